Context: an optimization exercise on an open-source flow, tuned for small area and a short achievable clock period. The choices shown serve that exercise and are no tape-out recipe.
At most, simulation tests tie the RTL to the original design; equivalence was not proved.
Runs are listed by start time; runs that overlapped did not see each other's results, and the first one shown may already differ from the original design.
The series may have gaps, and a smaller design here may also do less where the tests do not look.
Function not checked in run 3: the RTL went through the layout flow alone.
Power figures rest on the tool's default switching activity, not on a simulated workload.

### config.mk
export PLATFORM = sky130hd
export DESIGN_NAME = mem_responder
export DESIGN_NICKNAME = mem_responder
export VERILOG_FILES = /design/flow/design.v
export SDC_FILE = /design/flow/constraint.sdc
export NUM_CORES = 4
export LEC_CHECK = 0
export CAP_MARGIN = 20
export CORE_MARGIN = 2
export CORE_UTILIZATION = 40
export SLEW_MARGIN = 20
### constraint.sdc
create_clock -name core_clock -period 3.6 [get_ports {clk}]
set_input_delay 0.7200 -clock core_clock [delete_from_list [all_inputs] [get_ports {clk}]]
set_output_delay 0.7200 -clock core_clock [all_outputs]
set_load 0.01 [all_outputs]
### design.v
module mem_responder #(
    parameter int DATA_W      = 8,
    parameter int ADDR_W      = 8,
    parameter int WAIT_CYCLES = 1
) (
    input  logic              clk,
    input  logic              rst,
    input  logic              MemRead,
    input  logic              MemWrite,
    input  logic [ADDR_W-1:0] Addr,
    input  logic [DATA_W-1:0] WriteData,
    output logic [DATA_W-1:0] ReadData,
    output logic              Ready,
    output logic              Busy,
    output logic              Err,
    output logic [DATA_W-1:0] IOOut
);
    localparam int DEPTH = 1 << ADDR_W;
    localparam logic [3:0] WAIT_INIT = 4'(WAIT_CYCLES);
    typedef enum logic [2:0] {
        ST_IDLE,
        ST_WAIT,
        ST_ACCESS,
        ST_DONE,
        ST_ERROR
    } state_t;
    state_t              r_state;
    state_t              w_nextState;
    logic                r_isWrite;
    logic [ADDR_W-1:0]   r_addr;
    logic [DATA_W-1:0]   r_wdata;
    logic [3:0]          r_waitCnt;
    logic [DATA_W-1:0]   r_readData;
    logic [DATA_W-1:0]   r_ram [DEPTH];
    logic                w_accept;
    logic                w_illegal;
    logic                w_ramWe;
    assign w_accept  = (r_state == ST_IDLE) && (MemRead ^ MemWrite);
    assign w_illegal = (r_state == ST_IDLE) && MemRead && MemWrite;
    logic                w_isIo;
    logic [DATA_W-1:0]   r_ioOut;
    assign w_isIo  = (r_addr == {ADDR_W{1'b1}});
    assign w_ramWe = (r_state == ST_ACCESS) && r_isWrite && !w_isIo;
    assign IOOut   = r_ioOut;
    always_ff @(posedge clk) begin
        if (rst) begin
            r_ioOut <= '0;
        end else if ((r_state == ST_ACCESS) && r_isWrite && w_isIo) begin
            r_ioOut <= r_wdata;
        end
    end
    always_ff @(posedge clk) begin
        if (rst) begin
            r_state <= ST_IDLE;
        end else begin
            r_state <= w_nextState;
        end
    end
    always_comb begin
        w_nextState = r_state;
        case (r_state)
            ST_IDLE: begin
                if (w_illegal) begin
                    w_nextState = ST_ERROR;
                end else if (w_accept) begin
                    w_nextState = (WAIT_CYCLES == 0) ? ST_ACCESS : ST_WAIT;
                end
            end
            ST_WAIT: begin
                if (r_waitCnt <= 4'd1) begin
                    w_nextState = ST_ACCESS;
                end
            end
            ST_ACCESS: w_nextState = ST_DONE;
            ST_DONE:   w_nextState = ST_IDLE;
            ST_ERROR:  w_nextState = ST_IDLE;
            default:   w_nextState = ST_IDLE;
        endcase
    end
    always_ff @(posedge clk) begin
        if (rst) begin
            r_isWrite <= 1'b0;
            r_addr    <= '0;
            r_wdata   <= '0;
            r_waitCnt <= 4'd0;
        end else if (w_accept) begin
            r_isWrite <= MemWrite;
            r_addr    <= Addr;
            r_wdata   <= WriteData;
            r_waitCnt <= WAIT_INIT;
        end else if ((r_state == ST_WAIT) && (r_waitCnt != 4'd0)) begin
            r_waitCnt <= r_waitCnt - 4'd1;
        end
    end
    always_ff @(posedge clk) begin
        if (!rst && w_ramWe) begin
            r_ram[r_addr] <= r_wdata;
        end
    end
    always_ff @(posedge clk) begin
        if (rst) begin
            r_readData <= '0;
        end else if ((r_state == ST_ACCESS) && !r_isWrite) begin
            if (w_isIo) begin
                r_readData <= r_ioOut;
            end else begin
                r_readData <= r_ram[r_addr];
            end
        end
    end
    assign ReadData = r_readData;
    assign Ready    = (r_state == ST_DONE);
    assign Err      = (r_state == ST_ERROR);
    assign Busy     = (r_state != ST_IDLE);
endmodule
### run.sh
#!/bin/bash
# synth_recipe.tcl (not shown) runs the flow's synth.tcl, then flattens the netlist and writes it again
# the make line also repeats each setting of config.mk as NAME=value (left out here)
make -C /OpenROAD-flow-scripts/flow DESIGN_CONFIG=/design/flow/config.mk WORK_HOME=/design/flow/orfs CLKGATE_MAP_FILE= SYNTH_SCRIPT=/design/flow/synth_recipe.tcl finish
==> flow_summary.rst, run 1 <==
.. list-table::
   :header-rows: 1

   * - Metric
     - Value
   * - Cell area power density
     - 570 nW/um2
   * - Number of nets in the layout
     - 4389
   * - Depth of the worst register-to-register path
     - 11
   * - Unrepaired setup endpoints after global routing
     - no
   * - Cell count of the worst hold path
     - 3
   * - Global-route wire length before repair
     - 295000 um
   * - Most used DFF post-synth
     - sky130_fd_sc_hd__edfxtp_1
   * - Leakage power total
     - 29.7 nW
   * - Outcome
     - no timing/DRC/antenna violations
   * - Critical path class
     - reg2reg
   * - Max-slew violation total from the final report
     - 0
   * - Effective utilization at floorplan
     - 40.2%
   * - Final period demand of the worst path
     - 3.44 ns
   * - Summed negative setup slack over all endpoints
     - 0 ns
   * - FF-to-FF setup slack
     - 0.16 ns
   * - Number of hold buffers added after CTS
     - 0
   * - Final Routed Wirelength
     - 205000 um
   * - Postcts setup bufs
     - 0
   * - Synthesis-to-layout area growth
     - 16.4%
   * - TritonCTS clock tree
     - built
   * - Pin count of the biggest net entering global routing
     - 147
   * - Number of vias after detailed routing
     - 40500
   * - Count of endpoints failing hold in the final timing report
     - 0
   * - Element type at the critical path end
     - register
   * - Number of placed I/O pins
     - 39
   * - Crit-path cells
     - buf_12, buf_12, buf_12, buf_4, mux2i_1, o221ai_1, o22ai_1, o21ai_0, a21oi_1, nor4b_1, a2111o_1
   * - Detailed Place HPWL
     - 129000 um
   * - Most frequent cells in the layout
     - sky130_fd_sc_hd__edfxtp_1 (2048), sky130_fd_sc_hd__mux4_2 (536), sky130_fd_sc_hd__buf_4 (434)
   * - Clk buf depth
     - 3
   * - MaxCap Viol Count
     - 0
   * - Period Utilization, post-route
     - 95.7%
   * - All-layer global routing usage
     - 19.8%
   * - Seq/Total Area, Yosys
     - 76.7%
   * - Final setup violating endpoints
     - 0
   * - Classification of the worst-slack hold path
     - in2reg
   * - Count of instances resized after the clock tree is built
     - 0
   * - Slew at the pin closest to its max-slew limit
     - 0.996 ns
   * - Achievable clock frequency
     - 0.290 GHz
   * - Number of library cell types mapped by synthesis
     - 65
   * - Commonest non-fill, non-tap cell in the layout
     - sky130_fd_sc_hd__edfxtp_1
   * - Critical Path Slowest Stage Cell
     - sky130_fd_sc_hd__a21oi_1
   * - Critical path data required time
     - 4.33 ns
   * - Highest fanout seen on the critical path
     - 34
   * - Crit path DAT
     - 4.17 ns
   * - Worst-skew pair later-pin latency
     - 0.86 ns
   * - Setup slack after layout
     - 0.156 ns
   * - Fraction of post-synthesis cell area in the top cell type by area
     - 75.5%
   * - Mean instance size in the synthesized netlist
     - 21.1 um2
   * - Seq cells post-synth
     - 2096
   * - Setup skew after layout
     - 0.0581 ns
   * - Number of fillers in the final layout
     - 16600
   * - R2r endpoint
     - r_readData[3]
   * - Worst-case hold path end point
     - r_wdata[0]
   * - Die height
     - 455 um
   * - Number of synthesis warnings
     - 1
   * - Top cells by area, synth
     - sky130_fd_sc_hd__edfxtp_1 (76%), sky130_fd_sc_hd__mux4_2 (15%), sky130_fd_sc_hd__mux2i_1 (1.6%)
   * - Buffer type at the clock tree root
     - sky130_fd_sc_hd__clkbuf_16
   * - Fraction of synthesis flops using an asynchronous set or reset pin
     - 0%
   * - Post-route DRC
     - 0
   * - Hold_sp
     - WriteData[0]
   * - Level count of the clock H-tree
     - 4
   * - Number of buffers added by the clock tree synthesis step
     - 202
   * - Number of clock sinks seen by CTS
     - 2096
   * - Number of antenna violations at the first check in global routing
     - 4
   * - Largest area contributor in the netlist
     - sky130_fd_sc_hd__edfxtp_1
   * - Number of global-route vias before repair
     - 40600
   * - Slew Limit Headroom
     - 33.4%
   * - Most prevalent standard cell on the critical path
     - sky130_fd_sc_hd__buf_12
   * - Max IR drop VDD
     - 511 uV
   * - Routability Congestion
     - 0.858
   * - Count of port buffers added during placement
     - 38
   * - Summed instance area of the synthesized netlist
     - 81400 um2
   * - X dimension of the die
     - 455 um
   * - Overall overflow remaining after global route
     - 0
   * - Per-cell routed wire length
     - 28.5 um
   * - Number of enable-type register cells in the synthesized netlist
     - 2048
   * - Count of TritonRoute iterations in the first routing pass
     - 6
   * - Kind of start point of the critical path
     - register
   * - Starting DRT DRC Count
     - 4568
   * - Placement row count
     - 165
   * - Full die area
     - 207000 um2
   * - Vias per cell
     - 5.63
   * - Placeable core area
     - 202000 um2
   * - Number of nets with antenna violations after detailed routing
     - 0
   * - Delay contributed by the slowest stage of the critical path
     - 0.59 ns
   * - Clock slew at the register clock pins of the worst setup and hold paths
     - 0.06 ns
   * - Share of post-route cells with drive strength above 1
     - 29.6%
   * - Syn Inst Count
     - 3852
   * - Pre-CTS setup slack
     - 0.0989 ns
-- worst max-delay path by stage --
stage	start	to	slack, ns
4_1_cts	register	r_readData[1]	0.22
5_1_grt	register	r_readData[3]	0.02
6_report	register	r_readData[3]	0.16
3_5_place_dp	rst	r_ram[197][6]	0.1
2_1_floorplan	rst	r_ram[182][0]	1.02
3_3_place_gp	rst	r_ram[197][6]	0.09
-- power breakdown --
group          internal [mW]  switching, mW  leakage, nW  total [mW]
Clock                   11.3           9.27         3.13        20.6
Combinational           2.27           3.45         7.44        5.71
Sequential              27.4          0.374         19.1        27.7
Total                   41.0           13.1         29.7        54.0
-- state kept, by name, summed over array words and instances (netlist names), named ones only --
| name | cells |
|---|---|
| r_addr | 8 |
| r_waitCnt | 4 |
| r_wdata | 8 |
| r_ram | 2048 |
| r_state | 3 |
| r_readData | 8 |
| r_ioOut | 8 |
| r_isWrite | 1 |
-- stage by stage --
stage | instances | hold WS, ns | utilization (%) | cell area, um2 | total power [mW]
6_report | 7208 | 0.407 | 46.9 | 94800 | 54.0
5_1_grt | 7208 | 0.390 | 46.9 | 94800 | 55.7
4_1_cts | 7204 | 0.356 | 46.8 | 94800 | 54.4
3_5_place_dp | 6832 | 0.516 | 43.7 | 88300 | 34.0
3_3_place_gp | 6832 | 0.512 | 43.7 | 88300 | 33.9
2_1_floorplan | 3859 | 0.484 | - | 81500 | 31.5
-- layer usage --
metal  part of all wire [%]  vias to the layer above  wire length [um]  track usage (%)
met2                     48                     1548             98700             31.6
met4                    3.2                        2              6620             6.38
met1                     42                    21700             85700             27.5
li1                       -                    17000                 -                -
met3                    6.9                      317             14100             3.76
met5                 0.0063                        -                13                0
-- logic make-up (layout without fill, tap and decap cells) --
group / after synthesis / in the layout / synth area share [%]
buf+inv: 234 / 909 / 1.61
mux: 670 / 670 / 16.5
simple gates: 601 / 601 / 3.11
other cells: 1 / 10 / 0.00461
fa+ha+maj: 3 / 3 / 0.0461
xor+xnor: 4 / 4 / 0.0430
flops: 2096 / 2096 / 76.7
compound gates: 243 / 243 / 2.01
-- worst max-delay path: cells and delay by family (launching register included) --
kind,cells,cell delay [ns]
AO/OA/AOI/OAI,5,1.50
buffers and inverters,4,0.96
AND/OR/NAND/NOR,1,0.18
multiplexers,1,0.22
flip-flops,1,0.39
-- cells in the mapped netlist, types with 24 or more instances --
library cell               instances
sky130_fd_sc_hd__mux4_2          536
sky130_fd_sc_hd__nand2_1         156
sky130_fd_sc_hd__a21oi_1          54
sky130_fd_sc_hd__o22ai_1          44
sky130_fd_sc_hd__nand3_1          27
sky130_fd_sc_hd__o221ai_1         24
sky130_fd_sc_hd__o21ai_0          31
sky130_fd_sc_hd__edfxtp_1       2048
sky130_fd_sc_hd__clkbuf_1         98
sky130_fd_sc_hd__dfxtp_1          48
sky130_fd_sc_hd__buf_6            32
sky130_fd_sc_hd__mux2i_1         133
sky130_fd_sc_hd__nor3_1           31
sky130_fd_sc_hd__buf_2            58
sky130_fd_sc_hd__nor2_1          319
-- final cells by class --
class / count / area [um2] / area share, %
Antenna cell: 2 / 5.00 / 0.00528
Timing Repair Buffer: 528 / 4770 / 5.04
Tap cell: 2672 / 3340 / 3.53
Multi-Input combinational cell: 1529 / 17700 / 18.7
Clock inverter: 133 / 1200 / 1.27
Sequential cell: 2096 / 62500 / 65.9
Clock buffer: 239 / 5230 / 5.52
Inverter: 9 / 33.8 / 0.0356
==> run 2: changes to the inputs <==
==> design.v (replaced) <==
module mem_responder #(
    parameter int DATA_W      = 8,
    parameter int ADDR_W      = 8,
    parameter int WAIT_CYCLES = 1
) (
    input  logic              clk,
    input  logic              rst,
    input  logic              MemRead,
    input  logic              MemWrite,
    input  logic [ADDR_W-1:0] Addr,
    input  logic [DATA_W-1:0] WriteData,
    output logic [DATA_W-1:0] ReadData,
    output logic              Ready,
    output logic              Busy,
    output logic              Err,
    output logic [DATA_W-1:0] IOOut
);
    localparam int RL    = 2;                  
    localparam int RLEN  = 1 << RL;            
    localparam int NRING = 1 << (ADDR_W - RL);
    logic r_busy, r_wait, r_access, r_done, r_err;
    always_ff @(posedge clk) begin
        if (rst) begin
            r_busy   <= 1'b0;
            r_wait   <= 1'b0;
            r_access <= 1'b0;
            r_done   <= 1'b0;
            r_err    <= 1'b0;
        end else begin
            r_busy   <= (!r_busy && (MemRead || MemWrite)) || r_wait || r_access;
            r_wait   <= !r_busy && (MemRead ^ MemWrite);
            r_access <= r_wait;
            r_done   <= r_access;
            r_err    <= !r_busy && MemRead && MemWrite;
        end
    end
    logic              r_isWrite;
    logic [ADDR_W-1:0] r_addr;
    logic [DATA_W-1:0] r_wdata;
    always_ff @(posedge clk) begin
        if (!r_busy) begin
            r_isWrite <= MemWrite;
            r_addr    <= Addr;
            r_wdata   <= WriteData;
        end
    end
    logic w_isIo;
    assign w_isIo = &r_addr;
    logic [RL:0]   r_cnt;
    logic [RL-1:0] r_phase;
    always_ff @(posedge clk) begin
        r_cnt <= r_cnt + 1'b1;
    end
    assign r_phase = r_cnt[RL-1:0];
    logic              w_load;
    logic [ADDR_W-1:0] r_wbAddr;
    logic [DATA_W-1:0] r_wbData;
    logic [ADDR_W-1:0] w_wbAddrNext;
    logic              r_wbMatch;     
    logic              r_wbMatchB;    
    logic              r_wbFlip;      
    logic [RL:0]       w_wbVNext;
    assign w_load       = r_access && r_isWrite && !rst && !w_isIo;
    assign w_wbAddrNext = w_load ? r_addr : r_wbAddr;
    always_ff @(posedge clk) begin
        if (w_load) begin
            r_wbAddr <= r_addr;
            r_wbData <= r_wdata;
        end
        r_wbMatch  <= (w_wbVNext[RL-1:0] == RL'(RLEN - 1));
        r_wbMatchB <= (w_wbVNext[RL-1:0] == RL'(RLEN - 1));
        r_wbFlip   <= w_wbVNext[RL];
    end
    assign w_wbVNext = (RL + 1)'(w_wbAddrNext[RL-1:0] + r_cnt + 1'b1);
    logic [DATA_W-1:0] r_ring [NRING][RLEN];
    logic [NRING-1:0]  w_we;
    logic [NRING-1:0]  w_keep;
    logic [DATA_W-1:0] w_wd;          
    assign w_wd = r_wbData ^ {DATA_W{r_wbFlip}};
    for (genvar j = 0; j < NRING; j++) begin : g_ring
        assign w_we[j]   = r_wbMatch && (r_wbAddr[ADDR_W-1:RL] == (ADDR_W - RL)'(j));
        assign w_keep[j] = !(r_wbMatchB && (r_wbAddr[ADDR_W-1:RL] == (ADDR_W - RL)'(j)));
        always_ff @(posedge clk) begin
            r_ring[j][0] <= ~((r_ring[j][RLEN-1] & {DATA_W{w_keep[j]}}) | (w_wd & {DATA_W{w_we[j]}}));
            for (int k = 1; k < RLEN; k++) r_ring[j][k] <= r_ring[j][k-1];
        end
    end
    localparam int NTAP  = RLEN / 2;
    localparam int NWL   = NRING * NTAP;
    localparam int NGRP  = 4;
    localparam int GSIZE = NWL / NGRP;
    logic [ADDR_W-1:0]  w_aSrc;        
    logic [RL-1:0]      w_slotNow;
    logic [NTAP-1:0]    w_tap;
    logic [NRING-1:0]   w_ringSel;
    logic [NWL-1:0]     w_wl;
    logic [NGRP-1:0]    r_part [DATA_W];
    logic [DATA_W-1:0]  w_look;        
    logic [DATA_W-1:0]  r_rdHold;
    logic               r_fwd;
    logic               r_rdPol;
    logic [RL:0]        w_vPrev;
    assign w_aSrc    = r_busy ? r_addr : Addr;
    assign w_slotNow = RL'(w_aSrc[RL-1:0] + r_phase);
    for (genvar i = 0; i < NTAP; i++) begin : g_tapSel
        assign w_tap[i] = (w_slotNow == RL'(2 * i + 1));
    end
    for (genvar j = 0; j < NRING; j++) begin : g_wl
        assign w_ringSel[j] = (w_aSrc[ADDR_W-1:RL] == (ADDR_W - RL)'(j));
        for (genvar i = 0; i < NTAP; i++) begin : g_tap
            assign w_wl[j * NTAP + i] = w_ringSel[j] && w_tap[i];
        end
    end
    always_ff @(posedge clk) begin
        for (int b = 0; b < DATA_W; b++) begin
            for (int g = 0; g < NGRP; g++) begin
                logic acc;
                acc = 1'b0;
                for (int x = 0; x < GSIZE; x++) begin
                    acc = acc | (w_wl[g * GSIZE + x]
                                 && r_ring[(g * GSIZE + x) / NTAP][2 * ((g * GSIZE + x) % NTAP) + 1][b]);
                end
                r_part[b][g] <= acc;
            end
        end
    end
    always_comb begin
        for (int b = 0; b < DATA_W; b++) w_look[b] = |r_part[b];
    end
    assign w_vPrev = (RL + 1)'(r_addr[RL-1:0] + r_cnt - 1'b1);
    always_ff @(posedge clk) begin
        r_rdHold <= w_look;
        r_fwd    <= (r_addr == r_wbAddr);
        r_rdPol  <= w_vPrev[RL];
    end
    logic [DATA_W-1:0] r_ioOut;
    always_ff @(posedge clk) begin
        if (rst) begin
            r_ioOut <= '0;
        end else if (r_access && r_isWrite && w_isIo) begin
            r_ioOut <= r_wdata;
        end
    end
    assign IOOut = r_ioOut;
    logic [DATA_W-1:0] r_readData;
    always_ff @(posedge clk) begin
        if (rst) begin
            r_readData <= '0;
        end else if (r_access && !r_isWrite) begin
            r_readData <= w_isIo ? r_ioOut : (r_fwd ? r_wbData : (r_rdHold | w_look) ^ {DATA_W{r_rdPol}});
        end
    end
    assign ReadData = r_readData;
    assign Ready    = r_done;
    assign Busy     = r_busy;
    assign Err      = r_err;
endmodule
--- a/config.mk
+++ b/config.mk
@@ -7,5 +7,6 @@
 export LEC_CHECK = 0
 export CAP_MARGIN = 20
 export CORE_MARGIN = 2
-export CORE_UTILIZATION = 40
+export CORE_UTILIZATION = 55
+export SETUP_SLACK_MARGIN = 1.4
 export SLEW_MARGIN = 20
==> flow_summary.rst, run 2 <==
.. list-table::
   :header-rows: 1

   * - Metric
     - Value
   * - Delay contributed by the slowest stage of the critical path
     - 0.53 ns (-0.06 ns)
   * - Total power after layout
     - 49.9 mW (-7.7%)
   * - Worst flop-to-flop path startpoint
     - r_busy
   * - Launch point of the critical path
     - r_busy
   * - Mean instance size in the synthesized netlist
     - 12.2 um2 (-42%)
   * - TritonCTS clock tree
     - built
   * - Cell area power density
     - 696 nW/um2 (+22%)
   * - Leading post-synthesis cells by instance count
     - sky130_fd_sc_hd__dfxtp_1 (2126), sky130_fd_sc_hd__nor2_1 (442), sky130_fd_sc_hd__a21oi_1 (394), sky130_fd_sc_hd__nand2_1 (255), sky130_fd_sc_hd__clkbuf_1 (178)
   * - Period Utilization, post-route
     - 85.7% (-9.9 points)
   * - Critical Path Slowest Stage Cell
     - sky130_fd_sc_hd__or4_1
   * - Achievable clock frequency
     - 0.324 GHz (+12%)
   * - Setup slack after layout
     - 0.514 ns (+0.358 ns)
   * - Post-route DRC
     - 0 (unchanged)
   * - Number of buffers added by the clock tree synthesis step
     - 195 (-3.5%)
   * - Register share of total power
     - 50.5% (-0.8 points)
   * - Full die area
     - 108000 um2 (-48%)
   * - Number of vias after detailed routing
     - 39600 (-2.4%)
   * - Number of clock sinks seen by CTS
     - 2149 (+2.5%)
   * - Outcome
     - no timing/DRC/antenna violations
   * - Clk network pwr share
     - 43.1% (+5.0 points)
   * - Starting DRT DRC Count
     - 5016 (+9.8%)
   * - Global-route wire length before repair
     - 264000 um (-11%)
   * - Library cell with the highest instance count after synthesis
     - sky130_fd_sc_hd__dfxtp_1
   * - Hold_sp
     - r_ring[0][1]
   * - Routability Congestion
     - 0.948 (+10%)
   * - Count of port buffers added during placement
     - 38 (unchanged)
   * - Overall overflow remaining after global route
     - 0 (unchanged)
   * - GR Layer Usage met2
     - 50.4% (+19 points)
   * - Number of placed I/O pins
     - 39 (unchanged)
   * - Fraction of post-synthesis cell area in the top cell type by area
     - 73.7% (-1.8 points)
   * - Leading registers by flop count
     - r_ring x2048, r_part x32
   * - Number of antenna violations at the first check in global routing
     - 4 (unchanged)
   * - Effective utilization at floorplan
     - 55.6% (+15 points)
   * - MaxCap Viol Count
     - 0 (unchanged)
   * - Commonest non-fill, non-tap cell in the layout
     - sky130_fd_sc_hd__dfxtp_1
   * - FF-to-FF setup slack
     - 0.51 ns (+0.36 ns)
   * - Net switching power
     - 11.5 mW (-12%)
   * - Most heavily used metal layer in global routing
     - met2
   * - X dimension of the die
     - 328 um (-28%)
   * - Level count of the clock H-tree
     - 4 (unchanged)
   * - Biggest register
     - r_ring
   * - Synthesis-to-layout area growth
     - 24.2%
   * - Vias per cell
     - 5.87 (+4.3%)
   * - Unrepaired setup endpoints after global routing
     - yes
   * - Per-cell routed wire length
     - 27.6 um (-2.8%)
   * - Met1 track utilization from global routing
     - 49.7% (+22 points)
   * - Number of nets in the layout
     - 5218 (+19%)
   * - Critical path class
     - reg2reg
   * - Final cell area excluding filler cells
     - 71700 um2 (-24%)
   * - Number of global-route vias before repair
     - 37700 (-7.2%)
   * - Final setup violating endpoints
     - 0 (unchanged)
   * - Slew at the pin closest to its max-slew limit
     - 0.752 ns (-0.244 ns)
   * - Die height
     - 328 um (-28%)
   * - Share of post-route cells with drive strength above 1
     - 19.8% (-9.9 points)
   * - Slew Limit Headroom
     - 49.9% (+16 points)
   * - Top cells by area, synth
     - sky130_fd_sc_hd__dfxtp_1 (74%), sky130_fd_sc_hd__a21oi_1 (3.4%), sky130_fd_sc_hd__nor2_1 (2.9%)
   * - Pin count of the biggest net entering global routing
     - 65 (-56%)
   * - Crit path DAT
     - 3.74 ns (-0.43 ns)
   * - Number of enable-type register cells in the synthesized netlist
     - 23 (-99%)
   * - Most frequent cells in the layout
     - sky130_fd_sc_hd__dfxtp_1 (2116), sky130_fd_sc_hd__nor2_1 (426), sky130_fd_sc_hd__buf_4 (396)
   * - Clock slew at the register clock pins of the worst setup and hold paths
     - 0.06 ns (about the same)
   * - Number of hold buffers added after CTS
     - 0 (unchanged)
   * - Placement row count
     - 118 (-28%)
   * - Max-slew violation total from the final report
     - 0 (unchanged)
   * - Combinational share of power
     - 6.3% (-4.3 points)
   * - Clk buf depth
     - 3 (unchanged)
   * - All-layer global routing usage
     - 34.1% (+14 points)
   * - Largest register FFs
     - 2048 (unchanged)
   * - Number of synthesis warnings
     - 3 (+2)
   * - Largest area contributor in the netlist
     - sky130_fd_sc_hd__dfxtp_1
   * - Classification of the worst-slack hold path
     - reg2reg
   * - Detailed Place HPWL
     - 122000 um (-5.3%)
   * - Count of endpoints failing hold in the final timing report
     - 0 (unchanged)
   * - End-of-flow core utilization
     - 69.1% (+22 points)
   * - Max IR drop VDD
     - 669 uV (+31%)
   * - Kind of start point of the critical path
     - register
   * - Most used DFF post-synth
     - sky130_fd_sc_hd__dfxtp_1
   * - # placed instances
     - 6299 (-7.8%)
   * - Design internal power
     - 38.3 mW (-6.4%)
   * - Buffer type at the clock tree root
     - sky130_fd_sc_hd__clkbuf_16
   * - Setup skew after layout
     - 0.0228 ns (-0.0353 ns)
   * - Switching power as a share of total power
     - 23.1% (-1.1 points)
   * - Syn Inst Count
     - 4715 (+22%)
   * - Summed negative setup slack over all endpoints
     - 0 ns (unchanged)
   * - Placeable core area
     - 104000 um2 (-49%)
   * - Pre-CTS setup slack
     - -0.415 ns (-0.514 ns)
   * - Number of nets with antenna violations after detailed routing
     - 0 (unchanged)
   * - Number of standard cells in the layout, taps in and fillers out
     - 6741 (-6.5%)
   * - Leakage power total
     - 28.1 nW (-5.3%)
   * - Final period demand of the worst path
     - 3.09 ns (-0.358 ns)
   * - Worst Hold Slack
     - 0.314 ns (-0.0927 ns)
   * - Seq cells post-synth
     - 2149 (+2.5%)
   * - Highest fanout seen on the critical path
     - 26 (-24%)
   * - GR Util met3
     - 5.88% (+2.1 points)
   * - Worst-skew pair later-pin latency
     - 0.80 ns (-0.06 ns)
   * - Crit-path cells
     - buf_4, clkbuf_16, and3b_1, o22ai_1, buf_4, nor3_2, a221o_1, or4_1, or4_1
   * - Count of TritonRoute iterations in the first routing pass
     - 7 (+1)
   * - Number of library cell types mapped by synthesis
     - 74 (+14%)
   * - Critical path data required time
     - 4.25 ns (-0.08 ns)
   * - Seq/Total Area, Yosys
     - 74.9% (-1.8 points)
   * - DP Area
     - 63000 um2 (-29%)
   * - Fraction of synthesis flops using an asynchronous set or reset pin
     - 0% (unchanged)
   * - Summed instance area of the synthesized netlist
     - 57700 um2 (-29%)
   * - Final Routed Wirelength
     - 186000 um (-9.1%)
   * - Element type at the critical path end
     - register
-- run 2: changes by cell type after synthesis, moves of 118 or more --
cell                       delta
sky130_fd_sc_hd__nand4_1    +118
sky130_fd_sc_hd__dfxtp_1   +2078
sky130_fd_sc_hd__mux4_2     -536
sky130_fd_sc_hd__a22oi_1    +171
sky130_fd_sc_hd__edfxtp_1  -2025
sky130_fd_sc_hd__o21ai_0    +140
sky130_fd_sc_hd__nor2_1     +123
sky130_fd_sc_hd__a21oi_1    +340
-- run 2: cell type report --
class / instances / area (um2)
timing repair buffer: 549 / 5380
multi-input combinational: 2281 / 14500
antenna: 2 / 5.00
clock inverter: 75 / 990
sequential: 2149 / 43300
inverter: 16 / 60.1
fill: 7560 / 32100
tap: 1380 / 1730
clock buffer: 289 / 5770
-- run 2: logic make-up after synthesis --
| group | share of synthesized area (%) |
|---|---|
| AO/OA/AOI/OAI | 12.5 |
| XOR/XNOR | 0.529 |
| adder cells (fa/ha/maj) | 0.143 |
| buffers and inverters | 2.10 |
| flip-flops | 74.9 |
| multiplexers | 0.668 |
| AND/OR/NAND/NOR | 9.17 |
-- run 2: layer usage --
| layer | share of wire (%) | up-vias |
|---|---|---|
| met4 | 3.9 | 0 |
| met1 | 44 | 19300 |
| li1 | - | 17700 |
| met5 | 0 | - |
| met3 | 9.0 | 417 |
| met2 | 43 | 2108 |
-- run 2: worst paths after layout --
path,to,depth (start not counted)
worst max-delay path,r_part[0][2],9
worst min-delay path,r_ring[1][1],0
worst max register to register,r_part[0][2],9
worst min register to register,r_ring[1][1],0
-- run 2: power groups by stage --
stage               clock network (mW)  registers, mW  logic, mW
floorplan                            0           25.5       1.30
global placement                     0           25.7       2.72
detailed placement                   0           25.7       2.72
CTS                               21.7           25.2       2.95
global route                      22.6           25.3       3.24
finish                            21.5           25.2       3.16
-- run 2: what timing repair did --
| action | in CTS | in global routing |
|---|---|---|
| setup buffers | 44 | 23 |
| gates cloned | 6 | 3 |
| pin swaps | 42 | 37 |
| gates resized for setup | 184 | 104 |
| setup endpoints to repair | 200 | 164 |
-- run 2: critical path, delay by kind of cell (launching register included) --
kind                   cells  cell delay, ns
flip-flops                 1            0.35
AO/OA/AOI/OAI              2            0.71
AND/OR/NAND/NOR            4            1.29
buffers and inverters      3            0.61
==> run 3: changes to the inputs <==
==> design.v (replaced) <==
module mem_responder #(
    parameter int DATA_W      = 8,
    parameter int ADDR_W      = 8,
    parameter int WAIT_CYCLES = 1
) (
    input  logic              clk,
    input  logic              rst,
    input  logic              MemRead,
    input  logic              MemWrite,
    input  logic [ADDR_W-1:0] Addr,
    input  logic [DATA_W-1:0] WriteData,
    output logic [DATA_W-1:0] ReadData,
    output logic              Ready,
    output logic              Busy,
    output logic              Err,
    output logic [DATA_W-1:0] IOOut
);
    localparam int RL    = 2;                   
    localparam int RLEN  = 1 << RL;             
    localparam int MB    = (ADDR_W - RL) / 2;   
    localparam int HB    = ADDR_W - RL - MB;    
    localparam int NM    = 1 << MB;
    localparam int NH    = 1 << HB;
    localparam int NRING = NH * NM;
    localparam int NTAP  = RLEN / 2;            
    localparam int NWL   = NRING * NTAP;
    localparam int NGRP  = 8;                   
    localparam int GSIZE = NWL / NGRP;
    logic r_busy, r_busyOut, r_wait, r_access, r_done, r_err;
    logic w_accept, w_illegal;
    assign w_accept  = !r_busy && (MemRead ^ MemWrite);
    assign w_illegal = !r_busy && MemRead && MemWrite;
    always_ff @(posedge clk) begin
        if (rst) begin
            r_busy    <= 1'b0;
            r_busyOut <= 1'b0;
            r_wait    <= 1'b0;
            r_access  <= 1'b0;
            r_done    <= 1'b0;
            r_err     <= 1'b0;
        end else begin
            r_busy    <= (!r_busy && (MemRead || MemWrite)) || r_wait || r_access;
            r_busyOut <= w_accept || w_illegal || r_wait || r_access;
            r_wait    <= w_accept;
            r_access  <= r_wait;
            r_done    <= r_access;
            r_err     <= w_illegal;
        end
    end
    logic [RL:0]   r_cnt;
    logic [RL-1:0] w_phase;
    always_ff @(posedge clk) begin
        r_cnt <= r_cnt + 1'b1;
    end
    assign w_phase = r_cnt[RL-1:0];
    logic [NH-1:0]     w_hiIn;
    logic [NM-1:0]     w_midIn;
    logic [NTAP-1:0]   w_tapIn;       
    logic [NTAP-1:0]   w_tapNext;     
    logic [RL-1:0]     w_slotNext;
    logic [RLEN-1:0]   r_lsel [NTAP];  
    always_ff @(posedge clk) begin
        for (int i = 0; i < NTAP; i++)
            for (int l = 0; l < RLEN; l++)
                r_lsel[i][l] <= (RL'(l + w_phase + 1'b1) == RL'(2 * i + 1));
    end
    assign w_slotNext = RL'(Addr[RL-1:0] + w_phase + 1'b1);
    for (genvar i = 0; i < NH; i++) begin : g_hiIn
        assign w_hiIn[i] = (Addr[ADDR_W-1:ADDR_W-HB] == HB'(i));
    end
    for (genvar i = 0; i < NM; i++) begin : g_midIn
        assign w_midIn[i] = (Addr[RL+MB-1:RL] == MB'(i));
    end
    for (genvar i = 0; i < NTAP; i++) begin : g_tapIn
        assign w_tapIn[i]   = r_lsel[i][Addr[RL-1:0]];
        assign w_tapNext[i] = (w_slotNext == RL'(2 * i + 1));
    end
    logic              r_isWrite;
    logic              r_isIo;
    logic [NH-1:0]     r_hi;
    logic [NM-1:0]     r_mid;
    logic [RL-1:0]     r_lo;
    logic [DATA_W-1:0] r_wdata;
    logic [NTAP-1:0]   r_tapW;        
    always_ff @(posedge clk) begin
        if (!r_busy) begin
            r_isWrite <= MemWrite;
            r_isIo    <= &Addr;
            r_hi      <= w_hiIn;
            r_mid     <= w_midIn;
            r_lo      <= Addr[RL-1:0];
            r_wdata   <= WriteData;
        end
        r_tapW <= w_tapNext;
    end
    logic              w_load;
    logic [NH-1:0]     r_wbHi;
    logic [NM-1:0]     r_wbMid;
    logic [RL-1:0]     r_wbLo;
    logic [DATA_W-1:0] r_wbData;
    logic [RL:0]       w_wbVNext;
    logic              r_wbMatch;     
    logic              r_wbMatchB;    
    logic              r_wbFlip;      
    assign w_load    = r_access && r_isWrite && !rst && !r_isIo;
    assign w_wbVNext = (RL + 1)'((w_load ? r_lo : r_wbLo) + r_cnt + 1'b1);
    always_ff @(posedge clk) begin
        if (w_load) begin
            r_wbHi   <= r_hi;
            r_wbMid  <= r_mid;
            r_wbLo   <= r_lo;
            r_wbData <= r_wdata;
        end
        r_wbMatch  <= (w_wbVNext[RL-1:0] == RL'(RLEN - 1));
        r_wbMatchB <= (w_wbVNext[RL-1:0] == RL'(RLEN - 1));
        r_wbFlip   <= w_wbVNext[RL];
    end
    logic [DATA_W-1:0] r_ring [NRING][RLEN];
    logic [NRING-1:0]  w_we;
    logic [NRING-1:0]  w_keep;
    logic [DATA_W-1:0] w_wd;
    assign w_wd = r_wbData ^ {DATA_W{r_wbFlip}};
    for (genvar j = 0; j < NRING; j++) begin : g_ring
        assign w_we[j]   = r_wbMatch && r_wbHi[j / NM] && r_wbMid[j % NM];
        assign w_keep[j] = !(r_wbMatchB && r_wbHi[j / NM] && r_wbMid[j % NM]);
        always_ff @(posedge clk) begin
            r_ring[j][0] <= ~((r_ring[j][RLEN-1] & {DATA_W{w_keep[j]}}) | (w_wd & {DATA_W{w_we[j]}}));
            for (int k = 1; k < RLEN; k++) r_ring[j][k] <= r_ring[j][k-1];
        end
    end
    logic [NH-1:0]      w_hiS;
    logic [NM-1:0]      w_midS;
    logic [NTAP-1:0]    w_tapS;
    logic [NWL-1:0]     w_wl;
    logic [NGRP-1:0]    r_part [DATA_W];
    logic [DATA_W-1:0]  w_look;        
    logic [DATA_W-1:0]  r_rdHold;
    logic               r_fwd;
    logic               r_rdPol;
    logic [RL:0]        w_vPrev;
    assign w_hiS  = r_busy ? r_hi  : w_hiIn;
    assign w_midS = r_busy ? r_mid : w_midIn;
    assign w_tapS = r_busy ? r_tapW : w_tapIn;
    for (genvar j = 0; j < NRING; j++) begin : g_wl
        for (genvar i = 0; i < NTAP; i++) begin : g_tap
            assign w_wl[j * NTAP + i] = w_hiS[j / NM] && w_midS[j % NM] && w_tapS[i];
        end
    end
    always_ff @(posedge clk) begin
        for (int b = 0; b < DATA_W; b++) begin
            for (int g = 0; g < NGRP; g++) begin
                logic acc;
                acc = 1'b0;
                for (int x = g * GSIZE; x < (g + 1) * GSIZE; x++) begin
                    acc = acc | (w_wl[x] && r_ring[x / NTAP][2 * (x % NTAP) + 1][b]);
                end
                r_part[b][g] <= acc;
            end
        end
    end
    always_comb begin
        for (int b = 0; b < DATA_W; b++) w_look[b] = |r_part[b];
    end
    assign w_vPrev = (RL + 1)'(r_lo + r_cnt - 1'b1);
    always_ff @(posedge clk) begin
        r_rdHold <= w_look;
        r_fwd    <= (r_hi == r_wbHi) && (r_mid == r_wbMid) && (r_lo == r_wbLo);
        r_rdPol  <= w_vPrev[RL];
    end
    logic [DATA_W-1:0] r_ioOut;
    always_ff @(posedge clk) begin
        if (rst) begin
            r_ioOut <= '0;
        end else if (r_access && r_isWrite && r_isIo) begin
            r_ioOut <= r_wdata;
        end
    end
    assign IOOut = r_ioOut;
    logic [DATA_W-1:0] r_readData;
    always_ff @(posedge clk) begin
        if (rst) begin
            r_readData <= '0;
        end else if (r_access && !r_isWrite) begin
            r_readData <= r_isIo ? r_ioOut : (r_fwd ? r_wbData : (r_rdHold | w_look) ^ {DATA_W{r_rdPol}});
        end
    end
    assign ReadData = r_readData;
    assign Ready    = r_done;
    assign Busy     = r_busyOut;
    assign Err      = r_err;
endmodule
==> flow/run.sh (new file) <==
#!/bin/bash
# Layout flow: the standard ORFS flow (standard.sh), with the port buffers made
# from a plain buffer instead of the delay buffer buffer_ports picks by itself, and
# with repair_timing allowed to resize across cell footprints. The make output goes
# to flow_make.log here; ORFS keeps each step's log under orfs/logs/.
set -euo pipefail
bash standard.sh \
    "BUFFER_PORTS_ARGS=-buffer_cell sky130_fd_sc_hd__buf_4" \
    "MATCH_CELL_FOOTPRINT=0" \
    finish > flow_make.log 2>&1
==> standard.sh (new file) <==
#!/bin/bash
# synth_recipe.tcl (not shown) runs the flow's synth.tcl, then flattens the netlist and writes it again
# the make line also repeats each setting of config.mk as NAME=value (left out here)
make -C /OpenROAD-flow-scripts/flow DESIGN_CONFIG=/design/flow/config.mk WORK_HOME=/design/flow/orfs CLKGATE_MAP_FILE= SYNTH_SCRIPT=/design/flow/synth_recipe.tcl "${@:-finish}"
removed: run.sh
==> flow_summary.rst, run 3 <==
.. list-table::
   :header-rows: 1

   * - Metric
     - Value
   * - Fraction of post-synthesis cell area in the top cell type by area
     - 74.6% (+0.82 points)
   * - Element type at the critical path end
     - register
   * - Number of synthesis warnings
     - 4 (+1)
   * - Fraction of synthesis flops using an asynchronous set or reset pin
     - 0% (unchanged)
   * - Kind of start point of the critical path
     - register
   * - Full die area
     - 109000 um2 (+1.1%)
   * - Leading post-synthesis cells by instance count
     - sky130_fd_sc_hd__dfxtp_1 (2173), sky130_fd_sc_hd__nor2_1 (536), sky130_fd_sc_hd__a21oi_1 (516), sky130_fd_sc_hd__o21ai_0 (278), sky130_fd_sc_hd__clkbuf_1 (220)
   * - Share of synthesized area spent on multiplexers
     - 0.247% (-0.42 points)
   * - Count of port buffers added during placement
     - 38 (unchanged)
   * - Xor and xnor fraction of the mapped netlist area
     - 0.600% (+0.071 points)
   * - DR WL met2
     - 75200 um (-5.7%)
   * - Summed negative setup slack over all endpoints
     - 0 ns (unchanged)
   * - Critical Path Slowest Stage Cell
     - sky130_fd_sc_hd__or4_1
   * - Clk buf depth
     - 3 (unchanged)
   * - Placeable core area
     - 105000 um2 (+1.4%)
   * - Overall overflow remaining after global route
     - 0 (unchanged)
   * - Seq/Total Area, Yosys
     - 76.4% (+1.5 points)
   * - Final setup violating endpoints
     - 0 (unchanged)
   * - Critical path class
     - reg2reg
   * - Worst-skew pair later-pin latency
     - 0.81 ns (about the same)
   * - Number of nets with antenna violations after detailed routing
     - 0 (unchanged)
   * - Outcome
     - no timing/DRC/antenna violations
   * - Max IR drop VDD
     - 782 uV (+17%)
   * - Compound-gate portion of the synthesized area
     - 13.7% (+1.2 points)
   * - Number of nets in the layout
     - 4964 (-4.9%)
   * - All-layer global routing usage
     - 30.7% (-3.4 points)
   * - Area used by multi-input combinational logic
     - 13300 um2 (-7.8%)
   * - Cell area power density
     - 954 nW/um2 (+37%)
   * - Adder and majority gate portion of the synthesized area
     - 0.206% (+0.063 points)
   * - Effective utilization at floorplan
     - 55.4% (-0.18 points)
   * - Placement row count
     - 119 (+0.85%)
   * - Count of endpoints failing hold in the final timing report
     - 0 (unchanged)
   * - Leakage power total
     - 28.1 nW (+0.20%)
   * - Unrepaired setup endpoints after global routing
     - yes
   * - Largest register FFs
     - 2048 (unchanged)
   * - Setup slack after layout
     - 1.19 ns (+0.672 ns)
   * - Number of standard cells in the layout, taps in and fillers out
     - 6502 (-3.5%)
   * - Dominant combinational cell family by area after synthesis
     - compound AO/OA/AOI/OAI gates
   * - Level count of the clock H-tree
     - 4 (unchanged)
   * - Detailed Place HPWL
     - 96400 um (-21%)
   * - Number of library cell types mapped by synthesis
     - 68 (-8.1%)
   * - Depth of the worst register-to-register path
     - 8 (-1)
   * - Per-cell routed wire length
     - 26.4 um (-4.4%)
   * - Routability Congestion
     - 0.860 (-9.3%)
   * - Die height
     - 330 um (+0.54%)
   * - Seq cells post-synth
     - 2209 (+2.8%)
   * - Top cells by area, synth
     - sky130_fd_sc_hd__dfxtp_1 (75%), sky130_fd_sc_hd__a21oi_1 (4.4%), sky130_fd_sc_hd__nor2_1 (3.4%)
   * - Number of buffers added by the clock tree synthesis step
     - 201 (+3.1%)
   * - Crit-path cells
     - buf_12, inv_1, buf_4, nor2_1, nor2_4, buf_6, and3_1, or4_1
   * - Pre-CTS setup slack
     - 0.506 ns (+0.920 ns)
   * - Sequential Area
     - 44600 um2 (+3.0%)
   * - Setup skew after layout
     - 0.0353 ns (+0.0125 ns)
   * - Cell count of the worst hold path
     - 1 (+1)
   * - Largest area contributor in the netlist
     - sky130_fd_sc_hd__dfxtp_1
   * - Starting DRT DRC Count
     - 3971 (-21%)
   * - Number of fillers in the final layout
     - 7761 (+2.7%)
   * - MaxCap Viol Count
     - 0 (unchanged)
   * - Share of post-route cells with drive strength above 1
     - 15.1% (-4.7 points)
   * - Classification of the worst-slack hold path
     - in2reg
   * - Achievable clock frequency
     - 0.414 GHz (+28%)
   * - Syn Inst Count
     - 4747 (+0.68%)
   * - Post-route DRC
     - 0 (unchanged)
   * - Metal3 WL
     - 14800 um (-12%)
   * - Delay contributed by the slowest stage of the critical path
     - 0.54 ns (about the same)
   * - Length of routed wiring on met1
     - 75800 um (-8.1%)
   * - Highest fanout seen on the critical path
     - 14 (-46%)
   * - Period Utilization, post-route
     - 67.1% (-19 points)
   * - Commonest non-fill, non-tap cell in the layout
     - sky130_fd_sc_hd__dfxtp_1
   * - X dimension of the die
     - 330 um (+0.54%)
   * - Count of TritonRoute iterations in the first routing pass
     - 6 (-1)
   * - Final period demand of the worst path
     - 2.41 ns (-0.672 ns)
   * - Mean instance size in the synthesized netlist
     - 12.3 um2 (+0.41%)
   * - Crit path DAT
     - 3.07 ns (-0.67 ns)
   * - TritonCTS clock tree
     - built
   * - Leading registers by flop count
     - r_ring x2048, r_part x64
   * - Max-slew violation total from the final report
     - 0 (unchanged)
   * - Critical path data required time
     - 4.26 ns (about the same)
   * - Synthesis-to-layout area growth
     - 19.9%
   * - Number of global-route vias before repair
     - 35200 (-6.7%)
   * - Highest Signal Layer
     - met5
   * - Biggest register
     - r_ring
   * - Buffer type at the clock tree root
     - sky130_fd_sc_hd__clkbuf_16
   * - Most used DFF post-synth
     - sky130_fd_sc_hd__dfxtp_1
   * - Number of clock sinks seen by CTS
     - 2209 (+2.8%)
   * - Pin count of the biggest net entering global routing
     - 65 (unchanged)
   * - Global-route wire length before repair
     - 242000 um (-8.6%)
   * - Slew at the pin closest to its max-slew limit
     - 1.08 ns (+0.332 ns)
   * - Clock slew at the register clock pins of the worst setup and hold paths
     - 0.06 ns (about the same)
   * - Number of enable-type register cells in the synthesized netlist
     - 36 (+57%)
   * - Most frequent cells in the layout
     - sky130_fd_sc_hd__dfxtp_1 (2171), sky130_fd_sc_hd__nor2_1 (534), sky130_fd_sc_hd__a21oi_1 (516)
   * - Number of placed I/O pins
     - 39 (unchanged)
   * - Vias per cell
     - 5.74 (-2.2%)
   * - Library cell with the highest instance count after synthesis
     - sky130_fd_sc_hd__dfxtp_1
   * - Summed instance area of the synthesized netlist
     - 58300 um2 (+1.1%)
   * - Number of antenna violations at the first check in global routing
     - 10 (+6)
   * - Final Routed Wirelength
     - 172000 um (-7.8%)
   * - Slew Limit Headroom
     - 27.7% (-22 points)
   * - Post-synthesis simple-gate area fraction
     - 6.74% (-2.4 points)
   * - Number of vias after detailed routing
     - 37300 (-5.7%)
   * - # placed instances
     - 5998 (-4.8%)
[run 3: layout make-up]
| cell class | instances | share of cell area (%) |
|---|---|---|
| Clock buffer | 303 | 8.84 |
| Timing Repair inverter | 3 | 0.0411 |
| Multi-Input combinational cell | 2240 | 19.1 |
| Timing Repair Buffer | 261 | 4.40 |
| Sequential cell | 2209 | 63.7 |
| Tap cell | 1391 | 2.49 |
| Inverter | 19 | 0.186 |
| Clock inverter | 73 | 1.26 |
| Antenna cell | 3 | 0.0107 |
[run 3: critical path: cells and delay by family (launching register included)]
family,cells,cell delay (ns)
and+or+nand+nor,4,1.21
buffers and inverters,4,0.64
DFF,1,0.40
[run 3: logic make-up after synthesis]
family          Yosys count
simple gates            884
buf+inv                 302
flops                  2209
xor+xnor                 40
fa+ha+maj                 9
mux                      14
compound gates         1289
[run 3: stage by stage]
stage                     utilization, %  hold slack (ns)  area (um2)  power (mW)
after floorplan                        -            0.310       58700        40.6
after global placement              57.4            0.309       60500        43.8
after detailed placement            57.4            0.312       60500        44.1
after CTS                           65.3           0.0627       68800        66.5
after global routing                66.5           0.0770       70000        69.2
final                               66.5           0.0968       70000        66.8
[run 3: repair_timing]
action	in CTS	in global routing
hold buffers	0	0
pin swaps	46	131
setup endpoints to repair	137	101
resized for setup	95	135
gates cloned	21	12
setup buffers	60	32
[run 3: final timing paths]
kind | startpoint | endpoint | slack, ns
setup / recovery | r_busy | r_part[1][3] | 1.19
hold / removal | WriteData[7] | r_wdata[7] | 0.1
setup reg to reg | r_busy | r_part[1][3] | 1.19
hold reg to reg | r_ring[184][4] | r_ring[185][4] | 0.31
[run 3: per-layer routing]
| metal | global-route usage [%] | up-vias |
|---|---|---|
| met1 | 43.1 | 18300 |
| met2 | 46.6 | 1654 |
| met3 | 6.92 | 394 |
| met5 | 0 | - |
| met4 | 11.3 | 12 |
| li1 | - | 17000 |
[run 3: where the power goes]
group	internal, mW	switching, mW
Sequential	34.5	4.23
Combinational	2.24	3.61
Clock	13.1	9.08
==> run 4: changes to the inputs <==
--- a/design.v
+++ b/design.v
@@ -27,6 +27,7 @@
     localparam int NGRP  = 8;                   
     localparam int GSIZE = NWL / NGRP;
     logic r_busy, r_busyOut, r_wait, r_access, r_done, r_err;
+    logic r_selHi, r_selMid, r_selTap;
     logic w_accept, w_illegal;
     assign w_accept  = !r_busy && (MemRead ^ MemWrite);
     assign w_illegal = !r_busy && MemRead && MemWrite;
@@ -34,6 +35,9 @@
         if (rst) begin
             r_busy    <= 1'b0;
             r_busyOut <= 1'b0;
+            r_selHi   <= 1'b0;
+            r_selMid  <= 1'b0;
+            r_selTap  <= 1'b0;
             r_wait    <= 1'b0;
             r_access  <= 1'b0;
             r_done    <= 1'b0;
@@ -41,6 +45,9 @@
         end else begin
             r_busy    <= (!r_busy && (MemRead || MemWrite)) || r_wait || r_access;
             r_busyOut <= w_accept || w_illegal || r_wait || r_access;
+            r_selHi   <= (!r_busyOut && (MemRead || MemWrite)) || r_wait || r_access;
+            r_selMid  <= (!r_selHi && (MemRead || MemWrite)) || r_wait || r_access;
+            r_selTap  <= (!r_selMid && (MemRead || MemWrite)) || r_wait || r_access;
             r_wait    <= w_accept;
             r_access  <= r_wait;
             r_done    <= r_access;
@@ -138,9 +145,9 @@
     logic               r_fwd;
     logic               r_rdPol;
     logic [RL:0]        w_vPrev;
-    assign w_hiS  = r_busy ? r_hi  : w_hiIn;
-    assign w_midS = r_busy ? r_mid : w_midIn;
-    assign w_tapS = r_busy ? r_tapW : w_tapIn;
+    assign w_hiS  = r_selHi  ? r_hi   : w_hiIn;
+    assign w_midS = r_selMid ? r_mid  : w_midIn;
+    assign w_tapS = r_selTap ? r_tapW : w_tapIn;
     for (genvar j = 0; j < NRING; j++) begin : g_wl
         for (genvar i = 0; i < NTAP; i++) begin : g_tap
             assign w_wl[j * NTAP + i] = w_hiS[j / NM] && w_midS[j % NM] && w_tapS[i];
==> flow/run.sh (replaced) <==
#!/bin/bash
# Layout flow: the standard ORFS flow (standard.sh) with three changes:
# - the port buffers are a plain buffer instead of the delay buffer that
#   buffer_ports picks by itself;
# - repair_timing may resize across cell footprints;
# - clock tree synthesis adds no dummy loads.
# The make output goes to flow_make.log here; ORFS keeps each step's log under
# orfs/logs/.
set -euo pipefail
bash standard.sh \
    "BUFFER_PORTS_ARGS=-buffer_cell sky130_fd_sc_hd__buf_4" \
    "MATCH_CELL_FOOTPRINT=0" \
    "CTS_ARGS=-sink_clustering_enable -repair_clock_nets -dont_use_dummy_load" \
    finish > flow_make.log 2>&1
--- a/config.mk
+++ b/config.mk
@@ -8,5 +8,5 @@
 export CAP_MARGIN = 20
 export CORE_MARGIN = 2
 export CORE_UTILIZATION = 55
-export SETUP_SLACK_MARGIN = 1.4
+export SETUP_SLACK_MARGIN = 1.5
 export SLEW_MARGIN = 20
==> flow_summary.rst, run 4 <==
.. list-table::
   :header-rows: 1

   * - Metric
     - Value
   * - Highest fanout seen on the critical path
     - 9 (-5)
   * - Final cell area excluding filler cells
     - 69000 um2 (-1.4%)
   * - Post-route DRC
     - 0 (unchanged)
   * - Syn Inst Count
     - 4600 (-3.1%)
   * - Number of hold buffers added after CTS
     - 0 (unchanged)
   * - Design internal power
     - 45.1 mW (-9.5%)
   * - MaxCap Viol Count
     - 0 (unchanged)
   * - Number of nets with antenna violations after detailed routing
     - 0 (unchanged)
   * - Element type at the critical path end
     - register
   * - Placement row count
     - 119 (unchanged)
   * - Setup slack after layout
     - 1.30 ns (+0.111 ns)
   * - Count of port buffers added during placement
     - 38 (unchanged)
   * - Starting DRT DRC Count
     - 4127 (+3.9%)
   * - Placeable core area
     - 105000 um2 (-0.28%)
   * - Total power after layout
     - 60.9 mW (-8.8%)
   * - Global-route wire length before repair
     - 237000 um (-2.1%)
   * - Critical path class
     - in2reg
   * - Top cells by area, synth
     - sky130_fd_sc_hd__dfxtp_1 (75%), sky130_fd_sc_hd__a21oi_1 (4.9%), sky130_fd_sc_hd__a22oi_1 (4.1%)
   * - Number of global-route vias before repair
     - 34700 (-1.3%)
   * - Seq cells post-synth
     - 2212 (+0.14%)
   * - Max-slew violation total from the final report
     - 0 (unchanged)
   * - Synthesis-to-layout area growth
     - 19.1%
   * - Number of antenna violations at the first check in global routing
     - 7 (-3)
   * - Number of buffers added by the clock tree synthesis step
     - 201 (unchanged)
   * - Overall overflow remaining after global route
     - 0 (unchanged)
   * - Number of nets in the layout
     - 4909 (-1.1%)
   * - Buffer type at the clock tree root
     - sky130_fd_sc_hd__clkbuf_16
   * - Seq/Total Area, Yosys
     - 77.3% (+0.88 points)
   * - Library cell with the highest instance count after synthesis
     - sky130_fd_sc_hd__dfxtp_1
   * - Leakage power total
     - 27.6 nW (-1.8%)
   * - Number of synthesis warnings
     - 4 (unchanged)
   * - Max IR drop VDD
     - 583 uV (-26%)
   * - Fraction of synthesis flops using an asynchronous set or reset pin
     - 0% (unchanged)
   * - TritonCTS clock tree
     - built
   * - Outcome
     - no timing/DRC/antenna violations
   * - Count of TritonRoute iterations in the first routing pass
     - 6 (unchanged)
   * - Number of library cell types mapped by synthesis
     - 66 (-2.9%)
   * - Crit path DAT
     - 2.92 ns (-0.15 ns)
   * - Share of post-route cells with drive strength above 1
     - 16.4% (+1.3 points)
   * - Period Utilization, post-route
     - 64.0% (-3.1 points)
   * - Most frequent cells in the layout
     - sky130_fd_sc_hd__dfxtp_1 (2157), sky130_fd_sc_hd__a21oi_1 (552), sky130_fd_sc_hd__nor2_1 (546)
   * - Routability Congestion
     - 0.813 (-5.4%)
   * - Switching power as a share of total power
     - 25.9% (+0.56 points)
   * - Count of endpoints failing hold in the final timing report
     - 0 (unchanged)
   * - Per-cell routed wire length
     - 27.6 um (+4.5%)
   * - Setup skew after layout
     - 0.0331 ns (-0.00216 ns)
   * - Clk buf depth
     - 3 (unchanged)
   * - Number of clock sinks seen by CTS
     - 2212 (+0.14%)
   * - Summed instance area of the synthesized netlist
     - 58000 um2 (-0.65%)
   * - Final setup violating endpoints
     - 0 (unchanged)
   * - Net switching power
     - 15.8 mW (-6.8%)
   * - Leading registers by flop count
     - r_ring x2048, r_part x64
   * - Kind of start point of the critical path
     - input pin
   * - Level count of the clock H-tree
     - 4 (unchanged)
   * - Effective utilization at floorplan
     - 55.2% (-0.20 points)
   * - Achievable clock frequency
     - 0.434 GHz (+4.8%)
   * - Clock slew at the register clock pins of the worst setup and hold paths
     - 0.06 ns (about the same)
   * - Cell area power density
     - 882 nW/um2 (-7.6%)
   * - Final Routed Wirelength
     - 173000 um (+0.79%)
   * - Pin count of the biggest net entering global routing
     - 67 (+3.1%)
   * - Clk network pwr share
     - 29.4% (-3.8 points)
   * - Largest register FFs
     - 2048 (unchanged)
   * - DP Area
     - 60200 um2 (-0.36%)
   * - Classification of the worst-slack hold path
     - in2reg
   * - All-layer global routing usage
     - 30.2% (-0.47 points)
   * - Vias per cell
     - 5.80 (+1.0%)
   * - Slew Limit Headroom
     - 25.3% (-2.4 points)
   * - Number of enable-type register cells in the synthesized netlist
     - 52 (+44%)
   * - Worst-skew pair later-pin latency
     - 0.79 ns (-0.02 ns)
   * - Summed negative setup slack over all endpoints
     - 0 ns (unchanged)
   * - Fraction of post-synthesis cell area in the top cell type by area
     - 74.6% (about the same)
   * - Biggest register
     - r_ring
   * - Slew at the pin closest to its max-slew limit
     - 1.12 ns (+0.0363 ns)
   * - Full die area
     - 108000 um2 (-0.64%)
   * - Number of vias after detailed routing
     - 36300 (-2.6%)
   * - Pre-CTS setup slack
     - 0.305 ns (-0.201 ns)
   * - Unrepaired setup endpoints after global routing
     - yes
   * - Register share of total power
     - 60.2% (+2.2 points)
   * - Final period demand of the worst path
     - 2.30 ns (-0.111 ns)
   * - Critical path data required time
     - 4.21 ns (-0.05 ns)
   * - Commonest non-fill, non-tap cell in the layout
     - sky130_fd_sc_hd__dfxtp_1
   * - Combinational share of power
     - 10.4% (+1.6 points)
   * - X dimension of the die
     - 329 um (-0.32%)
   * - Number of placed I/O pins
     - 39 (unchanged)
   * - Mean instance size in the synthesized netlist
     - 12.6 um2 (+2.5%)
   * - Detailed Place HPWL
     - 88500 um (-8.3%)
   * - Largest area contributor in the netlist
     - sky130_fd_sc_hd__dfxtp_1
   * - Die height
     - 329 um (-0.32%)
   * - Most used DFF post-synth
     - sky130_fd_sc_hd__dfxtp_1
   * - Leading post-synthesis cells by instance count
     - sky130_fd_sc_hd__dfxtp_1 (2160), sky130_fd_sc_hd__a21oi_1 (564), sky130_fd_sc_hd__nor2_1 (551), sky130_fd_sc_hd__a22oi_1 (317), sky130_fd_sc_hd__clkbuf_1 (165)
-- run 4: final timing paths --
| path | from | end | slack, ns | cells after the start |
|---|---|---|---|---|
| worst min-delay path | WriteData[1] | r_wdata[1] | 0.13 | 1 |
| worst min register to register | r_ring[234][0] | r_ring[235][0] | 0.30 | 0 |
| worst max-delay path | Addr[2] | r_part[3][0] | 1.30 | 9 |
| worst max register to register | r_wbMatch | r_ring[240][0] | 1.31 | 4 |
-- run 4: cell type report --
class / instances / area [um2]
multi-input combinational: 2144 / 13900
inverter: 15 / 60.1
sequential: 2212 / 44800
fill: 7833 / 36000
tap: 1391 / 1740
clock buffer: 201 / 5030
timing repair buffer: 306 / 3520
antenna: 1 / 2.50
-- run 4: cell families (layout without fill, tap and decap cells) --
kind of cell / Yosys count / after routing / synth area share [%]
AOI/OAI and AO/OA: 1166 / 1167 / 13.1
adders and majority gates: 9 / 9 / 0.207
DFF: 2212 / 2212 / 77.3
buffers and inverters: 274 / 522 / 2.04
xor gates and xnor gates: 40 / 40 / 0.604
and+or+nand+nor: 879 / 882 / 6.41
muxes: 20 / 46 / 0.367
other: 0 / 1 / 0
-- run 4: worst max-delay path, cell delays in order --
cell and delay [ns]:
sky130_fd_sc_hd__buf_4 0.18, sky130_fd_sc_hd__and3b_1 0.41, sky130_fd_sc_hd__mux2_8 0.47, sky130_fd_sc_hd__buf_12 0.18, sky130_fd_sc_hd__buf_4 0.14, sky130_fd_sc_hd__a22oi_2 0.14
sky130_fd_sc_hd__nand3_1 0.12, sky130_fd_sc_hd__a22oi_2 0.36, sky130_fd_sc_hd__o211ai_1 0.17
-- run 4: metrics by stage --
stage / hold slack (ns) / utilization (%) / instances
6_report: 0.135 / 65.8 / 6270
5_1_grt: 0.118 / 65.7 / 6269
2_1_floorplan: 0.310 / - / 4600
4_1_cts: 0.0976 / 64.0 / 6171
3_3_place_gp: 0.310 / 57.4 / 5852
3_5_place_dp: 0.312 / 57.4 / 5852
-- run 4: routing by layer --
metal | track usage, % | wire (um) | vias up
li1 | - | - | 16500
met1 | 41.8 | 74500 | 17800
met2 | 46.1 | 76200 | 1562
met3 | 6.05 | 14100 | 419
met4 | 13.3 | 8340 | 8
met5 | 0 | 46 | -
-- run 4: power by group through the flow --
stage / Sequential, mW / Combinational (mW) / Clock, mW
after global routing: 37.4 / 6.69 / 19.0
after global placement: 36.7 / 5.06 / 0
after detailed placement: 36.9 / 5.14 / 0
after floorplan: 35.5 / 3.44 / 0
after CTS: 36.5 / 5.75 / 18.1
final: 36.7 / 6.31 / 17.9
-- run 4: what timing repair did --
action,CTS,global route
setup buffers,88,77
endpoints found under the setup margin,388,258
cloned,30,21
pin swaps,35,89
resized for setup,135,173
==> run 5: changes to the inputs <==
==> flow/run.sh (replaced) <==
#!/bin/bash
# Layout flow: the standard ORFS flow (standard.sh) with three changes:
# - the port buffers are a plain buffer instead of the delay buffer that
#   buffer_ports picks by itself;
# - repair_timing may resize across cell footprints;
# - clock tree synthesis adds no dummy loads and clusters up to 30 sinks per
#   leaf buffer.
# The make output goes to flow_make.log here; ORFS keeps each step's log under
# orfs/logs/.
set -euo pipefail
bash standard.sh \
    "BUFFER_PORTS_ARGS=-buffer_cell sky130_fd_sc_hd__buf_4" \
    "MATCH_CELL_FOOTPRINT=0" \
    "CTS_ARGS=-sink_clustering_enable -repair_clock_nets -dont_use_dummy_load -sink_clustering_size 30 -sink_clustering_max_diameter 60" \
    finish > flow_make.log 2>&1
--- a/config.mk
+++ b/config.mk
@@ -7,6 +7,6 @@
 export LEC_CHECK = 0
 export CAP_MARGIN = 20
 export CORE_MARGIN = 2
-export CORE_UTILIZATION = 55
+export CORE_UTILIZATION = 62
 export SETUP_SLACK_MARGIN = 1.5
 export SLEW_MARGIN = 20
==> flow_summary.rst, run 5 <==
.. list-table::
   :header-rows: 1

   * - Metric
     - Value
   * - Detailed Place HPWL
     - 83800 um (-5.2%)
   * - Per-cell routed wire length
     - 26.8 um (-2.9%)
   * - Summed instance area of the synthesized netlist
     - 58000 um2 (unchanged)
   * - Setup slack after layout
     - 1.30 ns (+0.00212 ns)
   * - Kind of start point of the critical path
     - input pin
   * - Vias per cell
     - 5.86 (+1.2%)
   * - Clock slew at the register clock pins of the worst setup and hold paths
     - 0.08 ns (+0.02 ns)
   * - Number of antenna violations at the first check in global routing
     - 6 (-1)
   * - Seq/Total Area, Yosys
     - 77.3% (unchanged)
   * - Slew at the pin closest to its max-slew limit
     - 1.05 ns (-0.0683 ns)
   * - Placement row count
     - 112 (-5.9%)
   * - Number of clock sinks seen by CTS
     - 2212 (unchanged)
   * - Final period demand of the worst path
     - 2.30 ns (-0.00212 ns)
   * - Library cell with the highest instance count after synthesis
     - sky130_fd_sc_hd__dfxtp_1
   * - Pin count of the biggest net entering global routing
     - 65 (-3.0%)
   * - Final Routed Wirelength
     - 161000 um (-7.2%)
   * - Syn Inst Count
     - 4600 (unchanged)
   * - Synthesis-to-layout area growth
     - 13.9%
   * - Full die area
     - 96000 um2 (-11%)
   * - Number of synthesis warnings
     - 4 (unchanged)
   * - Leading post-synthesis cells by instance count
     - sky130_fd_sc_hd__dfxtp_1 (2160), sky130_fd_sc_hd__a21oi_1 (564), sky130_fd_sc_hd__nor2_1 (551), sky130_fd_sc_hd__a22oi_1 (317), sky130_fd_sc_hd__clkbuf_1 (165)
   * - Global-route wire length before repair
     - 221000 um (-6.5%)
   * - Count of TritonRoute iterations in the first routing pass
     - 6 (unchanged)
   * - Critical path class
     - in2reg
   * - Pre-CTS setup slack
     - 0.613 ns (+0.308 ns)
   * - Worst-skew pair later-pin latency
     - 0.74 ns (-0.05 ns)
   * - FF-to-FF setup slack
     - 1.30 ns (about the same)
   * - Count of endpoints failing hold in the final timing report
     - 0 (unchanged)
   * - Achievable clock frequency
     - 0.434 GHz (about the same)
   * - Seq cells post-synth
     - 2212 (unchanged)
   * - Biggest register
     - r_ring
   * - Fraction of post-synthesis cell area in the top cell type by area
     - 74.6% (unchanged)
   * - All-layer global routing usage
     - 31.7% (+1.5 points)
   * - R2r endpoint
     - r_part[6][3]
   * - Die height
     - 310 um (-5.7%)
   * - Commonest non-fill, non-tap cell in the layout
     - sky130_fd_sc_hd__dfxtp_1
   * - Period Utilization, post-route
     - 63.9% (about the same)
   * - Mean instance size in the synthesized netlist
     - 12.6 um2 (unchanged)
   * - Setup skew after layout
     - 0.0625 ns (+0.0293 ns)
   * - Classification of the worst-slack hold path
     - in2reg
   * - Crit path DAT
     - 2.90 ns (-0.02 ns)
   * - Most used DFF post-synth
     - sky130_fd_sc_hd__dfxtp_1
   * - Clk buf depth
     - 3 (unchanged)
   * - Max-slew violation total from the final report
     - 0 (unchanged)
   * - Element type at the critical path end
     - register
   * - Launch point of the critical path
     - Addr[3]
   * - Cell area power density
     - 843 nW/um2 (-4.4%)
   * - Max IR drop VDD
     - 576 uV (-1.0%)
   * - Leading registers by flop count
     - r_ring x2048, r_part x64
   * - Cell count of the worst hold path
     - 1 (unchanged)
   * - Most frequent cells in the layout
     - sky130_fd_sc_hd__dfxtp_1 (2157), sky130_fd_sc_hd__a21oi_1 (555), sky130_fd_sc_hd__nor2_1 (550)
   * - Post-route DRC
     - 0 (unchanged)
   * - Final setup violating endpoints
     - 0 (unchanged)
   * - Largest area contributor in the netlist
     - sky130_fd_sc_hd__dfxtp_1
   * - MaxCap Viol Count
     - 0 (unchanged)
   * - Number of nets in the layout
     - 4768 (-2.9%)
   * - Buffer type at the clock tree root
     - sky130_fd_sc_hd__clkbuf_16
   * - Worst flop-to-flop path startpoint
     - r_selMid
   * - Unrepaired setup endpoints after global routing
     - yes
   * - Outcome
     - no timing/DRC/antenna violations
   * - TritonCTS clock tree
     - built
   * - X dimension of the die
     - 310 um (-5.7%)
   * - Number of placed I/O pins
     - 39 (unchanged)
   * - Count of port buffers added during placement
     - 38 (unchanged)
   * - Hold_sp
     - WriteData[7]
   * - Fraction of synthesis flops using an asynchronous set or reset pin
     - 0% (unchanged)
   * - Number of global-route vias before repair
     - 32700 (-5.8%)
   * - Slew Limit Headroom
     - 29.9% (+4.6 points)
   * - Number of hold buffers added after CTS
     - 0 (unchanged)
   * - Level count of the clock H-tree
     - 3 (-1)
   * - DP Area
     - 60100 um2 (-0.25%)
   * - Starting DRT DRC Count
     - 3680 (-11%)
   * - Worst Hold Slack
     - 0.165 ns (+0.0299 ns)
   * - Leakage power total
     - 26.3 nW (-4.9%)
   * - Share of post-route cells with drive strength above 1
     - 13.2% (-3.2 points)
   * - Top cells by area, synth
     - sky130_fd_sc_hd__dfxtp_1 (75%), sky130_fd_sc_hd__a21oi_1 (4.9%), sky130_fd_sc_hd__a22oi_1 (4.1%)
   * - Summed negative setup slack over all endpoints
     - 0 ns (unchanged)
   * - Worst-case hold path end point
     - r_wdata[7]
   * - Number of vias after detailed routing
     - 35100 (-3.3%)
   * - Routability Congestion
     - 0.828 (+1.8%)
   * - Effective utilization at floorplan
     - 62.3% (+7.1 points)
   * - Placeable core area
     - 93000 um2 (-11%)
   * - Number of library cell types mapped by synthesis
     - 66 (unchanged)
   * - Overall overflow remaining after global route
     - 0 (unchanged)
   * - Number of buffers added by the clock tree synthesis step
     - 119 (-41%)
   * - Largest register FFs
     - 2048 (unchanged)
   * - Number of enable-type register cells in the synthesized netlist
     - 52 (unchanged)
   * - Highest fanout seen on the critical path
     - 9 (unchanged)
   * - Critical path data required time
     - 4.19 ns (-0.02 ns)
   * - Final cell area excluding filler cells
     - 66000 um2 (-4.4%)
   * - Number of nets with antenna violations after detailed routing
     - 0 (unchanged)
   * - Depth of the worst register-to-register path
     - 6 (+2)
   * - Number of fillers in the final layout
     - 6490 (-17%)
run 5: cell counts after synthesis:
Identical to the previous run, type by type.
run 5: area by class of cell:
type                    count  area, um2  area share, %
well taps                1254       1570           2.38
flip-flops and latches   2212      44800           67.9
diodes                      1       2.50        0.00379
repair buffers            252       2980           4.52
clock buffers             119       2980           4.51
multi-input cells        2139      13600           20.6
inverters                  15       60.1         0.0910
run 5: cell families (layout without fill, tap and decap cells):
family                   Yosys count  after routing  share of synthesized area (%)
adder cells (fa/ha/maj)            9              9                          0.207
XOR/XNOR                          40             40                          0.604
multiplexers                      20             42                          0.367
flip-flops                      2212           2212                           77.3
AND/OR/NAND/NOR                  879            882                           6.41
buffers and inverters            274            386                           2.04
other                              0              1                              0
AO/OA/AOI/OAI                   1166           1166                           13.1
run 5: routing by layer:
layer	global-route usage [%]	part of all wire, %	routed length, um	vias up
met5	0	0.043	69	-
met4	11.6	4.1	6610	12
li1	-	-	-	16200
met2	49.4	44	71400	1394
met3	5.06	7.9	12600	346
met1	45.1	44	70000	17200
run 5: how the worst max path moves through the flow:
| stage | slack (ns) | cells past startpoint | endpoint |
|---|---|---|---|
| 2_1_floorplan | 1.17 | 8 | r_wbMatch |
| 3_3_place_gp | 0.66 | 7 | r_part[1][4] |
| 3_5_place_dp | 0.61 | 7 | r_part[1][4] |
| 4_1_cts | 1.40 | 9 | r_part[4][6] |
| 5_1_grt | 1.28 | 6 | r_part[6][3] |
| 6_report | 1.30 | 7 | r_part[6][3] |
run 5: critical path, cell delays in order:
cell	delay (ns)
sky130_fd_sc_hd__buf_4	0.16
sky130_fd_sc_hd__and3b_1	0.36
sky130_fd_sc_hd__mux2_8	0.44
sky130_fd_sc_hd__buf_12	0.15
sky130_fd_sc_hd__a222oi_1	0.51
sky130_fd_sc_hd__o21ai_0	0.13
sky130_fd_sc_hd__or4_1	0.40
run 5: metrics by stage:
step | power [mW] | utilization, % | instances
3_3_place_gp | 41.6 | 64.6 | 5712
3_5_place_dp | 42.0 | 64.6 | 5712
5_1_grt | 57.7 | 70.9 | 5991
2_1_floorplan | 38.9 | - | 4600
4_1_cts | 55.2 | 69.3 | 5918
6_report | 55.7 | 70.9 | 5992
run 5: timing repair:
action,4_1_cts,5_1_grt
gates resized for setup,108,138
pin swaps,41,77
gates cloned,26,20
setup endpoints to repair,170,282
setup buffers,61,53
run 5: report_power, final:
| part | internal (mW) | total, mW | leakage (nW) | switching (mW) |
|---|---|---|---|---|
| clock network | 5.84 | 13.1 | 1.47 | 7.24 |
| registers | 32.9 | 36.5 | 18.7 | 3.60 |
| logic | 2.31 | 6.03 | 6.12 | 3.72 |
| total | 41.1 | 55.7 | 26.3 | 14.6 |
==> run 6: changes to the inputs <==
--- a/design.v
+++ b/design.v
@@ -24,7 +24,7 @@
     localparam int NRING = NH * NM;
     localparam int NTAP  = RLEN / 2;            
     localparam int NWL   = NRING * NTAP;
-    localparam int NGRP  = 8;                   
+    localparam int NGRP  = 16;                  
     localparam int GSIZE = NWL / NGRP;
     logic r_busy, r_busyOut, r_wait, r_access, r_done, r_err;
     logic r_selHi, r_selMid, r_selTap;
--- a/config.mk
+++ b/config.mk
@@ -7,6 +7,6 @@
 export LEC_CHECK = 0
 export CAP_MARGIN = 20
 export CORE_MARGIN = 2
-export CORE_UTILIZATION = 62
-export SETUP_SLACK_MARGIN = 1.5
+export CORE_UTILIZATION = 66
+export SETUP_SLACK_MARGIN = 1.7
 export SLEW_MARGIN = 20
==> flow_summary.rst, run 6 <==
.. list-table::
   :header-rows: 1

   * - Metric
     - Value
   * - Highest fanout seen on the critical path
     - 6 (-3)
   * - Commonest non-fill, non-tap cell in the layout
     - sky130_fd_sc_hd__dfxtp_1
   * - Setup slack after layout
     - 1.43 ns (+0.135 ns)
   * - Largest area contributor in the netlist
     - sky130_fd_sc_hd__dfxtp_1
   * - Worst-skew pair later-pin latency
     - 0.75 ns (about the same)
   * - Kind of start point of the critical path
     - register
   * - Total power after layout
     - 57.5 mW (+3.3%)
   * - Final cell area excluding filler cells
     - 71400 um2 (+8.2%)
   * - Number of library cell types mapped by synthesis
     - 71 (+7.6%)
   * - Number of clock sinks seen by CTS
     - 2276 (+2.9%)
   * - FF-to-FF setup slack
     - 1.43 ns (+0.14 ns)
   * - TritonCTS clock tree
     - built
   * - Launch point of the critical path
     - r_selMid
   * - Vias per cell
     - 6.11 (+4.2%)
   * - Worst Hold Slack
     - 0.192 ns (+0.0273 ns)
   * - Global-route wire length before repair
     - 243000 um (+9.9%)
   * - Pre-CTS setup slack
     - 0.412 ns (-0.201 ns)
   * - Summed negative setup slack over all endpoints
     - 0 ns (unchanged)
   * - Area used by multi-input combinational logic
     - 15600 um2 (+14%)
   * - Synthesis-to-layout area growth
     - 18.6%
   * - Most prevalent standard cell on the critical path
     - sky130_fd_sc_hd__buf_8
   * - Summed instance area of the synthesized netlist
     - 60200 um2 (+3.8%)
   * - Number of global-route vias before repair
     - 37100 (+13%)
   * - Clk buf depth
     - 3 (unchanged)
   * - Critical Path Slowest Stage Cell
     - sky130_fd_sc_hd__a222oi_1
   * - End-of-flow core utilization
     - 79.2% (+8.3 points)
   * - Depth of the worst register-to-register path
     - 10 (+4)
   * - Library cell with the highest instance count after synthesis
     - sky130_fd_sc_hd__dfxtp_1
   * - Number of antenna violations at the first check in global routing
     - 5 (-1)
   * - Cell area power density
     - 805 nW/um2 (-4.5%)
   * - Element type at the critical path end
     - register
   * - Fraction of synthesis flops using an asynchronous set or reset pin
     - 0% (unchanged)
   * - Delay contributed by the slowest stage of the critical path
     - 0.41 ns (-0.10 ns)
   * - Critical path data required time
     - 4.22 ns (+0.03 ns)
   * - Final setup violating endpoints
     - 0 (unchanged)
   * - Fraction of post-synthesis cell area in the top cell type by area
     - 74.0% (-0.60 points)
   * - Number of synthesis warnings
     - 4 (unchanged)
   * - Share of post-route cells with drive strength above 1
     - 20.7% (+7.5 points)
   * - Crit-path cells
     - buf_8, buf_6, buf_8, nand2_8, nand2_8, buf_12, buf_8, a222oi_1, nor2_1, or3_1
   * - Unrepaired setup endpoints after global routing
     - yes
   * - Slew Limit Headroom
     - 54.5% (+25 points)
   * - Mean instance size in the synthesized netlist
     - 12.4 um2 (-1.6%)
   * - R2r endpoint
     - r_part[0][8]
   * - Final period demand of the worst path
     - 2.17 ns (-0.135 ns)
   * - Routability Congestion
     - 0.859 (+3.8%)
   * - Timing endpoint of the critical path
     - r_part[0][8]
   * - Effective utilization at floorplan
     - 66.7% (+4.4 points)
   * - Achievable clock frequency
     - 0.462 GHz (+6.2%)
   * - Detailed Place HPWL
     - 92200 um (+10%)
   * - Sequential Area
     - 46100 um2 (+3.0%)
   * - Number of nets with antenna violations after detailed routing
     - 0 (unchanged)
   * - Largest register FFs
     - 2048 (unchanged)
   * - Biggest register
     - r_ring
   * - Top cells by area, synth
     - sky130_fd_sc_hd__dfxtp_1 (74%), sky130_fd_sc_hd__a21oi_1 (5.3%), sky130_fd_sc_hd__a22oi_1 (4.8%)
   * - Cell count of the worst hold path
     - 1 (unchanged)
   * - Number of fillers in the final layout
     - 5284 (-19%)
   * - Number of buffers added by the clock tree synthesis step
     - 117 (-1.7%)
   * - Count of endpoints failing hold in the final timing report
     - 0 (unchanged)
   * - Worst flop-to-flop path startpoint
     - r_selMid
   * - Final Routed Wirelength
     - 172000 um (+6.8%)
   * - Placement row count
     - 110 (-1.8%)
   * - Most used DFF post-synth
     - sky130_fd_sc_hd__dfxtp_1
   * - Full die area
     - 93600 um2 (-2.5%)
   * - Leakage power total
     - 28.2 nW (+7.3%)
   * - All-layer global routing usage
     - 35.1% (+3.4 points)
   * - Post-route DRC
     - 0 (unchanged)
   * - Leading registers by flop count
     - r_ring x2048, r_part x128
   * - Die height
     - 306 um (-1.2%)
   * - Period Utilization, post-route
     - 60.2% (-3.8 points)
   * - Max IR drop VDD
     - 682 uV (+18%)
   * - Starting DRT DRC Count
     - 4645 (+26%)
   * - Most frequent cells in the layout
     - sky130_fd_sc_hd__dfxtp_1 (2193), sky130_fd_sc_hd__a21oi_1 (602), sky130_fd_sc_hd__nor2_1 (576)
   * - Buffer type at the clock tree root
     - sky130_fd_sc_hd__clkbuf_16
   * - Count of TritonRoute iterations in the first routing pass
     - 6 (unchanged)
   * - MaxCap Viol Count
     - 0 (unchanged)
   * - X dimension of the die
     - 306 um (-1.2%)
   * - Placeable core area
     - 90100 um2 (-3.1%)
   * - Level count of the clock H-tree
     - 3 (unchanged)
   * - Number of vias after detailed routing
     - 38500 (+9.7%)
   * - Classification of the worst-slack hold path
     - in2reg
   * - Overall overflow remaining after global route
     - 0 (unchanged)
   * - Per-cell routed wire length
     - 27.2 um (+1.5%)
   * - Count of port buffers added during placement
     - 38 (unchanged)
   * - Clock slew at the register clock pins of the worst setup and hold paths
     - 0.10 ns (+0.02 ns)
   * - Number of placed I/O pins
     - 39 (unchanged)
   * - Crit path DAT
     - 2.79 ns (-0.11 ns)
   * - Seq cells post-synth
     - 2276 (+2.9%)
   * - # placed instances
     - 5896 (+3.2%)
   * - DP Area
     - 62700 um2 (+4.3%)
   * - Seq/Total Area, Yosys
     - 76.6% (-0.70 points)
   * - Critical path class
     - reg2reg
   * - Pin count of the biggest net entering global routing
     - 65 (unchanged)
   * - Slew at the pin closest to its max-slew limit
     - 0.683 ns (-0.369 ns)
   * - Number of enable-type register cells in the synthesized netlist
     - 52 (unchanged)
   * - Max-slew violation total from the final report
     - 0 (unchanged)
   * - Syn Inst Count
     - 4853 (+5.5%)
   * - Leading post-synthesis cells by instance count
     - sky130_fd_sc_hd__dfxtp_1 (2224), sky130_fd_sc_hd__a21oi_1 (633), sky130_fd_sc_hd__nor2_1 (582), sky130_fd_sc_hd__a22oi_1 (382), sky130_fd_sc_hd__clkbuf_1 (194)
   * - Setup skew after layout
     - 0.0727 ns (+0.0102 ns)
   * - Outcome
     - no timing/DRC/antenna violations
   * - Number of standard cells in the layout, taps in and fillers out
     - 6307 (+5.3%)
   * - Number of nets in the layout
     - 5160 (+8.2%)
run 6: area by class of cell:
cell class              instances  area share [%]
repair buffers                414            7.32
inverters                      16          0.0841
well taps                    1176            2.06
diodes                          2         0.00701
clock buffers                 117            4.10
flip-flops and latches       2276            64.6
multi-input cells            2306            21.8
run 6: per-layer routing:
layer	part of all wire (%)	vias to the layer above	GRT usage, %
met5	0.0099	-	0
met1	42	19000	48.9
met2	44	1915	53.4
li1	-	17300	-
met3	9.7	424	7.31
met4	4.7	2	15.9
run 6: what timing repair did:
action                                  in CTS  in global routing
setup buffers                              182                 44
endpoints found under the setup margin     668                402
pin swaps                                  148                187
hold buffers                                 0                  0
cloned                                      52                 14
resized for setup                          376                224
run 6: how the worst min path moves through the flow:
stage	startpoint	end	slack (ns)
finish	WriteData[7]	r_wdata[7]	0.19
global route	WriteData[0]	r_wdata[0]	0.16
CTS	WriteData[7]	r_wdata[7]	0.15
detailed placement	r_ring[250][7]	r_ring[251][7]	0.31
global placement	r_ring[130][5]	r_ring[131][5]	0.31
floorplan	r_ring[100][0]	r_ring[101][0]	0.31
run 6: logic make-up after synthesis:
family,after synthesis,synth area share [%]
fa+ha+maj,9,0.200
xor+xnor,32,0.466
buf+inv,289,1.98
simple gates,968,6.91
compound gates,1267,13.6
flops,2276,76.6
mux,12,0.229
run 6: power by group:
group | switching [mW] | internal (mW) | total, mW | leakage, nW
combinational | 3.98 | 2.72 | 6.70 | 7.54
clock | 7.46 | 5.76 | 13.2 | 1.44
sequential | 3.91 | 33.7 | 37.6 | 19.2
total | 15.3 | 42.1 | 57.5 | 28.2
run 6: worst max-delay path: cells and delay by family (launching register included):
family,cells,cell delay (ns)
compound gates,1,0.41
simple gates,4,0.61
flops,1,0.37
buf+inv,5,0.68
==> run 7: changes to the inputs <==
--- a/design.v
+++ b/design.v
@@ -24,7 +24,7 @@
     localparam int NRING = NH * NM;
     localparam int NTAP  = RLEN / 2;            
     localparam int NWL   = NRING * NTAP;
-    localparam int NGRP  = 16;                  
+    localparam int NGRP  = 8;                   
     localparam int GSIZE = NWL / NGRP;
     logic r_busy, r_busyOut, r_wait, r_access, r_done, r_err;
     logic r_selHi, r_selMid, r_selTap;
==> config.mk (replaced) <==
export PLATFORM = sky130hd
export DESIGN_NAME = mem_responder
export DESIGN_NICKNAME = mem_responder
export VERILOG_FILES = /design/flow/design.v
export SDC_FILE = /design/flow/constraint.sdc
export NUM_CORES = 4
export LEC_CHECK = 0
export CAP_MARGIN = 10
export CORE_MARGIN = 2
export CORE_UTILIZATION = 68
export SETUP_SLACK_MARGIN = 1.6
export SLEW_MARGIN = 10
==> flow_summary.rst, run 7 <==
.. list-table::
   :header-rows: 1

   * - Metric
     - Value
   * - Synthesis-to-layout area growth
     - 14.4%
   * - Post-route DRC
     - 0 (unchanged)
   * - Classification of the worst-slack hold path
     - in2reg
   * - Unrepaired setup endpoints after global routing
     - yes
   * - Outcome
     - no timing/DRC/antenna violations
   * - Slew at the pin closest to its max-slew limit
     - 0.865 ns (+0.182 ns)
   * - Top cells by area, synth
     - sky130_fd_sc_hd__dfxtp_1 (75%), sky130_fd_sc_hd__a21oi_1 (4.9%), sky130_fd_sc_hd__a22oi_1 (4.1%)
   * - Net switching power
     - 15.0 mW (-2.3%)
   * - Pin count of the biggest net entering global routing
     - 65 (unchanged)
   * - Buffer type at the clock tree root
     - sky130_fd_sc_hd__clkbuf_16
   * - Number of library cell types mapped by synthesis
     - 66 (-7.0%)
   * - Level count of the clock H-tree
     - 3 (unchanged)
   * - Hold_sp
     - WriteData[3]
   * - Mean instance size in the synthesized netlist
     - 12.6 um2 (+1.6%)
   * - Final setup violating endpoints
     - 0 (unchanged)
   * - Achievable clock frequency
     - 0.442 GHz (-4.3%)
   * - Number of nets with antenna violations after detailed routing
     - 0 (unchanged)
   * - Effective utilization at floorplan
     - 68.3% (+1.6 points)
   * - Number of antenna violations at the first check in global routing
     - 8 (+3)
   * - Library cell with the highest instance count after synthesis
     - sky130_fd_sc_hd__dfxtp_1
   * - TritonCTS clock tree
     - built
   * - Setup skew after layout
     - 0.0646 ns (-0.00807 ns)
   * - Number of placed I/O pins
     - 39 (unchanged)
   * - Cell area power density
     - 838 nW/um2 (+4.0%)
   * - Critical Path Slowest Stage Cell
     - sky130_fd_sc_hd__dfxtp_4
   * - Fraction of post-synthesis cell area in the top cell type by area
     - 74.6% (+0.60 points)
   * - Final period demand of the worst path
     - 2.26 ns (+0.0967 ns)
   * - Number of enable-type register cells in the synthesized netlist
     - 52 (unchanged)
   * - Critical path data required time
     - 4.19 ns (-0.03 ns)
   * - Max IR drop VDD
     - 611 uV (-10%)
   * - Critical path class
     - reg2reg
   * - Per-cell routed wire length
     - 29.1 um (+6.8%)
   * - Leakage power total
     - 26.4 nW (-6.4%)
   * - Crit-path cells
     - buf_12, buf_4, mux2_8, buf_12, a22o_1, a221oi_2, a21oi_1, a311o_1
   * - Crit path DAT
     - 2.86 ns (+0.07 ns)
   * - Global-route wire length before repair
     - 237000 um (-2.5%)
   * - Number of clock sinks seen by CTS
     - 2212 (-2.8%)
   * - Full die area
     - 87600 um2 (-6.4%)
   * - Leading registers by flop count
     - r_ring x2048, r_part x64
   * - Placeable core area
     - 84900 um2 (-5.8%)
   * - Register share of total power
     - 66.2% (+0.9 points)
   * - Max-slew violation total from the final report
     - 0 (unchanged)
   * - Design internal power
     - 40.6 mW (-3.8%)
   * - Largest register FFs
     - 2048 (unchanged)
   * - Number of synthesis warnings
     - 4 (unchanged)
   * - Die height
     - 296 um (-3.3%)
   * - Detailed Place HPWL
     - 83100 um (-9.9%)
   * - Largest area contributor in the netlist
     - sky130_fd_sc_hd__dfxtp_1
   * - Element type at the critical path end
     - register
   * - Starting DRT DRC Count
     - 4934 (+6.2%)
   * - X dimension of the die
     - 296 um (-3.3%)
   * - Syn Inst Count
     - 4600 (-5.2%)
   * - Clk network pwr share
     - 22.3% (-0.7 points)
   * - Worst flop-to-flop path startpoint
     - r_selMid
   * - End-of-flow core utilization
     - 78.1% (-1.1 points)
   * - DP Area
     - 59700 um2 (-4.7%)
   * - Count of endpoints failing hold in the final timing report
     - 0 (unchanged)
   * - Placement row count
     - 107 (-2.7%)
   * - Biggest register
     - r_ring
   * - Number of buffers added by the clock tree synthesis step
     - 105 (-10%)
   * - Seq cells post-synth
     - 2212 (-2.8%)
   * - Period Utilization, post-route
     - 62.9% (+2.7 points)
   * - Switching power as a share of total power
     - 27.0% (+0.30 points)
   * - Count of TritonRoute iterations in the first routing pass
     - 9 (+3)
   * - Final Routed Wirelength
     - 172000 um (about the same)
   * - Number of vias after detailed routing
     - 37300 (-3.2%)
   * - Routability Congestion
     - 0.832 (-3.2%)
   * - Number of global-route vias before repair
     - 35000 (-5.7%)
   * - Most prevalent standard cell on the critical path
     - sky130_fd_sc_hd__buf_12
   * - Delay contributed by the slowest stage of the critical path
     - 0.45 ns (+0.04 ns)
   * - Commonest non-fill, non-tap cell in the layout
     - sky130_fd_sc_hd__dfxtp_1
   * - Overall overflow remaining after global route
     - 0 (unchanged)
   * - Clock slew at the register clock pins of the worst setup and hold paths
     - 0.10 ns (about the same)
   * - Launch point of the critical path
     - r_selMid
   * - Summed instance area of the synthesized netlist
     - 58000 um2 (-3.7%)
   * - Most frequent cells in the layout
     - sky130_fd_sc_hd__dfxtp_1 (2155), sky130_fd_sc_hd__a21oi_1 (557), sky130_fd_sc_hd__nor2_1 (546)
   * - Kind of start point of the critical path
     - register
   * - Count of port buffers added during placement
     - 38 (unchanged)
   * - Slew Limit Headroom
     - 42.3% (-12 points)
   * - Highest fanout seen on the critical path
     - 5 (-1)
   * - Summed negative setup slack over all endpoints
     - 0 ns (unchanged)
   * - Number of nets in the layout
     - 4789 (-7.2%)
   * - Worst Hold Slack
     - 0.201 ns (+0.00919 ns)
   * - All-layer global routing usage
     - 37.6% (+2.5 points)
   * - Vias per cell
     - 6.32 (+3.3%)
   * - Final cell area excluding filler cells
     - 66300 um2 (-7.1%)
   * - Fraction of synthesis flops using an asynchronous set or reset pin
     - 0% (unchanged)
   * - Combinational share of power
     - 11.5% (-0.2 points)
   * - Combined buffer and inverter count along the critical path
     - 3 (-2)
   * - Clk buf depth
     - 3 (unchanged)
   * - Cell family contributing the most delay on the critical path
     - compound AO/OA/AOI/OAI gates
   * - MaxCap Viol Count
     - 0 (unchanged)
   * - Leading post-synthesis cells by instance count
     - sky130_fd_sc_hd__dfxtp_1 (2160), sky130_fd_sc_hd__a21oi_1 (564), sky130_fd_sc_hd__nor2_1 (551), sky130_fd_sc_hd__a22oi_1 (317), sky130_fd_sc_hd__clkbuf_1 (165)
   * - Most used DFF post-synth
     - sky130_fd_sc_hd__dfxtp_1
   * - Seq/Total Area, Yosys
     - 77.3% (+0.70 points)
   * - Share of post-route cells with drive strength above 1
     - 14.4% (-6.3 points)
   * - Worst-skew pair later-pin latency
     - 0.73 ns (-0.02 ns)
-- run 7: changes by cell type after synthesis, sizes merged, moves of 24 or more --
cell    delta
a31oi     +24
or2       -35
clkbuf    -30
nand2     -39
nand3     +43
nor2      -33
a21oi     -70
dfxtp     -64
a221oi    +43
a22oi     -69
-- run 7: worst register-to-register path: cells and delay by family (launching register included) --
family	cells	cell delay [ns]
multiplexers	1	0.41
buffers and inverters	3	0.48
AO/OA/AOI/OAI	4	0.83
flip-flops	1	0.45
-- run 7: final timing paths --
kind | endpoint | slack, ns | depth (start not counted)
min | r_wdata[3] | 0.20 | 1
max | r_part[2][2] | 1.34 | 8
min reg2reg | r_ring[243][6] | 0.28 | 0
max reg2reg | r_part[2][2] | 1.34 | 8
-- run 7: logic make-up after synthesis --
group	count (synthesis)	share of synthesized area, %
compound gates	1166	13.1
xor+xnor	40	0.604
fa+ha+maj	9	0.207
buf+inv	274	2.04
flops	2212	77.3
mux	20	0.367
simple gates	879	6.41
-- run 7: what timing repair did --
| item | in CTS | in global routing |
|---|---|---|
| endpoints found under the hold margin | 0 | 0 |
| hold buffers | 0 | 0 |
| pin swaps | 70 | 54 |
| setup buffers | 115 | 38 |
| endpoints found under the setup margin | 355 | 210 |
| gates cloned | 53 | 13 |
| gates resized for setup | 201 | 100 |
-- run 7: metal layers --
| metal | track usage, % | part of all wire, % |
|---|---|---|
| met5 | 0 | 0.098 |
| met4 | 18.4 | 5.4 |
| met3 | 9.92 | 11 |
| met2 | 55.6 | 43 |
| met1 | 51.7 | 40 |
-- run 7: power groups by stage --
stage / clock network, mW / registers [mW] / logic, mW
finish: 12.4 / 36.8 / 6.40
detailed placement: 0 / 36.9 / 5.00
floorplan: 0 / 35.5 / 3.44
global route: 13.2 / 37.3 / 6.72
CTS: 12.3 / 36.5 / 5.92
global placement: 0 / 36.6 / 4.89
-- run 7: stage by stage --
step	total power, mW	setup WS [ns]	std cells
final	55.5	1.34	5906
after global routing	57.3	1.32	5904
after CTS	54.8	1.45	5851
after detailed placement	41.9	0.332	5578
after global placement	41.5	0.428	5578
after floorplan	38.9	1.17	4600
-- run 7: cell type report --
cell class	instances	area (um2)
repair buffers	273	3310
multi-input cells	2153	14000
inverters	15	60.1
flip-flops and latches	2212	44800
diodes	4	10.0
fillers	5282	18600
clock buffers	105	2630
well taps	1144	1430
==> run 8: changes to the inputs <==
--- a/design.v
+++ b/design.v
@@ -26,8 +26,9 @@
     localparam int NWL   = NRING * NTAP;
     localparam int NGRP  = 8;                   
     localparam int GSIZE = NWL / NGRP;
+    localparam int NSEL = (1 << (ADDR_W - 2 - (ADDR_W - 2) / 2)) + (1 << ((ADDR_W - 2) / 2)) + 2;
     logic r_busy, r_busyOut, r_wait, r_access, r_done, r_err;
-    logic r_selHi, r_selMid, r_selTap;
+    logic [NSEL-1:0] r_sel;
     logic w_accept, w_illegal;
     assign w_accept  = !r_busy && (MemRead ^ MemWrite);
     assign w_illegal = !r_busy && MemRead && MemWrite;
@@ -35,9 +36,7 @@
         if (rst) begin
             r_busy    <= 1'b0;
             r_busyOut <= 1'b0;
-            r_selHi   <= 1'b0;
-            r_selMid  <= 1'b0;
-            r_selTap  <= 1'b0;
+            r_sel     <= '0;
             r_wait    <= 1'b0;
             r_access  <= 1'b0;
             r_done    <= 1'b0;
@@ -45,9 +44,8 @@
         end else begin
             r_busy    <= (!r_busy && (MemRead || MemWrite)) || r_wait || r_access;
             r_busyOut <= w_accept || w_illegal || r_wait || r_access;
-            r_selHi   <= (!r_busyOut && (MemRead || MemWrite)) || r_wait || r_access;
-            r_selMid  <= (!r_selHi && (MemRead || MemWrite)) || r_wait || r_access;
-            r_selTap  <= (!r_selMid && (MemRead || MemWrite)) || r_wait || r_access;
+            for (int k = 0; k < NSEL; k++)
+                r_sel[k] <= (!(k == 0 ? r_busyOut : r_sel[k-1]) && (MemRead || MemWrite)) || r_wait || r_access;
             r_wait    <= w_accept;
             r_access  <= r_wait;
             r_done    <= r_access;
@@ -145,9 +143,15 @@
     logic               r_fwd;
     logic               r_rdPol;
     logic [RL:0]        w_vPrev;
-    assign w_hiS  = r_selHi  ? r_hi   : w_hiIn;
-    assign w_midS = r_selMid ? r_mid  : w_midIn;
-    assign w_tapS = r_selTap ? r_tapW : w_tapIn;
+    for (genvar h = 0; h < NH; h++) begin : g_hiS
+        assign w_hiS[h] = r_sel[h] ? r_hi[h] : w_hiIn[h];
+    end
+    for (genvar m = 0; m < NM; m++) begin : g_midS
+        assign w_midS[m] = r_sel[NH + m] ? r_mid[m] : w_midIn[m];
+    end
+    for (genvar i = 0; i < NTAP; i++) begin : g_tapS
+        assign w_tapS[i] = r_sel[NH + NM + i] ? r_tapW[i] : w_tapIn[i];
+    end
     for (genvar j = 0; j < NRING; j++) begin : g_wl
         for (genvar i = 0; i < NTAP; i++) begin : g_tap
             assign w_wl[j * NTAP + i] = w_hiS[j / NM] && w_midS[j % NM] && w_tapS[i];
==> flow_summary.rst, run 8 <==
.. list-table::
   :header-rows: 1

   * - Metric
     - Value
   * - Commonest non-fill, non-tap cell in the layout
     - sky130_fd_sc_hd__dfxtp_1
   * - Number of nets with antenna violations after detailed routing
     - 0 (unchanged)
   * - # placed instances
     - 5608 (+0.54%)
   * - Placeable core area
     - 85100 um2 (+0.32%)
   * - Number of synthesis warnings
     - 4 (unchanged)
   * - Number of global-route vias before repair
     - 34400 (-1.8%)
   * - Biggest register
     - r_ring
   * - Number of standard cells in the layout, taps in and fillers out
     - 5887 (-0.32%)
   * - Buffer type at the clock tree root
     - sky130_fd_sc_hd__clkbuf_16
   * - X dimension of the die
     - 297 um (+0.38%)
   * - Count of port buffers added during placement
     - 38 (unchanged)
   * - Number of placed I/O pins
     - 39 (unchanged)
   * - Starting DRT DRC Count
     - 3829 (-22%)
   * - Number of enable-type register cells in the synthesized netlist
     - 52 (unchanged)
   * - Number of buffers added by the clock tree synthesis step
     - 111 (+5.7%)
   * - Vias per cell
     - 6.06 (-4.0%)
   * - Kind of start point of the critical path
     - register
   * - Detailed Place HPWL
     - 82300 um (-0.93%)
   * - R2r endpoint
     - r_part[4][6]
   * - Met1 track utilization from global routing
     - 48.2% (-3.6 points)
   * - Most used DFF post-synth
     - sky130_fd_sc_hd__dfxtp_1
   * - Top cells by area, synth
     - sky130_fd_sc_hd__dfxtp_1 (75%), sky130_fd_sc_hd__a21oi_1 (4.7%), sky130_fd_sc_hd__a22oi_1 (4.0%)
   * - Final period demand of the worst path
     - 2.10 ns (-0.160 ns)
   * - Clock slew at the register clock pins of the worst setup and hold paths
     - 0.08 ns (-0.02 ns)
   * - Largest register FFs
     - 2048 (unchanged)
   * - Period Utilization, post-route
     - 58.4% (-4.4 points)
   * - Die height
     - 297 um (+0.38%)
   * - Count of TritonRoute iterations in the first routing pass
     - 6 (-3)
   * - Effective utilization at floorplan
     - 68.6% (+0.31 points)
   * - Number of antenna violations at the first check in global routing
     - 5 (-3)
   * - Worst flop-to-flop path startpoint
     - r_sel[9]
   * - Depth of the worst register-to-register path
     - 5 (-3)
   * - Slew at the pin closest to its max-slew limit
     - 0.899 ns (+0.0345 ns)
   * - Syn Inst Count
     - 4612 (+0.26%)
   * - Max-slew violation total from the final report
     - 0 (unchanged)
   * - Pin count of the biggest net entering global routing
     - 74 (+14%)
   * - Number of fillers in the final layout
     - 5316 (+0.64%)
   * - Most heavily used metal layer in global routing
     - met2
   * - Number of library cell types mapped by synthesis
     - 66 (unchanged)
   * - Count of endpoints failing hold in the final timing report
     - 0 (unchanged)
   * - Full die area
     - 88300 um2 (+0.75%)
   * - MaxCap Viol Count
     - 0 (unchanged)
   * - Seq/Total Area, Yosys
     - 77.2% (about the same)
   * - Placement row count
     - 107 (unchanged)
   * - Hold_sp
     - WriteData[4]
   * - Clk buf depth
     - 3 (unchanged)
   * - Library cell with the highest instance count after synthesis
     - sky130_fd_sc_hd__dfxtp_1
   * - Crit path DAT
     - 2.65 ns (-0.21 ns)
   * - Fraction of post-synthesis cell area in the top cell type by area
     - 74.5% (about the same)
   * - Number of hold buffers added after CTS
     - 0 (unchanged)
   * - Fraction of synthesis flops using an asynchronous set or reset pin
     - 0% (unchanged)
   * - Largest area contributor in the netlist
     - sky130_fd_sc_hd__dfxtp_1
   * - Overall overflow remaining after global route
     - 0 (unchanged)
   * - Classification of the worst-slack hold path
     - in2reg
   * - Post-route DRC
     - 0 (unchanged)
   * - Seq cells post-synth
     - 2227 (+0.68%)
   * - All-layer global routing usage
     - 33.4% (-4.2 points)
   * - Number of vias after detailed routing
     - 35700 (-4.3%)
   * - Critical path class
     - reg2reg
   * - Global-route wire length before repair
     - 220000 um (-7.1%)
   * - TritonCTS clock tree
     - built
   * - Final cell area excluding filler cells
     - 66100 um2 (-0.36%)
   * - Most frequent cells in the layout
     - sky130_fd_sc_hd__dfxtp_1 (2165), sky130_fd_sc_hd__nor2_1 (551), sky130_fd_sc_hd__a21oi_1 (546)
   * - Level count of the clock H-tree
     - 3 (unchanged)
   * - Leading post-synthesis cells by instance count
     - sky130_fd_sc_hd__dfxtp_1 (2175), sky130_fd_sc_hd__nor2_1 (554), sky130_fd_sc_hd__a21oi_1 (548), sky130_fd_sc_hd__a22oi_1 (309), sky130_fd_sc_hd__clkbuf_1 (159)
   * - Summed negative setup slack over all endpoints
     - 0 ns (unchanged)
   * - Routability Congestion
     - 0.843 (+1.3%)
   * - Critical path data required time
     - 4.15 ns (-0.04 ns)
   * - End-of-flow core utilization
     - 77.6% (-0.52 points)
   * - Highest fanout seen on the critical path
     - 7 (+2)
   * - Pre-CTS setup slack
     - 0.693 ns (+0.361 ns)
   * - Max IR drop VDD
     - 638 uV (+4.4%)
   * - Worst-skew pair later-pin latency
     - 0.72 ns (about the same)
   * - Unrepaired setup endpoints after global routing
     - yes
   * - Final Routed Wirelength
     - 155000 um (-9.8%)
   * - Achievable clock frequency
     - 0.476 GHz (+7.6%)
   * - Summed instance area of the synthesized netlist
     - 58400 um2 (+0.76%)
   * - Leakage power total
     - 26.4 nW (about the same)
   * - Cell area power density
     - 841 nW/um2 (+0.42%)
   * - Slew Limit Headroom
     - 39.9% (-2.4 points)
   * - Worst Hold Slack
     - 0.216 ns (+0.0152 ns)
   * - Number of clock sinks seen by CTS
     - 2227 (+0.68%)
   * - Worst-case hold path end point
     - r_wdata[4]
   * - Setup skew after layout
     - 0.0750 ns (+0.0104 ns)
   * - Total power after layout
     - 55.6 mW (about the same)
   * - Synthesis-to-layout area growth
     - 13.1%
   * - Share of post-route cells with drive strength above 1
     - 13.7% (-0.71 points)
   * - Element type at the critical path end
     - register
   * - Leading registers by flop count
     - r_ring x2048, r_part x64, r_sel x18
   * - Setup slack after layout
     - 1.50 ns (+0.160 ns)
   * - Number of nets in the layout
     - 4772 (-0.35%)
   * - Cell count of the worst hold path
     - 1 (unchanged)
   * - GR Util met3
     - 6.16% (-3.8 points)
   * - Per-cell routed wire length
     - 26.3 um (-9.5%)
   * - Mean instance size in the synthesized netlist
     - 12.7 um2 (+0.50%)
   * - FF-to-FF setup slack
     - 1.50 ns (+0.16 ns)
   * - Final setup violating endpoints
     - 0 (unchanged)
   * - GR Layer Usage met2
     - 50.3% (-5.2 points)
   * - Outcome
     - no timing/DRC/antenna violations
   * - DP Area
     - 60600 um2 (+1.4%)
run 8: cell count changes after synthesis, moves of 9 or more:
cell | before | now
sky130_fd_sc_hd__a22o_1 | 48 | 93
sky130_fd_sc_hd__o21ai_0 | 33 | 4
sky130_fd_sc_hd__a221oi_1 | 41 | 66
sky130_fd_sc_hd__a222oi_1 | 57 | 38
sky130_fd_sc_hd__a31oi_1 | 24 | 42
sky130_fd_sc_hd__and3_1 | 21 | 3
sky130_fd_sc_hd__nand2_1 | 148 | 130
sky130_fd_sc_hd__a21oi_1 | 564 | 548
sky130_fd_sc_hd__dfxtp_1 | 2160 | 2175
sky130_fd_sc_hd__nand4_1 | 31 | 16
sky130_fd_sc_hd__or2_2 | 4 | 19
sky130_fd_sc_hd__nor3_1 | 3 | 17
sky130_fd_sc_hd__or2_1 | 0 | 9
run 8: report_power, final:
part	total, mW	internal [mW]	leakage, nW	switching, mW
clock network	12.6	5.47	1.37	7.17
logic	6.07	2.35	6.19	3.72
registers	36.9	33.1	18.8	3.75
total	55.6	40.9	26.4	14.6
run 8: worst max-delay path, stage by stage (launching register included):
cell and delay, ns:
sky130_fd_sc_hd__dfxtp_4 0.46, sky130_fd_sc_hd__mux2_8 0.44, sky130_fd_sc_hd__a22o_1 0.25, sky130_fd_sc_hd__a221oi_2 0.21, sky130_fd_sc_hd__a21oi_1 0.09, sky130_fd_sc_hd__or4_1 0.52
run 8: logic make-up after synthesis:
family                   Yosys count  share of synthesized area (%)
flip-flops                      2227                           77.2
AO/OA/AOI/OAI                   1160                           13.1
adder cells (fa/ha/maj)            9                          0.206
XOR/XNOR                          32                          0.480
multiplexers                      22                          0.416
AND/OR/NAND/NOR                  892                           6.55
buffers and inverters            270                           2.01
run 8: cell type report:
cell class / count / area [um2] / share of cell area [%]
flip-flops and latches: 2227 / 45100 / 68.3
clock buffers: 111 / 2780 / 4.20
well taps: 1144 / 1430 / 2.17
inverters: 14 / 52.6 / 0.0795
multi-input cells: 2135 / 13800 / 20.8
diodes: 2 / 5.00 / 0.00758
repair buffers: 254 / 2910 / 4.40
run 8: what timing repair did:
action                     in CTS  in global routing
setup endpoints to repair     560                163
pin swaps                      20                 72
resized for setup             101                100
gates cloned                   24                 12
setup buffers                  89                 41
run 8: worst max-delay path by stage:
stage	from	end	slack, ns
final	r_sel[9]	r_part[4][6]	1.50
after floorplan	rst	r_wbMatch	0.83
after detailed placement	Addr[4]	r_part[0][0]	0.69
after global routing	r_wbMatch	r_ring[244][4]	1.44
after CTS	r_part[7][5]	r_readData[7]	1.45
after global placement	Addr[4]	r_part[0][2]	0.74
run 8: routing by layer:
layer | vias up | share of wire, %
met5 | - | 0.0065
met4 | 2 | 4.0
met3 | 295 | 9.3
met2 | 1668 | 43
met1 | 17500 | 44
li1 | 16200 | -
==> run 9: changes to the inputs <==
--- a/config.mk
+++ b/config.mk
@@ -7,6 +7,6 @@
 export LEC_CHECK = 0
 export CAP_MARGIN = 10
 export CORE_MARGIN = 2
-export CORE_UTILIZATION = 68
+export CORE_UTILIZATION = 72
 export SETUP_SLACK_MARGIN = 1.6
 export SLEW_MARGIN = 10
==> flow_summary.rst, run 9 <==
.. list-table::
   :header-rows: 1

   * - Metric
     - Value
   * - Outcome
     - no timing/DRC/antenna violations
   * - Leading post-synthesis cells by instance count
     - sky130_fd_sc_hd__dfxtp_1 (2175), sky130_fd_sc_hd__nor2_1 (554), sky130_fd_sc_hd__a21oi_1 (548), sky130_fd_sc_hd__a22oi_1 (309), sky130_fd_sc_hd__clkbuf_1 (159)
   * - Final Routed Wirelength
     - 163000 um (+5.0%)
   * - Critical Path Slowest Stage Cell
     - sky130_fd_sc_hd__or4_1
   * - Overall overflow remaining after global route
     - 0 (unchanged)
   * - Syn Inst Count
     - 4612 (unchanged)
   * - Classification of the worst-slack hold path
     - in2reg
   * - Seq/Total Area, Yosys
     - 77.2% (unchanged)
   * - Clock slew at the register clock pins of the worst setup and hold paths
     - 0.11 ns (+0.03 ns)
   * - Pre-CTS setup slack
     - 0.621 ns (-0.0725 ns)
   * - Number of global-route vias before repair
     - 34900 (+1.6%)
   * - Count of TritonRoute iterations in the first routing pass
     - 6 (unchanged)
   * - Buffer type at the clock tree root
     - sky130_fd_sc_hd__clkbuf_16
   * - Setup skew after layout
     - 0.0769 ns (+0.00195 ns)
   * - Cell family contributing the most delay on the critical path
     - simple AND/OR/NAND/NOR gates
   * - Placement row count
     - 104 (-2.8%)
   * - Mean instance size in the synthesized netlist
     - 12.7 um2 (unchanged)
   * - Element type at the critical path end
     - register
   * - Number of placed I/O pins
     - 39 (unchanged)
   * - Number of nets in the layout
     - 4794 (+0.46%)
   * - Starting DRT DRC Count
     - 4504 (+18%)
   * - Commonest non-fill, non-tap cell in the layout
     - sky130_fd_sc_hd__dfxtp_1
   * - Depth of the worst register-to-register path
     - 6 (+1)
   * - Slew at the pin closest to its max-slew limit
     - 1.12 ns (+0.220 ns)
   * - Number of buffers added by the clock tree synthesis step
     - 104 (-6.3%)
   * - Worst-skew pair later-pin latency
     - 0.71 ns (about the same)
   * - Most frequent cells in the layout
     - sky130_fd_sc_hd__dfxtp_1 (2167), sky130_fd_sc_hd__nor2_1 (548), sky130_fd_sc_hd__a21oi_1 (547)
   * - Vias per cell
     - 6.31 (+4.0%)
   * - Synthesis-to-layout area growth
     - 13.2% (about the same)
   * - Final setup violating endpoints
     - 0 (unchanged)
   * - Leakage power total
     - 26.5 nW (+0.33%)
   * - Cell count of the worst hold path
     - 1 (unchanged)
   * - Per-cell routed wire length
     - 27.9 um (+6.1%)
   * - Number of antenna violations at the first check in global routing
     - 5 (unchanged)
   * - Number of clock sinks seen by CTS
     - 2227 (unchanged)
   * - Largest register FFs
     - 2048 (unchanged)
   * - Global-route wire length before repair
     - 225000 um (+2.3%)
   * - Number of gates on the worst path with buffers counted
     - 8 (+3)
   * - Leading registers by flop count
     - r_ring x2048, r_part x64, r_sel x18
   * - Placeable core area
     - 80400 um2 (-5.6%)
   * - Count of port buffers added during placement
     - 38 (unchanged)
   * - Period Utilization, post-route
     - 59.4% (+1.0 points)
   * - Critical path class
     - in2reg
   * - TritonCTS clock tree
     - built
   * - Delay contributed by the slowest stage of the critical path
     - 0.48 ns (-0.04 ns)
   * - Level count of the clock H-tree
     - 3 (unchanged)
   * - Number of enable-type register cells in the synthesized netlist
     - 52 (unchanged)
   * - Detailed Place HPWL
     - 83500 um (+1.4%)
   * - Top cells by area, synth
     - sky130_fd_sc_hd__dfxtp_1 (75%), sky130_fd_sc_hd__a21oi_1 (4.7%), sky130_fd_sc_hd__a22oi_1 (4.0%)
   * - Pin count of the biggest net entering global routing
     - 65 (-12%)
   * - Effective utilization at floorplan
     - 72.6% (+4.0 points)
   * - Achievable clock frequency
     - 0.467 GHz (-1.7%)
   * - Post-route DRC
     - 0 (unchanged)
   * - Number of library cell types mapped by synthesis
     - 66 (unchanged)
   * - Crit-path cells
     - buf_4, nor3b_4, buf_4, mux2_4, a22o_1, a221oi_2, a21oi_1, or4_1
   * - Summed instance area of the synthesized netlist
     - 58400 um2 (unchanged)
   * - Unrepaired setup endpoints after global routing
     - yes
   * - Summed negative setup slack over all endpoints
     - 0 ns (unchanged)
   * - Cell area power density
     - 840 nW/um2 (-0.18%)
   * - Combined buffer and inverter count along the critical path
     - 2 (+2)
   * - Max IR drop VDD
     - 630 uV (-1.2%)
   * - Final period demand of the worst path
     - 2.14 ns (+0.0368 ns)
   * - Number of nets with antenna violations after detailed routing
     - 0 (unchanged)
   * - X dimension of the die
     - 289 um (-2.8%)
   * - Biggest register
     - r_ring
   * - Number of vias after detailed routing
     - 36700 (+2.9%)
   * - Clk buf depth
     - 3 (unchanged)
   * - Largest area contributor in the netlist
     - sky130_fd_sc_hd__dfxtp_1
   * - End-of-flow core utilization
     - 82.2% (+4.6 points)
   * - Number of synthesis warnings
     - 4 (unchanged)
   * - Max-slew violation total from the final report
     - 0 (unchanged)
   * - Slew Limit Headroom
     - 25.4% (-15 points)
   * - Highest fanout seen on the critical path
     - 12 (+5)
   * - Critical path data required time
     - 4.19 ns (+0.04 ns)
   * - Die height
     - 289 um (-2.8%)
   * - Routability Congestion
     - 0.820 (-2.7%)
   * - Most prevalent standard cell on the critical path
     - sky130_fd_sc_hd__buf_4
   * - All-layer global routing usage
     - 36.9% (+3.5 points)
   * - Share of post-route cells with drive strength above 1
     - 14.4% (+0.69 points)
   * - MaxCap Viol Count
     - 0 (unchanged)
   * - Library cell with the highest instance count after synthesis
     - sky130_fd_sc_hd__dfxtp_1
   * - Crit path DAT
     - 2.72 ns (+0.07 ns)
   * - Fraction of post-synthesis cell area in the top cell type by area
     - 74.5% (unchanged)
   * - Count of endpoints failing hold in the final timing report
     - 0 (unchanged)
   * - Most used DFF post-synth
     - sky130_fd_sc_hd__dfxtp_1
   * - Full die area
     - 83400 um2 (-5.5%)
   * - Seq cells post-synth
     - 2227 (unchanged)
   * - Fraction of synthesis flops using an asynchronous set or reset pin
     - 0% (unchanged)
   * - Setup slack after layout
     - 1.46 ns (-0.0368 ns)
   * - Kind of start point of the critical path
     - input pin
## run 9: worst paths after layout
| kind | slack (ns) | to | start |
|---|---|---|---|
| setup / recovery | 1.46 | r_part[5][6] | Addr[2] |
| hold / removal | 0.25 | r_wdata[5] | WriteData[5] |
| setup reg to reg | 1.47 | r_part[5][6] | r_mid[1] |
| hold reg to reg | 0.29 | r_ring[227][1] | r_ring[226][1] |
## run 9: power by group
| group | switching (mW) | internal (mW) | total, mW |
|---|---|---|---|
| Sequential | 3.89 | 33.1 | 37.0 |
| Combinational | 3.84 | 2.39 | 6.23 |
| Clock | 7.13 | 5.15 | 12.3 |
## run 9: cells by family (layout without fill, tap and decap cells)
kind of cell / count (synthesis) / in the layout / synth area share [%]
adders and majority gates: 9 / 9 / 0.206
DFF: 2227 / 2227 / 77.2
buffers and inverters: 270 / 398 / 2.01
xor gates and xnor gates: 32 / 32 / 0.480
muxes: 22 / 39 / 0.416
other: 0 / 1 / 0
AOI/OAI and AO/OA: 1160 / 1165 / 13.1
and+or+nand+nor: 892 / 893 / 6.55
## run 9: timing repair
action	4_1_cts	5_1_grt
hold buffers	0	0
endpoints found under the hold margin	0	0
pin swaps	29	90
setup endpoints to repair	550	231
gates resized for setup	109	118
setup buffers	90	74
gates cloned	24	17
## run 9: cell type report
| type | instances | area (um2) |
|---|---|---|
| tap | 1060 | 1330 |
| timing repair buffer | 280 | 3160 |
| fill | 4459 | 14300 |
| multi-input combinational | 2138 | 13800 |
| clock buffer | 104 | 2600 |
| inverter | 14 | 52.6 |
| sequential | 2227 | 45100 |
| antenna | 1 | 2.50 |
## run 9: per-stage QoR
step                      power (mW)  cell area [um2]  cells  hold WS, ns
after floorplan                 39.3            59400   4612        0.310
after global placement          41.8            60300   5514        0.310
after detailed placement        42.3            60300   5514        0.312
after CTS                       54.7            64600   5732        0.219
after global routing            57.3            66100   5823        0.230
final                           55.5            66100   5824        0.249
## run 9: layer usage
metal	wire (um)	global-route usage (%)	vias to the layer above
met2	70800	55.9	1958
met5	34	0	-
met4	8490	16.9	6
met3	17200	8.24	421
met1	66100	51.0	18100
li1	-	-	16300
==> run 10: changes to the inputs <==
--- a/design.v
+++ b/design.v
@@ -24,7 +24,7 @@
     localparam int NRING = NH * NM;
     localparam int NTAP  = RLEN / 2;            
     localparam int NWL   = NRING * NTAP;
-    localparam int NGRP  = 8;                   
+    localparam int NGRP  = 16;                  
     localparam int GSIZE = NWL / NGRP;
     localparam int NSEL = (1 << (ADDR_W - 2 - (ADDR_W - 2) / 2)) + (1 << ((ADDR_W - 2) / 2)) + 2;
     logic r_busy, r_busyOut, r_wait, r_access, r_done, r_err;
@@ -139,10 +139,14 @@
     logic [NWL-1:0]     w_wl;
     logic [NGRP-1:0]    r_part [DATA_W];
     logic [DATA_W-1:0]  w_look;        
-    logic [DATA_W-1:0]  r_rdHold;
-    logic               r_fwd;
-    logic               r_rdPol;
     logic [RL:0]        w_vPrev;
+    logic               w_fwd;         
+    logic               w_useAlt;      
+    logic [DATA_W-1:0]  w_alt;
+    logic               w_idleHit;     
+    logic [DATA_W-1:0]  r_base;        
+    logic               r_lookEn;      
+    logic               r_lookPol;     
     for (genvar h = 0; h < NH; h++) begin : g_hiS
         assign w_hiS[h] = r_sel[h] ? r_hi[h] : w_hiIn[h];
     end
@@ -172,12 +176,9 @@
     always_comb begin
         for (int b = 0; b < DATA_W; b++) w_look[b] = |r_part[b];
     end
-    assign w_vPrev = (RL + 1)'(r_lo + r_cnt - 1'b1);
-    always_ff @(posedge clk) begin
-        r_rdHold <= w_look;
-        r_fwd    <= (r_hi == r_wbHi) && (r_mid == r_wbMid) && (r_lo == r_wbLo);
-        r_rdPol  <= w_vPrev[RL];
-    end
+    assign w_vPrev   = (RL + 1)'(r_lo + r_cnt - 1'b1);
+    assign w_idleHit = w_vPrev[0];
+    assign w_fwd     = (r_hi == r_wbHi) && (r_mid == r_wbMid) && (r_lo == r_wbLo);
     logic [DATA_W-1:0] r_ioOut;
     always_ff @(posedge clk) begin
         if (rst) begin
@@ -186,13 +187,26 @@
             r_ioOut <= r_wdata;
         end
     end
-    assign IOOut = r_ioOut;
+    assign IOOut    = r_ioOut;
+    assign w_useAlt = r_isIo || w_fwd;
+    assign w_alt    = r_isIo ? r_ioOut : r_wbData;
+    always_ff @(posedge clk) begin
+        if (w_useAlt) begin
+            r_base <= w_alt;
+        end else if (w_idleHit) begin
+            r_base <= w_look ^ {DATA_W{w_vPrev[RL]}};
+        end else begin
+            r_base <= '0;
+        end
+        r_lookEn  <= !w_useAlt && !w_idleHit;
+        r_lookPol <= !w_useAlt && !w_idleHit && w_vPrev[RL];
+    end
     logic [DATA_W-1:0] r_readData;
     always_ff @(posedge clk) begin
         if (rst) begin
             r_readData <= '0;
         end else if (r_access && !r_isWrite) begin
-            r_readData <= r_isIo ? r_ioOut : (r_fwd ? r_wbData : (r_rdHold | w_look) ^ {DATA_W{r_rdPol}});
+            r_readData <= r_base | ((w_look & {DATA_W{r_lookEn}}) ^ {DATA_W{r_lookPol}});
         end
     end
     assign ReadData = r_readData;
--- a/config.mk
+++ b/config.mk
@@ -7,6 +7,6 @@
 export LEC_CHECK = 0
 export CAP_MARGIN = 10
 export CORE_MARGIN = 2
-export CORE_UTILIZATION = 72
+export CORE_UTILIZATION = 68
 export SETUP_SLACK_MARGIN = 1.6
 export SLEW_MARGIN = 10
==> flow_summary.rst, run 10 <==
.. list-table::
   :header-rows: 1

   * - Metric
     - Value
   * - Slew Limit Headroom
     - 43.1% (+18 points)
   * - Classification of the worst-slack hold path
     - in2reg
   * - Pin count of the biggest net entering global routing
     - 103 (+58%)
   * - Commonest non-fill, non-tap cell in the layout
     - sky130_fd_sc_hd__dfxtp_1
   * - Number of library cell types mapped by synthesis
     - 68 (+3.0%)
   * - Placement row count
     - 109 (+4.8%)
   * - Period Utilization, post-route
     - 57.5% (-2.0 points)
   * - Cell count of the worst hold path
     - 1 (unchanged)
   * - Biggest register
     - r_ring
   * - Met1 track utilization from global routing
     - 44.2% (-6.7 points)
   * - Total power after layout
     - 45.8 mW (-17%)
   * - Starting DRT DRC Count
     - 3841 (-15%)
   * - TritonCTS clock tree
     - built
   * - Count of TritonRoute iterations in the first routing pass
     - 6 (unchanged)
   * - Count of port buffers added during placement
     - 38 (unchanged)
   * - Routability Congestion
     - 0.848 (+3.5%)
   * - Element type at the critical path end
     - register
   * - Post-route DRC
     - 0 (unchanged)
   * - Final period demand of the worst path
     - 2.07 ns (-0.0708 ns)
   * - Cell area power density
     - 686 nW/um2 (-18%)
   * - Final setup violating endpoints
     - 0 (unchanged)
   * - Most used DFF post-synth
     - sky130_fd_sc_hd__dfxtp_1
   * - Per-cell routed wire length
     - 24.6 um (-12%)
   * - Seq cells post-synth
     - 2291 (+2.9%)
   * - Leakage power total
     - 26.3 nW (-0.72%)
   * - Max IR drop VDD
     - 590 uV (-6.4%)
   * - Critical path class
     - reg2reg
   * - Leading registers by flop count
     - r_ring x2048, r_part x128, r_sel x18
   * - Kind of start point of the critical path
     - register
   * - Global-route wire length before repair
     - 217000 um (-3.6%)
   * - GR Layer Usage met2
     - 50.5% (-5.5 points)
   * - Summed instance area of the synthesized netlist
     - 61000 um2 (+4.4%)
   * - Leading post-synthesis cells by instance count
     - sky130_fd_sc_hd__dfxtp_1 (2239), sky130_fd_sc_hd__nor2_1 (552), sky130_fd_sc_hd__a21oi_1 (539), sky130_fd_sc_hd__clkbuf_1 (190), sky130_fd_sc_hd__nand2_1 (172)
   * - X dimension of the die
     - 304 um (+5.1%)
   * - Number of placed I/O pins
     - 39 (unchanged)
   * - Count of endpoints failing hold in the final timing report
     - 0 (unchanged)
   * - MaxCap Viol Count
     - 0 (unchanged)
   * - Summed negative setup slack over all endpoints
     - 0 ns (unchanged)
   * - Pre-CTS setup slack
     - 0.712 ns (+0.0917 ns)
   * - Setup skew after layout
     - 0.0692 ns (-0.00772 ns)
   * - Number of clock sinks seen by CTS
     - 2291 (+2.9%)
   * - Crit path DAT
     - 2.66 ns (-0.06 ns)
   * - Slew at the pin closest to its max-slew limit
     - 0.854 ns (-0.265 ns)
   * - Effective utilization at floorplan
     - 68.8% (-3.8 points)
   * - Number of buffers added by the clock tree synthesis step
     - 113 (+8.7%)
   * - Highest fanout seen on the critical path
     - 16 (+4)
   * - Final Routed Wirelength
     - 149000 um (-8.4%)
   * - Seq/Total Area, Yosys
     - 76.0% (-1.2 points)
   * - Number of global-route vias before repair
     - 34800 (-0.32%)
   * - DP Area
     - 62900 um2 (+4.2%)
   * - Unrepaired setup endpoints after global routing
     - yes
   * - All-layer global routing usage
     - 31.6% (-5.3 points)
   * - Number of synthesis warnings
     - 4 (unchanged)
   * - Detailed Place HPWL
     - 88100 um (+5.5%)
   * - Setup slack after layout
     - 1.53 ns (+0.0708 ns)
   * - Largest register FFs
     - 2048 (unchanged)
   * - Vias per cell
     - 6.02 (-4.6%)
   * - Critical path data required time
     - 4.19 ns (about the same)
   * - Number of nets in the layout
     - 4919 (+2.6%)
   * - Max-slew violation total from the final report
     - 0 (unchanged)
   * - Worst-skew pair later-pin latency
     - 0.73 ns (+0.02 ns)
   * - Number of nets with antenna violations after detailed routing
     - 0 (unchanged)
   * - Number of antenna violations at the first check in global routing
     - 1 (-4)
   * - Top cells by area, synth
     - sky130_fd_sc_hd__dfxtp_1 (73%), sky130_fd_sc_hd__a21oi_1 (4.4%), sky130_fd_sc_hd__nor2_1 (3.4%)
   * - Placeable core area
     - 88600 um2 (+10%)
   * - Full die area
     - 92100 um2 (+10%)
   * - Launch point of the critical path
     - r_wbMatch
   * - Fraction of synthesis flops using an asynchronous set or reset pin
     - 0% (unchanged)
   * - Fraction of post-synthesis cell area in the top cell type by area
     - 73.5% (-1.1 points)
   * - GR Util met3
     - 4.53% (-3.7 points)
   * - Clk buf depth
     - 3 (unchanged)
   * - Outcome
     - no timing/DRC/antenna violations
   * - Depth of the worst register-to-register path
     - 4 (-2)
   * - Hold_sp
     - WriteData[7]
   * - Number of enable-type register cells in the synthesized netlist
     - 52 (unchanged)
   * - Achievable clock frequency
     - 0.483 GHz (+3.4%)
   * - Die height
     - 304 um (+5.1%)
   * - Synthesis-to-layout area growth
     - 9.53%
   * - Final cell area excluding filler cells
     - 66800 um2 (+1.1%)
   * - Overall overflow remaining after global route
     - 0 (unchanged)
   * - Buffer type at the clock tree root
     - sky130_fd_sc_hd__clkbuf_16
   * - Largest area contributor in the netlist
     - sky130_fd_sc_hd__dfxtp_1
   * - Clock slew at the register clock pins of the worst setup and hold paths
     - 0.10 ns (about the same)
   * - Worst flop-to-flop path startpoint
     - r_wbMatch
   * - Number of hold buffers added after CTS
     - 0 (unchanged)
   * - Most frequent cells in the layout
     - sky130_fd_sc_hd__dfxtp_1 (2234), sky130_fd_sc_hd__nor2_1 (547), sky130_fd_sc_hd__a21oi_1 (536)
   * - Most heavily used metal layer in global routing
     - met2
   * - Share of post-route cells with drive strength above 1
     - 10.1% (-4.3 points)
   * - Level count of the clock H-tree
     - 3 (unchanged)
   * - Library cell with the highest instance count after synthesis
     - sky130_fd_sc_hd__dfxtp_1
   * - Mean instance size in the synthesized netlist
     - 12.6 um2 (-0.81%)
   * - Number of vias after detailed routing
     - 36400 (-0.81%)
   * - Syn Inst Count
     - 4856 (+5.3%)
==> run 10: cell count changes after synthesis, sizes merged, moves of 38 or more <==
cell,previous run,this run
a22o,93,150
a221oi,69,0
dfxtp,2175,2239
a222oi,38,78
a32oi,3,129
a31oi,42,0
nand4,16,54
a22oi,309,131
nand2,131,172
==> run 10: logic make-up (layout without fill, tap and decap cells) <==
logic type | Yosys count | in the layout | synth area share, %
simple gates | 1065 | 1066 | 8.10
other cells | 0 | 1 | 0
flops | 2291 | 2291 | 76.0
mux | 17 | 20 | 0.304
xor+xnor | 48 | 49 | 0.701
compound gates | 1120 | 1120 | 12.5
fa+ha+maj | 10 | 10 | 0.217
buf+inv | 305 | 331 | 2.12
==> run 10: through the flow <==
stage	std cells	hold WS, ns	util, %
final	6053	0.176	75.4
after global routing	6052	0.149	75.4
after CTS	6024	0.152	74.7
after detailed placement	5882	0.312	70.9
after global placement	5882	0.310	70.9
after floorplan	4856	0.310	-
==> run 10: critical path, cell delays in order (launching register included) <==
cell                      delay [ns]
sky130_fd_sc_hd__dfxtp_1        0.58
sky130_fd_sc_hd__and2_1         0.55
sky130_fd_sc_hd__nand2_1        0.53
sky130_fd_sc_hd__nor2_1         0.22
sky130_fd_sc_hd__a21oi_1        0.06
==> run 10: repair_timing <==
action | 4_1_cts | 5_1_grt
setup buffers | 26 | 24
resized for setup | 43 | 75
pin swaps | 16 | 16
setup endpoints to repair | 433 | 361
gates cloned | 3 | 4
==> run 10: cell type report <==
cell class | count | area, um2
fill | 5852 | 21800
timing repair buffer | 198 | 1910
sequential | 2291 | 46400
inverter | 20 | 75.1
tap | 1165 | 1460
multi-input combinational | 2265 | 14200
antenna | 1 | 2.50
clock buffer | 113 | 2830
==> run 10: worst paths after layout <==
path                    end  slack (ns)
max          r_ring[224][0]        1.53
min              r_wdata[7]        0.18
max reg2reg  r_ring[224][0]        1.53
min reg2reg    r_ring[3][4]        0.29
==> run 10: report_power, final <==
group	switching [mW]	internal [mW]	total, mW	leakage, nW
Combinational	1.61	0.945	2.56	5.66
Sequential	1.46	28.9	30.4	19.2
Clock	7.30	5.57	12.9	1.39
==> run 10: layer usage <==
| metal | part of all wire (%) | vias up | routed length, um |
|---|---|---|---|
| met3 | 6.6 | 257 | 9850 |
| met1 | 44 | 18000 | 64800 |
| met4 | 3.7 | 2 | 5440 |
| met5 | 0.0081 | - | 12 |
| met2 | 46 | 1330 | 68800 |
| li1 | - | 16900 | - |
==> run 11: changes to the inputs <==
--- a/design.v
+++ b/design.v
@@ -139,14 +139,10 @@
     logic [NWL-1:0]     w_wl;
     logic [NGRP-1:0]    r_part [DATA_W];
     logic [DATA_W-1:0]  w_look;        
+    logic [DATA_W-1:0]  r_rdHold;
+    logic               r_fwd;
+    logic               r_rdPol;
     logic [RL:0]        w_vPrev;
-    logic               w_fwd;         
-    logic               w_useAlt;      
-    logic [DATA_W-1:0]  w_alt;
-    logic               w_idleHit;     
-    logic [DATA_W-1:0]  r_base;        
-    logic               r_lookEn;      
-    logic               r_lookPol;     
     for (genvar h = 0; h < NH; h++) begin : g_hiS
         assign w_hiS[h] = r_sel[h] ? r_hi[h] : w_hiIn[h];
     end
@@ -176,9 +172,12 @@
     always_comb begin
         for (int b = 0; b < DATA_W; b++) w_look[b] = |r_part[b];
     end
-    assign w_vPrev   = (RL + 1)'(r_lo + r_cnt - 1'b1);
-    assign w_idleHit = w_vPrev[0];
-    assign w_fwd     = (r_hi == r_wbHi) && (r_mid == r_wbMid) && (r_lo == r_wbLo);
+    assign w_vPrev = (RL + 1)'(r_lo + r_cnt - 1'b1);
+    always_ff @(posedge clk) begin
+        r_rdHold <= w_look;
+        r_fwd    <= (r_hi == r_wbHi) && (r_mid == r_wbMid) && (r_lo == r_wbLo);
+        r_rdPol  <= w_vPrev[RL];
+    end
     logic [DATA_W-1:0] r_ioOut;
     always_ff @(posedge clk) begin
         if (rst) begin
@@ -187,26 +186,13 @@
             r_ioOut <= r_wdata;
         end
     end
-    assign IOOut    = r_ioOut;
-    assign w_useAlt = r_isIo || w_fwd;
-    assign w_alt    = r_isIo ? r_ioOut : r_wbData;
-    always_ff @(posedge clk) begin
-        if (w_useAlt) begin
-            r_base <= w_alt;
-        end else if (w_idleHit) begin
-            r_base <= w_look ^ {DATA_W{w_vPrev[RL]}};
-        end else begin
-            r_base <= '0;
-        end
-        r_lookEn  <= !w_useAlt && !w_idleHit;
-        r_lookPol <= !w_useAlt && !w_idleHit && w_vPrev[RL];
-    end
+    assign IOOut = r_ioOut;
     logic [DATA_W-1:0] r_readData;
     always_ff @(posedge clk) begin
         if (rst) begin
             r_readData <= '0;
         end else if (r_access && !r_isWrite) begin
-            r_readData <= r_base | ((w_look & {DATA_W{r_lookEn}}) ^ {DATA_W{r_lookPol}});
+            r_readData <= r_isIo ? r_ioOut : (r_fwd ? r_wbData : (r_rdHold | w_look) ^ {DATA_W{r_rdPol}});
         end
     end
     assign ReadData = r_readData;
==> flow_summary.rst, run 11 <==
.. list-table::
   :header-rows: 1

   * - Metric
     - Value
   * - ANT cells
     - 0 (-1)
   * - Crit-path cells
     - and2_1, nand2_1, a21oi_1
   * - Effective utilization at floorplan
     - 68.5% (-0.30 points)
   * - Switching power as a share of total power
     - 26.0% (+3.4 points)
   * - Per-cell routed wire length
     - 26.3 um (+6.9%)
   * - Critical Path Slowest Stage Cell
     - sky130_fd_sc_hd__and2_1
   * - Global-route wire length before repair
     - 225000 um (+3.6%)
   * - Commonest non-fill, non-tap cell in the layout
     - sky130_fd_sc_hd__dfxtp_1
   * - All-layer global routing usage
     - 33.4% (+1.8 points)
   * - Leading post-synthesis cells by instance count
     - sky130_fd_sc_hd__dfxtp_1 (2239), sky130_fd_sc_hd__a21oi_1 (595), sky130_fd_sc_hd__nor2_1 (555), sky130_fd_sc_hd__clkbuf_1 (185), sky130_fd_sc_hd__a22oi_1 (167)
   * - Classification of the worst-slack hold path
     - in2reg
   * - Die height
     - 302 um (-0.44%)
   * - Count of port buffers added during placement
     - 38 (unchanged)
   * - Clock slew at the register clock pins of the worst setup and hold paths
     - 0.08 ns (-0.02 ns)
   * - Placement row count
     - 109 (unchanged)
   * - Worst-skew pair later-pin latency
     - 0.74 ns (about the same)
   * - Number of antenna violations at the first check in global routing
     - 2 (+1)
   * - Outcome
     - no timing/DRC/antenna violations
   * - Most used DFF post-synth
     - sky130_fd_sc_hd__dfxtp_1
   * - Seq cells post-synth
     - 2291 (unchanged)
   * - Synthesis-to-layout area growth
     - 12.2%
   * - Final period demand of the worst path
     - 2.23 ns (+0.162 ns)
   * - Number of synthesis warnings
     - 4 (unchanged)
   * - Number of placed I/O pins
     - 39 (unchanged)
   * - Post-route DRC
     - 0 (unchanged)
   * - Biggest register
     - r_ring
   * - Routability Congestion
     - 0.889 (+4.8%)
   * - TritonCTS clock tree
     - built
   * - Critical path class
     - reg2reg
   * - Slew Limit Headroom
     - 23.8% (-19 points)
   * - X dimension of the die
     - 302 um (-0.44%)
   * - Design internal power
     - 41.8 mW (+18%)
   * - Clk buf depth
     - 3 (unchanged)
   * - Net switching power
     - 14.7 mW (+42%)
   * - Leading registers by flop count
     - r_ring x2048, r_part x128, r_sel x18
   * - Final cell area excluding filler cells
     - 67800 um2 (+1.5%)
   * - Starting DRT DRC Count
     - 4628 (+20%)
   * - Number of vias after detailed routing
     - 37100 (+1.7%)
   * - Number of clock sinks seen by CTS
     - 2291 (unchanged)
   * - Syn Inst Count
     - 4793 (-1.3%)
   * - Fraction of post-synthesis cell area in the top cell type by area
     - 74.1% (+0.66 points)
   * - Library cell with the highest instance count after synthesis
     - sky130_fd_sc_hd__dfxtp_1
   * - Number of nets in the layout
     - 4934 (+0.30%)
   * - Combinational share of power
     - 10.5% (+4.9 points)
   * - Delay contributed by the slowest stage of the critical path
     - 0.61 ns (+0.03 ns)
   * - Final Routed Wirelength
     - 160000 um (+7.2%)
   * - Leakage power total
     - 27.0 nW (+2.7%)
   * - Register share of total power
     - 66.3% (about the same)
   * - Number of nets with antenna violations after detailed routing
     - 0 (unchanged)
   * - Count of TritonRoute iterations in the first routing pass
     - 8 (+2)
   * - Max IR drop VDD
     - 610 uV (+3.5%)
   * - FF-to-FF setup slack
     - 1.37 ns (-0.16 ns)
   * - MaxCap Viol Count
     - 0 (unchanged)
   * - Achievable clock frequency
     - 0.448 GHz (-7.3%)
   * - Most frequent cells in the layout
     - sky130_fd_sc_hd__dfxtp_1 (2224), sky130_fd_sc_hd__a21oi_1 (571), sky130_fd_sc_hd__nor2_1 (551)
   * - Cell area power density
     - 833 nW/um2 (+21%)
   * - Largest register FFs
     - 2048 (unchanged)
   * - Kind of start point of the critical path
     - register
   * - Placeable core area
     - 88200 um2 (-0.46%)
   * - Level count of the clock H-tree
     - 3 (unchanged)
   * - Summed instance area of the synthesized netlist
     - 60500 um2 (-0.89%)
   * - Period Utilization, post-route
     - 62.0% (+4.5 points)
   * - Seq/Total Area, Yosys
     - 76.7% (+0.69 points)
   * - Count of endpoints failing hold in the final timing report
     - 0 (unchanged)
   * - Overall overflow remaining after global route
     - 0 (unchanged)
   * - Mean instance size in the synthesized netlist
     - 12.6 um2 (+0.41%)
   * - Clk network pwr share
     - 23.2% (-4.9 points)
   * - Critical path data required time
     - 4.18 ns (about the same)
   * - Full die area
     - 91300 um2 (-0.88%)
   * - Final setup violating endpoints
     - 0 (unchanged)
   * - Combined buffer and inverter count along the critical path
     - 0 (unchanged)
   * - Detailed Place HPWL
     - 90400 um (+2.6%)
   * - Buffer type at the clock tree root
     - sky130_fd_sc_hd__clkbuf_16
   * - Summed negative setup slack over all endpoints
     - 0 ns (unchanged)
   * - Slew at the pin closest to its max-slew limit
     - 1.14 ns (+0.288 ns)
   * - Cell family contributing the most delay on the critical path
     - simple AND/OR/NAND/NOR gates
   * - Share of post-route cells with drive strength above 1
     - 13.4% (+3.3 points)
   * - Highest fanout seen on the critical path
     - 16 (unchanged)
   * - Fraction of synthesis flops using an asynchronous set or reset pin
     - 0% (unchanged)
   * - Largest area contributor in the netlist
     - sky130_fd_sc_hd__dfxtp_1
   * - Unrepaired setup endpoints after global routing
     - yes
   * - Vias per cell
     - 6.11 (+1.4%)
   * - Pin count of the biggest net entering global routing
     - 65 (-37%)
   * - Max-slew violation total from the final report
     - 0 (unchanged)
   * - Element type at the critical path end
     - register
   * - Crit path DAT
     - 2.81 ns (+0.15 ns)
   * - Number of buffers added by the clock tree synthesis step
     - 116 (+2.7%)
   * - Number of library cell types mapped by synthesis
     - 73 (+7.4%)
   * - Top cells by area, synth
     - sky130_fd_sc_hd__dfxtp_1 (74%), sky130_fd_sc_hd__a21oi_1 (4.9%), sky130_fd_sc_hd__nor2_1 (3.4%)
   * - Number of global-route vias before repair
     - 35200 (+1.0%)
   * - DP Area
     - 62600 um2 (-0.35%)
   * - Setup skew after layout
     - 0.0597 ns (-0.00947 ns)
   * - Number of enable-type register cells in the synthesized netlist
     - 52 (unchanged)
## run 11: worst reg2reg max path, delay by kind of cell (launching register included)
family	cells	cell delay, ns
simple gates	2	1.19
compound gates	1	0.44
flops	1	0.49
## run 11: per-layer routing
layer	up-vias	global-route usage (%)	wire length (um)
li1	16900	-	-
met1	18000	46.1	67100
met2	1676	51.6	70400
met3	407	5.34	12700
met4	2	16.4	9380
met5	-	0	15
## run 11: layout make-up
cell class / instances / area, um2
flip-flops and latches: 2291 / 46400
fillers: 5557 / 20400
multi-input cells: 2231 / 14400
clock buffers: 116 / 2900
repair buffers: 249 / 2560
well taps: 1165 / 1460
inverters: 16 / 60.1
## run 11: power groups by stage
stage	registers [mW]	clock network [mW]	logic [mW]
6_report	37.4	13.1	5.95
3_3_place_gp	37.4	0	5.05
2_1_floorplan	36.4	0	3.44
3_5_place_dp	37.7	0	5.15
5_1_grt	38.1	14.1	6.28
4_1_cts	37.3	13.2	5.58
## run 11: repair_timing
action / in CTS / in global routing
hold buffers: 0 / 0
setup endpoints to repair: 462 / 297
gates cloned: 16 / 15
gates resized for setup: 87 / 96
pin swaps: 19 / 47
setup buffers: 68 / 52
## run 11: cells by family after synthesis
kind of cell	Yosys count	synth area share (%)
flops	2291	76.7
compound gates	1228	13.6
simple gates	923	6.68
buf+inv	295	2.06
xor+xnor	32	0.464
mux	15	0.261
fa+ha+maj	9	0.199
## run 11: path summary, 6_finish.rpt
kind                                       end  cells after the start     startpoint
worst min register to register   r_ring[15][4]                      0  r_ring[14][4]
worst max-delay path            r_ring[100][7]                      3      r_wbMatch
worst max register to register  r_ring[100][7]                      3      r_wbMatch
worst min-delay path                r_wdata[6]                      1   WriteData[6]
## run 11: through the flow
stage	utilization, %	cells	hold WS, ns	setup slack [ns]	power (mW)
after floorplan	-	4793	0.310	0.826	39.8
after global placement	71.0	5801	0.310	0.798	42.5
after detailed placement	71.0	5801	0.312	0.747	42.9
after CTS	75.6	6001	0.173	1.54	56.1
after global routing	76.9	6068	0.174	1.31	58.5
final	76.9	6068	0.201	1.37	56.5
==> run 12: changes to the inputs <==
--- a/design.v
+++ b/design.v
@@ -24,7 +24,7 @@
     localparam int NRING = NH * NM;
     localparam int NTAP  = RLEN / 2;            
     localparam int NWL   = NRING * NTAP;
-    localparam int NGRP  = 16;                  
+    localparam int NGRP  = 8;                   
     localparam int GSIZE = NWL / NGRP;
     localparam int NSEL = (1 << (ADDR_W - 2 - (ADDR_W - 2) / 2)) + (1 << ((ADDR_W - 2) / 2)) + 2;
     logic r_busy, r_busyOut, r_wait, r_access, r_done, r_err;
--- a/config.mk
+++ b/config.mk
@@ -5,8 +5,8 @@
 export SDC_FILE = /design/flow/constraint.sdc
 export NUM_CORES = 4
 export LEC_CHECK = 0
-export CAP_MARGIN = 10
+export CAP_MARGIN = 0
 export CORE_MARGIN = 2
 export CORE_UTILIZATION = 68
 export SETUP_SLACK_MARGIN = 1.6
-export SLEW_MARGIN = 10
+export SLEW_MARGIN = 0
==> flow_summary.rst, run 12 <==
.. list-table::
   :header-rows: 1

   * - Metric
     - Value
   * - Worst-case hold path end point
     - r_wdata[4]
   * - Summed instance area of the synthesized netlist
     - 58400 um2 (-3.4%)
   * - Crit path DAT
     - 2.65 ns (-0.16 ns)
   * - Placement row count
     - 107 (-1.8%)
   * - Leading post-synthesis cells by instance count
     - sky130_fd_sc_hd__dfxtp_1 (2175), sky130_fd_sc_hd__nor2_1 (554), sky130_fd_sc_hd__a21oi_1 (548), sky130_fd_sc_hd__a22oi_1 (309), sky130_fd_sc_hd__clkbuf_1 (159)
   * - Number of enable-type register cells in the synthesized netlist
     - 52 (unchanged)
   * - Setup slack after layout
     - 1.50 ns (+0.128 ns)
   * - Depth of the worst register-to-register path
     - 5 (+2)
   * - Seq cells post-synth
     - 2227 (-2.8%)
   * - Achievable clock frequency
     - 0.476 GHz (+6.1%)
   * - Number of global-route vias before repair
     - 34400 (-2.2%)
   * - Total power after layout
     - 55.6 mW (-1.6%)
   * - Hold_sp
     - WriteData[4]
   * - Number of hold buffers added after CTS
     - 0 (unchanged)
   * - Length of routed wiring on met1
     - 67400 um (+0.53%)
   * - Routability Congestion
     - 0.843 (-5.2%)
   * - Count of TritonRoute iterations in the first routing pass
     - 6 (-2)
   * - Count of endpoints failing hold in the final timing report
     - 0 (unchanged)
   * - Kind of start point of the critical path
     - register
   * - Setup skew after layout
     - 0.0750 ns (+0.0152 ns)
   * - Biggest register
     - r_ring
   * - Launch point of the critical path
     - r_sel[9]
   * - Clock slew at the register clock pins of the worst setup and hold paths
     - 0.08 ns (about the same)
   * - Summed negative setup slack over all endpoints
     - 0 ns (unchanged)
   * - Largest area contributor in the netlist
     - sky130_fd_sc_hd__dfxtp_1
   * - Number of library cell types mapped by synthesis
     - 66 (-9.6%)
   * - Overall overflow remaining after global route
     - 0 (unchanged)
   * - Number of vias after detailed routing
     - 35700 (-3.6%)
   * - Commonest non-fill, non-tap cell in the layout
     - sky130_fd_sc_hd__dfxtp_1
   * - Number of nets with antenna violations after detailed routing
     - 0 (unchanged)
   * - Final Routed Wirelength
     - 155000 um (-3.0%)
   * - Highest fanout seen on the critical path
     - 7 (-9)
   * - Seq/Total Area, Yosys
     - 77.2% (+0.50 points)
   * - Die height
     - 297 um (-1.7%)
   * - Post-route DRC
     - 0 (unchanged)
   * - Largest register FFs
     - 2048 (unchanged)
   * - Number of synthesis warnings
     - 4 (unchanged)
   * - Starting DRT DRC Count
     - 3829 (-17%)
   * - Pre-CTS setup slack
     - 0.693 ns (-0.0542 ns)
   * - Syn Inst Count
     - 4612 (-3.8%)
   * - Cell count of the worst hold path
     - 1 (unchanged)
   * - DR WL met2
     - 66800 um (-5.1%)
   * - Leading registers by flop count
     - r_ring x2048, r_part x64, r_sel x18
   * - Max IR drop VDD
     - 638 uV (+4.5%)
   * - Number of buffers added by the clock tree synthesis step
     - 111 (-4.3%)
   * - Level count of the clock H-tree
     - 3 (unchanged)
   * - Cell area power density
     - 841 nW/um2 (+0.99%)
   * - Worst-skew pair later-pin latency
     - 0.72 ns (-0.02 ns)
   * - Per-cell routed wire length
     - 26.3 um (about the same)
   * - Fraction of synthesis flops using an asynchronous set or reset pin
     - 0% (unchanged)
   * - Metal3 WL
     - 14400 um (+13%)
   * - Share of post-route cells with drive strength above 1
     - 13.7% (+0.27 points)
   * - End-of-flow core utilization
     - 77.6% (+0.72 points)
   * - Slew Limit Headroom
     - 39.9% (+16 points)
   * - Library cell with the highest instance count after synthesis
     - sky130_fd_sc_hd__dfxtp_1
   * - Clk buf depth
     - 3 (unchanged)
   * - Classification of the worst-slack hold path
     - in2reg
   * - Detailed Place HPWL
     - 82300 um (-9.0%)
   * - Element type at the critical path end
     - register
   * - FF-to-FF setup slack
     - 1.50 ns (+0.13 ns)
   * - Vias per cell
     - 6.06 (-0.68%)
   * - Unrepaired setup endpoints after global routing
     - yes
   * - Mean instance size in the synthesized netlist
     - 12.7 um2 (+0.40%)
   * - Highest Signal Layer
     - met5
   * - Number of nets in the layout
     - 4772 (-3.3%)
   * - X dimension of the die
     - 297 um (-1.7%)
   * - Effective utilization at floorplan
     - 68.6% (+0.081 points)
   * - Synthesis-to-layout area growth
     - 13.1%
   * - Worst flop-to-flop path startpoint
     - r_sel[9]
   * - Critical path class
     - reg2reg
   * - Number of antenna violations at the first check in global routing
     - 5 (+3)
   * - Period Utilization, post-route
     - 58.4% (-3.5 points)
   * - Max-slew violation total from the final report
     - 0 (unchanged)
   * - Full die area
     - 88300 um2 (-3.3%)
   * - Placeable core area
     - 85100 um2 (-3.5%)
   * - Leakage power total
     - 26.4 nW (-2.2%)
   * - Buffer type at the clock tree root
     - sky130_fd_sc_hd__clkbuf_16
   * - Top cells by area, synth
     - sky130_fd_sc_hd__dfxtp_1 (75%), sky130_fd_sc_hd__a21oi_1 (4.7%), sky130_fd_sc_hd__a22oi_1 (4.0%)
   * - MaxCap Viol Count
     - 0 (unchanged)
   * - Number of placed I/O pins
     - 39 (unchanged)
   * - Final period demand of the worst path
     - 2.10 ns (-0.128 ns)
   * - Count of port buffers added during placement
     - 38 (unchanged)
   * - R2r endpoint
     - r_part[4][6]
   * - Number of clock sinks seen by CTS
     - 2227 (-2.8%)
   * - All-layer global routing usage
     - 33.4% (about the same)
   * - Slew at the pin closest to its max-slew limit
     - 0.899 ns (-0.243 ns)
   * - Fraction of post-synthesis cell area in the top cell type by area
     - 74.5% (+0.41 points)
   * - Global-route wire length before repair
     - 220000 um (-2.2%)
   * - Pin count of the biggest net entering global routing
     - 74 (+14%)
   * - Most used DFF post-synth
     - sky130_fd_sc_hd__dfxtp_1
   * - TritonCTS clock tree
     - built
   * - Most frequent cells in the layout
     - sky130_fd_sc_hd__dfxtp_1 (2165), sky130_fd_sc_hd__nor2_1 (551), sky130_fd_sc_hd__a21oi_1 (546)
   * - Critical path data required time
     - 4.15 ns (-0.03 ns)
   * - Final setup violating endpoints
     - 0 (unchanged)
   * - Outcome
     - no timing/DRC/antenna violations
run 12: timing repair:
action                                  CTS  global route
cloned                                   24            12
pin swaps                                20            72
resized for setup                       101           100
setup buffers                            89            41
endpoints found under the setup margin  560           163
run 12: how the worst max path moves through the flow:
stage / end / cells after the start / slack, ns
floorplan: r_wbMatch / 7 / 0.83
global placement: r_part[0][2] / 8 / 0.74
detailed placement: r_part[0][0] / 8 / 0.69
CTS: r_readData[7] / 6 / 1.45
global route: r_ring[244][4] / 4 / 1.44
finish: r_part[4][6] / 5 / 1.50
run 12: critical path, cell delays in order, from the launching register on:
cell,delay (ns)
sky130_fd_sc_hd__dfxtp_4,0.46
sky130_fd_sc_hd__mux2_8,0.44
sky130_fd_sc_hd__a22o_1,0.25
sky130_fd_sc_hd__a221oi_2,0.21
sky130_fd_sc_hd__a21oi_1,0.09
sky130_fd_sc_hd__or4_1,0.52
run 12: final cells by class:
class | instances | area (um2)
Multi-Input combinational cell | 2135 | 13800
Inverter | 14 | 52.6
Sequential cell | 2227 | 45100
Antenna cell | 2 | 5.00
Tap cell | 1144 | 1430
Fill cell | 5316 | 19100
Timing Repair Buffer | 254 | 2910
Clock buffer | 111 | 2780
run 12: through the flow:
stage | std cells | cell area [um2] | hold WS [ns]
2_1_floorplan | 4612 | 59400 | 0.310
3_3_place_gp | 5608 | 60600 | 0.310
3_5_place_dp | 5608 | 60600 | 0.312
4_1_cts | 5832 | 65000 | 0.183
5_1_grt | 5885 | 66100 | 0.197
6_report | 5887 | 66100 | 0.216
run 12: where the power goes:
| part | switching (mW) | total (mW) | internal [mW] | leakage (nW) |
|---|---|---|---|---|
| registers | 3.75 | 36.9 | 33.1 | 18.8 |
| logic | 3.72 | 6.07 | 2.35 | 6.19 |
| clock network | 7.17 | 12.6 | 5.47 | 1.37 |
| total | 14.6 | 55.6 | 40.9 | 26.4 |
run 12: per-layer routing:
metal / up-vias / track usage [%]
li1: 16200 / -
met1: 17500 / 48.2
met3: 295 / 6.16
met2: 1668 / 50.3
met4: 2 / 13.0
met5: - / 0
run 12: cell families (layout without fill, tap and decap cells):
group	Yosys count	after routing	synth area share [%]
xor+xnor	32	32	0.480
flops	2227	2227	77.2
simple gates	892	893	6.55
fa+ha+maj	9	9	0.206
buf+inv	270	379	2.01
other cells	0	2	0
compound gates	1160	1162	13.1
mux	22	39	0.416
==> run 13: changes to the inputs <==
==> design.v: back to that of run 10 <==
==> flow/run.sh (replaced) <==
#!/bin/bash
# Layout flow: the standard ORFS flow (standard.sh) with three changes:
# - the port buffers are a plain buffer instead of the delay buffer that
#   buffer_ports picks by itself;
# - repair_timing may resize across cell footprints;
# - clock tree synthesis adds no dummy loads and clusters up to 32 sinks per
#   leaf buffer.
# The make output goes to flow_make.log here; ORFS keeps each step's log under
# orfs/logs/.
set -euo pipefail
bash standard.sh \
    "BUFFER_PORTS_ARGS=-buffer_cell sky130_fd_sc_hd__buf_4" \
    "MATCH_CELL_FOOTPRINT=0" \
    "CTS_ARGS=-sink_clustering_enable -repair_clock_nets -dont_use_dummy_load -sink_clustering_size 32 -sink_clustering_max_diameter 60" \
    finish > flow_make.log 2>&1
--- a/config.mk
+++ b/config.mk
@@ -5,8 +5,8 @@
 export SDC_FILE = /design/flow/constraint.sdc
 export NUM_CORES = 4
 export LEC_CHECK = 0
-export CAP_MARGIN = 0
+export CAP_MARGIN = 10
 export CORE_MARGIN = 2
-export CORE_UTILIZATION = 68
+export CORE_UTILIZATION = 70
 export SETUP_SLACK_MARGIN = 1.6
-export SLEW_MARGIN = 0
+export SLEW_MARGIN = 10
==> flow_summary.rst, run 13 <==
.. list-table::
   :header-rows: 1

   * - Metric
     - Value
   * - Outcome
     - no timing/DRC/antenna violations
   * - Vias per cell
     - 6.05 (-0.31%)
   * - Buffer type at the clock tree root
     - sky130_fd_sc_hd__clkbuf_16
   * - Fraction of post-synthesis cell area in the top cell type by area
     - 73.5% (-1.1 points)
   * - Number of synthesis warnings
     - 4 (unchanged)
   * - Element type at the critical path end
     - register
   * - Seq/Total Area, Yosys
     - 76.0% (-1.2 points)
   * - Effective utilization at floorplan
     - 70.4% (+1.8 points)
   * - Share of post-route cells with drive strength above 1
     - 10.1% (-3.6 points)
   * - Combinational share of power
     - 5.6% (-5.3 points)
   * - Seq cells post-synth
     - 2291 (+2.9%)
   * - Number of nets with antenna violations after detailed routing
     - 0 (unchanged)
   * - Largest register FFs
     - 2048 (unchanged)
   * - Number of antenna violations at the first check in global routing
     - 2 (-3)
   * - Most used DFF post-synth
     - sky130_fd_sc_hd__dfxtp_1
   * - Critical path class
     - reg2reg
   * - Leakage power total
     - 26.2 nW (-0.78%)
   * - Leading registers by flop count
     - r_ring x2048, r_part x128, r_sel x18
   * - Biggest register
     - r_ring
   * - Count of TritonRoute iterations in the first routing pass
     - 8 (+2)
   * - MaxCap Viol Count
     - 0 (unchanged)
   * - Full die area
     - 89500 um2 (+1.4%)
   * - Detailed Place HPWL
     - 89400 um (+8.7%)
   * - Number of library cell types mapped by synthesis
     - 68 (+3.0%)
   * - Critical path data required time
     - 4.18 ns (+0.03 ns)
   * - Unrepaired setup endpoints after global routing
     - yes
   * - Largest area contributor in the netlist
     - sky130_fd_sc_hd__dfxtp_1
   * - Number of enable-type register cells in the synthesized netlist
     - 52 (unchanged)
   * - X dimension of the die
     - 299 um (+0.72%)
   * - Worst-skew pair later-pin latency
     - 0.73 ns (about the same)
   * - Number of clock sinks seen by CTS
     - 2291 (+2.9%)
   * - Global-route wire length before repair
     - 218000 um (-1.0%)
   * - Sequential Area
     - 46400 um2 (+2.8%)
   * - Final setup violating endpoints
     - 0 (unchanged)
   * - Classification of the worst-slack hold path
     - in2reg
   * - Final cell area excluding filler cells
     - 66600 um2 (+0.77%)
   * - DP Area
     - 62700 um2 (+3.6%)
   * - Net switching power
     - 10.4 mW (-29%)
   * - Kind of start point of the critical path
     - register
   * - Pin count of the biggest net entering global routing
     - 73 (-1.4%)
   * - Max-slew violation total from the final report
     - 0 (unchanged)
   * - Design internal power
     - 35.3 mW (-14%)
   * - Count of port buffers added during placement
     - 38 (unchanged)
   * - Final Routed Wirelength
     - 149000 um (-3.6%)
   * - Die height
     - 299 um (+0.72%)
   * - Starting DRT DRC Count
     - 3693 (-3.6%)
   * - Number of nets in the layout
     - 4909 (+2.9%)
   * - Fraction of synthesis flops using an asynchronous set or reset pin
     - 0% (unchanged)
   * - Number of global-route vias before repair
     - 35200 (+2.5%)
   * - Register share of total power
     - 66.7% (+0.4 points)
   * - Leading post-synthesis cells by instance count
     - sky130_fd_sc_hd__dfxtp_1 (2239), sky130_fd_sc_hd__nor2_1 (552), sky130_fd_sc_hd__a21oi_1 (539), sky130_fd_sc_hd__clkbuf_1 (190), sky130_fd_sc_hd__nand2_1 (172)
   * - TritonCTS clock tree
     - built
   * - Switching power as a share of total power
     - 22.7% (-3.6 points)
   * - Slew Limit Headroom
     - 45.5% (+5.6 points)
   * - Clock slew at the register clock pins of the worst setup and hold paths
     - 0.11 ns (+0.03 ns)
   * - Final period demand of the worst path
     - 2.06 ns (-0.0399 ns)
   * - Count of endpoints failing hold in the final timing report
     - 0 (unchanged)
   * - Library cell with the highest instance count after synthesis
     - sky130_fd_sc_hd__dfxtp_1
   * - Syn Inst Count
     - 4856 (+5.3%)
   * - Commonest non-fill, non-tap cell in the layout
     - sky130_fd_sc_hd__dfxtp_1
   * - Clk network pwr share
     - 27.7% (+4.9 points)
   * - All-layer global routing usage
     - 32.2% (-1.2 points)
   * - Summed instance area of the synthesized netlist
     - 61000 um2 (+4.4%)
   * - Overall overflow remaining after global route
     - 0 (unchanged)
   * - Number of buffers added by the clock tree synthesis step
     - 109 (-1.8%)
   * - Max IR drop VDD
     - 524 uV (-18%)
   * - Most frequent cells in the layout
     - sky130_fd_sc_hd__dfxtp_1 (2228), sky130_fd_sc_hd__nor2_1 (546), sky130_fd_sc_hd__a21oi_1 (535)
   * - Routability Congestion
     - 0.864 (+2.5%)
   * - Summed negative setup slack over all endpoints
     - 0 ns (unchanged)
   * - Post-route DRC
     - 0 (unchanged)
   * - Level count of the clock H-tree
     - 3 (unchanged)
   * - Placement row count
     - 108 (+0.93%)
   * - Per-cell routed wire length
     - 24.7 um (-5.9%)
   * - Number of placed I/O pins
     - 39 (unchanged)
   * - Top cells by area, synth
     - sky130_fd_sc_hd__dfxtp_1 (73%), sky130_fd_sc_hd__a21oi_1 (4.4%), sky130_fd_sc_hd__nor2_1 (3.4%)
   * - Number of fillers in the final layout
     - 5368 (+0.98%)
   * - Cell area power density
     - 686 nW/um2 (-18%)
   * - Area used by multi-input combinational logic
     - 14200 um2 (+3.0%)
   * - Achievable clock frequency
     - 0.485 GHz (+1.9%)
   * - Period Utilization, post-route
     - 57.3% (-1.1 points)
   * - Setup skew after layout
     - 0.0772 ns (+0.00226 ns)
   * - Number of vias after detailed routing
     - 36500 (+2.2%)
   * - Synthesis-to-layout area growth
     - 9.12%
   * - Placeable core area
     - 86600 um2 (+1.7%)
   * - Slew at the pin closest to its max-slew limit
     - 0.817 ns (-0.0818 ns)
   * - Clk buf depth
     - 3 (unchanged)
   * - Total power after layout
     - 45.7 mW (-18%)
   * - Crit path DAT
     - 2.64 ns (about the same)
   * - Highest fanout seen on the critical path
     - 2 (-5)
   * - Mean instance size in the synthesized netlist
     - 12.6 um2 (-0.81%)
run 13: cell types whose count changed after synthesis, moves of 21 or more:
cell | before | now
sky130_fd_sc_hd__a22oi_1 | 309 | 131
sky130_fd_sc_hd__a32oi_1 | 3 | 129
sky130_fd_sc_hd__a221oi_1 | 66 | 0
sky130_fd_sc_hd__dfxtp_1 | 2175 | 2239
sky130_fd_sc_hd__a22o_1 | 93 | 150
sky130_fd_sc_hd__a31oi_1 | 42 | 0
sky130_fd_sc_hd__nand2_1 | 130 | 172
sky130_fd_sc_hd__a222oi_1 | 38 | 78
sky130_fd_sc_hd__nand4_1 | 16 | 54
sky130_fd_sc_hd__nand2b_1 | 5 | 40
sky130_fd_sc_hd__clkbuf_1 | 159 | 190
sky130_fd_sc_hd__nand3_1 | 65 | 86
run 13: metrics by stage:
step                util, %  setup slack [ns]  std cells  hold WS (ns)
floorplan                 -              1.04       4856         0.310
global placement       72.4             0.867       5866         0.309
detailed placement     72.4             0.801       5866         0.312
CTS                    76.2              1.43       6009         0.122
global route           76.9              1.46       6033         0.126
finish                 76.9              1.54       6033         0.157
run 13: metal layers:
| metal | up-vias | global-route usage (%) | part of all wire, % | routed length [um] |
|---|---|---|---|---|
| met5 | - | 0 | 0.0094 | 14 |
| met4 | 2 | 13.1 | 4.3 | 6480 |
| li1 | 16900 | - | - | - |
| met1 | 17900 | 45.1 | 44 | 65200 |
| met2 | 1373 | 50.5 | 45 | 67300 |
| met3 | 302 | 5.29 | 6.9 | 10400 |
run 13: final cells by class:
class                      count  area share (%)
clock buffer                 109            4.10
multi-input combinational   2267            21.3
antenna                        1         0.00376
timing repair buffer         190            2.63
tap                         1155            2.17
inverter                      20           0.113
sequential                  2291            69.7
run 13: worst max-delay path, cell delays in order (launching register included):
cell,delay (ns)
sky130_fd_sc_hd__dfxtp_1,0.41
sky130_fd_sc_hd__nor4_2,0.60
sky130_fd_sc_hd__nand4_1,0.37
sky130_fd_sc_hd__xnor2_1,0.23
sky130_fd_sc_hd__a221o_1,0.34
run 13: what timing repair did:
| action | CTS | global route |
|---|---|---|
| endpoints found under the setup margin | 358 | 313 |
| resized for setup | 70 | 65 |
| pin swaps | 18 | 24 |
| setup buffers | 30 | 17 |
| hold buffers | 0 | 0 |
| cloned | 4 | 6 |
run 13: worst paths after layout:
path	end	slack (ns)	from	cells past startpoint
hold / removal	r_wdata[2]	0.16	WriteData[2]	1
hold reg to reg	r_ring[119][7]	0.28	r_ring[118][7]	0
setup reg to reg	r_base[4]	1.54	r_part[4][3]	4
setup / recovery	r_base[4]	1.54	r_part[4][3]	4
run 13: cells by family after synthesis:
| family | after synthesis | share of synthesized area, % |
|---|---|---|
| adders and majority gates | 10 | 0.217 |
| xor gates and xnor gates | 48 | 0.701 |
| DFF | 2291 | 76.0 |
| muxes | 17 | 0.304 |
| buffers and inverters | 305 | 2.12 |
| and+or+nand+nor | 1065 | 8.10 |
| AOI/OAI and AO/OA | 1120 | 12.5 |
run 13: power groups by stage:
stage	combinational (mW)	clock [mW]	sequential, mW
final	2.56	12.6	30.5
after global routing	2.73	13.7	30.7
after CTS	2.39	12.8	30.4
after global placement	2.20	0	30.8
after detailed placement	2.26	0	30.9
after floorplan	1.60	0	30.3
==> run 14: changes to the inputs <==
==> design.v: back to that of run 8 <==
==> flow_summary.rst, run 14 <==
.. list-table::
   :header-rows: 1

   * - Metric
     - Value
   * - Number of fillers in the final layout
     - 4686 (-13%)
   * - Net switching power
     - 15.0 mW (+45%)
   * - Placeable core area
     - 82400 um2 (-4.9%)
   * - Number of clock sinks seen by CTS
     - 2227 (-2.8%)
   * - Effective utilization at floorplan
     - 70.9% (+0.48 points)
   * - Top cells by area, synth
     - sky130_fd_sc_hd__dfxtp_1 (75%), sky130_fd_sc_hd__a21oi_1 (4.7%), sky130_fd_sc_hd__a22oi_1 (4.0%)
   * - Cell count of the worst hold path
     - 1 (unchanged)
   * - Final period demand of the worst path
     - 2.15 ns (+0.0836 ns)
   * - Summed instance area of the synthesized netlist
     - 58400 um2 (-4.3%)
   * - Number of buffers added by the clock tree synthesis step
     - 106 (-2.8%)
   * - Library cell with the highest instance count after synthesis
     - sky130_fd_sc_hd__dfxtp_1
   * - Worst-case hold path end point
     - r_wdata[7]
   * - Number of placed I/O pins
     - 39 (unchanged)
   * - Syn Inst Count
     - 4612 (-5.0%)
   * - Overall overflow remaining after global route
     - 0 (unchanged)
   * - Unrepaired setup endpoints after global routing
     - yes
   * - Most frequent cells in the layout
     - sky130_fd_sc_hd__dfxtp_1 (2168), sky130_fd_sc_hd__nor2_1 (549), sky130_fd_sc_hd__a21oi_1 (547)
   * - Leading post-synthesis cells by instance count
     - sky130_fd_sc_hd__dfxtp_1 (2175), sky130_fd_sc_hd__nor2_1 (554), sky130_fd_sc_hd__a21oi_1 (548), sky130_fd_sc_hd__a22oi_1 (309), sky130_fd_sc_hd__clkbuf_1 (159)
   * - Seq/Total Area, Yosys
     - 77.2% (+1.2 points)
   * - TritonCTS clock tree
     - built
   * - Per-cell routed wire length
     - 28.0 um (+13%)
   * - X dimension of the die
     - 293 um (-2.1%)
   * - Placement row count
     - 105 (-2.8%)
   * - Max IR drop VDD
     - 683 uV (+30%)
   * - # placed instances
     - 5525 (-5.8%)
   * - Design internal power
     - 40.9 mW (+16%)
   * - Number of hold buffers added after CTS
     - 0 (unchanged)
   * - Count of port buffers added during placement
     - 38 (unchanged)
   * - R2r endpoint
     - r_part[2][3]
   * - Post-route DRC
     - 0 (unchanged)
   * - Period Utilization, post-route
     - 59.6% (+2.3 points)
   * - Kind of start point of the critical path
     - input pin
   * - Fraction of synthesis flops using an asynchronous set or reset pin
     - 0% (unchanged)
   * - Combinational share of power
     - 11.5% (+5.9 points)
   * - Number of global-route vias before repair
     - 35200 (-0.14%)
   * - All-layer global routing usage
     - 36.1% (+3.9 points)
   * - Vias per cell
     - 6.33 (+4.7%)
   * - Number of standard cells in the layout, taps in and fillers out
     - 5855 (-3.0%)
   * - Leading registers by flop count
     - r_ring x2048, r_part x64, r_sel x18
   * - Biggest register
     - r_ring
   * - Switching power as a share of total power
     - 26.9% (+4.2 points)
   * - Mean instance size in the synthesized netlist
     - 12.7 um2 (+0.81%)
   * - Clk network pwr share
     - 22.3% (-5.4 points)
   * - Seq cells post-synth
     - 2227 (-2.8%)
   * - Most used DFF post-synth
     - sky130_fd_sc_hd__dfxtp_1
   * - Achievable clock frequency
     - 0.466 GHz (-3.9%)
   * - Worst-skew pair later-pin latency
     - 0.74 ns (about the same)
   * - Depth of the worst register-to-register path
     - 6 (+2)
   * - Largest area contributor in the netlist
     - sky130_fd_sc_hd__dfxtp_1
   * - Final Routed Wirelength
     - 164000 um (+9.7%)
   * - Count of endpoints failing hold in the final timing report
     - 0 (unchanged)
   * - Clk buf depth
     - 3 (unchanged)
   * - FF-to-FF setup slack
     - 1.46 ns (-0.08 ns)
   * - Number of synthesis warnings
     - 4 (unchanged)
   * - Worst flop-to-flop path startpoint
     - r_sel[11]
   * - Full die area
     - 85800 um2 (-4.2%)
   * - Number of library cell types mapped by synthesis
     - 66 (-2.9%)
   * - Synthesis-to-layout area growth
     - 14.1%
   * - Final setup violating endpoints
     - 0 (unchanged)
   * - MaxCap Viol Count
     - 0 (unchanged)
   * - Hold_sp
     - WriteData[7]
   * - Fraction of post-synthesis cell area in the top cell type by area
     - 74.5% (+1.1 points)
   * - Share of post-route cells with drive strength above 1
     - 15.1% (+5.0 points)
   * - Highest fanout seen on the critical path
     - 19 (+17)
   * - Element type at the critical path end
     - register
   * - Number of antenna violations at the first check in global routing
     - 2 (unchanged)
   * - Largest register FFs
     - 2048 (unchanged)
   * - Level count of the clock H-tree
     - 3 (unchanged)
   * - Number of nets in the layout
     - 4814 (-1.9%)
   * - Cell area power density
     - 838 nW/um2 (+22%)
   * - Buffer type at the clock tree root
     - sky130_fd_sc_hd__clkbuf_16
   * - Commonest non-fill, non-tap cell in the layout
     - sky130_fd_sc_hd__dfxtp_1
   * - Number of vias after detailed routing
     - 37100 (+1.6%)
   * - Starting DRT DRC Count
     - 4730 (+28%)
   * - Critical path data required time
     - 4.27 ns (+0.09 ns)
   * - Number of nets with antenna violations after detailed routing
     - 0 (unchanged)
   * - Max-slew violation total from the final report
     - 0 (unchanged)
   * - Classification of the worst-slack hold path
     - in2reg
   * - Setup skew after layout
     - 0.112 ns (+0.0346 ns)
   * - Outcome
     - no timing/DRC/antenna violations
   * - Summed negative setup slack over all endpoints
     - 0 ns (unchanged)
   * - Pin count of the biggest net entering global routing
     - 65 (-11%)
   * - Slew at the pin closest to its max-slew limit
     - 0.830 ns (+0.0128 ns)
   * - Number of enable-type register cells in the synthesized netlist
     - 52 (unchanged)
   * - Slew Limit Headroom
     - 44.6% (-0.92 points)
   * - Clock slew at the register clock pins of the worst setup and hold paths
     - 0.11 ns (about the same)
   * - Detailed Place HPWL
     - 82900 um (-7.3%)
   * - Leakage power total
     - 26.7 nW (+2.0%)
   * - Register share of total power
     - 66.2% (-0.5 points)
   * - Global-route wire length before repair
     - 228000 um (+4.6%)
   * - Count of TritonRoute iterations in the first routing pass
     - 9 (+1)
   * - Die height
     - 293 um (-2.1%)
   * - Critical path class
     - in2reg
   * - Routability Congestion
     - 0.848 (-1.9%)
   * - Crit path DAT
     - 2.81 ns (+0.17 ns)
## run 14: per-stage QoR
step                util, %  area (um2)  setup WS [ns]  total power, mW  hold WS (ns)
global placement       73.2       60300          0.615             41.9         0.310
finish                 80.9       66700           1.45             55.9         0.214
detailed placement     73.2       60300          0.565             42.3         0.312
global route           80.9       66700           1.39             57.7         0.192
floorplan                 -       59400          0.826             39.3         0.310
CTS                    79.0       65100           1.43             54.9         0.199
## run 14: what timing repair did
action | 4_1_cts | 5_1_grt
setup buffers | 105 | 72
gates cloned | 30 | 15
endpoints found under the setup margin | 445 | 218
gates resized for setup | 148 | 132
pin swaps | 38 | 117
## run 14: critical path, cell delays in order
cell	delay, ns
sky130_fd_sc_hd__buf_4	0.18
sky130_fd_sc_hd__nor3_4	0.54
sky130_fd_sc_hd__mux2_8	0.46
sky130_fd_sc_hd__buf_4	0.20
sky130_fd_sc_hd__clkbuf_16	0.23
sky130_fd_sc_hd__a22oi_1	0.12
sky130_fd_sc_hd__nand3_1	0.13
sky130_fd_sc_hd__a22oi_1	0.10
sky130_fd_sc_hd__o21ai_1	0.12
## run 14: logic make-up after synthesis
family                     Yosys count  synth area share, %
buffers and inverters              270                 2.01
DFF                               2227                 77.2
and+or+nand+nor                    892                 6.55
muxes                               22                0.416
adders and majority gates            9                0.206
xor gates and xnor gates            32                0.480
AOI/OAI and AO/OA                 1160                 13.1
## run 14: final cells by class
type	instances	area (um2)	area share, %
clock buffers	106	2650	3.98
multi-input cells	2136	14000	21.0
flip-flops and latches	2227	45100	67.7
diodes	2	5.00	0.00751
well taps	1070	1340	2.01
repair buffers	300	3460	5.19
inverters	14	52.6	0.0788
## run 14: worst max-delay path by stage
stage,from,endpoint,slack (ns)
final,Addr[3],r_part[4][7],1.45
after detailed placement,Addr[4],r_part[3][4],0.57
after floorplan,rst,r_wbMatch,0.83
after global routing,r_mid[4],r_part[4][5],1.39
after CTS,r_part[6][1],r_readData[6],1.43
after global placement,Addr[4],r_part[3][4],0.61
## run 14: power groups by stage
stage / Combinational, mW / Clock (mW) / Sequential (mW)
after floorplan: 3.57 / 0 / 35.7
after global placement: 5.09 / 0 / 36.8
after detailed placement: 5.22 / 0 / 37.1
after CTS: 5.85 / 12.4 / 36.7
after global routing: 6.77 / 13.3 / 37.6
final: 6.45 / 12.4 / 37.0
## run 14: metal layers
metal  vias up  track usage [%]  share of wire [%]  routed length (um)
li1      16300                -                  -                   -
met1     18300             50.5                 41               66600
met2      2085             54.2                 44               71600
met3       436             7.63                 10               17000
met4         4             17.2                5.2                8560
met5         -                0              0.068                 112

-- separate check: timing with driven ports --
In the flow no input, the clock included, has a driving cell. The finished layouts below were timed again as built, in two steps. Step 1 assumes that a clkbuf_16 drives the clock port and a buf_2 every other input. Step 2 also shifts input and output timing later by t, the mid clock arrival at the registers, as if the neighbouring blocks saw the same clock. Three values: no drivers, after step 1, after step 2; two values: the first two.
| run | t (ns) | slack for setup (ns) | worst data-port slew with drivers (ns) |
|---|---|---|---|
| run 1 | 0.914 | 0.156 / 0.156 / 0.082 | 0.06 |
| run 2 | 0.861 | 0.514 / 0.514 / -0.279 | 0.06 |
| run 3 | 0.863 | 1.186 / 1.186 / 0.673 | 0.14 |
| run 4 | 0.844 | 1.296 / 1.307 / 0.477 | 0.09 |
| run 5 | 0.779 | 1.298 / 1.262 / 0.483 | 0.14 |
| run 6 | 0.780 | 1.434 / 1.434 / 0.868 | 0.03 |
| run 7 | 0.764 | 1.337 / 1.337 / 0.657 | 0.10 |
| run 8 | 0.754 | 1.497 / 1.497 / 0.806 | 0.05 |
| run 9 | 0.747 | 1.460 / 1.467 / 0.762 | 0.03 |
| run 10 | 0.760 | 1.531 / 1.531 / 0.935 | 0.06 |
| run 11 | 0.789 | 1.369 / 1.369 / 0.810 | 0.08 |
| run 12 | 0.754 | 1.497 / 1.497 / 0.806 | 0.05 |
| run 13 | 0.766 | 1.537 / 1.537 / 0.917 | 0.08 |
| run 14 | 0.755 | 1.453 / 1.458 / 0.751 | 0.04 |
With both steps, setup timing fails in run 2, where it was met with ideal ports. The setup slack of run 4, which loses most, moves by +0.011 ns with the drivers and by -0.819 ns with both steps.
